Source: an optimization exercise on an open RTL-to-GDS flow (aim: small area and a short achievable clock period). Production flows keep margins and buffers that such runs may drop. Where RTL was checked, it was by simulation tests only, not by an equivalence proof against the original. Runs are listed by start time; runs that overlapped did not see each other's results, and the first one shown may already differ from the original design. Some runs may be left out. An edit can pass the tests and still lose a function that they never use. For runs 2 to 6, 11 and 12, only the layout was checked, not whether the RTL still works. The flow treats the clock pin as an ideal source, which a real chip does not have.

$ cat flow/run.sh
#!/bin/bash
# synth_recipe.tcl (not shown) runs the flow's synth.tcl, then flattens the netlist and writes it again
# the make line also repeats each setting of config.mk as NAME=value (left out here)
make -C /OpenROAD-flow-scripts/flow DESIGN_CONFIG=/design/flow/config.mk WORK_HOME=/design/flow/orfs CLKGATE_MAP_FILE= SYNTH_SCRIPT=/design/flow/synth_recipe.tcl finish
$ cat flow/config.mk
export PLATFORM = sky130hd
export DESIGN_NAME = instr_fetch_mem
export DESIGN_NICKNAME = instr_fetch_mem
export VERILOG_FILES = /design/flow/design.v
export SDC_FILE = /design/flow/constraint.sdc
export NUM_CORES = 4
export LEC_CHECK = 0
export CAP_MARGIN = 20
export CORE_MARGIN = 2
export CORE_UTILIZATION = 40
export SLEW_MARGIN = 20
$ cat flow/constraint.sdc
create_clock -name core_clock -period 5.0 [get_ports {IF_clk}]
set_input_delay 1.0000 -clock core_clock [delete_from_list [all_inputs] [get_ports {IF_clk}]]
set_output_delay 1.0000 -clock core_clock [all_outputs]
set_load 0.01 [all_outputs]
$ cat flow/design.v
package cpu_pkg;
    localparam logic [5:0] OP_RTYPE = 6'h00;
    localparam logic [5:0] OP_J     = 6'h02;
    localparam logic [5:0] OP_BEQ   = 6'h04;
    localparam logic [5:0] OP_ADDIU = 6'h09;
    localparam logic [5:0] OP_ORI   = 6'h0D;
    localparam logic [5:0] OP_LW    = 6'h23;
    localparam logic [5:0] OP_SW    = 6'h2B;
    localparam logic [5:0] FN_ADD   = 6'h20;
    localparam logic [5:0] FN_SUB   = 6'h22;
    localparam logic [5:0] FN_SUBU  = 6'h23;
    localparam logic [5:0] FN_SLT   = 6'h2A;
    localparam logic [5:0] FN_SLTU  = 6'h2B;
    localparam logic [1:0] FLT_OK       = 2'd0;
    localparam logic [1:0] FLT_MISALIGN = 2'd1;
    localparam logic [1:0] FLT_RANGE    = 2'd2;
    localparam logic [31:0] NOP_WORD = 32'h0000_0000;
    typedef enum logic [0:0] {
        ST_CLEAR = 1'b0,
        ST_RUN   = 1'b1
    } imem_state_e;
    function automatic logic [1:0] fault_code(input logic [31:0] pc,
                                              input logic [31:0] depth);
        logic [1:0] code;
        code = FLT_OK;
        if (pc[1:0] != 2'b00) begin
            code = FLT_MISALIGN;
        end else if ({2'b00, pc[31:2]} >= depth) begin
            code = FLT_RANGE;
        end else begin
            code = FLT_OK;
        end
        fault_code = code;
    endfunction
endpackage
module imem_ram #(
    parameter int DEPTH = 64,
    parameter int AW    = $clog2(DEPTH)
) (
    input  logic          clk,
    input  logic          we,
    input  logic          re,
    input  logic [AW-1:0] addr,
    input  logic [31:0]   wdata,
    output logic [31:0]   rdata
);
    logic [31:0] mem_r [DEPTH];
    logic [31:0] rdata_r;
    always_ff @(posedge clk) begin
        if (we) begin
            mem_r[addr] <= wdata;
        end else if (re) begin
            rdata_r <= mem_r[addr];
        end
    end
    assign rdata = rdata_r;
endmodule
module instr_fetch_mem #(
    parameter int DEPTH = 64,
    parameter int AW    = $clog2(DEPTH)
) (
    input  logic              IF_clk,
    input  logic              rst,
    input  logic              ld_en,
    input  logic [AW-1:0]     ld_addr,
    input  logic [31:0]       ld_data,
    output logic              ld_busy,
    input  logic              req_valid,
    output logic              req_ready,
    input  logic [31:0]       pc,
    output logic              rsp_valid,
    input  logic              rsp_ready,
    output logic [5:0]        ins_Opcode,
    output logic [4:0]        ins_rs,
    output logic [4:0]        ins_rt,
    output logic [4:0]        ins_rd,
    output logic [5:0]        ins_func,
    output logic [25:0]       ins_imm,
    output logic [1:0]        rsp_fault
);
    cpu_pkg::imem_state_e   state_r, state_nxt_s;
    logic [AW-1:0] clr_cnt_r, clr_cnt_nxt_s;
    logic          rsp_valid_r;
    logic [1:0]    rsp_fault_r;
    logic          fetch_ok_r;
    logic          req_ready_s;
    logic          hs_s;
    logic [1:0]    req_fault_s;
    logic          ram_we_s;
    logic          ram_re_s;
    logic [AW-1:0] ram_addr_s;
    logic [31:0]   ram_wdata_s;
    logic [31:0]   ram_rdata_s;
    logic [31:0]   word_s;
    always_ff @(posedge IF_clk) begin
        if (rst) begin
            state_r   <= cpu_pkg::ST_CLEAR;
            clr_cnt_r <= {AW{1'b0}};
        end else begin
            state_r   <= state_nxt_s;
            clr_cnt_r <= clr_cnt_nxt_s;
        end
    end
    always_comb begin
        state_nxt_s   = state_r;
        clr_cnt_nxt_s = clr_cnt_r;
        case (state_r)
            cpu_pkg::ST_CLEAR: begin
                clr_cnt_nxt_s = clr_cnt_r + {{(AW-1){1'b0}}, 1'b1};
                if (clr_cnt_r == AW'(DEPTH - 1)) begin
                    state_nxt_s = cpu_pkg::ST_RUN;
                end else begin
                    state_nxt_s = cpu_pkg::ST_CLEAR;
                end
            end
            cpu_pkg::ST_RUN: begin
                state_nxt_s = cpu_pkg::ST_RUN;
            end
            default: begin
                state_nxt_s   = cpu_pkg::ST_CLEAR;
                clr_cnt_nxt_s = {AW{1'b0}};
            end
        endcase
    end
    assign req_ready_s = (state_r == cpu_pkg::ST_RUN) && !ld_en &&
                         (!rsp_valid_r || rsp_ready);
    assign hs_s        = req_valid && req_ready_s;
    assign req_fault_s = cpu_pkg::fault_code(pc, 32'(DEPTH));
    always_comb begin
        ram_we_s    = 1'b0;
        ram_re_s    = 1'b0;
        ram_addr_s  = pc[AW+1:2];
        ram_wdata_s = cpu_pkg::NOP_WORD;
        if (rst) begin
            ram_we_s = 1'b0;
        end else if (state_r == cpu_pkg::ST_CLEAR) begin
            ram_we_s    = 1'b1;
            ram_addr_s  = clr_cnt_r;
            ram_wdata_s = cpu_pkg::NOP_WORD;
        end else if (ld_en) begin
            ram_we_s    = 1'b1;
            ram_addr_s  = ld_addr;
            ram_wdata_s = ld_data;
        end else begin
            ram_re_s = hs_s && (req_fault_s == cpu_pkg::FLT_OK);
        end
    end
    always_ff @(posedge IF_clk) begin
        if (rst) begin
            rsp_valid_r <= 1'b0;
            rsp_fault_r <= cpu_pkg::FLT_OK;
            fetch_ok_r  <= 1'b0;
        end else if (hs_s) begin
            rsp_valid_r <= 1'b1;
            rsp_fault_r <= req_fault_s;
            fetch_ok_r  <= (req_fault_s == cpu_pkg::FLT_OK);
        end else if (rsp_ready) begin
            rsp_valid_r <= 1'b0;
        end
    end
    imem_ram #(
        .DEPTH (DEPTH),
        .AW    (AW)
    ) u_ram (
        .clk   (IF_clk),
        .we    (ram_we_s),
        .re    (ram_re_s),
        .addr  (ram_addr_s),
        .wdata (ram_wdata_s),
        .rdata (ram_rdata_s)
    );
    assign word_s = fetch_ok_r ? ram_rdata_s : cpu_pkg::NOP_WORD;
    assign ld_busy    = (state_r == cpu_pkg::ST_CLEAR);
    assign req_ready  = req_ready_s;
    assign rsp_valid  = rsp_valid_r;
    assign rsp_fault  = rsp_fault_r;
    assign ins_Opcode = word_s[31:26];
    assign ins_rs     = word_s[25:21];
    assign ins_rt     = word_s[20:16];
    assign ins_rd     = word_s[15:11];
    assign ins_func   = word_s[5:0];
    assign ins_imm    = word_s[25:0];
endmodule
==> results of run 1 <==
cells in the final DEF, fill, tap and decap left out, drive strengths merged, types with 11 or more instances in the layout:
cell,synthesis,layout
edfxtp,2080,2080
nand2,856,856
nand3,456,456
buf,174,294
mux4,255,255
clkbuf,126,252
mux2i,156,156
clkdlybuf4s50,0,132
nand4,104,104
a32oi,90,90
nor2,86,86
clkinv,0,84
a21oi,73,73
and2,66,66
o22ai,38,38
a41oi,28,28
or4,27,27
a211oi,25,25
o211ai,24,24
bufinv,0,16
diode,0,12
nor3,12,12
dfxtp,11,11
sequential cells by signal (all words and copies together) (netlist names):
| name | cells |
|---|---|
| rsp_fault_r | 2 |
| u_ram.mem_r | 2048 |
| fetch_ok_r | 1 |
| clr_cnt_r | 6 |
| rsp_valid_r | 1 |
| u_ram.rdata_r | 32 |
| state_r | 1 |
worst max-delay path, stage by stage:
cell             delay [ps]
clkdlybuf4s50_1         600
or3b_2                  570
nand4_4                 220
buf_12                  190
buf_12                  220
buf_12                  260
buf_4                   280
mux2i_1                 210
a32oi_1                  70
nand4_1                 290
nand3_1                 210
or4_1                   460
per-stage QoR:
stage	hold WS (ps)	std cells	util, %
final	493	7932	47.0
after global routing	551	7921	47.0
after CTS	496	7920	47.0
after detailed placement	488	7558	43.9
after global placement	478	7558	43.9
after floorplan	467	4760	-
cells by family (layout without fill, tap and decap cells):
kind of cell	count (synthesis)	after routing	synth area share, %
muxes	411	411	9.00
other	0	12	0
adders and majority gates	1	1	0.0154
and+or+nand+nor	1638	1638	9.10
AOI/OAI and AO/OA	313	313	2.85
buffers and inverters	302	790	1.76
DFF	2091	2091	77.2
xor gates and xnor gates	4	4	0.0432
routing by layer:
metal	GRT usage (%)	share of wire, %	up-vias
met5	0	0.012	-
li1	-	-	19400
met2	33.9	48	1803
met3	3.73	7.7	294
met4	5.89	2.5	4
met1	29.4	42	23700
final cells by class:
class,instances,area share [%]
multi-input combinational,2367,18.6
inverter,2,0.00791
antenna,12,0.0316
sequential,2091,66.0
timing repair buffer,426,5.21
clock buffer,252,5.54
clock inverter,110,1.02
tap,2672,3.52
worst max-delay path by stage:
stage	start	end	slack, ps	depth (start not counted)
after detailed placement	rst	u_ram.rdata_r[15]	80	12
after CTS	rst	u_ram.rdata_r[15]	980	12
final	rst	u_ram.rdata_r[15]	880	12
after global routing	rst	u_ram.rdata_r[15]	770	12
after floorplan	rst	u_ram.mem_r[14][0]	450	8
after global placement	rst	u_ram.rdata_r[15]	170	12
==> impl_metrics.tcl, run 1 <==
set metrics [dict create \
    wl_mm 219 \
    initial_core_util_pct 40.2 \
    fp-row-count 165 \
    clock-root-buffer "clkbuf_16" \
    drtIter0Drc 5159 \
    clock_latency_ps 840 \
    h-tree-depth 4 \
    wire_per_inst_um 27.6 \
    finalClockSkew_ps 23.6 \
    setup_slack_ps 884 \
    viasPerCell 5.70 \
    path_clk_slew_ps 60 \
    fp.dieW_um 454 \
    synth_edf_count 2080 \
    regArea_um2 62700 \
    crit-reg2reg-launch "state_r" \
    drc 0 \
    dr.pass1.iters 6 \
    ctsHoldBuffers 0 \
    synth_common_cells "edfxtp_1, nand2_1, nand3_1, mux4_2, mux2i_1" \
    synth.most_common_cell "edfxtp_1" \
    cts_resized 0 \
    grt_pass1_vias 44200 \
    rrSetupSlack_ps 1060 \
    final_nets 5162 \
    ys_warn_count 2 \
    cp.arrival_ps 4680 \
    numCtsBuffers 198 \
    slew_violations 0 \
    status "complete, no violations" \
    worstMarginPinSlew_ps 1130 \
    post_cts_buffers 0 \
    grt_setup_unrepaired "false" \
    io_pins 133 \
    finalCriticalPeriod_ps 4120 \
    routabilityCongestion 0.840 \
    num_vias 45200 \
    hold_path_end "rsp_valid_r" \
    synthTopCellsByArea "edfxtp_1, mux4_2, nand2_1" \
    start_kind "input pin" \
    netlist_area_um2 81200 \
    multi_input_area_um2 17700 \
    ant_nets 0 \
    grt_max_degree 90 \
    pre_cts_ws_ps 81.9 \
    synthCells 4760 \
    final_hold_viol_count 0 \
    io_buffers 132 \
    synth_ff_type "edfxtp_1" \
    synth_top_cell_by_area "edfxtp_1" \
    cts_tree "built" \
    grt_pass1_wl_mm 316 \
    path_max_fanout 44 \
    slew_headroom_pct 23.8 \
    layout-drive-gt1-share_pct 17.8 \
    syn_to_final_growth_pct 17.0 \
    crit_type "in2reg" \
    hp-class "reg2reg" \
    cp.required_ps 5560 \
    synthArstFlopShare_pct 0 \
    grt_overflow 0 \
    nFillCells 17000 \
    antenna_found_initial 11 \
    worstRegToRegCells 12 \
    ys_seq_area_share_pct 77.2 \
    hold_start "rsp_valid_r" \
    yosys.area.top_type_share_pct 77.0 \
    synth.distinct_cells 58 \
    clk_path_buf_depth 3 \
    ys_seq_elements 2091 \
    finalSetupViolations 0 \
    hold-path-cell-count 2 \
    core_area_um2 202000 \
    die_area_um2 207000 \
    cts.sinks 2091 \
    fin_area_um2 94900 \
    placed_cell_area_um2 88600 \
    r2r-end "u_ram.rdata_r[15]" \
    setup_tns_ps 0 \
    fp.dieH_um 454 \
    worstSetupEndpointType "register" \
    place_hpwl_mm 133 \
    max_freq_ghz 0.243 \
    syn_area_per_cell_um2 17.1 \
    track_usage_pct 21.0 \
    synth_fp_nets 4836 \
    min_period_over_period_pct 82.3 \
    cap_viol_max_count 0 \
]
Power of run 1 is not shown: the default activity estimate is doubtful for this run.
==> run 2: changes to the inputs <==
==> flow/design.v (replaced) <==
package cpu_pkg;
    localparam logic [5:0] OP_RTYPE = 6'h00;
    localparam logic [5:0] OP_J     = 6'h02;
    localparam logic [5:0] OP_BEQ   = 6'h04;
    localparam logic [5:0] OP_ADDIU = 6'h09;
    localparam logic [5:0] OP_ORI   = 6'h0D;
    localparam logic [5:0] OP_LW    = 6'h23;
    localparam logic [5:0] OP_SW    = 6'h2B;
    localparam logic [5:0] FN_ADD   = 6'h20;
    localparam logic [5:0] FN_SUB   = 6'h22;
    localparam logic [5:0] FN_SUBU  = 6'h23;
    localparam logic [5:0] FN_SLT   = 6'h2A;
    localparam logic [5:0] FN_SLTU  = 6'h2B;
    localparam logic [1:0] FLT_OK       = 2'd0;
    localparam logic [1:0] FLT_MISALIGN = 2'd1;
    localparam logic [1:0] FLT_RANGE    = 2'd2;
    localparam logic [31:0] NOP_WORD = 32'h0000_0000;
endpackage
module imem_ram #(
    parameter int DEPTH = 64,
    parameter int AW    = $clog2(DEPTH)
) (
    input  logic             clk,
    input  logic [DEPTH-1:0] we,
    input  logic [31:0]      wdata,
    input  logic [AW-1:0]    raddr,
    output logic [31:0]      rdata
);
    logic [31:0] mem_r [DEPTH];
    for (genvar i = 0; i < DEPTH; i++) begin : g_word
        always_ff @(posedge clk) begin
            if (we[i]) begin
                mem_r[i] <= wdata;
            end
        end
    end
    assign rdata = mem_r[raddr];
endmodule
module instr_fetch_mem #(
    parameter int DEPTH = 64,
    parameter int AW    = $clog2(DEPTH)
) (
    input  logic              IF_clk,
    input  logic              rst,
    input  logic              ld_en,
    input  logic [AW-1:0]     ld_addr,
    input  logic [31:0]       ld_data,
    output logic              ld_busy,
    input  logic              req_valid,
    output logic              req_ready,
    input  logic [31:0]       pc,
    output logic              rsp_valid,
    input  logic              rsp_ready,
    output logic [5:0]        ins_Opcode,
    output logic [4:0]        ins_rs,
    output logic [4:0]        ins_rt,
    output logic [4:0]        ins_rd,
    output logic [5:0]        ins_func,
    output logic [25:0]       ins_imm,
    output logic [1:0]        rsp_fault
);
    logic             busy_r;
    logic [AW-1:0]    clr_cnt_r;
    logic             rsp_valid_r;
    logic [1:0]       rsp_fault_r;
    logic [31:0]      word_r;
    logic             req_ready_s;
    logic             hs_s;
    logic             misalign_s;
    logic             range_s;
    logic [DEPTH-1:0] ram_we_s;
    logic [31:0]      ram_wdata_s;
    logic [31:0]      ram_rdata_s;
    always_ff @(posedge IF_clk) begin
        if (rst) begin
            busy_r    <= 1'b1;
            clr_cnt_r <= {AW{1'b0}};
        end else if (busy_r) begin
            clr_cnt_r <= clr_cnt_r + {{(AW-1){1'b0}}, 1'b1};
            if (clr_cnt_r == AW'(DEPTH - 1)) begin
                busy_r <= 1'b0;
            end
        end
    end
    assign req_ready_s = !busy_r && !ld_en && (!rsp_valid_r || rsp_ready);
    assign hs_s        = req_valid && req_ready_s;
    assign misalign_s  = (pc[1:0] != 2'b00);
    assign range_s     = (pc[31:AW+2] != '0);
    for (genvar i = 0; i < DEPTH; i++) begin : g_we
        assign ram_we_s[i] = busy_r || (ld_en && (ld_addr == AW'(i)));
    end
    assign ram_wdata_s = busy_r ? cpu_pkg::NOP_WORD : ld_data;
    imem_ram #(
        .DEPTH (DEPTH),
        .AW    (AW)
    ) u_ram (
        .clk   (IF_clk),
        .we    (ram_we_s),
        .wdata (ram_wdata_s),
        .raddr (pc[AW+1:2]),
        .rdata (ram_rdata_s)
    );
    always_ff @(posedge IF_clk) begin
        if (rst) begin
            rsp_valid_r <= 1'b0;
            rsp_fault_r <= cpu_pkg::FLT_OK;
            word_r      <= cpu_pkg::NOP_WORD;
        end else if (hs_s) begin
            rsp_valid_r <= 1'b1;
            if (misalign_s) begin
                rsp_fault_r <= cpu_pkg::FLT_MISALIGN;
                word_r      <= cpu_pkg::NOP_WORD;
            end else if (range_s) begin
                rsp_fault_r <= cpu_pkg::FLT_RANGE;
                word_r      <= cpu_pkg::NOP_WORD;
            end else begin
                rsp_fault_r <= cpu_pkg::FLT_OK;
                word_r      <= ram_rdata_s;
            end
        end else if (rsp_ready) begin
            rsp_valid_r <= 1'b0;
        end
    end
    assign ld_busy    = busy_r;
    assign req_ready  = req_ready_s;
    assign rsp_valid  = rsp_valid_r;
    assign rsp_fault  = rsp_fault_r;
    assign ins_Opcode = word_r[31:26];
    assign ins_rs     = word_r[25:21];
    assign ins_rt     = word_r[20:16];
    assign ins_rd     = word_r[15:11];
    assign ins_func   = word_r[5:0];
    assign ins_imm    = word_r[25:0];
endmodule
--- a/flow/config.mk
+++ b/flow/config.mk
@@ -7,5 +7,6 @@
 export LEC_CHECK = 0
 export CAP_MARGIN = 20
 export CORE_MARGIN = 2
-export CORE_UTILIZATION = 40
+export CORE_UTILIZATION = 55
+export SETUP_SLACK_MARGIN = 2.0
 export SLEW_MARGIN = 20
==> impl_metrics.tcl, run 2 <==
set metrics [dict create \
    status "complete, no violations" \
    pre_cts_ws_ps 417 \
    die_area_um2 143000 \
    io_buffers 132 \
    rrSetupSlack_ps 2260 \
    dr.pass1.iters 8 \
    hold_start "rsp_fault_r[1]" \
    worstMarginPinSlew_ps 1320 \
    path_max_fanout 28 \
    wl_met1_mm 113 \
    worstRegToRegCells 10 \
    synthArstFlopShare_pct 0 \
    finalClockSkew_ps 37.7 \
    fp.dieH_um 378 \
    fp-row-count 137 \
    synthCells 4225 \
    synth_common_cells "edfxtp_1, a22oi_1, nand4_1, a221oi_1, buf_2" \
    cap_viol_max_count 0 \
    slew_violations 0 \
    place_inst 6325 \
    min_period_over_period_pct 65.3 \
    final_util_pct 65.6 \
    met2_length_mm 144 \
    final_cell_mix "edfxtp_1, a22oi_1, buf_4" \
    netlist_area_um2 77100 \
    max_freq_ghz 0.306 \
    clk_path_buf_depth 3 \
    worstSetupEndpointType "register" \
    hold_path_end "rsp_fault_r[1]" \
    crit_type "in2reg" \
    grt_pass1_wl_mm 453 \
    cp.required_ps 5740 \
    layout-drive-gt1-share_pct 19.6 \
    ys_seq_area_share_pct 80.9 \
    place_hpwl_mm 207 \
    cts_tree "built" \
    numCtsBuffers 203 \
    final_cells 6782 \
    grt_max_degree 65 \
    finalCriticalPeriod_ps 3260 \
    setup_slack_ps 1740 \
    clock-root-buffer "clkbuf_16" \
    drc 0 \
    yosys.area.top_type_share_pct 79.8 \
    synth.distinct_cells 73 \
    mostFrequentLayoutCell "edfxtp_1" \
    start_kind "input pin" \
    clock_latency_ps 860 \
    core_area_um2 139000 \
    num_vias 53800 \
    synth_edf_count 2048 \
    grt_overflow 0 \
    setup_tns_ps 0 \
    synthTopCellsByArea "edfxtp_1, a22oi_1, a221oi_1" \
    grt_pass1_vias 47700 \
    top_register "u_ram.mem_r" \
    synth_ff_type "edfxtp_1" \
    hp-class "reg2reg" \
    synth_fp_nets 4301 \
    io_pins 133 \
    syn_area_per_cell_um2 18.2 \
    path_clk_slew_ps 60 \
    antenna_found_initial 26 \
    wl_mm 354 \
    track_usage_pct 49.3 \
    final_hold_viol_count 0 \
    ctsHoldBuffers 0 \
    drtIter0Drc 13700 \
    fp.dieW_um 378 \
    ys_warn_count 3 \
    grt_setup_unrepaired "true" \
    slew_headroom_pct 10.9 \
    initial_core_util_pct 55.3 \
    finalSetupViolations 0 \
    crit-reg2reg-launch "busy_r" \
    routed.top_layer "met5" \
    viasPerCell 7.94 \
    cp.arrival_ps 4010 \
    r2r-end "word_r[24]" \
    synth_top_cell_by_area "edfxtp_1" \
    routabilityCongestion 0.991 \
    ant_nets 0 \
    met3_length_mm 66.6 \
    reg_top3 "u_ram.mem_r: 2048 flops, word_r: 32 flops, clr_cnt_r: 6 flops" \
    h-tree-depth 4 \
    synth.most_common_cell "edfxtp_1" \
    hold-path-cell-count 2 \
    largest_reg_flops 2048 \
    cts.sinks 2090 \
    final_nets 4786 \
    ys_seq_elements 2090 \
    syn_to_final_growth_pct 18.6 \
    wire_per_inst_um 52.2 \
]
==> run 2: cell count changes in the layout (fill, tap and decap cells not counted), sizes merged, moves of 42 or more <==
cell,change
a32oi,-79
buf,+128
and2,-61
nand3,-375
mux2i,-94
a22o,+110
nor4,+54
mux4,-255
a22oi,+628
nand2,-776
a21o,+42
nor3,+73
a221oi,+136
==> run 2: critical path, stage by stage <==
cell,delay (ps)
buf_2,170
buf_6,260
buf_4,260
and2_1,160
nand2_1,600
o21ai_0,260
a221oi_1,730
nand4_1,200
o31a_1,320
==> run 2: per-layer routing <==
metal  vias up  global-route usage, %
met2      6862                   67.3
met5         -                      0
met3      1526                   19.5
li1      18800                      -
met1     26600                   65.1
met4        20                   33.4
==> run 2: cell type report <==
class                   count  area [um^2]
multi-input cells        1865        14400
clock buffers             284         5700
repair buffers            550         5660
flip-flops and latches   2090        62400
diodes                     19         47.5
clock inverters            98          931
fillers                  9538        48000
well taps                1876         2350
==> run 2: worst max-delay path by stage <==
stage / startpoint / endpoint / slack [ps] / depth (start not counted)
3_3_place_gp: pc[3] / word_r[30] / 400 / 11
5_1_grt: pc[6] / word_r[30] / 1800 / 10
3_5_place_dp: pc[3] / word_r[30] / 420 / 11
4_1_cts: rsp_ready / req_ready / 1880 / 4
6_report: pc[7] / word_r[22] / 1740 / 9
2_1_floorplan: ld_addr[2] / u_ram.mem_r[59][0] / 1370 / 4
==> run 2: kinds of logic (layout without fill, tap and decap cells) <==
group / count (synthesis) / after routing / share of synthesized area, %
AO/OA/AOI/OAI: 1149 / 1149 / 11.3
buffers and inverters: 270 / 932 / 1.89
adder cells (fa/ha/maj): 1 / 1 / 0.0162
multiplexers: 80 / 80 / 1.07
XOR/XNOR: 4 / 4 / 0.0455
other: 0 / 19 / 0
AND/OR/NAND/NOR: 631 / 631 / 4.76
flip-flops: 2090 / 2090 / 80.9
==> run 2: what timing repair did <==
item,CTS,global route
endpoints found under the setup margin,84,72
pin swaps,11,4
resized for setup,42,21
cloned,0,1
setup buffers,35,16
==> run 2: per-stage QoR <==
step,hold WS (ps),cell area (um^2)
floorplan,454,77200
global placement,439,83600
detailed placement,446,83800
CTS,450,91000
global route,491,91300
finish,448,91400
Power of run 2 is not shown: the default activity estimate is doubtful for this run.
==> run 3: changes to the inputs <==
--- a/flow/design.v
+++ b/flow/design.v
@@ -61,6 +61,10 @@
 );
     logic             busy_r;
     logic [AW-1:0]    clr_cnt_r;
+    logic             run_r;
+    logic             rdy_r;
+    logic             busy_nxt_s;
+    logic             rsp_valid_nxt_s;
     logic             rsp_valid_r;
     logic [1:0]       rsp_fault_r;
     logic [31:0]      word_r;
@@ -71,18 +75,20 @@
     logic [DEPTH-1:0] ram_we_s;
     logic [31:0]      ram_wdata_s;
     logic [31:0]      ram_rdata_s;
+    assign busy_nxt_s = rst || (busy_r && (clr_cnt_r != AW'(DEPTH - 1)));
     always_ff @(posedge IF_clk) begin
         if (rst) begin
-            busy_r    <= 1'b1;
             clr_cnt_r <= {AW{1'b0}};
         end else if (busy_r) begin
             clr_cnt_r <= clr_cnt_r + {{(AW-1){1'b0}}, 1'b1};
-            if (clr_cnt_r == AW'(DEPTH - 1)) begin
-                busy_r <= 1'b0;
-            end
         end
     end
-    assign req_ready_s = !busy_r && !ld_en && (!rsp_valid_r || rsp_ready);
+    always_ff @(posedge IF_clk) begin
+        busy_r <= busy_nxt_s;
+        run_r  <= !busy_nxt_s;
+        rdy_r  <= !busy_nxt_s && !rsp_valid_nxt_s;
+    end
+    assign req_ready_s = !ld_en && (rdy_r || (run_r && rsp_ready));
     assign hs_s        = req_valid && req_ready_s;
     assign misalign_s  = (pc[1:0] != 2'b00);
     assign range_s     = (pc[31:AW+2] != '0);
@@ -100,13 +106,15 @@
         .raddr (pc[AW+1:2]),
         .rdata (ram_rdata_s)
     );
+    assign rsp_valid_nxt_s = !rst && (hs_s || (rsp_valid_r && !rsp_ready));
+    always_ff @(posedge IF_clk) begin
+        rsp_valid_r <= rsp_valid_nxt_s;
+    end
     always_ff @(posedge IF_clk) begin
         if (rst) begin
-            rsp_valid_r <= 1'b0;
             rsp_fault_r <= cpu_pkg::FLT_OK;
             word_r      <= cpu_pkg::NOP_WORD;
         end else if (hs_s) begin
-            rsp_valid_r <= 1'b1;
             if (misalign_s) begin
                 rsp_fault_r <= cpu_pkg::FLT_MISALIGN;
                 word_r      <= cpu_pkg::NOP_WORD;
@@ -117,11 +125,9 @@
                 rsp_fault_r <= cpu_pkg::FLT_OK;
                 word_r      <= ram_rdata_s;
             end
-        end else if (rsp_ready) begin
-            rsp_valid_r <= 1'b0;
         end
     end
-    assign ld_busy    = busy_r;
+    assign ld_busy    = !run_r;
     assign req_ready  = req_ready_s;
     assign rsp_valid  = rsp_valid_r;
     assign rsp_fault  = rsp_fault_r;
--- a/flow/config.mk
+++ b/flow/config.mk
@@ -8,5 +8,6 @@
 export CAP_MARGIN = 20
 export CORE_MARGIN = 2
 export CORE_UTILIZATION = 55
-export SETUP_SLACK_MARGIN = 2.0
+export CTS_BUF_LIST = sky130_fd_sc_hd__clkbuf_8
+export SETUP_SLACK_MARGIN = 2.5
 export SLEW_MARGIN = 20
==> impl_metrics.tcl, run 3 <==
set metrics [dict create \
    die_area_um2 143000 \
    fp-row-count 137 \
    wire_per_inst_um 49.8 \
    synthTopCellsByArea "edfxtp_1, a22oi_1, a22o_1" \
    routabilityCongestion 0.948 \
    routed.top_layer "met5" \
    cp.arrival_ps 1700 \
    ys_warn_count 3 \
    wl_mm 353 \
    io_pins 133 \
    h-tree-depth 5 \
    initial_core_util_pct 55.2 \
    synth_fp_nets 4280 \
    drc 0 \
    num_vias 54800 \
    syn_area_per_cell_um2 18.3 \
    viasPerCell 7.72 \
    ys_seq_area_share_pct 81.3 \
    final_util_pct 67.2 \
    layout-drive-gt1-share_pct 26.1 \
    numCtsBuffers 345 \
    finalClockSkew_ps 67.2 \
    track_usage_pct 48.7 \
    fp.dieW_um 378 \
    syn_to_final_growth_pct 21.7 \
    final_hold_viol_count 0 \
    clock_latency_ps 1060 \
    grt_overflow 0 \
    cp_num_buf_inv 1 \
    multi_input_area_um2 15000 \
    path_clk_slew_ps 60 \
    synth.most_common_cell "edfxtp_1" \
    grt_pass1_wl_mm 448 \
    fp.dieH_um 378 \
    cp.required_ps 4000 \
    dr.pass1.iters 8 \
    clk_path_buf_depth 4 \
    worstMarginPinSlew_ps 1210 \
    place_inst 6279 \
    cap_viol_max_count 0 \
    mostFrequentLayoutCell "edfxtp_1" \
    start_kind "register" \
    top_register "u_ram.mem_r" \
    cp_slowest_cell "dfxtp_2" \
    min_period_over_period_pct 54.1 \
    max_freq_ghz 0.370 \
    place_hpwl_mm 197 \
    path_cells "a21oi_2, nor2_4, buf_6" \
    status "complete, no violations" \
    synth_top_cell_by_area "edfxtp_1" \
    synth_common_cells "edfxtp_1, a22oi_1, nand4_1, a22o_1, a221oi_1" \
    antenna_found_initial 16 \
    netlist_area_um2 76800 \
    grt_pass1_vias 48600 \
    synthCells 4204 \
    synth_edf_count 2048 \
    worstSetupEndpointType "primary output" \
    max_stage_delay_ps 320 \
    met3_length_mm 66.9 \
    cts.sinks 2092 \
    reg_top3 "u_ram.mem_r: 2048 flops, word_r: 32 flops, clr_cnt_r: 6 flops" \
    finalCriticalPeriod_ps 2700 \
    grt_setup_unrepaired "true" \
    cts_tree "built" \
    setup_tns_ps 0 \
    nFillCells 9347 \
    slew_headroom_pct 18.6 \
    largest_reg_flops 2048 \
    met2_length_mm 146 \
    ant_nets 0 \
    ys_seq_elements 2092 \
    drtIter0Drc 12800 \
    path_max_fanout 2 \
    finalSetupViolations 0 \
    regArea_um2 62500 \
    synthArstFlopShare_pct 0 \
    final_cell_mix "edfxtp_1, a22oi_1, clkbuf_8" \
    crit_type "reg2out" \
    final_nets 5027 \
    path_delay_family "flip-flops" \
    ctsHoldBuffers 0 \
    grt_max_degree 65 \
    yosys.area.top_type_share_pct 80.1 \
    wl_met1_mm 113 \
    slew_violations 0 \
    synth_ff_type "edfxtp_1" \
    hp-class "in2reg" \
    final_cells 7101 \
    clock-root-buffer "clkbuf_8" \
    synth.distinct_cells 72 \
    io_buffers 132 \
    core_area_um2 139000 \
]
-- run 3: per-stage QoR --
| stage | area, um^2 | hold slack [ps] | setup WS, ps |
|---|---|---|---|
| 4_1_cts | 92100 | 402 | 2250 |
| 3_5_place_dp | 83900 | 455 | 622 |
| 3_3_place_gp | 83700 | 465 | 552 |
| 6_report | 93500 | 453 | 2300 |
| 5_1_grt | 93400 | 456 | 2260 |
| 2_1_floorplan | 77900 | 459 | 2230 |
-- run 3: repair_timing --
action / 4_1_cts / 5_1_grt
gates resized for setup: 454 / 119
setup endpoints to repair: 1087 / 618
setup buffers: 126 / 58
hold endpoints to repair: 0 / 0
gates cloned: 7 / 6
pin swaps: 37 / 36
-- run 3: cell type report --
class	count	area share [%]
tap	1876	2.51
sequential	2092	66.9
inverter	2	0.00803
clock buffer	369	5.43
clock inverter	233	1.08
timing repair buffer	661	7.98
multi-input combinational	1849	16.1
antenna	19	0.0509
-- run 3: cells by family (layout without fill, tap and decap cells) --
group / after synthesis / in the layout / synth area share, %
flip-flops: 2092 / 2092 / 81.3
AND/OR/NAND/NOR: 632 / 639 / 4.65
AO/OA/AOI/OAI: 1148 / 1148 / 11.4
XOR/XNOR: 4 / 4 / 0.0456
buffers and inverters: 270 / 1265 / 1.82
adder cells (fa/ha/maj): 1 / 1 / 0.0163
other: 0 / 19 / 0
multiplexers: 57 / 57 / 0.771
-- run 3: final timing paths --
kind | from | cells after the start | slack, ps | end
worst max-delay path | run_r | 3 | 2300 | req_ready
worst min-delay path | rsp_ready | 3 | 450 | rsp_valid_r
worst max register to register | busy_r | 3 | 2360 | u_ram.mem_r[5][3]
worst min register to register | word_r[31] | 2 | 460 | word_r[31]
-- run 3: worst min-delay path, stage by stage --
cell	delay, ps
dlygate4sd2_1	230
nand2b_1	140
a21oi_1	70
-- run 3: per-layer routing --
metal / GRT usage, % / vias up
met5: 0.446 / -
met4: 30.9 / 20
met3: 20.2 / 1535
met2: 67.8 / 6782
met1: 63.4 / 27200
li1: - / 19300
Power of run 3 is not shown: the default activity estimate is doubtful for this run.
==> run 4: changes to the inputs <==
--- a/flow/config.mk
+++ b/flow/config.mk
@@ -9,5 +9,6 @@
 export CORE_MARGIN = 2
 export CORE_UTILIZATION = 55
 export CTS_BUF_LIST = sky130_fd_sc_hd__clkbuf_8
-export SETUP_SLACK_MARGIN = 2.5
+export SETUP_SLACK_MARGIN = 2.6
 export SLEW_MARGIN = 20
+export TNS_END_PERCENT = 0
==> impl_metrics.tcl, run 4 <==
set metrics [dict create \
    hp-class "in2reg" \
    viasPerCell 7.66 \
    drc 0 \
    track_usage_pct 48.5 \
    h-tree-depth 5 \
    setup_tns_ps 0 \
    grt_setup_unrepaired "true" \
    grt_pass1_wl_mm 447 \
    layout-drive-gt1-share_pct 21.7 \
    final_cells 6954 \
    worstMarginPinSlew_ps 1260 \
    ctsHoldBuffers 0 \
    max_freq_ghz 0.344 \
    cp.arrival_ps 3540 \
    ys_warn_count 3 \
    core_area_um2 139000 \
    final_util_pct 65.4 \
    finalSetupViolations 0 \
    clk_path_buf_depth 4 \
    fp.dieW_um 378 \
    die_area_um2 143000 \
    top_register "u_ram.mem_r" \
    routabilityCongestion 0.964 \
    grt_max_degree 73 \
    synth_edf_count 2048 \
    reg_top3 "u_ram.mem_r: 2048 flops, word_r: 32 flops, clr_cnt_r: 6 flops" \
    ant_nets 0 \
    start_kind "input pin" \
    synthArstFlopShare_pct 0 \
    crit_type "in2reg" \
    final_nets 4908 \
    synthCells 4204 \
    path_clk_slew_ps 60 \
    io_buffers 132 \
    num_vias 53300 \
    synthTopCellsByArea "edfxtp_1, a22oi_1, a22o_1" \
    synth_ff_type "edfxtp_1" \
    finalCriticalPeriod_ps 2910 \
    yosys.area.top_type_share_pct 80.1 \
    dr.pass1.iters 7 \
    wl_mm 348 \
    clock-root-buffer "clkbuf_8" \
    cp.required_ps 5630 \
    finalClockSkew_ps 71.8 \
    synth.distinct_cells 72 \
    wire_per_inst_um 50.0 \
    grt_pass1_vias 48400 \
    synth_fp_nets 4280 \
    syn_area_per_cell_um2 18.3 \
    io_pins 133 \
    synth_top_cell_by_area "edfxtp_1" \
    fp-row-count 137 \
    min_period_over_period_pct 58.2 \
    fp.dieH_um 378 \
    synth_common_cells "edfxtp_1, a22oi_1, nand4_1, a22o_1, a221oi_1" \
    multi_input_area_um2 14200 \
    slew_headroom_pct 16.0 \
    synth.most_common_cell "edfxtp_1" \
    netlist_area_um2 76800 \
    numCtsBuffers 343 \
    place_hpwl_mm 200 \
    ys_seq_elements 2092 \
    syn_to_final_growth_pct 18.5 \
    cts_tree "built" \
    cap_viol_max_count 0 \
    place_inst 6281 \
    antenna_found_initial 17 \
    nFillCells 9582 \
    clock_latency_ps 1050 \
    final_hold_viol_count 0 \
    initial_core_util_pct 55.2 \
    status "complete, no violations" \
    path_max_fanout 14 \
    largest_reg_flops 2048 \
    mostFrequentLayoutCell "edfxtp_1" \
    final_cell_mix "edfxtp_1, a22oi_1, clkbuf_8" \
    regArea_um2 62400 \
    worstSetupEndpointType "register" \
    slew_violations 0 \
    cts.sinks 2092 \
    drtIter0Drc 12900 \
    ys_seq_area_share_pct 81.3 \
    grt_overflow 0 \
]
## run 4: kinds of logic after synthesis
kind of cell,after synthesis,synth area share (%)
and+or+nand+nor,632,4.65
AOI/OAI and AO/OA,1148,11.4
adders and majority gates,1,0.0163
buffers and inverters,270,1.82
DFF,2092,81.3
xor gates and xnor gates,4,0.0456
muxes,57,0.771
## run 4: timing repair
item | in CTS | in global routing
setup buffers | 62 | 17
resized for setup | 173 | 21
cloned | 0 | 0
setup endpoints to repair | 1981 | 2616
pin swaps | 19 | 10
## run 4: final cells by class
| class | count | area share, % |
|---|---|---|
| sequential | 2092 | 68.6 |
| multi-input combinational | 1842 | 15.6 |
| inverter | 2 | 0.00825 |
| tap | 1876 | 2.58 |
| clock buffer | 370 | 5.60 |
| clock inverter | 210 | 1.07 |
| timing repair buffer | 551 | 6.49 |
| antenna | 11 | 0.0303 |
## run 4: layer usage
metal / global-route usage [%] / share of wire, % / up-vias
li1: - / - / 19000
met1: 63.0 / 32 / 26400
met2: 67.8 / 41 / 6388
met3: 18.1 / 18 / 1559
met4: 34.0 / 8.7 / 12
met5: 0 / 0.020 / -
## run 4: worst paths after layout
kind              startpoint            endpoint  slack (ps)  cells past startpoint
setup / recovery  ld_addr[1]  u_ram.mem_r[0][25]        2090                      4
hold / removal     rsp_ready         rsp_valid_r         440                      3
setup reg to reg       run_r          word_r[31]        2410                      9
hold reg to reg   word_r[24]          word_r[24]         480                      2
## run 4: critical path: stages
cell	delay (ps)
clkdlybuf4s50_1	590
nor4_2	790
a21o_2	590
buf_4	490
## run 4: through the flow
| step | setup slack, ps | hold WS (ps) | instance area [um^2] |
|---|---|---|---|
| 3_3_place_gp | 546 | 471 | 83500 |
| 6_report | 2090 | 444 | 91000 |
| 2_1_floorplan | 1890 | 459 | 76800 |
| 3_5_place_dp | 697 | 480 | 83700 |
| 5_1_grt | 2190 | 464 | 91000 |
| 4_1_cts | 2250 | 391 | 90600 |
Power of run 4 is not shown: the default activity estimate is doubtful for this run.
==> run 5: changes to the inputs <==
--- a/flow/config.mk
+++ b/flow/config.mk
@@ -8,7 +8,6 @@
 export CAP_MARGIN = 20
 export CORE_MARGIN = 2
 export CORE_UTILIZATION = 55
-export CTS_BUF_LIST = sky130_fd_sc_hd__clkbuf_8
 export SETUP_SLACK_MARGIN = 2.6
 export SLEW_MARGIN = 20
 export TNS_END_PERCENT = 0
==> impl_metrics.tcl, run 5 <==
set metrics [dict create \
    synth.distinct_cells 72 \
    track_usage_pct 48.4 \
    synth_mux_area_share_pct 0.771 \
    layout-drive-gt1-share_pct 20.9 \
    drtIter0Drc 13100 \
    crit_type "in2reg" \
    yosys.area.top_type_share_pct 80.1 \
    num_vias 52800 \
    numCtsBuffers 202 \
    final_nets 4787 \
    timing.critical_path.depth 9 \
    grt_max_degree 73 \
    yosys.area_share.simple_pct 4.65 \
    multi_input_area_um2 14400 \
    path_clk_slew_ps 60 \
    netlist_area_um2 76800 \
    worstSetupEndpointType "register" \
    synthTopCellsByArea "edfxtp_1, a22oi_1, a22o_1" \
    largest_reg_flops 2048 \
    nFillCells 9281 \
    syn_area_per_cell_um2 18.3 \
    io_pins 133 \
    synth_edf_count 2048 \
    synth_top_cell_by_area "edfxtp_1" \
    start_kind "input pin" \
    reg_top3 "u_ram.mem_r: 2048 flops, word_r: 32 flops, clr_cnt_r: 6 flops" \
    wl_mm 347 \
    grt_pass1_wl_mm 445 \
    path_cells "buf_4, nand4bb_2, buf_4, nor2_4, buf_4, a22oi_1, nand4_1, nor4_4, o211ai_1" \
    synth-xor-area-share_pct 0.0456 \
    synth_compound_area_share_pct 11.4 \
    synthArstFlopShare_pct 0 \
    fp-row-count 137 \
    routabilityCongestion 0.964 \
    cap_viol_max_count 0 \
    final_util_pct 66.4 \
    hp-class "reg2reg" \
    cp_slowest_cell "nand4bb_2" \
    synthCells 4204 \
    ys_seq_elements 2092 \
    drc 0 \
    synth_common_cells "edfxtp_1, a22oi_1, nand4_1, a22o_1, a221oi_1" \
    cp.arrival_ps 3700 \
    clock-root-buffer "clkbuf_16" \
    ys_seq_area_share_pct 81.3 \
    mostFrequentLayoutCell "edfxtp_1" \
    path_max_fanout 10 \
    regArea_um2 62400 \
    final_hold_viol_count 0 \
    grt_overflow 0 \
    path_delay_family "simple AND/OR/NAND/NOR gates" \
    core_area_um2 139000 \
    holdWs_ps 490 \
    die_area_um2 143000 \
    slew_headroom_pct 19.1 \
    fp.dieW_um 378 \
    cts.sinks 2092 \
    synth.most_common_cell "edfxtp_1" \
    worstRegToRegCells 3 \
    critPathMostFrequentCell "buf_4" \
    slew_violations 0 \
    cp_num_buf_inv 3 \
    worstMarginPinSlew_ps 1200 \
    place_hpwl_mm 200 \
    final_cell_mix "edfxtp_1, a22oi_1, buf_4" \
    setup_tns_ps 0 \
    grt_setup_unrepaired "true" \
    finalCriticalPeriod_ps 2920 \
    wire_per_inst_um 51.3 \
    syn_to_final_growth_pct 20.3 \
    hold-path-cell-count 2 \
    cp.required_ps 5780 \
    grt_pass1_vias 47100 \
    max_freq_ghz 0.342 \
    ant_nets 0 \
    io_buffers 132 \
    synthAdderAreaFrac_pct 0.0163 \
    status "complete, no violations" \
    ys_warn_count 3 \
    viasPerCell 7.79 \
    finalClockSkew_ps 46.4 \
    initial_core_util_pct 55.2 \
    antenna_found_initial 19 \
    clk_path_buf_depth 3 \
    synth_comb_area_leader "compound AO/OA/AOI/OAI gates" \
    synth_fp_nets 4280 \
    min_period_over_period_pct 58.5 \
    max_stage_delay_ps 510 \
    ctsHoldBuffers 0 \
    top_register "u_ram.mem_r" \
    dr.pass1.iters 6 \
    clock_latency_ps 870 \
    fp.dieH_um 378 \
    cts_tree "built" \
    synth_ff_type "edfxtp_1" \
    finalSetupViolations 0 \
    h-tree-depth 4 \
    rrSetupSlack_ps 2350 \
]
==> run 5: final timing paths <==
path,to,start
hold reg to reg,word_r[25],word_r[25]
setup / recovery,word_r[12],pc[6]
hold / removal,word_r[25],word_r[25]
setup reg to reg,u_ram.mem_r[12][7],busy_r
==> run 5: layout make-up <==
cell class,instances,area share (%)
Sequential cell,2092,67.6
Multi-Input combinational cell,1842,15.6
Timing Repair Buffer,571,6.90
Clock buffer,261,5.95
Tap cell,1876,2.54
Clock inverter,121,1.33
Antenna cell,12,0.0325
Inverter,2,0.00813
==> run 5: kinds of logic after synthesis <==
group           Yosys count
mux                      57
flops                  2092
simple gates            632
xor+xnor                  4
fa+ha+maj                 1
compound gates         1148
buf+inv                 270
==> run 5: timing repair <==
action                                  in CTS  in global routing
resized for setup                           75                134
endpoints found under the setup margin    2315               3340
endpoints found under the hold margin        0                  0
pin swaps                                   20                 23
gates cloned                                 0                  1
setup buffers                               67                 32
==> run 5: worst min-delay path, stage by stage, from the launching register on <==
cell and delay, ps:
dfxtp_2 340, nand2_1 60, o21ai_1 50
==> run 5: metrics by stage <==
| stage | setup WS, ps | cells | area, um^2 |
|---|---|---|---|
| after floorplan | 1890 | 4204 | 76800 |
| after global placement | 546 | 6274 | 83500 |
| after detailed placement | 697 | 6281 | 83700 |
| after CTS | 2120 | 6730 | 91300 |
| after global routing | 2180 | 6765 | 92300 |
| final | 2080 | 6777 | 92400 |
==> run 5: metal layers <==
metal	GRT usage, %	routed length [um]
met5	0	69
met4	33.0	29400
met3	18.3	62400
met2	67.7	145000
met1	63.0	111000
Power of run 5 is not shown: the default activity estimate is doubtful for this run.
==> run 6: changes to the inputs <==
==> flow/flow/run.sh (new file) <==
#!/bin/bash
set -e
cp standard.sh standard_sh.copy.log
cat >> config.mk <<'EOC'
export BUFFER_PORTS_ARGS = -buffer_cell sky130_fd_sc_hd__buf_4
EOC
cp config.mk config_mk.copy.log
bash standard.sh > run_standard.log 2>&1
==> flow/standard.sh (new file) <==
#!/bin/bash
# synth_recipe.tcl (not shown) runs the flow's synth.tcl, then flattens the netlist and writes it again
# the make line also repeats each setting of config.mk as NAME=value (left out here)
make -C /OpenROAD-flow-scripts/flow DESIGN_CONFIG=/design/flow/config.mk WORK_HOME=/design/flow/orfs CLKGATE_MAP_FILE= SYNTH_SCRIPT=/design/flow/synth_recipe.tcl "${@:-finish}"
--- a/flow/config.mk
+++ b/flow/config.mk
@@ -11,3 +11,4 @@
 export SETUP_SLACK_MARGIN = 2.6
 export SLEW_MARGIN = 20
 export TNS_END_PERCENT = 0
+export BUFFER_PORTS_ARGS = -buffer_cell sky130_fd_sc_hd__buf_4
removed: flow/run.sh
==> impl_metrics.tcl, run 6 <==
set metrics [dict create \
    num_vias 53300 \
    finalCriticalPeriod_ps 2890 \
    syn_to_final_growth_pct 19.0 \
    grt_pass1_wl_mm 444 \
    grt_max_degree 65 \
    io_buffers 132 \
    ys_seq_area_share_pct 81.3 \
    ys_warn_count 3 \
    ctsHoldBuffers 0 \
    fp-row-count 137 \
    cp_num_buf_inv 1 \
    synthArstFlopShare_pct 0 \
    ys_seq_elements 2092 \
    synth_ff_type "edfxtp_1" \
    slew_violations 0 \
    synthCells 4204 \
    finalSetupViolations 0 \
    core_area_um2 139000 \
    path_cells "buf_12, nor2_2, a22oi_1, o21ai_0, nor3_1, and4_1, o21ai_1" \
    setup_tns_ps 0 \
    cts_tree "built" \
    max_freq_ghz 0.347 \
    numCtsBuffers 202 \
    synth_fp_nets 4280 \
    hp-class "in2reg" \
    start_kind "input pin" \
    clock-root-buffer "clkbuf_16" \
    worstSetupEndpointType "register" \
    viasPerCell 7.83 \
    drc 0 \
    track_usage_pct 48.2 \
    dr.pass1.iters 12 \
    status "complete, no violations" \
    final_util_pct 65.7 \
    initial_core_util_pct 55.2 \
    synth.distinct_cells 72 \
    cp_slowest_cell "o21ai_0" \
    synthTopCellsByArea "edfxtp_1, a22oi_1, a22o_1" \
    layout-drive-gt1-share_pct 23.0 \
    min_period_over_period_pct 57.7 \
    synth_common_cells "edfxtp_1, a22oi_1, nand4_1, a22o_1, a221oi_1" \
    synth_edf_count 2048 \
    routabilityCongestion 0.942 \
    final_hold_viol_count 0 \
    grt_overflow 0 \
    path_clk_slew_ps 60 \
    h-tree-depth 4 \
    drtIter0Drc 12800 \
    cap_viol_max_count 0 \
    ant_nets 0 \
    finalClockSkew_ps 40.2 \
    clock_latency_ps 860 \
    reg_top3 "u_ram.mem_r: 2048 flops, word_r: 32 flops, clr_cnt_r: 6 flops" \
    cts.sinks 2092 \
    io_pins 133 \
    crit_type "in2reg" \
    final_nets 4815 \
    top_register "u_ram.mem_r" \
    clk_path_buf_depth 3 \
    fp.dieW_um 378 \
    grt_setup_unrepaired "true" \
    max_stage_delay_ps 1070 \
    grt_use_met1_pct 62.6 \
    cp.required_ps 5780 \
    place_hpwl_mm 199 \
    yosys.area.top_type_share_pct 80.1 \
    wl_mm 347 \
    wire_per_inst_um 50.9 \
    synth_top_cell_by_area "edfxtp_1" \
    worstMarginPinSlew_ps 1330 \
    grt_busiest_layer "met2" \
    path_max_fanout 32 \
    netlist_area_um2 76800 \
    die_area_um2 143000 \
    path_delay_family "compound AO/OA/AOI/OAI gates" \
    grt_use_met3_pct 18.7 \
    final_cell_mix "edfxtp_1, a22oi_1, buf_4" \
    fp.dieH_um 378 \
    cp.arrival_ps 3660 \
    largest_reg_flops 2048 \
    synth.most_common_cell "edfxtp_1" \
    mostFrequentLayoutCell "edfxtp_1" \
    syn_area_per_cell_um2 18.3 \
    antenna_found_initial 22 \
    use_met2_pct 66.9 \
    slew_headroom_pct 10.6 \
    grt_pass1_vias 47600 \
]
-- run 6: cell counts after synthesis --
Identical to the previous run, type by type.
-- run 6: worst paths after layout --
path | startpoint | end | slack [ps] | cells after the start
max | pc[7] | word_r[19] | 2110 | 7
max reg2reg | busy_r | u_ram.mem_r[46][25] | 2430 | 3
min | rst | clr_cnt_r[5] | 460 | 2
min reg2reg | word_r[0] | word_r[0] | 490 | 2
-- run 6: final cells by class --
class	instances	area, um^2
multi-input cells	1843	14400
fillers	9474	47700
diodes	20	50.0
clock inverters	84	816
inverters	2	7.51
flip-flops and latches	2092	62400
clock buffers	292	5590
repair buffers	598	5750
well taps	1876	2350
-- run 6: logic make-up (layout without fill, tap and decap cells) --
logic type	Yosys count	count (layout)	synth area share [%]
AOI/OAI and AO/OA	1148	1148	11.4
xor gates and xnor gates	4	4	0.0456
and+or+nand+nor	632	633	4.65
buffers and inverters	270	976	1.82
adders and majority gates	1	1	0.0163
other	0	20	0
DFF	2092	2092	81.3
muxes	57	57	0.771
-- run 6: per-stage QoR --
step           setup slack, ps  hold slack (ps)  area (um^2)  std cells
3_5_place_dp               502              484        82900       6285
5_1_grt                   2280              473        91300       6787
2_1_floorplan             1890              459        76800       4204
4_1_cts                   2280              443        90700       6765
6_report                  2110              461        91300       6807
3_3_place_gp               553              470        82800       6279
-- run 6: layer usage --
layer	up-vias	wire length, um
li1	18800	-
met5	-	116
met2	6436	143000
met4	18	30600
met3	1567	62200
met1	26500	111000
-- run 6: repair_timing --
action	in CTS	in global routing
setup endpoints to repair	1197	807
resized for setup	54	59
pin swaps	33	12
setup buffers	103	16
cloned	1	4
-- run 6: worst register-to-register path, stage by stage (launching register included) --
cell,delay (ps)
dfxtp_4,650
buf_4,470
o21bai_4,200
buf_4,760
Power of run 6 is not shown: the default activity estimate is doubtful for this run.
==> run 7: changes to the inputs <==
--- a/flow/design.v
+++ b/flow/design.v
@@ -60,6 +60,8 @@
     output logic [1:0]        rsp_fault
 );
     logic             busy_r;
+    logic             busy_we_r;
+    logic             busy_wd_r;
     logic [AW-1:0]    clr_cnt_r;
     logic             run_r;
     logic             rdy_r;
@@ -88,14 +90,18 @@
         run_r  <= !busy_nxt_s;
         rdy_r  <= !busy_nxt_s && !rsp_valid_nxt_s;
     end
+    always_ff @(posedge IF_clk) begin
+        busy_we_r <= rst || (busy_we_r && (clr_cnt_r != AW'(DEPTH - 1)));
+        busy_wd_r <= rst || (busy_wd_r && (clr_cnt_r != AW'(DEPTH - 1)));
+    end
     assign req_ready_s = !ld_en && (rdy_r || (run_r && rsp_ready));
     assign hs_s        = req_valid && req_ready_s;
     assign misalign_s  = (pc[1:0] != 2'b00);
     assign range_s     = (pc[31:AW+2] != '0);
     for (genvar i = 0; i < DEPTH; i++) begin : g_we
-        assign ram_we_s[i] = busy_r || (ld_en && (ld_addr == AW'(i)));
+        assign ram_we_s[i] = busy_we_r || (ld_en && (ld_addr == AW'(i)));
     end
-    assign ram_wdata_s = busy_r ? cpu_pkg::NOP_WORD : ld_data;
+    assign ram_wdata_s = busy_wd_r ? cpu_pkg::NOP_WORD : ld_data;
     imem_ram #(
         .DEPTH (DEPTH),
         .AW    (AW)
--- a/flow/config.mk
+++ b/flow/config.mk
@@ -8,7 +8,6 @@
 export CAP_MARGIN = 20
 export CORE_MARGIN = 2
 export CORE_UTILIZATION = 55
-export SETUP_SLACK_MARGIN = 2.6
+export SETUP_SLACK_MARGIN = 2.5
 export SLEW_MARGIN = 20
-export TNS_END_PERCENT = 0
 export BUFFER_PORTS_ARGS = -buffer_cell sky130_fd_sc_hd__buf_4
==> impl_metrics.tcl, run 7 <==
set metrics [dict create \
    status "complete, no violations" \
    cts.sinks 2094 \
    grt_pass1_wl_mm 417 \
    synth_ff_type "edfxtp_1" \
    synth.most_common_cell "edfxtp_1" \
    track_usage_pct 44.8 \
    syn_to_final_growth_pct 19.2 \
    worstSetupEndpointType "register" \
    synthArstFlopShare_pct 0 \
    clock-root-buffer "clkbuf_16" \
    synth-xor-area-share_pct 0.0458 \
    cts_tree "built" \
    ctsHoldBuffers 0 \
    antenna_found_initial 15 \
    yosys.area.top_type_share_pct 80.3 \
    mostFrequentLayoutCell "edfxtp_1" \
    max_freq_ghz 0.372 \
    synth_comb_area_leader "compound AO/OA/AOI/OAI gates" \
    synthTopCellsByArea "edfxtp_1, a22oi_1, dfxtp_1" \
    grt_use_met1_pct 59.9 \
    final_hold_viol_count 0 \
    grt_max_degree 65 \
    path_max_fanout 14 \
    grt_setup_unrepaired "true" \
    drc 0 \
    grt_use_met3_pct 14.2 \
    grt_overflow 0 \
    fp-row-count 136 \
    netlist_area_um2 76600 \
    use_met2_pct 64.3 \
    largest_reg_flops 2048 \
    slew_headroom_pct 20.0 \
    viasPerCell 7.56 \
    cp.required_ps 5760 \
    io_buffers 132 \
    cp.arrival_ps 3450 \
    synthAdderAreaFrac_pct 0.0163 \
    ant_nets 0 \
    synthCells 4214 \
    final_nets 4821 \
    nFillCells 9308 \
    h-tree-depth 4 \
    finalSetupViolations 0 \
    place_hpwl_mm 183 \
    io_pins 133 \
    clk_path_buf_depth 3 \
    dr.pass1.iters 6 \
    synth_fp_nets 4290 \
    place_inst 6169 \
    fp.dieH_um 377 \
    crit_type "in2reg" \
    final_cell_mix "edfxtp_1, a22oi_1, buf_4" \
    layout-drive-gt1-share_pct 23.2 \
    num_vias 50900 \
    reg_top3 "u_ram.mem_r: 2048 flops, word_r: 32 flops, clr_cnt_r: 6 flops" \
    slew_violations 0 \
    min_period_over_period_pct 53.8 \
    drtIter0Drc 11200 \
    synth_common_cells "edfxtp_1, a22oi_1, nand4_1, nand2_1, nor2_1" \
    routabilityCongestion 0.899 \
    ys_seq_elements 2094 \
    clock_latency_ps 870 \
    setup_tns_ps 0 \
    syn_area_per_cell_um2 18.2 \
    finalCriticalPeriod_ps 2690 \
    ys_seq_area_share_pct 81.5 \
    fp.dieW_um 377 \
    wire_per_inst_um 47.7 \
    wl_mm 321 \
    ys_warn_count 3 \
    yosys.area_share.simple_pct 4.51 \
    core_area_um2 138000 \
    numCtsBuffers 204 \
    finalClockSkew_ps 38.0 \
    synth_top_cell_by_area "edfxtp_1" \
    initial_core_util_pct 55.5 \
    synth_edf_count 2048 \
    final_cells 6726 \
    hp-class "in2reg" \
    synth_compound_area_share_pct 11.8 \
    path_clk_slew_ps 60 \
    die_area_um2 142000 \
    grt_pass1_vias 46700 \
    top_register "u_ram.mem_r" \
    worstMarginPinSlew_ps 1200 \
    grt_busiest_layer "met2" \
    start_kind "input pin" \
    synth_mux_area_share_pct 0.373 \
    cap_viol_max_count 0 \
    synth.distinct_cells 74 \
]
[run 7: layout make-up]
type	count	area (um^2)	share of cell area [%]
Clock inverter	87	697	0.764
Sequential cell	2094	62500	68.5
Inverter	2	7.51	0.00823
Multi-Input combinational cell	1859	14600	16.0
Antenna cell	12	30.0	0.0329
Clock buffer	294	5650	6.19
Timing Repair Buffer	584	5560	6.09
Tap cell	1794	2240	2.46
[run 7: kinds of logic (layout without fill, tap and decap cells)]
family / after synthesis / in the layout
mux: 28 / 28
xor+xnor: 4 / 4
other cells: 0 / 12
simple gates: 633 / 635
flops: 2094 / 2094
buf+inv: 263 / 967
compound gates: 1191 / 1191
fa+ha+maj: 1 / 1
[run 7: critical path, stage by stage]
cell,delay [ps]
buf_16,140
nand2b_4,180
buf_12,140
nor3_4,760
buf_8,280
buf_4,240
a22oi_1,130
nand3_1,170
nor2_1,70
and4_1,180
o21ai_1,110
[run 7: through the flow]
stage | utilization (%) | hold slack [ps] | setup slack, ps | area, um^2
finish | 66.2 | 474 | 2310 | 91200
global route | 66.2 | 482 | 2400 | 91200
CTS | 65.7 | 461 | 2330 | 90500
detailed placement | 59.7 | 471 | 636 | 82200
global placement | 59.6 | 470 | 211 | 82100
floorplan | - | 459 | 2180 | 77400
[run 7: final timing paths]
path / from / endpoint / slack [ps] / depth (start not counted)
worst max-delay path: pc[4] / word_r[14] / 2310 / 11
worst min-delay path: rst / clr_cnt_r[0] / 470 / 2
worst max register to register: busy_we_r / u_ram.mem_r[10][11] / 2450 / 2
worst min register to register: clr_cnt_r[5] / clr_cnt_r[5] / 500 / 2
[run 7: repair_timing]
action | in CTS | in global routing
gates cloned | 8 | 1
gates resized for setup | 121 | 53
pin swaps | 43 | 28
endpoints found under the setup margin | 362 | 247
setup buffers | 120 | 34
[run 7: metal layers]
metal	vias up	part of all wire (%)
li1	18800	-
met1	25500	33
met2	5367	43
met3	1194	17
met4	22	7.6
met5	-	0.069
Power of run 7 is not shown: the default activity estimate is doubtful for this run.
==> run 8: changes to the inputs <==
==> flow/flow/run.sh (replaced) <==
#!/bin/bash
set -e
cp standard.sh standard_sh.copy.log
cat >> config.mk <<'EOC'
export BUFFER_PORTS_ARGS = -buffer_cell sky130_fd_sc_hd__buf_4
export CTS_ARGS = -sink_clustering_enable -repair_clock_nets -dont_use_dummy_load -sink_clustering_size 24 -sink_clustering_max_diameter 100
EOC
cp config.mk config_mk.copy.log
bash standard.sh > run_standard.log 2>&1
--- a/flow/config.mk
+++ b/flow/config.mk
@@ -11,3 +11,4 @@
 export SETUP_SLACK_MARGIN = 2.5
 export SLEW_MARGIN = 20
 export BUFFER_PORTS_ARGS = -buffer_cell sky130_fd_sc_hd__buf_4
+export CTS_ARGS = -sink_clustering_enable -repair_clock_nets -dont_use_dummy_load -sink_clustering_size 24 -sink_clustering_max_diameter 100
==> impl_metrics.tcl, run 8 <==
set metrics [dict create \
    cap_viol_max_count 0 \
    finalClockSkew_ps 54.9 \
    initial_core_util_pct 55.5 \
    wl_mm 321 \
    worstMarginPinSlew_ps 1170 \
    io_pins 133 \
    netlist_area_um2 76600 \
    top_register "u_ram.mem_r" \
    cp.required_ps 5600 \
    min_period_over_period_pct 53.4 \
    wire_per_inst_um 49.3 \
    clock_latency_ps 780 \
    synth.most_common_cell "edfxtp_1" \
    max_freq_ghz 0.375 \
    yosys.area.top_type_share_pct 80.3 \
    routabilityCongestion 0.899 \
    ant_nets 0 \
    finalCriticalPeriod_ps 2670 \
    finalSetupViolations 0 \
    mostFrequentLayoutCell "edfxtp_1" \
    path_max_fanout 22 \
    crit_type "in2reg" \
    synth_edf_count 2048 \
    max_stage_delay_ps 630 \
    nFillCells 9546 \
    synth_fp_nets 4290 \
    synth_top_cell_by_area "edfxtp_1" \
    final_cell_mix "edfxtp_1, a22oi_1, buf_4" \
    final_hold_viol_count 0 \
    io_buffers 132 \
    dr.pass1.iters 8 \
    synthCells 4214 \
    antenna_found_initial 18 \
    track_usage_pct 44.7 \
    final_cells 6507 \
    cp_slowest_cell "nor4_4" \
    viasPerCell 7.73 \
    cts.sinks 2094 \
    grt_max_degree 65 \
    slew_headroom_pct 22.1 \
    place_inst 6169 \
    slew_violations 0 \
    synth_common_cells "edfxtp_1, a22oi_1, nand4_1, nand2_1, nor2_1" \
    h-tree-depth 3 \
    grt_overflow 0 \
    fp.dieH_um 377 \
    clock-root-buffer "clkbuf_16" \
    ys_seq_elements 2094 \
    cp_num_buf_inv 2 \
    regArea_um2 62400 \
    setup_tns_ps 0 \
    drtIter0Drc 11500 \
    die_area_um2 142000 \
    ctsHoldBuffers 0 \
    core_area_um2 138000 \
    synth_ff_type "edfxtp_1" \
    fp.dieW_um 377 \
    num_vias 50300 \
    layout-drive-gt1-share_pct 22.9 \
    fp-row-count 136 \
    grt_pass1_wl_mm 416 \
    ys_warn_count 3 \
    syn_area_per_cell_um2 18.2 \
    synth.distinct_cells 74 \
    status "complete, no violations" \
    grt_pass1_vias 45900 \
    worstSetupEndpointType "register" \
    path_clk_slew_ps 100 \
    drc 0 \
    final_nets 4785 \
    path_delay_family "simple AND/OR/NAND/NOR gates" \
    grt_setup_unrepaired "true" \
    hp-class "reg2reg" \
    reg_top3 "u_ram.mem_r: 2048 flops, word_r: 32 flops, clr_cnt_r: 6 flops" \
    place_hpwl_mm 183 \
    largest_reg_flops 2048 \
    synthTopCellsByArea "edfxtp_1, a22oi_1, dfxtp_1" \
    numCtsBuffers 97 \
    ys_seq_area_share_pct 81.5 \
    multi_input_area_um2 14900 \
    start_kind "input pin" \
    syn_to_final_growth_pct 15.6 \
    holdWs_ps 502 \
    clk_path_buf_depth 3 \
    path_cells "clkbuf_16, and2_4, buf_6, a22oi_1, o22ai_2, a221oi_1, nand3_1, nor4_4, a32oi_1" \
    cts_tree "built" \
    synthArstFlopShare_pct 0 \
    cp.arrival_ps 3270 \
]
[run 8: final cells by class]
type / count / area share [%]
Sequential cell: 2094 / 70.6
Multi-Input combinational cell: 1860 / 16.8
Timing Repair Buffer: 654 / 7.29
Antenna cell: 6 / 0.0170
Clock buffer: 97 / 2.74
Inverter: 2 / 0.00849
Tap cell: 1794 / 2.54
[run 8: worst register-to-register path, delay by kind of cell, from the launching register on]
family	cells	cell delay [ps]
AOI/OAI and AO/OA	1	110
DFF	1	800
buffers and inverters	2	1050
[run 8: path summary, 6_finish.rpt]
kind	startpoint	end	slack, ps	cells past startpoint
worst max-delay path	pc[6]	word_r[21]	2330	9
worst min-delay path	clr_cnt_r[5]	clr_cnt_r[5]	500	2
worst max register to register	busy_we_r	u_ram.mem_r[42][26]	2530	3
worst min register to register	clr_cnt_r[5]	clr_cnt_r[5]	500	2
[run 8: metal layers]
layer	routed length [um]	track usage (%)	up-vias
met2	136000	64.0	5253
met1	106000	59.7	25400
li1	-	-	18500
met5	150	0	-
met4	25900	27.0	22
met3	53200	15.0	1144
[run 8: kinds of logic after synthesis]
kind of cell,Yosys count,synth area share [%]
AO/OA/AOI/OAI,1191,11.8
XOR/XNOR,4,0.0458
adder cells (fa/ha/maj),1,0.0163
buffers and inverters,263,1.72
flip-flops,2094,81.5
multiplexers,28,0.373
AND/OR/NAND/NOR,633,4.51
[run 8: what timing repair did]
action,CTS,global route
gates cloned,11,6
pin swaps,53,86
gates resized for setup,126,123
setup buffers,152,66
endpoints found under the setup margin,505,273
[run 8: through the flow]
stage	cell area, um^2	setup WS (ps)	util [%]
floorplan	77400	2180	-
global placement	82100	211	59.6
detailed placement	82200	636	59.7
CTS	87000	2310	63.2
global route	88400	2320	64.2
finish	88500	2330	64.2
Power of run 8 is not shown: the default activity estimate is doubtful for this run.
==> run 9: changes to the inputs <==
--- a/flow/config.mk
+++ b/flow/config.mk
@@ -8,7 +8,7 @@
 export CAP_MARGIN = 20
 export CORE_MARGIN = 2
 export CORE_UTILIZATION = 55
-export SETUP_SLACK_MARGIN = 2.5
+export SETUP_SLACK_MARGIN = 2.7
 export SLEW_MARGIN = 20
 export BUFFER_PORTS_ARGS = -buffer_cell sky130_fd_sc_hd__buf_4
 export CTS_ARGS = -sink_clustering_enable -repair_clock_nets -dont_use_dummy_load -sink_clustering_size 24 -sink_clustering_max_diameter 100
==> impl_metrics.tcl, run 9 <==
set metrics [dict create \
    status "complete, no violations" \
    drc 0 \
    synthCells 4214 \
    synth.most_common_cell "edfxtp_1" \
    fp.dieW_um 377 \
    viasPerCell 7.93 \
    use_met2_pct 65.0 \
    multi_input_area_um2 16400 \
    io_buffers 132 \
    grt_use_met3_pct 16.0 \
    path_max_fanout 32 \
    synth_fp_nets 4290 \
    cts.sinks 2094 \
    worstMarginPinSlew_ps 1170 \
    ys_seq_area_share_pct 81.5 \
    yosys.area.top_type_share_pct 80.3 \
    slew_violations 0 \
    clk_path_buf_depth 3 \
    antenna_found_initial 26 \
    grt_max_degree 65 \
    max_freq_ghz 0.369 \
    syn_area_per_cell_um2 18.2 \
    grt_busiest_layer "met2" \
    num_vias 52700 \
    worstSetupEndpointType "register" \
    start_kind "input pin" \
    netlist_area_um2 76600 \
    io_pins 133 \
    ys_warn_count 3 \
    finalCriticalPeriod_ps 2710 \
    wl_mm 344 \
    h-tree-depth 3 \
    mostFrequentLayoutCell "edfxtp_1" \
    synth_top_cell_by_area "edfxtp_1" \
    grt_use_met1_pct 61.0 \
    synth_ff_type "edfxtp_1" \
    grt_pass1_wl_mm 430 \
    ant_nets 0 \
    min_period_over_period_pct 54.2 \
    nFillCells 9053 \
    place_hpwl_mm 175 \
    slew_headroom_pct 21.8 \
    cp.arrival_ps 3060 \
    die_area_um2 142000 \
    max_stage_delay_ps 850 \
    dr.pass1.iters 7 \
    hp-class "reg2reg" \
    top_register "u_ram.mem_r" \
    layout-drive-gt1-share_pct 28.3 \
    grt_overflow 0 \
    setup_tns_ps 0 \
    final_hold_viol_count 0 \
    fp.dieH_um 377 \
    numCtsBuffers 97 \
    clock-root-buffer "clkbuf_16" \
    synthTopCellsByArea "edfxtp_1, a22oi_1, dfxtp_1" \
    cap_viol_max_count 0 \
    final_nets 4911 \
    routabilityCongestion 0.882 \
    reg_top3 "u_ram.mem_r: 2048 flops, word_r: 32 flops, clr_cnt_r: 6 flops" \
    path_cells "buf_4, nand2b_4, nor3_4, a21o_4" \
    synth_edf_count 2048 \
    clock_latency_ps 780 \
    finalClockSkew_ps 54.2 \
    regArea_um2 62500 \
    cp.required_ps 5350 \
    grt_pass1_vias 47200 \
    drtIter0Drc 12300 \
    synth.distinct_cells 74 \
    ctsHoldBuffers 0 \
    synth_common_cells "edfxtp_1, a22oi_1, nand4_1, nand2_1, nor2_1" \
    ys_seq_elements 2094 \
    wire_per_inst_um 51.7 \
    largest_reg_flops 2048 \
    fp-row-count 136 \
    synthArstFlopShare_pct 0 \
    track_usage_pct 46.3 \
    finalSetupViolations 0 \
    path_clk_slew_ps 90 \
    core_area_um2 138000 \
    syn_to_final_growth_pct 20.5 \
    cp_slowest_cell "a21o_4" \
    grt_setup_unrepaired "true" \
    cts_tree "built" \
    crit_type "in2reg" \
    initial_core_util_pct 55.5 \
    final_cell_mix "edfxtp_1, a22oi_1, buf_4" \
]
==> run 9: cell counts after synthesis <==
Identical to the previous run, type by type.
==> run 9: logic make-up (layout without fill, tap and decap cells) <==
| logic type | Yosys count | count (layout) | synth area share (%) |
|---|---|---|---|
| flip-flops | 2094 | 2094 | 81.5 |
| AO/OA/AOI/OAI | 1191 | 1217 | 11.8 |
| AND/OR/NAND/NOR | 633 | 640 | 4.51 |
| buffers and inverters | 263 | 849 | 1.72 |
| multiplexers | 28 | 28 | 0.373 |
| XOR/XNOR | 4 | 4 | 0.0458 |
| adder cells (fa/ha/maj) | 1 | 1 | 0.0163 |
| other | 0 | 22 | 0 |
==> run 9: layer usage <==
layer	vias up	wire, um	part of all wire [%]
met5	-	322	0.094
met4	30	32300	9.4
met3	1580	62600	18
met2	5946	141000	41
met1	26300	108000	31
li1	18800	-	-
==> run 9: repair_timing <==
item                                     CTS  global route
cloned                                    29            30
endpoints found under the setup margin  1438           704
pin swaps                                186           127
resized for setup                        435           159
setup buffers                            317            53
==> run 9: per-stage QoR <==
step | area, um^2 | hold WS (ps) | setup slack, ps | utilization, % | cells
2_1_floorplan | 78700 | 459 | 2230 | - | 4214
3_3_place_gp | 82000 | 463 | 614 | 59.5 | 6095
3_5_place_dp | 82100 | 467 | 588 | 59.6 | 6100
4_1_cts | 90500 | 479 | 2560 | 65.7 | 6543
5_1_grt | 92200 | 506 | 2440 | 66.9 | 6632
6_report | 92200 | 476 | 2290 | 66.9 | 6649
==> run 9: layout make-up <==
| class | instances | share of cell area, % |
|---|---|---|
| sequential | 2094 | 67.8 |
| multi-input combinational | 1890 | 17.7 |
| timing repair buffer | 750 | 9.38 |
| clock buffer | 97 | 2.63 |
| tap | 1794 | 2.43 |
| antenna | 22 | 0.0597 |
| inverter | 2 | 0.00814 |
==> run 9: worst max-delay path, delay by kind of cell <==
| family | cells | cell delay (ps) |
|---|---|---|
| compound gates | 1 | 850 |
| buf+inv | 1 | 180 |
| simple gates | 2 | 900 |
==> run 9: path summary, 6_finish.rpt <==
| check | to | slack (ps) | depth (start not counted) | start |
|---|---|---|---|---|
| max reg2reg | u_ram.mem_r[2][9] | 2330 | 2 | busy_we_r |
| min | word_r[27] | 480 | 2 | word_r[27] |
| min reg2reg | word_r[27] | 480 | 2 | word_r[27] |
| max | u_ram.mem_r[56][26] | 2290 | 4 | ld_addr[2] |
Power of run 9 is not shown: the default activity estimate is doubtful for this run.
==> run 10: changes to the inputs <==
--- a/flow/config.mk
+++ b/flow/config.mk
@@ -7,8 +7,8 @@
 export LEC_CHECK = 0
 export CAP_MARGIN = 20
 export CORE_MARGIN = 2
-export CORE_UTILIZATION = 55
-export SETUP_SLACK_MARGIN = 2.7
+export CORE_UTILIZATION = 65
+export SETUP_SLACK_MARGIN = 2.5
 export SLEW_MARGIN = 20
 export BUFFER_PORTS_ARGS = -buffer_cell sky130_fd_sc_hd__buf_4
 export CTS_ARGS = -sink_clustering_enable -repair_clock_nets -dont_use_dummy_load -sink_clustering_size 24 -sink_clustering_max_diameter 100
==> impl_metrics.tcl, run 10 <==
set metrics [dict create \
    clock-root-buffer "clkbuf_16" \
    min_period_over_period_pct 53.6 \
    final_cell_mix "edfxtp_1, a22oi_1, buf_4" \
    synth.distinct_cells 74 \
    synth.most_common_cell "edfxtp_1" \
    largest_reg_flops 2048 \
    finalSetupViolations 0 \
    path_cells "buf_16, or4b_4, buf_12, nor3_4, buf_4, clkbuf_16, a22oi_1, nand4_1, or4_4, nor4_4, o21ai_1" \
    synth_ff_type "edfxtp_1" \
    hp-class "reg2reg" \
    cts.sinks 2094 \
    synthCells 4214 \
    max_freq_ghz 0.373 \
    cp.arrival_ps 3270 \
    path_clk_slew_ps 100 \
    synth_common_cells "edfxtp_1, a22oi_1, nand4_1, nand2_1, nor2_1" \
    cap_viol_max_count 0 \
    dr.pass1.iters 10 \
    h-tree-depth 3 \
    die_area_um2 121000 \
    path_max_fanout 15 \
    start_kind "input pin" \
    max_stage_delay_ps 570 \
    slew_headroom_pct 12.2 \
    track_usage_pct 50.7 \
    worstMarginPinSlew_ps 1320 \
    grt_overflow 0 \
    drtIter0Drc 13500 \
    numCtsBuffers 97 \
    final_hold_viol_count 0 \
    synth_edf_count 2048 \
    netlist_area_um2 76600 \
    num_vias 51700 \
    cp_slowest_cell "or4_4" \
    ys_seq_area_share_pct 81.5 \
    setup_slack_ps 2320 \
    pre_cts_ws_ps 647 \
    fp-row-count 125 \
    grt_setup_unrepaired "true" \
    viasPerCell 8.27 \
    core_area_um2 117000 \
    crit_type "in2reg" \
    cts_tree "built" \
    finalCriticalPeriod_ps 2680 \
    ant_nets 0 \
    setup_tns_ps 0 \
    syn_to_final_growth_pct 15.3 \
    reg_top3 "u_ram.mem_r: 2048 flops, word_r: 32 flops, clr_cnt_r: 6 flops" \
    synth_top_cell_by_area "edfxtp_1" \
    synthTopCellsByArea "edfxtp_1, a22oi_1, dfxtp_1" \
    antenna_found_initial 25 \
    grt_pass1_vias 46200 \
    grt_pass1_wl_mm 402 \
    wl_mm 312 \
    synthArstFlopShare_pct 0 \
    top_register "u_ram.mem_r" \
    clock_latency_ps 740 \
    syn_area_per_cell_um2 18.2 \
    place_hpwl_mm 178 \
    final_nets 4787 \
    final_util_pct 75.8 \
    layout-drive-gt1-share_pct 22.8 \
    wire_per_inst_um 49.9 \
    fp.dieW_um 347 \
    initial_core_util_pct 65.7 \
    io_buffers 132 \
    fp.dieH_um 347 \
    finalClockSkew_ps 44.9 \
    ys_warn_count 3 \
    slew_violations 0 \
    worstSetupEndpointType "register" \
    ys_seq_elements 2094 \
    grt_max_degree 66 \
    synth_fp_nets 4290 \
    drc 0 \
    status "complete, no violations" \
    routabilityCongestion 0.945 \
    clk_path_buf_depth 3 \
    cp.required_ps 5590 \
    yosys.area.top_type_share_pct 80.3 \
    mostFrequentLayoutCell "edfxtp_1" \
    holdWs_ps 505 \
    io_pins 133 \
]
[run 10: cell counts after synthesis]
Identical to the previous run, type by type.
[run 10: cell type report]
class | count | area, um^2
inverter | 2 | 7.51
tap | 1524 | 1910
timing repair buffer | 651 | 6470
fill | 6588 | 28200
clock buffer | 97 | 2430
multi-input combinational | 1865 | 15000
antenna | 15 | 37.5
sequential | 2094 | 62400
[run 10: critical path, delay by kind of cell]
| kind | cells | cell delay, ps |
|---|---|---|
| AND/OR/NAND/NOR | 5 | 1230 |
| buffers and inverters | 4 | 640 |
| AO/OA/AOI/OAI | 2 | 370 |
[run 10: worst paths after layout]
path           startpoint             endpoint  slack, ps  cells past startpoint
max                 pc[7]           word_r[12]       2320                     11
min          clr_cnt_r[5]         clr_cnt_r[5]        510                      2
max reg2reg     busy_we_r  u_ram.mem_r[31][28]       2530                      2
min reg2reg  clr_cnt_r[5]         clr_cnt_r[5]        510                      2
[run 10: repair_timing]
item / 4_1_cts / 5_1_grt
pin swaps: 72 / 56
cloned: 9 / 7
endpoints found under the setup margin: 604 / 218
setup buffers: 171 / 66
hold buffers: 0 / 0
gates resized for setup: 199 / 89
[run 10: kinds of logic after synthesis]
family                     share of synthesized area, %
adders and majority gates                        0.0163
and+or+nand+nor                                    4.51
xor gates and xnor gates                         0.0458
buffers and inverters                              1.72
AOI/OAI and AO/OA                                  11.8
DFF                                                81.5
muxes                                             0.373
[run 10: metrics by stage]
stage | std cells | area, um^2
2_1_floorplan | 4214 | 77400
3_3_place_gp | 5877 | 81700
3_5_place_dp | 5883 | 81800
4_1_cts | 6160 | 87000
5_1_grt | 6233 | 88300
6_report | 6248 | 88300
[run 10: layer usage]
layer  GRT usage [%]  share of wire (%)
met1            66.8                 30
met2            68.6                 40
met3            22.0                 20
met4            33.9                9.2
met5           0.800              0.097
Power of run 10 is not shown: the default activity estimate is doubtful for this run.
==> run 11: changes to the inputs <==
--- a/flow/design.v
+++ b/flow/design.v
@@ -22,6 +22,7 @@
 ) (
     input  logic             clk,
     input  logic [DEPTH-1:0] we,
+    input  logic [DEPTH-1:0] we2,
     input  logic [31:0]      wdata,
     input  logic [AW-1:0]    raddr,
     output logic [31:0]      rdata
@@ -30,7 +31,10 @@
     for (genvar i = 0; i < DEPTH; i++) begin : g_word
         always_ff @(posedge clk) begin
             if (we[i]) begin
-                mem_r[i] <= wdata;
+                mem_r[i][15:0] <= wdata[15:0];
+            end
+            if (we2[i]) begin
+                mem_r[i][31:16] <= wdata[31:16];
             end
         end
     end
@@ -61,6 +65,7 @@
 );
     logic             busy_r;
     logic             busy_we_r;
+    logic             busy_we2_r;
     logic             busy_wd_r;
     logic [AW-1:0]    clr_cnt_r;
     logic             run_r;
@@ -75,6 +80,7 @@
     logic             misalign_s;
     logic             range_s;
     logic [DEPTH-1:0] ram_we_s;
+    logic [DEPTH-1:0] ram_we2_s;
     logic [31:0]      ram_wdata_s;
     logic [31:0]      ram_rdata_s;
     assign busy_nxt_s = rst || (busy_r && (clr_cnt_r != AW'(DEPTH - 1)));
@@ -92,6 +98,7 @@
     end
     always_ff @(posedge IF_clk) begin
         busy_we_r <= rst || (busy_we_r && (clr_cnt_r != AW'(DEPTH - 1)));
+        busy_we2_r <= rst || (busy_we2_r && (clr_cnt_r != AW'(DEPTH - 1)));
         busy_wd_r <= rst || (busy_wd_r && (clr_cnt_r != AW'(DEPTH - 1)));
     end
     assign req_ready_s = !ld_en && (rdy_r || (run_r && rsp_ready));
@@ -99,7 +106,8 @@
     assign misalign_s  = (pc[1:0] != 2'b00);
     assign range_s     = (pc[31:AW+2] != '0);
     for (genvar i = 0; i < DEPTH; i++) begin : g_we
-        assign ram_we_s[i] = busy_we_r || (ld_en && (ld_addr == AW'(i)));
+        assign ram_we_s[i]  = busy_we_r  || (ld_en && (ld_addr == AW'(i)));
+        assign ram_we2_s[i] = busy_we2_r || (ld_en && (ld_addr == AW'(i)));
     end
     assign ram_wdata_s = busy_wd_r ? cpu_pkg::NOP_WORD : ld_data;
     imem_ram #(
@@ -108,6 +116,7 @@
     ) u_ram (
         .clk   (IF_clk),
         .we    (ram_we_s),
+        .we2   (ram_we2_s),
         .wdata (ram_wdata_s),
         .raddr (pc[AW+1:2]),
         .rdata (ram_rdata_s)
--- a/flow/config.mk
+++ b/flow/config.mk
@@ -7,7 +7,7 @@
 export LEC_CHECK = 0
 export CAP_MARGIN = 20
 export CORE_MARGIN = 2
-export CORE_UTILIZATION = 65
+export CORE_UTILIZATION = 55
 export SETUP_SLACK_MARGIN = 2.5
 export SLEW_MARGIN = 20
 export BUFFER_PORTS_ARGS = -buffer_cell sky130_fd_sc_hd__buf_4
==> impl_metrics.tcl, run 11 <==
set metrics [dict create \
    yosys.area.top_type_share_pct 79.9 \
    final_cell_mix "edfxtp_1, a22oi_1, buf_4" \
    grt_overflow 0 \
    crit_type "in2reg" \
    numCtsBuffers 97 \
    path_max_fanout 6 \
    cp.required_ps 5650 \
    antenna_found_initial 19 \
    clock_latency_ps 760 \
    grt_pass1_wl_mm 436 \
    slew_headroom_pct 11.3 \
    status "complete, no violations" \
    max_freq_ghz 0.364 \
    viasPerCell 7.96 \
    synthArstFlopShare_pct 0 \
    synth_common_cells "edfxtp_1, a22oi_1, clkbuf_1, nand2_1" \
    ctsHoldBuffers 0 \
    path_clk_slew_ps 90 \
    ys_seq_area_share_pct 81.1 \
    h-tree-depth 3 \
    ant_nets 0 \
    syn_to_final_growth_pct 16.5 \
    reg_top3 "u_ram.mem_r: 2048 flops, word_r: 32 flops, clr_cnt_r: 6 flops" \
    final_nets 4870 \
    core_area_um2 139000 \
    track_usage_pct 47.1 \
    largest_reg_flops 2048 \
    initial_core_util_pct 55.3 \
    dr.pass1.iters 10 \
    finalCriticalPeriod_ps 2740 \
    synthTopCellsByArea "edfxtp_1, a22oi_1, a221oi_1" \
    layout-drive-gt1-share_pct 24.4 \
    die_area_um2 143000 \
    synth_ff_type "edfxtp_1" \
    worstSetupEndpointType "register" \
    start_kind "input pin" \
    synth.distinct_cells 64 \
    finalSetupViolations 0 \
    finalClockSkew_ps 33.2 \
    num_vias 53200 \
    synth.most_common_cell "edfxtp_1" \
    cts_tree "built" \
    grt_setup_unrepaired "true" \
    drc 0 \
    cap_viol_max_count 0 \
    netlist_area_um2 77000 \
    place_hpwl_mm 196 \
    setup_tns_ps 0 \
    final_hold_viol_count 0 \
    fp.dieW_um 378 \
    cp.arrival_ps 3390 \
    synth_fp_nets 4395 \
    worstMarginPinSlew_ps 1330 \
    io_pins 133 \
    grt_pass1_vias 46200 \
    synth_edf_count 2048 \
    hp-class "reg2reg" \
    io_buffers 132 \
    fp-row-count 137 \
    mostFrequentLayoutCell "edfxtp_1" \
    wl_mm 344 \
    syn_area_per_cell_um2 17.8 \
    synthCells 4319 \
    ys_seq_elements 2095 \
    fp.dieH_um 378 \
    grt_max_degree 65 \
    min_period_over_period_pct 54.9 \
    ys_warn_count 3 \
    top_register "u_ram.mem_r" \
    nFillCells 9644 \
    routabilityCongestion 0.957 \
    slew_violations 0 \
    clk_path_buf_depth 3 \
    cts.sinks 2095 \
    drtIter0Drc 12800 \
    synth_top_cell_by_area "edfxtp_1" \
    clock-root-buffer "clkbuf_16" \
    wire_per_inst_um 51.6 \
]
==> run 11: cells by family (layout without fill, tap and decap cells) <==
group                    after synthesis  count (layout)  synth area share (%)
AO/OA/AOI/OAI                       1084            1084                  10.8
XOR/XNOR                               4               4                0.0455
adder cells (fa/ha/maj)                1               1                0.0162
buffers and inverters                274             743                  1.58
flip-flops                          2095            2095                  81.1
multiplexers                          52              52                 0.715
other                                  0               7                     0
AND/OR/NAND/NOR                      809             813                  5.74
==> run 11: per-layer routing <==
metal  GRT usage [%]  wire length, um  up-vias  part of all wire [%]
li1                -                -    18700                     -
met1            64.7           114000    26800                    33
met2            64.2           139000     6329                    40
met3            21.0            67600     1311                    20
met4            22.5            22200       48                   6.4
met5           0.789              787        -                  0.23
==> run 11: layout make-up <==
type | count | area, um^2 | share of cell area (%)
clock buffer | 97 | 2430 | 2.71
tap | 1876 | 2350 | 2.62
inverter | 3 | 11.3 | 0.0125
antenna | 7 | 17.5 | 0.0195
multi-input combinational | 1954 | 15700 | 17.5
timing repair buffer | 643 | 6790 | 7.56
sequential | 2095 | 62400 | 69.6
==> run 11: critical path, stage by stage <==
cell and delay, ps:
buf_16 110, or2_4 240, buf_4 190, nor2_4 60
a222oi_1 570, nand3_1 140, or4_4 450, or4_1 410
a22o_1 210
==> run 11: what timing repair did <==
action	in CTS	in global routing
endpoints found under the setup margin	594	857
gates cloned	12	6
endpoints found under the hold margin	0	0
setup buffers	184	80
pin swaps	78	78
resized for setup	199	217
==> run 11: metrics by stage <==
stage / cells / utilization [%] / setup WS, ps / hold WS [ps] / cell area, um^2
2_1_floorplan: 4319 / - / 1920 / 459 / 77900
3_3_place_gp: 6284 / 59.0 / 550 / 468 / 82100
3_5_place_dp: 6288 / 59.0 / 768 / 480 / 82200
4_1_cts: 6581 / 63.0 / 2360 / 493 / 87800
5_1_grt: 6668 / 64.5 / 2330 / 524 / 89700
6_report: 6675 / 64.5 / 2260 / 492 / 89700
==> run 11: final timing paths <==
check | from | endpoint | slack, ps | cells after the start
hold reg to reg | word_r[14] | word_r[14] | 490 | 2
setup / recovery | pc[6] | word_r[26] | 2260 | 9
hold / removal | word_r[14] | word_r[14] | 490 | 2
setup reg to reg | busy_we_r | u_ram.mem_r[7][6] | 2520 | 2
Power of run 11 is not shown: the default activity estimate is doubtful for this run.
==> run 12: changes to the inputs <==
--- a/flow/design.v
+++ b/flow/design.v
@@ -24,7 +24,7 @@
     input  logic [DEPTH-1:0] we,
     input  logic [DEPTH-1:0] we2,
     input  logic [31:0]      wdata,
-    input  logic [AW-1:0]    raddr,
+    input  logic [DEPTH-1:0] rsel,
     output logic [31:0]      rdata
 );
     logic [31:0] mem_r [DEPTH];
@@ -38,7 +38,20 @@
             end
         end
     end
-    assign rdata = mem_r[raddr];
+    logic [31:0] l1_s [DEPTH/2];
+    logic [31:0] l2_s [DEPTH/8];
+    logic [31:0] l3_s [DEPTH/32];
+    for (genvar k = 0; k < DEPTH/2; k++) begin : g_l1
+        assign l1_s[k] = (mem_r[2*k] & {32{rsel[2*k]}}) |
+                         (mem_r[2*k+1] & {32{rsel[2*k+1]}});
+    end
+    for (genvar k = 0; k < DEPTH/8; k++) begin : g_l2
+        assign l2_s[k] = l1_s[4*k] | l1_s[4*k+1] | l1_s[4*k+2] | l1_s[4*k+3];
+    end
+    for (genvar k = 0; k < DEPTH/32; k++) begin : g_l3
+        assign l3_s[k] = l2_s[4*k] | l2_s[4*k+1] | l2_s[4*k+2] | l2_s[4*k+3];
+    end
+    assign rdata = l3_s[0] | l3_s[1];
 endmodule
 module instr_fetch_mem #(
     parameter int DEPTH = 64,
@@ -83,6 +96,7 @@
     logic [DEPTH-1:0] ram_we2_s;
     logic [31:0]      ram_wdata_s;
     logic [31:0]      ram_rdata_s;
+    logic [DEPTH-1:0] ram_rsel_s;
     assign busy_nxt_s = rst || (busy_r && (clr_cnt_r != AW'(DEPTH - 1)));
     always_ff @(posedge IF_clk) begin
         if (rst) begin
@@ -110,6 +124,9 @@
         assign ram_we2_s[i] = busy_we2_r || (ld_en && (ld_addr == AW'(i)));
     end
     assign ram_wdata_s = busy_wd_r ? cpu_pkg::NOP_WORD : ld_data;
+    for (genvar i = 0; i < DEPTH; i++) begin : g_rsel
+        assign ram_rsel_s[i] = (pc[AW+1:2] == AW'(i));
+    end
     imem_ram #(
         .DEPTH (DEPTH),
         .AW    (AW)
@@ -118,7 +135,7 @@
         .we    (ram_we_s),
         .we2   (ram_we2_s),
         .wdata (ram_wdata_s),
-        .raddr (pc[AW+1:2]),
+        .rsel  (ram_rsel_s),
         .rdata (ram_rdata_s)
     );
     assign rsp_valid_nxt_s = !rst && (hs_s || (rsp_valid_r && !rsp_ready));
==> impl_metrics.tcl, run 12 <==
set metrics [dict create \
    status "complete, no violations" \
    worstSetupEndpointType "register" \
    multi_input_area_um2 15600 \
    grt_pass1_wl_mm 410 \
    start_kind "input pin" \
    hold_start "busy_we2_r" \
    synthCells 4346 \
    grt_setup_unrepaired "true" \
    finalClockSkew_ps 55.9 \
    slew_violations 0 \
    cp.required_ps 5330 \
    io_buffers 132 \
    fp.dieW_um 379 \
    hp-class "reg2reg" \
    synth_fp_nets 4422 \
    synth.distinct_cells 64 \
    cts.sinks 2095 \
    synth_ff_type "edfxtp_1" \
    synth.most_common_cell "edfxtp_1" \
    grt_overflow 0 \
    path_clk_slew_ps 90 \
    clk_path_buf_depth 3 \
    clock-root-buffer "clkbuf_16" \
    fp-row-count 137 \
    cap_viol_max_count 0 \
    viasPerCell 7.63 \
    core_area_um2 140000 \
    crit_type "in2reg" \
    finalSetupViolations 0 \
    drc 0 \
    final_cell_mix "edfxtp_1, a22oi_1, buf_4" \
    grt_pass1_vias 45100 \
    synth_edf_count 2048 \
    io_pins 133 \
    top_register "u_ram.mem_r" \
    ys_warn_count 6 \
    wl_mm 318 \
    cts_tree "built" \
    num_vias 50500 \
    worstSetupStartpoint "ld_addr[2]" \
    yosys.area.top_type_share_pct 79.6 \
    fp.dieH_um 379 \
    worstMarginPinSlew_ps 1250 \
    synth_common_cells "edfxtp_1, a22oi_1, nand2_1, nand4_1, clkbuf_1" \
    synth_top_cell_by_area "edfxtp_1" \
    final_nets 4818 \
    met3_length_mm 59.8 \
    largest_reg_flops 2048 \
    slew_headroom_pct 17.0 \
    reg_top3 "u_ram.mem_r: 2048 flops, word_r: 32 flops, clr_cnt_r: 6 flops" \
    synthTopCellsByArea "edfxtp_1, a22oi_1, dfxtp_1" \
    die_area_um2 143000 \
    crit-reg2reg-launch "run_r" \
    antenna_found_initial 9 \
    dr.pass1.iters 8 \
    initial_core_util_pct 55.4 \
    wire_per_inst_um 48.1 \
    grt_max_degree 65 \
    regArea_um2 62400 \
    drtIter0Drc 11500 \
    ys_seq_area_share_pct 80.8 \
    synthArstFlopShare_pct 0 \
    nFillCells 9955 \
    cp.arrival_ps 3020 \
    wl_met1_mm 110 \
    path_max_fanout 16 \
    track_usage_pct 43.9 \
    numCtsBuffers 97 \
    syn_to_final_growth_pct 14.4 \
    finalCriticalPeriod_ps 2690 \
    routabilityCongestion 0.928 \
    netlist_area_um2 77300 \
    syn_area_per_cell_um2 17.8 \
    met2_length_mm 130 \
    clock_latency_ps 770 \
    place_hpwl_mm 186 \
    ant_nets 0 \
    layout-drive-gt1-share_pct 21.8 \
    final_hold_viol_count 0 \
    h-tree-depth 3 \
    min_period_over_period_pct 53.9 \
    ctsHoldBuffers 0 \
    max_freq_ghz 0.371 \
    setup_tns_ps 0 \
    routed.top_layer "met5" \
    ys_seq_elements 2095 \
    mostFrequentLayoutCell "edfxtp_1" \
]
run 12: cell types whose count changed after synthesis, moves of 43 or more:
cell	before	now
nand2_1	147	197
and3_1	10	53
a22oi_1	615	780
a22o_1	144	68
a221oi_1	146	32
a21oi_1	53	4
run 12: logic make-up after synthesis:
| group | synth area share (%) |
|---|---|
| multiplexers | 0.842 |
| XOR/XNOR | 0.0453 |
| AO/OA/AOI/OAI | 10.5 |
| adder cells (fa/ha/maj) | 0.0162 |
| buffers and inverters | 1.70 |
| flip-flops | 80.8 |
| AND/OR/NAND/NOR | 6.09 |
run 12: path summary, 6_finish.rpt:
path	endpoint	slack, ps	depth (start not counted)
max	u_ram.mem_r[56][5]	2310	5
min	busy_we2_r	450	2
max reg2reg	word_r[19]	2490	8
min reg2reg	busy_we2_r	450	2
run 12: final cells by class:
cell class,instances,share of cell area (%)
antenna,8,0.0227
clock buffer,97,2.75
inverter,6,0.0255
multi-input combinational,1974,17.6
sequential,2095,70.7
tap,1876,2.66
timing repair buffer,568,6.25
run 12: layer usage:
layer | GRT usage [%] | vias to the layer above
met2 | 59.8 | 5243
met5 | 1.17 | -
li1 | - | 18600
met3 | 19.3 | 985
met4 | 19.7 | 26
met1 | 60.8 | 25700
run 12: worst max-delay path: stages:
cell and delay (ps):
buf_4 140, nand2b_1 190, nor3_1 610, nand2_1 300, nand2b_2 770
run 12: timing repair:
action / CTS / global route
resized for setup: 129 / 144
setup buffers: 146 / 64
pin swaps: 61 / 63
gates cloned: 7 / 7
endpoints found under the setup margin: 49 / 314
run 12: per-stage QoR:
stage | setup slack, ps | cells | hold slack, ps | utilization [%] | instance area (um^2)
3_5_place_dp | 374 | 6295 | 443 | 59.0 | 82300
5_1_grt | 2410 | 6616 | 495 | 63.3 | 88300
3_3_place_gp | 383 | 6292 | 432 | 58.9 | 82200
6_report | 2310 | 6624 | 454 | 63.3 | 88400
2_1_floorplan | 2200 | 4346 | 454 | - | 77900
4_1_cts | 2390 | 6545 | 457 | 62.3 | 86900
Power of run 12 is not shown: the default activity estimate is doubtful for this run.
==> run 13: changes to the inputs <==
==> flow/design.v: back to that of run 7 <==
==> flow/flow/run.sh (replaced) <==
#!/bin/bash
set -e
cp standard.sh standard_sh.copy.log
cat >> config.mk <<'EOC'
export BUFFER_PORTS_ARGS = -buffer_cell sky130_fd_sc_hd__buf_2
export CTS_ARGS = -sink_clustering_enable -repair_clock_nets -dont_use_dummy_load -sink_clustering_size 24 -sink_clustering_max_diameter 100
EOC
cp config.mk config_mk.copy.log
bash standard.sh > run_standard.log 2>&1
--- a/flow/config.mk
+++ b/flow/config.mk
@@ -8,7 +8,7 @@
 export CAP_MARGIN = 20
 export CORE_MARGIN = 2
 export CORE_UTILIZATION = 55
-export SETUP_SLACK_MARGIN = 2.5
+export SETUP_SLACK_MARGIN = 2.3
 export SLEW_MARGIN = 20
-export BUFFER_PORTS_ARGS = -buffer_cell sky130_fd_sc_hd__buf_4
+export BUFFER_PORTS_ARGS = -buffer_cell sky130_fd_sc_hd__buf_2
 export CTS_ARGS = -sink_clustering_enable -repair_clock_nets -dont_use_dummy_load -sink_clustering_size 24 -sink_clustering_max_diameter 100
==> impl_metrics.tcl, run 13 <==
set metrics [dict create \
    final_hold_viol_count 0 \
    slew_headroom_pct 17.6 \
    worstSetupStartpoint "pc[3]" \
    wire_per_inst_um 48.7 \
    fp.dieH_um 377 \
    slew_violations 0 \
    clock-root-buffer "clkbuf_16" \
    path_clk_slew_ps 90 \
    synthCells 4214 \
    pre_cts_ws_ps 350 \
    synth_fp_nets 4290 \
    cp.required_ps 5630 \
    ant_nets 0 \
    cp-endpoint "word_r[28]" \
    dr.pass1.iters 8 \
    status "complete, no violations" \
    hp-class "reg2reg" \
    crit-reg2reg-launch "busy_we_r" \
    final_nets 4670 \
    routabilityCongestion 0.912 \
    cp.arrival_ps 3450 \
    synth_mux_area_share_pct 0.373 \
    synth_comb_area_leader "compound AO/OA/AOI/OAI gates" \
    yosys.area_share.simple_pct 4.51 \
    die_area_um2 142000 \
    core_area_um2 138000 \
    netlist_area_um2 76600 \
    top_register "u_ram.mem_r" \
    final_cell_mix "edfxtp_1, a22oi_1, buf_4" \
    synthTopCellsByArea "edfxtp_1, a22oi_1, dfxtp_1" \
    grt_pass1_wl_mm 404 \
    synth.most_common_cell "edfxtp_1" \
    synth.distinct_cells 74 \
    synth_compound_area_share_pct 11.8 \
    io_pins 133 \
    ctsHoldBuffers 0 \
    nFillCells 9822 \
    ys_seq_elements 2094 \
    drc 0 \
    ys_warn_count 3 \
    yosys.area.top_type_share_pct 80.3 \
    place_hpwl_mm 183 \
    largest_reg_flops 2048 \
    syn_area_per_cell_um2 18.2 \
    synth_ff_type "edfxtp_1" \
    worstRegToRegCells 2 \
    track_usage_pct 43.3 \
    initial_core_util_pct 55.5 \
    clock_latency_ps 780 \
    worstSetupEndpointType "register" \
    grt_pass1_vias 44500 \
    synth_top_cell_by_area "edfxtp_1" \
    finalCriticalPeriod_ps 2820 \
    setup_slack_ps 2180 \
    viasPerCell 7.72 \
    synth_edf_count 2048 \
    num_vias 49400 \
    cts_tree "built" \
    mostFrequentLayoutCell "edfxtp_1" \
    cts.sinks 2094 \
    clk_path_buf_depth 3 \
    cap_viol_max_count 0 \
    drtIter0Drc 11200 \
    finalSetupViolations 0 \
    numCtsBuffers 97 \
    finalClockSkew_ps 58.8 \
    h-tree-depth 3 \
    grt_overflow 0 \
    reg_top3 "u_ram.mem_r: 2048 flops, word_r: 32 flops, clr_cnt_r: 6 flops" \
    fp-row-count 136 \
    r2r-end "u_ram.mem_r[10][28]" \
    worstMarginPinSlew_ps 1240 \
    layout-drive-gt1-share_pct 19.3 \
    fp.dieW_um 377 \
    synth_common_cells "edfxtp_1, a22oi_1, nand4_1, nand2_1, nor2_1" \
    antenna_found_initial 9 \
    ys_seq_area_share_pct 81.5 \
    grt_max_degree 66 \
    path_max_fanout 24 \
    grt_setup_unrepaired "true" \
    start_kind "input pin" \
    rrSetupSlack_ps 2480 \
    crit_type "in2reg" \
    min_period_over_period_pct 56.4 \
    wl_mm 311 \
    synth-xor-area-share_pct 0.0458 \
    synthAdderAreaFrac_pct 0.0163 \
    io_buffers 132 \
    syn_to_final_growth_pct 12.7 \
    synthArstFlopShare_pct 0 \
    max_freq_ghz 0.355 \
]
[run 13: cell types whose count changed after synthesis, sizes merged, moves of 44 or more]
cell    change
a21o       +52
a21oi      +54
a221oi     +70
a22oi      -65
nand2      -71
nand2b     -84
o21ai      +44
[run 13: what timing repair did]
action,4_1_cts,5_1_grt
setup buffers,86,27
endpoints found under the setup margin,113,130
pin swaps,25,14
gates cloned,0,3
resized for setup,74,36
[run 13: worst max-delay path, cell delays in order]
cell and delay, ps:
buf_8 160, or2_4 190, buf_4 120, nor3_4 30, buf_4 350, a22oi_1 230
nand4_1 140, or4_4 520, nor4_4 430, buf_4 200, o21ai_1 50
[run 13: cell families (layout without fill, tap and decap cells)]
logic type	after synthesis	in the layout
other cells	0	5
buf+inv	263	641
compound gates	1191	1191
flops	2094	2094
fa+ha+maj	1	1
mux	28	28
xor+xnor	4	4
simple gates	633	633
[run 13: per-layer routing]
layer  up-vias  global-route usage, %  part of all wire, %
met5         -                      0                0.028
met4        12                   24.3                  7.2
met3      1019                   11.3                   16
met2      5010                   63.0                   43
met1     25100                   59.9                   34
li1      18200                      -                    -
[run 13: area by class of cell]
| type | count | area, um^2 | share of cell area, % |
|---|---|---|---|
| antenna | 5 | 12.5 | 0.0145 |
| clock buffer | 97 | 2430 | 2.81 |
| inverter | 2 | 7.51 | 0.00870 |
| multi-input combinational | 1857 | 14300 | 16.6 |
| sequential | 2094 | 62400 | 72.3 |
| tap | 1794 | 2240 | 2.60 |
| timing repair buffer | 542 | 4870 | 5.65 |
[run 13: worst min-delay path by stage]
stage                 startpoint            to  slack, ps  cells after the start
floorplan           clr_cnt_r[5]  clr_cnt_r[5]        460                      2
global placement      word_r[28]    word_r[28]        450                      2
detailed placement    word_r[28]    word_r[28]        440                      2
CTS                   word_r[28]    word_r[28]        450                      2
global route          word_r[28]    word_r[28]        480                      2
finish                word_r[28]    word_r[28]        450                      2
[run 13: stage by stage]
stage	cells	hold WS [ps]	utilization [%]	cell area [um^2]	TNS (ps)
after detailed placement	6172	438	59.6	82100	0
after CTS	6355	451	62.2	85700	0
after floorplan	4214	459	-	77400	0
after global routing	6386	479	62.6	86300	0
final	6391	445	62.6	86300	0
after global placement	6162	449	59.4	81900	-65.7
Power of run 13 is not shown: the default activity estimate is doubtful for this run.
==> run 14: changes to the inputs <==
==> flow/flow/run.sh (replaced) <==
#!/bin/bash
set -e
cp standard.sh standard_sh.copy.log
cat >> config.mk <<'EOC'
export BUFFER_PORTS_ARGS = -buffer_cell sky130_fd_sc_hd__buf_4
export CTS_ARGS = -sink_clustering_enable -repair_clock_nets -dont_use_dummy_load -sink_clustering_size 24 -sink_clustering_max_diameter 100
EOC
cp config.mk config_mk.copy.log
bash standard.sh > run_standard.log 2>&1
--- a/flow/config.mk
+++ b/flow/config.mk
@@ -8,7 +8,7 @@
 export CAP_MARGIN = 20
 export CORE_MARGIN = 2
 export CORE_UTILIZATION = 55
-export SETUP_SLACK_MARGIN = 2.3
-export SLEW_MARGIN = 20
-export BUFFER_PORTS_ARGS = -buffer_cell sky130_fd_sc_hd__buf_2
+export SETUP_SLACK_MARGIN = 2.5
+export SLEW_MARGIN = 60
+export BUFFER_PORTS_ARGS = -buffer_cell sky130_fd_sc_hd__buf_4
 export CTS_ARGS = -sink_clustering_enable -repair_clock_nets -dont_use_dummy_load -sink_clustering_size 24 -sink_clustering_max_diameter 100
==> impl_metrics.tcl, run 14 <==
set metrics [dict create \
    worstMarginPinSlew_ps 704 \
    slew_violations 0 \
    cts_tree "built" \
    cp.arrival_ps 3220 \
    largest_reg_flops 2048 \
    hold_path_end "clr_cnt_r[5]" \
    cts.sinks 2094 \
    max_freq_ghz 0.386 \
    cp.required_ps 5630 \
    clk_path_buf_depth 3 \
    synth_ff_type "edfxtp_1" \
    numCtsBuffers 97 \
    syn_to_final_growth_pct 17.9 \
    io_buffers 132 \
    hold_start "clr_cnt_r[5]" \
    yosys.area.top_type_share_pct 80.3 \
    synth.distinct_cells 74 \
    finalSetupViolations 0 \
    fp.dieH_um 377 \
    fp-row-count 136 \
    start_kind "input pin" \
    grt_setup_unrepaired "true" \
    synthArstFlopShare_pct 0 \
    finalCriticalPeriod_ps 2590 \
    grt_pass1_vias 45700 \
    dr.pass1.iters 9 \
    rrSetupSlack_ps 2790 \
    synth_common_cells "edfxtp_1, a22oi_1, nand4_1, nand2_1, nor2_1" \
    top_register "u_ram.mem_r" \
    cap_viol_max_count 0 \
    hp-class "reg2reg" \
    num_vias 51000 \
    io_pins 133 \
    multi_input_area_um2 15000 \
    fp.dieW_um 377 \
    r2r-end "u_ram.mem_r[56][24]" \
    grt_max_degree 65 \
    routabilityCongestion 0.899 \
    final_cell_mix "edfxtp_1, a22oi_1, buf_4" \
    synthTopCellsByArea "edfxtp_1, a22oi_1, dfxtp_1" \
    ant_nets 0 \
    status "complete, no violations" \
    crit_type "in2reg" \
    layout-drive-gt1-share_pct 24.3 \
    synth_fp_nets 4290 \
    worstRegToRegCells 4 \
    track_usage_pct 44.2 \
    hold-path-cell-count 2 \
    ys_warn_count 3 \
    drtIter0Drc 11900 \
    wl_mm 322 \
    antenna_found_initial 10 \
    die_area_um2 142000 \
    synth_top_cell_by_area "edfxtp_1" \
    netlist_area_um2 76600 \
    reg_top3 "u_ram.mem_r: 2048 flops, word_r: 32 flops, clr_cnt_r: 6 flops" \
    setup_tns_ps 0 \
    ys_seq_area_share_pct 81.5 \
    initial_core_util_pct 55.5 \
    mostFrequentLayoutCell "edfxtp_1" \
    grt_overflow 0 \
    grt_pass1_wl_mm 413 \
    ys_seq_elements 2094 \
    core_area_um2 138000 \
    path_clk_slew_ps 90 \
    final_nets 4846 \
    place_hpwl_mm 197 \
    worstSetupEndpointType "register" \
    syn_area_per_cell_um2 18.2 \
    min_period_over_period_pct 51.8 \
    synthCells 4214 \
    synth_edf_count 2048 \
    viasPerCell 7.76 \
    synth.most_common_cell "edfxtp_1" \
    wire_per_inst_um 49.0 \
    clock_latency_ps 770 \
    clock-root-buffer "clkbuf_16" \
    regArea_um2 62400 \
    ctsHoldBuffers 0 \
    slew_headroom_pct 53.1 \
    finalClockSkew_ps 54.8 \
    nFillCells 9321 \
    path_max_fanout 5 \
    crit-reg2reg-launch "busy_we_r" \
    final_hold_viol_count 0 \
    drc 0 \
    h-tree-depth 3 \
]
-- run 14: cell counts after synthesis --
No cell type changed its count.
-- run 14: repair_timing --
action,4_1_cts,5_1_grt
setup buffers,70,78
setup endpoints to repair,45,39
pin swaps,45,74
gates cloned,9,10
resized for setup,137,138
-- run 14: metrics by stage --
step           instances  util (%)  worst slack (ps)  hold slack (ps)  cell area [um^2]
2_1_floorplan       4214         -              2180              459             77400
3_3_place_gp        6163      59.6               211              470             82100
3_5_place_dp        6293      61.2               952              471             84400
4_1_cts             6469      64.2              2410              498             88400
5_1_grt             6562      65.5              2390              535             90200
6_report            6569      65.5              2410              505             90200
-- run 14: per-layer routing --
layer	routed length, um	vias to the layer above	track usage (%)
met5	56	-	0
met4	25500	8	25.8
met3	53400	1148	12.7
li1	-	18600	-
met1	106000	25800	60.0
met2	137000	5382	63.9
-- run 14: critical path, stage by stage --
cell and delay [ps]:
bufbuf_16 260, nand2b_4 130, buf_12 130, nor2_4 60
buf_12 130, buf_16 120, a22o_1 240, a221oi_4 220
nand3_1 170, nor4_2 290, buf_2 210, buf_6 130
a32oi_1 100
-- run 14: cell type report --
type | count | share of cell area (%)
clock buffer | 97 | 2.69
tap | 1794 | 2.49
antenna | 7 | 0.0194
multi-input combinational | 1859 | 16.7
timing repair buffer | 716 | 8.93
inverter | 2 | 0.00832
sequential | 2094 | 69.2
-- run 14: logic make-up after synthesis --
| group | count (synthesis) | share of synthesized area (%) |
|---|---|---|
| and+or+nand+nor | 633 | 4.51 |
| xor gates and xnor gates | 4 | 0.0458 |
| adders and majority gates | 1 | 0.0163 |
| DFF | 2094 | 81.5 |
| buffers and inverters | 263 | 1.72 |
| muxes | 28 | 0.373 |
| AOI/OAI and AO/OA | 1191 | 11.8 |
-- run 14: worst max path at each step --
stage	slack, ps	endpoint	cells past startpoint	start
global route	2390	word_r[25]	11	pc[2]
global placement	210	word_r[21]	8	pc[3]
floorplan	2180	word_r[25]	9	pc[6]
finish	2410	word_r[21]	13	pc[2]
CTS	2410	word_r[12]	12	pc[2]
detailed placement	950	word_r[3]	11	pc[3]
Power of run 14 is not shown: the default activity estimate is doubtful for this run.
==> run 15: changes to the inputs <==
==> flow/flow/run.sh (replaced) <==
#!/bin/bash
set -e
cp standard.sh standard_sh.copy.log
cat >> config.mk <<'EOC'
export BUFFER_PORTS_ARGS = -buffer_cell sky130_fd_sc_hd__buf_4
export CTS_ARGS = -sink_clustering_enable -repair_clock_nets -dont_use_dummy_load -sink_clustering_size 30 -sink_clustering_max_diameter 120
EOC
cp config.mk config_mk.copy.log
bash standard.sh > run_standard.log 2>&1
--- a/flow/config.mk
+++ b/flow/config.mk
@@ -9,6 +9,6 @@
 export CORE_MARGIN = 2
 export CORE_UTILIZATION = 55
 export SETUP_SLACK_MARGIN = 2.5
-export SLEW_MARGIN = 60
+export SLEW_MARGIN = 20
 export BUFFER_PORTS_ARGS = -buffer_cell sky130_fd_sc_hd__buf_4
-export CTS_ARGS = -sink_clustering_enable -repair_clock_nets -dont_use_dummy_load -sink_clustering_size 24 -sink_clustering_max_diameter 100
+export CTS_ARGS = -sink_clustering_enable -repair_clock_nets -dont_use_dummy_load -sink_clustering_size 30 -sink_clustering_max_diameter 120
==> impl_metrics.tcl, run 15 <==
set metrics [dict create \
    top_register "u_ram.mem_r" \
    drtIter0Drc 11200 \
    setup_tns_ps 0 \
    fp-row-count 136 \
    finalClockSkew_ps 55.5 \
    worstSetupEndpointType "register" \
    cp_num_buf_inv 4 \
    numCtsBuffers 79 \
    hp-class "reg2reg" \
    place_hpwl_mm 183 \
    grt_use_met1_pct 59.7 \
    viasPerCell 7.78 \
    path_max_fanout 15 \
    synthTopCellsByArea "edfxtp_1, a22oi_1, dfxtp_1" \
    routabilityCongestion 0.899 \
    io_pins 133 \
    cp_slowest_cell "or4_1" \
    antenna_found_initial 16 \
    largest_reg_flops 2048 \
    netlist_area_um2 76600 \
    h-tree-depth 3 \
    ys_seq_elements 2094 \
    yosys.area.top_type_share_pct 80.3 \
    critPathMostFrequentCell "buf_4" \
    ys_warn_count 3 \
    wl_mm 319 \
    place_inst 6169 \
    syn_to_final_growth_pct 14.4 \
    synthArstFlopShare_pct 0 \
    worstMarginPinSlew_ps 1180 \
    cp.arrival_ps 3290 \
    drc 0 \
    layout-drive-gt1-share_pct 21.6 \
    grt_pass1_vias 45500 \
    cts_tree "built" \
    dr.pass1.iters 8 \
    max_freq_ghz 0.375 \
    clk_path_buf_depth 3 \
    synthCells 4214 \
    finalCriticalPeriod_ps 2660 \
    grt_use_met3_pct 13.8 \
    fp.dieH_um 377 \
    syn_area_per_cell_um2 18.2 \
    min_period_over_period_pct 53.3 \
    cts.sinks 2094 \
    final_hold_viol_count 0 \
    reg_top3 "u_ram.mem_r: 2048 flops, word_r: 32 flops, clr_cnt_r: 6 flops" \
    mostFrequentLayoutCell "edfxtp_1" \
    cap_viol_max_count 0 \
    pre_cts_ws_ps 636 \
    finalSetupViolations 0 \
    synth_common_cells "edfxtp_1, a22oi_1, nand4_1, nand2_1, nor2_1" \
    holdWs_ps 504 \
    synth_fp_nets 4290 \
    cp.required_ps 5630 \
    slew_headroom_pct 21.1 \
    initial_core_util_pct 55.5 \
    ant_nets 0 \
    synth_ff_type "edfxtp_1" \
    die_area_um2 142000 \
    io_buffers 132 \
    use_met2_pct 63.8 \
    ys_seq_area_share_pct 81.5 \
    path_clk_slew_ps 120 \
    grt_pass1_wl_mm 413 \
    num_vias 50300 \
    start_kind "input pin" \
    clock-root-buffer "clkbuf_16" \
    synth_top_cell_by_area "edfxtp_1" \
    grt_overflow 0 \
    grt_max_degree 65 \
    clock_latency_ps 770 \
    synth.distinct_cells 74 \
    final_cells 6462 \
    synth.most_common_cell "edfxtp_1" \
    crit_type "in2reg" \
    max_stage_delay_ps 460 \
    slew_violations 0 \
    status "complete, no violations" \
    path_delay_family "simple AND/OR/NAND/NOR gates" \
    fp.dieW_um 377 \
    setup_slack_ps 2340 \
    final_cell_mix "edfxtp_1, a22oi_1, buf_4" \
    final_nets 4733 \
    path_cells "bufbuf_16, nand2b_4, buf_4, nor2_4, buf_4, buf_12, a22oi_1, nand4_1, or4_1, nor4_2, o21ai_1" \
    core_area_um2 138000 \
    synth_edf_count 2048 \
    wire_per_inst_um 49.4 \
    grt_setup_unrepaired "true" \
    track_usage_pct 44.4 \
    grt_busiest_layer "met2" \
]
==> run 15: changes by cell type in the layout (fill, tap and decap cells not counted), moves of 11 or more <==
cell / delta
buf_4: +76
clkbuf_16: -25
nor4_1: +11
buf_16: -14
nor4_2: -12
buf_12: -12
buf_6: -96
buf_8: -35
==> run 15: final cells by class <==
| type | count | area, um^2 |
|---|---|---|
| repair buffers | 620 | 6050 |
| inverters | 2 | 7.51 |
| well taps | 1794 | 2240 |
| diodes | 13 | 32.5 |
| fillers | 9661 | 50300 |
| flip-flops and latches | 2094 | 62400 |
| clock buffers | 79 | 1980 |
| multi-input cells | 1860 | 14800 |
==> run 15: worst reg2reg max path, stage by stage, from the launching register on <==
cell     delay, ps
dfxtp_4        810
buf_4          340
a21o_2         110
buf_4          680
==> run 15: repair_timing <==
item	in CTS	in global routing
hold buffers	0	0
gates resized for setup	145	95
setup buffers	151	39
pin swaps	52	44
setup endpoints to repair	496	223
cloned	9	2
==> run 15: per-layer routing <==
metal	up-vias	wire length, um
li1	18400	-
met1	25500	106000
met2	5199	135000
met3	1149	51600
met4	26	25500
met5	-	155
==> run 15: through the flow <==
step	util, %	area (um^2)
global route	63.5	87500
CTS	62.9	86600
finish	63.5	87500
detailed placement	59.7	82200
global placement	59.6	82100
floorplan	-	77400
==> run 15: final timing paths <==
kind / from / end / slack (ps) / cells after the start
setup / recovery: pc[3] / word_r[28] / 2340 / 11
hold / removal: clr_cnt_r[5] / clr_cnt_r[5] / 500 / 2
setup reg to reg: busy_we_r / u_ram.mem_r[21][26] / 2580 / 3
hold reg to reg: clr_cnt_r[5] / clr_cnt_r[5] / 500 / 2
==> run 15: kinds of logic after synthesis <==
| group | count (synthesis) | share of synthesized area, % |
|---|---|---|
| XOR/XNOR | 4 | 0.0458 |
| adder cells (fa/ha/maj) | 1 | 0.0163 |
| AND/OR/NAND/NOR | 633 | 4.51 |
| flip-flops | 2094 | 81.5 |
| multiplexers | 28 | 0.373 |
| buffers and inverters | 263 | 1.72 |
| AO/OA/AOI/OAI | 1191 | 11.8 |
Power of run 15 is not shown: the default activity estimate is doubtful for this run.
==> run 16: changes to the inputs <==
--- a/flow/config.mk
+++ b/flow/config.mk
@@ -9,6 +9,6 @@
 export CORE_MARGIN = 2
 export CORE_UTILIZATION = 55
 export SETUP_SLACK_MARGIN = 2.5
-export SLEW_MARGIN = 20
+export SLEW_MARGIN = 60
 export BUFFER_PORTS_ARGS = -buffer_cell sky130_fd_sc_hd__buf_4
 export CTS_ARGS = -sink_clustering_enable -repair_clock_nets -dont_use_dummy_load -sink_clustering_size 30 -sink_clustering_max_diameter 120
==> impl_metrics.tcl, run 16 <==
set metrics [dict create \
    cts.sinks 2094 \
    io_buffers 132 \
    core_area_um2 138000 \
    syn_area_per_cell_um2 18.2 \
    viasPerCell 7.77 \
    cap_viol_max_count 0 \
    reg_top3 "u_ram.mem_r: 2048 flops, word_r: 32 flops, clr_cnt_r: 6 flops" \
    ys_seq_area_share_pct 81.5 \
    nFillCells 9426 \
    final_cell_mix "edfxtp_1, a22oi_1, buf_4" \
    fp.dieH_um 377 \
    yosys.area.top_type_share_pct 80.3 \
    antenna_found_initial 15 \
    dr.pass1.iters 8 \
    synthArstFlopShare_pct 0 \
    worstMarginPinSlew_ps 682 \
    die_area_um2 142000 \
    finalSetupViolations 0 \
    ys_seq_elements 2094 \
    netlist_area_um2 76600 \
    max_freq_ghz 0.383 \
    layout-drive-gt1-share_pct 23.3 \
    grt_pass1_vias 45500 \
    finalCriticalPeriod_ps 2610 \
    final_hold_viol_count 0 \
    track_usage_pct 44.2 \
    h-tree-depth 3 \
    place_hpwl_mm 197 \
    fp-row-count 136 \
    mostFrequentLayoutCell "edfxtp_1" \
    wl_mm 318 \
    grt_max_degree 65 \
    final_nets 4788 \
    numCtsBuffers 79 \
    slew_headroom_pct 54.5 \
    syn_to_final_growth_pct 16.5 \
    path_max_fanout 15 \
    finalClockSkew_ps 51.2 \
    synth_ff_type "edfxtp_1" \
    drc 0 \
    grt_setup_unrepaired "true" \
    synth_edf_count 2048 \
    met2_length_mm 136 \
    path_clk_slew_ps 110 \
    synth.distinct_cells 74 \
    start_kind "input pin" \
    met3_length_mm 51.2 \
    largest_reg_flops 2048 \
    initial_core_util_pct 55.5 \
    io_pins 133 \
    wl_met1_mm 107 \
    synthCells 4214 \
    cts_tree "built" \
    top_register "u_ram.mem_r" \
    hp-class "reg2reg" \
    cp.arrival_ps 3250 \
    status "complete, no violations" \
    clk_path_buf_depth 3 \
    wire_per_inst_um 48.9 \
    slew_violations 0 \
    grt_overflow 0 \
    ys_warn_count 3 \
    ant_nets 0 \
    routed.top_layer "met5" \
    min_period_over_period_pct 52.3 \
    cp.required_ps 5640 \
    clock-root-buffer "clkbuf_16" \
    clock_latency_ps 770 \
    synth_fp_nets 4290 \
    drtIter0Drc 11200 \
    crit_type "in2reg" \
    grt_pass1_wl_mm 412 \
    routabilityCongestion 0.899 \
    synthTopCellsByArea "edfxtp_1, a22oi_1, dfxtp_1" \
    num_vias 50600 \
    synth.most_common_cell "edfxtp_1" \
    worstSetupEndpointType "register" \
    fp.dieW_um 377 \
    synth_top_cell_by_area "edfxtp_1" \
    setup_tns_ps 0 \
    synth_common_cells "edfxtp_1, a22oi_1, nand4_1, nand2_1, nor2_1" \
]
run 16: logic make-up after synthesis:
group                    share of synthesized area, %
AND/OR/NAND/NOR                                  4.51
flip-flops                                       81.5
AO/OA/AOI/OAI                                    11.8
multiplexers                                    0.373
adder cells (fa/ha/maj)                        0.0163
XOR/XNOR                                       0.0458
buffers and inverters                            1.72
run 16: routing by layer:
layer  global-route usage, %  vias up
met5                       0        -
met4                    25.9       14
met3                    13.8     1126
met2                    63.5     5207
met1                    59.7    25800
li1                        -    18500
run 16: through the flow:
stage / hold WS (ps) / setup WS (ps) / cell area [um^2] / std cells / utilization (%)
detailed placement: 471 / 952 / 84400 / 6293 / 61.2
CTS: 500 / 2400 / 88000 / 6455 / 63.8
global route: 540 / 2410 / 89100 / 6504 / 64.7
floorplan: 459 / 2180 / 77400 / 4214 / -
global placement: 470 / 211 / 82100 / 6163 / 59.6
finish: 506 / 2390 / 89200 / 6511 / 64.7
run 16: critical path, stage by stage:
cell,delay (ps)
buf_16,140
nand4bb_4,190
buf_4,130
nor2_4,50
buf_8,160
buf_12,150
buf_8,150
a22oi_2,300
nand4_1,160
or4_4,550
nor4_4,140
o21ai_1,90
run 16: path summary, 6_finish.rpt:
path / slack, ps / from / depth (start not counted) / end
setup reg to reg: 2810 / busy_we_r / 4 / u_ram.mem_r[2][22]
setup / recovery: 2390 / pc[6] / 12 / word_r[25]
hold reg to reg: 510 / clr_cnt_r[5] / 2 / clr_cnt_r[5]
hold / removal: 510 / clr_cnt_r[5] / 2 / clr_cnt_r[5]
run 16: repair_timing:
action,4_1_cts,5_1_grt
endpoints found under the setup margin,45,38
hold buffers,0,0
gates cloned,9,5
pin swaps,46,67
resized for setup,138,110
setup buffers,74,37
run 16: cell type report:
class / count / area (um^2) / share of cell area [%]
clock buffer: 79 / 1980 / 2.22
timing repair buffer: 677 / 7470 / 8.38
tap: 1794 / 2240 / 2.52
antenna: 7 / 17.5 / 0.0196
inverter: 2 / 7.51 / 0.00842
sequential: 2094 / 62400 / 70.0
multi-input combinational: 1858 / 15000 / 16.8
Power of run 16 is not shown: the default activity estimate is doubtful for this run.
==> run 17: changes to the inputs <==
--- a/flow/config.mk
+++ b/flow/config.mk
@@ -7,7 +7,7 @@
 export LEC_CHECK = 0
 export CAP_MARGIN = 20
 export CORE_MARGIN = 2
-export CORE_UTILIZATION = 55
+export CORE_UTILIZATION = 62
 export SETUP_SLACK_MARGIN = 2.5
 export SLEW_MARGIN = 60
 export BUFFER_PORTS_ARGS = -buffer_cell sky130_fd_sc_hd__buf_4
==> impl_metrics.tcl, run 17 <==
set metrics [dict create \
    status "complete, no violations" \
    ys_seq_elements 2094 \
    min_period_over_period_pct 52.2 \
    grt_max_degree 65 \
    max_stage_delay_ps 490 \
    cap_viol_max_count 0 \
    grt_pass1_vias 45800 \
    yosys.area.top_type_share_pct 80.3 \
    dr.pass1.iters 7 \
    slew_violations 0 \
    final_cells 6305 \
    finalCriticalPeriod_ps 2610 \
    clock-root-buffer "clkbuf_16" \
    routabilityCongestion 0.933 \
    antenna_found_initial 13 \
    grt_use_met3_pct 16.6 \
    final_nets 4749 \
    synth_ff_type "edfxtp_1" \
    syn_to_final_growth_pct 15.1 \
    final_hold_viol_count 0 \
    start_kind "input pin" \
    synthTopCellsByArea "edfxtp_1, a22oi_1, dfxtp_1" \
    cts.sinks 2094 \
    final_cell_mix "edfxtp_1, a22oi_1, buf_4" \
    synth_edf_count 2048 \
    layout-drive-gt1-share_pct 22.1 \
    fp-row-count 128 \
    wl_mm 310 \
    synth.distinct_cells 74 \
    ys_seq_area_share_pct 81.5 \
    netlist_area_um2 76600 \
    grt_setup_unrepaired "true" \
    crit-reg2reg-launch "run_r" \
    finalClockSkew_ps 39.9 \
    fp.dieW_um 355 \
    cts_tree "built" \
    initial_core_util_pct 62.6 \
    wire_per_inst_um 49.2 \
    die_area_um2 126000 \
    viasPerCell 8.04 \
    synth-xor-area-share_pct 0.0458 \
    cp.required_ps 5630 \
    num_vias 50700 \
    synth_mux_area_share_pct 0.373 \
    cp_slowest_cell "buf_4" \
    worstSetupEndpointType "register" \
    use_met2_pct 69.5 \
    synthCells 4214 \
    crit_type "in2reg" \
    critPathMostFrequentCell "buf_4" \
    drc 0 \
    final_util_pct 72.1 \
    synth_common_cells "edfxtp_1, a22oi_1, nand4_1, nand2_1, nor2_1" \
    grt_use_met1_pct 64.9 \
    worstSetupStartpoint "pc[4]" \
    grt_overflow 0 \
    io_pins 133 \
    grt_busiest_layer "met2" \
    holdWs_ps 490 \
    worstMarginPinSlew_ps 668 \
    cp.arrival_ps 3240 \
    nFillCells 7442 \
    h-tree-depth 3 \
    clk_path_buf_depth 3 \
    synth_comb_area_leader "compound AO/OA/AOI/OAI gates" \
    fp.dieH_um 355 \
    drtIter0Drc 12400 \
    path_cells "buf_16, nand4b_1, buf_4, nor2_4, buf_4, a22o_1, a221oi_2, nand4_1, nor4b_4, a22oi_1" \
    path_clk_slew_ps 110 \
    place_hpwl_mm 194 \
    hp-class "reg2reg" \
    cp_num_buf_inv 3 \
    synth_fp_nets 4290 \
    setup_tns_ps 0 \
    slew_headroom_pct 55.3 \
    timing.critical_path.depth 10 \
    path_max_fanout 15 \
    worstRegToRegCells 8 \
    synth_top_cell_by_area "edfxtp_1" \
    synthArstFlopShare_pct 0 \
    ys_warn_count 3 \
    largest_reg_flops 2048 \
    ctsHoldBuffers 0 \
    synth.most_common_cell "edfxtp_1" \
    track_usage_pct 48.7 \
    ant_nets 0 \
    rrSetupSlack_ps 2690 \
    mostFrequentLayoutCell "edfxtp_1" \
    grt_pass1_wl_mm 405 \
    top_register "u_ram.mem_r" \
    finalSetupViolations 0 \
    place_inst 6094 \
    clock_latency_ps 740 \
    syn_area_per_cell_um2 18.2 \
    path_delay_family "buffers and inverters" \
    synth_compound_area_share_pct 11.8 \
    yosys.area_share.simple_pct 4.51 \
    reg_top3 "u_ram.mem_r: 2048 flops, word_r: 32 flops, clr_cnt_r: 6 flops" \
    numCtsBuffers 79 \
    max_freq_ghz 0.383 \
    io_buffers 132 \
    synthAdderAreaFrac_pct 0.0163 \
    r2r-end "word_r[29]" \
    core_area_um2 122000 \
    cp-endpoint "word_r[30]" \
]
run 17: cell count changes in the layout (fill, tap and decap cells not counted), sizes merged:
cell / change
buf: -33
clkbuf: -2
nor2b: +1
bufbuf: -5
diode: +2
run 17: worst min-delay path, delay by kind of cell, from the launching register on:
kind / cells / cell delay, ps
AO/OA/AOI/OAI: 1 / 50
flip-flops: 1 / 350
AND/OR/NAND/NOR: 1 / 60
run 17: repair_timing:
| item | in CTS | in global routing |
|---|---|---|
| setup buffers | 67 | 43 |
| pin swaps | 41 | 46 |
| gates cloned | 5 | 3 |
| gates resized for setup | 130 | 84 |
| setup endpoints to repair | 102 | 90 |
run 17: stage by stage:
stage	area, um^2	setup WS (ps)
after floorplan	77400	2180
after global placement	82000	801
after detailed placement	83700	775
after CTS	87000	2390
after global routing	88100	2390
final	88100	2390
run 17: routing by layer:
layer  share of wire, %  up-vias  wire length (um)
met5              0.025        -                77
met4                8.3       12             25800
met3                 18     1274             54700
met2                 42     5758            131000
met1                 32    25200             98600
li1                   -    18400                 -
run 17: logic make-up (layout without fill, tap and decap cells):
logic type	count (synthesis)	count (layout)
DFF	2094	2094
other	0	9
and+or+nand+nor	633	635
AOI/OAI and AO/OA	1191	1191
buffers and inverters	263	718
xor gates and xnor gates	4	4
adders and majority gates	1	1
muxes	28	28
run 17: worst min path at each step:
stage,start,endpoint,slack [ps],cells past startpoint
after detailed placement,word_r[27],word_r[27],460,2
final,word_r[27],word_r[27],490,2
after floorplan,clr_cnt_r[5],clr_cnt_r[5],460,2
after global placement,clr_cnt_r[5],clr_cnt_r[5],470,2
after global routing,word_r[27],word_r[27],530,2
after CTS,word_r[27],word_r[27],480,2
run 17: layout make-up:
type                            instances  area [um^2]  share of cell area, %
Inverter                                2         7.51                0.00852
Antenna cell                            9         22.5                 0.0256
Sequential cell                      2094        62400                   70.9
Multi-Input combinational cell       1859        14900                   16.9
Timing Repair Buffer                  637         6710                   7.61
Tap cell                             1625         2030                   2.31
Clock buffer                           79         1980                   2.24
Power of run 17 is not shown: the default activity estimate is doubtful for this run.
==> run 18: changes to the inputs <==
--- a/flow/design.v
+++ b/flow/design.v
@@ -23,7 +23,7 @@
     input  logic             clk,
     input  logic [DEPTH-1:0] we,
     input  logic [31:0]      wdata,
-    input  logic [AW-1:0]    raddr,
+    input  logic [DEPTH-1:0] rsel,
     output logic [31:0]      rdata
 );
     logic [31:0] mem_r [DEPTH];
@@ -34,7 +34,20 @@
             end
         end
     end
-    assign rdata = mem_r[raddr];
+    logic [31:0] l1_s [DEPTH/2];
+    logic [31:0] l2_s [DEPTH/8];
+    logic [31:0] l3_s [DEPTH/32];
+    for (genvar k = 0; k < DEPTH/2; k++) begin : g_l1
+        assign l1_s[k] = (mem_r[2*k] & {32{rsel[2*k]}}) |
+                         (mem_r[2*k+1] & {32{rsel[2*k+1]}});
+    end
+    for (genvar k = 0; k < DEPTH/8; k++) begin : g_l2
+        assign l2_s[k] = l1_s[4*k] | l1_s[4*k+1] | l1_s[4*k+2] | l1_s[4*k+3];
+    end
+    for (genvar k = 0; k < DEPTH/32; k++) begin : g_l3
+        assign l3_s[k] = l2_s[4*k] | l2_s[4*k+1] | l2_s[4*k+2] | l2_s[4*k+3];
+    end
+    assign rdata = l3_s[0] | l3_s[1];
 endmodule
 module instr_fetch_mem #(
     parameter int DEPTH = 64,
@@ -77,6 +90,7 @@
     logic [DEPTH-1:0] ram_we_s;
     logic [31:0]      ram_wdata_s;
     logic [31:0]      ram_rdata_s;
+    logic [DEPTH-1:0] ram_rsel_s;
     assign busy_nxt_s = rst || (busy_r && (clr_cnt_r != AW'(DEPTH - 1)));
     always_ff @(posedge IF_clk) begin
         if (rst) begin
@@ -102,6 +116,9 @@
         assign ram_we_s[i] = busy_we_r || (ld_en && (ld_addr == AW'(i)));
     end
     assign ram_wdata_s = busy_wd_r ? cpu_pkg::NOP_WORD : ld_data;
+    for (genvar i = 0; i < DEPTH; i++) begin : g_rsel
+        assign ram_rsel_s[i] = (pc[AW+1:2] == AW'(i));
+    end
     imem_ram #(
         .DEPTH (DEPTH),
         .AW    (AW)
@@ -109,7 +126,7 @@
         .clk   (IF_clk),
         .we    (ram_we_s),
         .wdata (ram_wdata_s),
-        .raddr (pc[AW+1:2]),
+        .rsel  (ram_rsel_s),
         .rdata (ram_rdata_s)
     );
     assign rsp_valid_nxt_s = !rst && (hs_s || (rsp_valid_r && !rsp_ready));
--- a/flow/config.mk
+++ b/flow/config.mk
@@ -7,7 +7,7 @@
 export LEC_CHECK = 0
 export CAP_MARGIN = 20
 export CORE_MARGIN = 2
-export CORE_UTILIZATION = 62
+export CORE_UTILIZATION = 55
 export SETUP_SLACK_MARGIN = 2.5
 export SLEW_MARGIN = 60
 export BUFFER_PORTS_ARGS = -buffer_cell sky130_fd_sc_hd__buf_4
==> impl_metrics.tcl, run 18 <==
set metrics [dict create \
    status "complete, no violations" \
    layout-drive-gt1-share_pct 20.4 \
    mostFrequentLayoutCell "edfxtp_1" \
    largest_reg_flops 2048 \
    io_buffers 132 \
    grt_max_degree 65 \
    hold-path-cell-count 2 \
    h-tree-depth 3 \
    fp-row-count 137 \
    numCtsBuffers 79 \
    cts.sinks 2094 \
    hp-class "reg2reg" \
    rrSetupSlack_ps 2570 \
    reg_top3 "u_ram.mem_r: 2048 flops, word_r: 32 flops, clr_cnt_r: 6 flops" \
    synth.most_common_cell "edfxtp_1" \
    final_hold_viol_count 0 \
    setup_tns_ps 0 \
    finalCriticalPeriod_ps 2570 \
    antenna_found_initial 9 \
    clock_latency_ps 760 \
    crit-reg2reg-launch "busy_we_r" \
    initial_core_util_pct 55.2 \
    final_nets 4653 \
    synthTopCellsByArea "edfxtp_1, a22oi_1, dfxtp_1" \
    dr.pass1.iters 11 \
    min_period_over_period_pct 51.4 \
    syn_to_final_growth_pct 14.5 \
    clock-root-buffer "clkbuf_16" \
    final_cell_mix "edfxtp_1, a22oi_1, buf_4" \
    path_clk_slew_ps 110 \
    worstMarginPinSlew_ps 662 \
    ys_seq_elements 2094 \
    slew_headroom_pct 55.9 \
    worstRegToRegCells 3 \
    synth_edf_count 2048 \
    cp.arrival_ps 3220 \
    hold_start "clr_cnt_r[5]" \
    regArea_um2 62400 \
    clk_path_buf_depth 3 \
    cap_viol_max_count 0 \
    hold_path_end "clr_cnt_r[5]" \
    max_freq_ghz 0.389 \
    grt_pass1_wl_mm 417 \
    wire_per_inst_um 50.0 \
    synth_ff_type "edfxtp_1" \
    viasPerCell 7.73 \
    synth.distinct_cells 68 \
    r2r-end "u_ram.mem_r[6][14]" \
    worstSetupEndpointType "register" \
    start_kind "input pin" \
    cp.required_ps 5660 \
    synthArstFlopShare_pct 0 \
    nFillCells 9762 \
    synthCells 4214 \
    io_pins 133 \
    place_hpwl_mm 195 \
    wl_mm 323 \
    num_vias 49900 \
    top_register "u_ram.mem_r" \
    finalClockSkew_ps 64.6 \
    path_max_fanout 28 \
    synth_top_cell_by_area "edfxtp_1" \
    syn_area_per_cell_um2 18.2 \
    core_area_um2 139000 \
    routabilityCongestion 0.918 \
    grt_setup_unrepaired "true" \
    fp.dieW_um 378 \
    drc 0 \
    crit_type "in2reg" \
    ant_nets 0 \
    grt_overflow 0 \
    ys_warn_count 6 \
    cts_tree "built" \
    drtIter0Drc 11600 \
    track_usage_pct 45.0 \
    die_area_um2 143000 \
    netlist_area_um2 76800 \
    slew_violations 0 \
    yosys.area.top_type_share_pct 80.1 \
    synth_common_cells "edfxtp_1, a22oi_1, nand2_1, nand4_1, clkbuf_1" \
    synth_fp_nets 4290 \
    multi_input_area_um2 14900 \
    ys_seq_area_share_pct 81.3 \
    finalSetupViolations 0 \
    grt_pass1_vias 45000 \
    ctsHoldBuffers 0 \
    fp.dieH_um 378 \
]
## run 18: cell types whose count changed in the layout (fill, tap and decap cells not counted), moves of 26 or more
cell,previous run,this run
a21oi_1,54,19
o21ai_0,41,7
nand2_1,124,155
buf_4,401,311
a221oi_1,83,32
nor2_1,52,17
nand3_1,59,22
a22oi_1,698,787
and3_1,8,47
a2bb2oi_1,7,33
a22o_1,98,55
## run 18: timing repair
item | 4_1_cts | 5_1_grt
endpoints found under the hold margin | 0 | 0
pin swaps | 17 | 15
gates resized for setup | 73 | 28
cloned | 2 | 1
endpoints found under the setup margin | 61 | 68
setup buffers | 38 | 15
## run 18: area by class of cell
class / instances / share of cell area (%)
clock buffers: 79 / 2.25
flip-flops and latches: 2094 / 71.1
inverters: 4 / 0.0171
repair buffers: 557 / 7.01
well taps: 1876 / 2.67
multi-input cells: 1841 / 17.0
diodes: 6 / 0.0171
## run 18: metrics by stage
stage,utilization [%],std cells,setup slack (ps),hold WS [ps],area [um^2]
after global routing,63.2,6451,2420,534,87800
after global placement,59.3,6196,757,463,82500
after floorplan,-,4214,2330,454,77900
final,63.2,6457,2430,500,87800
after CTS,62.9,6429,2490,499,87400
after detailed placement,60.9,6310,943,483,84600
## run 18: logic make-up (layout without fill, tap and decap cells)
family          after synthesis  in the layout  share of synthesized area, %
other cells                   0              6                             0
xor+xnor                      4              4                        0.0457
flops                      2094           2094                          81.3
compound gates             1126           1126                          11.2
simple gates                645            645                          4.73
fa+ha+maj                     1              1                        0.0163
mux                          65             65                         0.875
buf+inv                     279            640                          1.76
## run 18: routing by layer
layer	global-route usage, %	share of wire [%]	vias to the layer above
met1	60.5	33	25400
met5	0	0.0056	-
met2	64.3	43	5268
li1	-	-	18200
met4	28.0	7.7	4
met3	13.8	16	1086
## run 18: worst max path at each step
stage	endpoint	depth (start not counted)	slack [ps]	startpoint
6_report	word_r[2]	9	2430	pc[5]
5_1_grt	word_r[9]	9	2420	pc[3]
4_1_cts	word_r[27]	10	2490	pc[4]
3_5_place_dp	word_r[16]	9	940	pc[7]
3_3_place_gp	word_r[9]	9	760	pc[2]
2_1_floorplan	word_r[29]	9	2330	pc[4]
## run 18: worst max-delay path: stages
cell and delay (ps):
buf_12 150, nor2_4 190, buf_6 200, and3_4 530, buf_4 420, a22oi_1 150, nand4_1 180, and4b_1 220
a32oi_1 160
Power of run 18 is not shown: the default activity estimate is doubtful for this run.
==> run 19: changes to the inputs <==
==> flow/flow/run.sh (replaced) <==
#!/bin/bash
set -e
cp standard.sh standard_sh.copy.log
cat >> config.mk <<'EOC'
export BUFFER_PORTS_ARGS = -buffer_cell sky130_fd_sc_hd__buf_4
export CTS_ARGS = -sink_clustering_enable -repair_clock_nets -dont_use_dummy_load -sink_clustering_size 24 -sink_clustering_max_diameter 100
EOC
cp config.mk config_mk.copy.log
bash standard.sh > run_standard.log 2>&1
--- a/flow/config.mk
+++ b/flow/config.mk
@@ -11,4 +11,4 @@
 export SETUP_SLACK_MARGIN = 2.5
 export SLEW_MARGIN = 60
 export BUFFER_PORTS_ARGS = -buffer_cell sky130_fd_sc_hd__buf_4
-export CTS_ARGS = -sink_clustering_enable -repair_clock_nets -dont_use_dummy_load -sink_clustering_size 30 -sink_clustering_max_diameter 120
+export CTS_ARGS = -sink_clustering_enable -repair_clock_nets -dont_use_dummy_load -sink_clustering_size 24 -sink_clustering_max_diameter 100
==> impl_metrics.tcl, run 19 <==
set metrics [dict create \
    finalClockSkew_ps 64.6 \
    ant_nets 0 \
    ys_seq_elements 2094 \
    viasPerCell 7.76 \
    routabilityCongestion 0.918 \
    dr.pass1.iters 8 \
    clk_path_buf_depth 3 \
    numCtsBuffers 97 \
    synth_fp_nets 4290 \
    yosys.area.top_type_share_pct 80.1 \
    clock_latency_ps 760 \
    status "complete, no violations" \
    wire_per_inst_um 49.7 \
    finalCriticalPeriod_ps 2560 \
    synth_top_cell_by_area "edfxtp_1" \
    ys_warn_count 6 \
    grt_pass1_wl_mm 416 \
    synth_common_cells "edfxtp_1, a22oi_1, nand2_1, nand4_1, clkbuf_1" \
    hold-path-cell-count 2 \
    multi_input_area_um2 14900 \
    cap_viol_max_count 0 \
    finalSetupViolations 0 \
    mostFrequentLayoutCell "edfxtp_1" \
    grt_use_met3_pct 13.9 \
    max_freq_ghz 0.390 \
    path_cells "buf_16, or2_4, buf_4, nor2_4, buf_8, buf_12, a22oi_1, nand2_1, nor4_4, buf_4, a32oi_1" \
    slew_violations 0 \
    grt_max_degree 65 \
    num_vias 50300 \
    synth_comb_area_leader "compound AO/OA/AOI/OAI gates" \
    grt_pass1_vias 45200 \
    clock-root-buffer "clkbuf_16" \
    layout-drive-gt1-share_pct 20.7 \
    initial_core_util_pct 55.2 \
    cp_slowest_cell "nor4_4" \
    crit-reg2reg-launch "busy_we_r" \
    fp.dieH_um 378 \
    netlist_area_um2 76800 \
    cts_tree "built" \
    io_pins 133 \
    path_max_fanout 23 \
    cp.required_ps 5610 \
    syn_to_final_growth_pct 15.0 \
    final_hold_viol_count 0 \
    worstMarginPinSlew_ps 677 \
    worstRegToRegCells 3 \
    path_clk_slew_ps 90 \
    start_kind "input pin" \
    synth.most_common_cell "edfxtp_1" \
    fp-row-count 137 \
    regArea_um2 62400 \
    syn_area_per_cell_um2 18.2 \
    yosys.area_share.simple_pct 4.73 \
    min_period_over_period_pct 51.3 \
    critPathMostFrequentCell "buf_4" \
    die_area_um2 143000 \
    grt_setup_unrepaired "false" \
    drtIter0Drc 11300 \
    nFillCells 9723 \
    ctsHoldBuffers 0 \
    crit_type "in2reg" \
    worstSetupEndpointType "register" \
    synth.distinct_cells 68 \
    synthCells 4214 \
    synth_edf_count 2048 \
    hold_start "clr_cnt_r[5]" \
    rrSetupSlack_ps 2460 \
    largest_reg_flops 2048 \
    drc 0 \
    grt_overflow 0 \
    synthArstFlopShare_pct 0 \
    grt_busiest_layer "met2" \
    h-tree-depth 3 \
    hold_path_end "clr_cnt_r[5]" \
    wl_mm 322 \
    synth_mux_area_share_pct 0.875 \
    synthAdderAreaFrac_pct 0.0163 \
    fp.dieW_um 378 \
    synth-xor-area-share_pct 0.0456 \
    final_cell_mix "edfxtp_1, a22oi_1, buf_4" \
    antenna_found_initial 10 \
    cp.arrival_ps 3180 \
    reg_top3 "u_ram.mem_r: 2048 flops, word_r: 32 flops, clr_cnt_r: 6 flops" \
    setup_tns_ps 0 \
    hp-class "reg2reg" \
    synthTopCellsByArea "edfxtp_1, a22oi_1, dfxtp_1" \
    final_nets 4670 \
    track_usage_pct 44.9 \
    ys_seq_area_share_pct 81.3 \
    synth_ff_type "edfxtp_1" \
    grt_use_met1_pct 60.4 \
    r2r-end "u_ram.mem_r[6][25]" \
    top_register "u_ram.mem_r" \
    cts.sinks 2094 \
    synth_compound_area_share_pct 11.2 \
    slew_headroom_pct 54.8 \
    core_area_um2 139000 \
    place_hpwl_mm 195 \
    io_buffers 132 \
    use_met2_pct 64.7 \
    max_stage_delay_ps 430 \
]
run 19: cell counts after synthesis:
No cell type changed its count.
run 19: final cells by class:
cell class,instances,area share (%)
Inverter,4,0.0170
Multi-Input combinational cell,1841,16.9
Clock buffer,97,2.75
Tap cell,1876,2.66
Sequential cell,2094,70.8
Antenna cell,8,0.0227
Timing Repair Buffer,556,6.92
run 19: critical path: cells and delay by family:
family / cells / cell delay [ps]
simple gates: 4 / 850
compound gates: 2 / 380
buf+inv: 5 / 890
run 19: cell families after synthesis:
logic type	after synthesis
buffers and inverters	279
XOR/XNOR	4
AND/OR/NAND/NOR	645
AO/OA/AOI/OAI	1126
adder cells (fa/ha/maj)	1
flip-flops	2094
multiplexers	65
run 19: metrics by stage:
step	cell area, um^2	std cells	utilization, %	hold WS, ps	worst slack, ps
2_1_floorplan	77900	4214	-	454	2330
3_3_place_gp	82500	6196	59.3	463	757
3_5_place_dp	84600	6310	60.9	483	943
4_1_cts	87800	6448	63.2	496	2480
5_1_grt	88200	6468	63.5	531	2500
6_report	88200	6476	63.5	495	2440
run 19: worst max-delay path by stage:
stage                from          to  slack, ps  cells past startpoint
finish              pc[7]   word_r[9]       2440                     11
global route        pc[6]  word_r[29]       2500                     10
CTS                 pc[4]  word_r[19]       2480                     10
detailed placement  pc[7]  word_r[16]        940                      9
global placement    pc[2]   word_r[9]        760                      9
floorplan           pc[4]  word_r[29]       2330                      9
run 19: timing repair:
item	in CTS	in global routing
pin swaps	17	9
resized for setup	68	26
cloned	0	2
setup buffers	41	11
endpoints found under the setup margin	46	65
run 19: layer usage:
metal | up-vias | wire, um
met5 | - | 77
met4 | 12 | 25300
met3 | 1216 | 53300
met2 | 5361 | 136000
met1 | 25400 | 107000
li1 | 18300 | -
Power of run 19 is not shown: the default activity estimate is doubtful for this run.

[port drivers added, routing unchanged]
No port has a modelled driver above. Below, the same layouts with a new extraction and two added sets of constraints. Step 1 (the two cells are an assumption about what drives the block):
set clk [get_ports {IF_clk}]
set_driving_cell -lib_cell sky130_fd_sc_hd__clkbuf_16 $clk
set_driving_cell -lib_cell sky130_fd_sc_hd__buf_2 [delete_from_list [all_inputs] $clk]
Step 2 also shifts input and output timing later by t, the mid clock arrival at the registers, as if the neighbouring blocks saw the same clock. a / b / c = ideal / step 1 / step 2; a / b = the first two.
run | t (ns) | slack for setup (ns) | cell pins on the clock port's net
run 1 | 0.909 | 0.884 / 0.943 / 0.033 | 1
run 2 | 0.923 | 1.737 / 1.754 / 0.830 | 1
run 3 | 1.126 | 2.297 / 2.210 / 1.233 | 1
run 4 | 1.110 | 2.091 / 2.101 / 0.991 | 1
run 5 | 0.944 | 2.077 / 2.122 / 1.179 | 1
run 6 | 0.919 | 2.115 / 2.144 / 1.225 | 1
run 7 | 0.932 | 2.311 / 2.282 / 1.350 | 1
run 8 | 0.824 | 2.330 / 2.293 / 1.469 | 1
run 9 | 0.834 | 2.292 / 2.284 / 1.450 | 1
run 10 | 0.793 | 2.322 / 2.209 / 1.415 | 1
run 11 | 0.832 | 2.256 / 2.074 / 1.242 | 1
run 12 | 0.812 | 2.307 / 2.202 / 1.390 | 1
run 13 | 0.829 | 2.181 / 2.195 / 1.367 | 1
run 14 | 0.828 | 2.410 / 2.337 / 1.510 | 1
run 15 | 0.820 | 2.335 / 2.329 / 1.509 | 1
run 16 | 0.827 | 2.387 / 2.252 / 1.425 | 1
run 17 | 0.805 | 2.390 / 2.339 / 1.533 | 1
run 18 | 0.817 | 2.432 / 2.266 / 1.449 | 1
run 19 | 0.811 | 2.436 / 2.184 / 1.373 | 1
After both steps every run listed still meets setup and hold. The setup slack of run 4, which loses most, moves by +0.010 ns with the drivers and by -1.100 ns with both steps.
